Background: an optimization exercise with open tools, aiming at small area, a short achievable clock period and few clock cycles per item. Do not read the settings as production practice. At most, simulation tests tie the RTL to the original design; equivalence was not proved. Runs are listed by start time; runs that overlapped did not see each other's results, and the first one shown may already differ from the original design. The series may have gaps, and a smaller design here may also do less where the tests do not look. Function not checked in run 3: the RTL went through the layout flow alone. Power and IR drop assume default switching activity.

### run.sh
#!/bin/bash
# synth_recipe.tcl (not shown) runs the flow's synth.tcl, then flattens the netlist and writes it again
# the make line also repeats each setting of config.mk as NAME=value (left out here)
make -C /OpenROAD-flow-scripts/flow DESIGN_CONFIG=/design/flow/config.mk WORK_HOME=/design/flow/orfs CLKGATE_MAP_FILE= SYNTH_SCRIPT=/design/flow/synth_recipe.tcl finish
### config.mk
export PLATFORM = sky130hd
export DESIGN_NAME = weighted_reaction_selector
export DESIGN_NICKNAME = weighted_reaction_selector
export VERILOG_FILES = /design/flow/design.v
export SDC_FILE = /design/flow/constraint.sdc
export NUM_CORES = 4
export LEC_CHECK = 0
export CAP_MARGIN = 20
export CORE_MARGIN = 2
export CORE_UTILIZATION = 40
export SLEW_MARGIN = 20
### constraint.sdc
create_clock -name core_clock -period 9.5 [get_ports {clk}]
set_input_delay 1.9000 -clock core_clock [delete_from_list [all_inputs] [get_ports {clk}]]
set_output_delay 1.9000 -clock core_clock [all_outputs]
set_load 0.01 [all_outputs]
### design.v
package wrs_pkg;
    localparam int RATE_W   = 32;    
    localparam int PREFIX_W = 36;    
    localparam int CNT_W    = 5;     
    localparam int IDX_W    = 4;     
    localparam logic [CNT_W-1:0] CNT_RESET = 5'd1;
    localparam logic REG_REACTIONS_IN_USE = 1'b0;
    typedef enum logic
    {
        OP_WRITE = 1'b0,
        OP_DRAW  = 1'b1
    } op_t;
    typedef enum logic [1:0]
    {
        STATUS_OK      = 2'd0,
        STATUS_BEYOND  = 2'd1,
        STATUS_WRITTEN = 2'd2
    } status_t;
    typedef struct packed
    {
        op_t                 operation;
        logic [IDX_W-1:0]    reaction_index;
        logic [RATE_W-1:0]   rate_value;
        logic [PREFIX_W-1:0] draw_point;
    } cmd_t;
    typedef struct packed
    {
        logic [IDX_W-1:0]    chosen_reaction;
        logic [PREFIX_W-1:0] total_rate;
        status_t             status;
    } result_t;
    typedef enum logic [2:0]
    {
        S_IDLE,
        S_LOAD,
        S_REBUILD,
        S_FETCH,
        S_WR_END,
        S_DRAW_TOT,
        S_SEARCH
    } state_t;
endpackage
module wrs_table #(
    parameter int DEPTH = 16,
    parameter int WIDTH = 32
) (
    input  logic                     clk,
    input  logic                     rst_n,
    input  logic                     we,
    input  logic [$clog2(DEPTH)-1:0] waddr,
    input  logic [WIDTH-1:0]         wdata,
    input  logic                     re,
    input  logic [$clog2(DEPTH)-1:0] raddr,
    output logic [WIDTH-1:0]         rdata
);
    logic [WIDTH-1:0] mem_reg [DEPTH];
    logic [DEPTH-1:0] valid_reg;
    logic [WIDTH-1:0] rdata_reg;
    logic             rvalid_reg;
    always_ff @(posedge clk)
    begin
        if (we)
        begin
            mem_reg[waddr] <= wdata;
        end
        if (re)
        begin
            rdata_reg <= mem_reg[raddr];
        end
    end
    always_ff @(posedge clk or negedge rst_n)
    begin
        if (!rst_n)
        begin
            valid_reg  <= '0;
            rvalid_reg <= 1'b0;
        end
        else
        begin
            if (we)
            begin
                valid_reg[waddr] <= 1'b1;
            end
            if (re)
            begin
                rvalid_reg <= valid_reg[raddr];
            end
        end
    end
    assign rdata = rvalid_reg ? rdata_reg : '0;
endmodule
module weighted_reaction_selector #(
    parameter int MAX_REACTIONS = 16
) (
    input  logic         clk,
    input  logic         rst_n,
    input  logic         psel,
    input  logic         penable,
    input  logic         pwrite,
    input  logic [2:0]   paddr,
    input  logic [31:0]  pwdata,
    output logic [31:0]  prdata,
    output logic         pready,
    input  logic         start,
    input  logic [72:0]  cmd_in,      
    output logic         busy,
    output logic         done,
    output logic [41:0]  result_out   
);
    wrs_pkg::cmd_t    cmd;
    wrs_pkg::result_t result;
    assign cmd        = wrs_pkg::cmd_t'(cmd_in);
    assign result_out = result;
    localparam int RW = $clog2(MAX_REACTIONS);        
    localparam int CW = $clog2(MAX_REACTIONS + 1);    
    logic [wrs_pkg::CNT_W-1:0] cfg_reg;
    logic             cfg_wr;
    assign pready = 1'b1;
    assign cfg_wr = psel && penable && pwrite && (paddr[2] == wrs_pkg::REG_REACTIONS_IN_USE);
    always_ff @(posedge clk or negedge rst_n)
    begin
        if (!rst_n)
        begin
            cfg_reg <= wrs_pkg::CNT_RESET;
        end
        else if (cfg_wr)
        begin
            cfg_reg <= pwdata[wrs_pkg::CNT_W-1:0];
        end
    end
    assign prdata = (paddr[2] == wrs_pkg::REG_REACTIONS_IN_USE) ? {{(32-wrs_pkg::CNT_W){1'b0}}, cfg_reg} : '0;
    logic [CW-1:0] n_act;
    assign n_act = (32'(cfg_reg) > MAX_REACTIONS) ? CW'(MAX_REACTIONS) : CW'(cfg_reg);
    logic                rate_we, rate_re;
    logic [RW-1:0]       rate_waddr, rate_raddr;
    logic [wrs_pkg::RATE_W-1:0]   rate_wdata, rate_rdata;
    logic                cum_we, cum_re;
    logic [CW-1:0]       cum_waddr, cum_raddr;
    logic [wrs_pkg::PREFIX_W-1:0] cum_wdata, cum_rdata;
    wrs_table #(.DEPTH(MAX_REACTIONS), .WIDTH(wrs_pkg::RATE_W)) u_rate (
        .clk   (clk),
        .rst_n (rst_n),
        .we    (rate_we),
        .waddr (rate_waddr),
        .wdata (rate_wdata),
        .re    (rate_re),
        .raddr (rate_raddr),
        .rdata (rate_rdata)
    );
    wrs_table #(.DEPTH(MAX_REACTIONS + 1), .WIDTH(wrs_pkg::PREFIX_W)) u_cum (
        .clk   (clk),
        .rst_n (rst_n),
        .we    (cum_we),
        .waddr (cum_waddr),
        .wdata (cum_wdata),
        .re    (cum_re),
        .raddr (cum_raddr),
        .rdata (cum_rdata)
    );
    wrs_pkg::state_t              state_reg, state_next;
    logic [wrs_pkg::PREFIX_W-1:0] acc_reg, acc_next;        
    logic [RW-1:0]       k_reg, k_next;            
    logic [CW-1:0]       lo_reg, lo_next;
    logic [CW-1:0]       hi_reg, hi_next;
    logic [CW-1:0]       mid_reg, mid_next;
    logic [wrs_pkg::PREFIX_W-1:0] point_reg, point_next;
    logic [wrs_pkg::PREFIX_W-1:0] total_reg, total_next;
    logic                done_reg, done_next;
    wrs_pkg::result_t             result_reg, result_next;
    logic accept;
    logic in_range;
    assign accept   = start && (state_reg == wrs_pkg::S_IDLE);
    assign in_range = 32'(cmd.reaction_index) < MAX_REACTIONS;
    assign busy     = (state_reg != wrs_pkg::S_IDLE);
    assign done     = done_reg;
    assign result   = result_reg;
    logic [CW-1:0]       k_inc;
    logic                k_last;
    logic [wrs_pkg::PREFIX_W:0]   sum_wide;
    logic [wrs_pkg::PREFIX_W-1:0] sum_sat;
    logic                flagged;
    logic                le;
    logic [CW-1:0]       step_lo, step_hi, step_mid;
    logic [CW:0]         mid_wide;
    logic                step_more;
    always_comb
    begin
        k_inc    = CW'(k_reg) + CW'(1);
        k_last   = (k_reg == RW'(MAX_REACTIONS - 1));
        sum_wide = {1'b0, acc_reg} + (wrs_pkg::PREFIX_W + 1)'(rate_rdata);
        sum_sat  = sum_wide[wrs_pkg::PREFIX_W] ? '1 : sum_wide[wrs_pkg::PREFIX_W-1:0];
        flagged  = (n_act == '0) || (point_reg >= cum_rdata);
        le       = (cum_rdata <= point_reg);
        if (state_reg == wrs_pkg::S_SEARCH)
        begin
            step_lo = le ? mid_reg : lo_reg;
            step_hi = le ? hi_reg : (mid_reg - CW'(1));
        end
        else
        begin
            step_lo = '0;
            step_hi = n_act - CW'(1);
        end
        mid_wide  = ({1'b0, step_lo} + {1'b0, step_hi} + (CW + 1)'(1)) >> 1;
        step_mid  = mid_wide[CW-1:0];
        step_more = (step_lo < step_hi);
    end
    always_comb
    begin
        state_next = state_reg;
        unique case (state_reg)
            wrs_pkg::S_IDLE:
            begin
                if (accept)
                begin
                    if (cmd.operation == wrs_pkg::OP_DRAW)
                    begin
                        state_next = wrs_pkg::S_DRAW_TOT;
                    end
                    else if (in_range)
                    begin
                        state_next = wrs_pkg::S_LOAD;
                    end
                    else
                    begin
                        state_next = wrs_pkg::S_WR_END;
                    end
                end
            end
            wrs_pkg::S_LOAD:
            begin
                state_next = wrs_pkg::S_REBUILD;
            end
            wrs_pkg::S_REBUILD:
            begin
                if (k_last)
                begin
                    state_next = wrs_pkg::S_FETCH;
                end
            end
            wrs_pkg::S_FETCH:
            begin
                state_next = wrs_pkg::S_WR_END;
            end
            wrs_pkg::S_WR_END:
            begin
                state_next = wrs_pkg::S_IDLE;
            end
            wrs_pkg::S_DRAW_TOT:
            begin
                state_next = (!flagged && step_more) ? wrs_pkg::S_SEARCH : wrs_pkg::S_IDLE;
            end
            wrs_pkg::S_SEARCH:
            begin
                state_next = step_more ? wrs_pkg::S_SEARCH : wrs_pkg::S_IDLE;
            end
            default:
            begin
                state_next = wrs_pkg::S_IDLE;
            end
        endcase
    end
    always_comb
    begin
        rate_we     = 1'b0;
        rate_waddr  = RW'(cmd.reaction_index);
        rate_wdata  = cmd.rate_value;
        rate_re     = 1'b0;
        rate_raddr  = k_reg;
        cum_we      = 1'b0;
        cum_waddr   = k_inc;
        cum_wdata   = sum_sat;
        cum_re      = 1'b0;
        cum_raddr   = n_act;
        acc_next    = acc_reg;
        k_next      = k_reg;
        lo_next     = lo_reg;
        hi_next     = hi_reg;
        mid_next    = mid_reg;
        point_next  = point_reg;
        total_next  = total_reg;
        done_next   = 1'b0;
        result_next = result_reg;
        unique case (state_reg)
            wrs_pkg::S_IDLE:
            begin
                if (accept)
                begin
                    point_next = cmd.draw_point;
                    cum_re     = 1'b1;
                    if (cmd.operation == wrs_pkg::OP_WRITE && in_range)
                    begin
                        rate_we   = 1'b1;
                        k_next    = RW'(cmd.reaction_index);
                        cum_raddr = CW'(cmd.reaction_index);
                    end
                end
            end
            wrs_pkg::S_LOAD:
            begin
                acc_next = cum_rdata;
                rate_re  = 1'b1;
            end
            wrs_pkg::S_REBUILD:
            begin
                cum_we     = 1'b1;
                acc_next   = sum_sat;
                k_next     = RW'(k_inc);
                rate_re    = !k_last;
                rate_raddr = RW'(k_inc);
            end
            wrs_pkg::S_FETCH:
            begin
                cum_re = 1'b1;
            end
            wrs_pkg::S_WR_END:
            begin
                done_next   = 1'b1;
                result_next = {wrs_pkg::IDX_W'(0), cum_rdata, wrs_pkg::STATUS_WRITTEN};
            end
            wrs_pkg::S_DRAW_TOT:
            begin
                total_next = cum_rdata;
                lo_next    = step_lo;
                hi_next    = step_hi;
                mid_next   = step_mid;
                if (flagged)
                begin
                    done_next   = 1'b1;
                    result_next = {wrs_pkg::IDX_W'(0), cum_rdata, wrs_pkg::STATUS_BEYOND};
                end
                else if (step_more)
                begin
                    cum_re    = 1'b1;
                    cum_raddr = step_mid;
                end
                else
                begin
                    done_next   = 1'b1;
                    result_next = {wrs_pkg::IDX_W'(0), cum_rdata, wrs_pkg::STATUS_OK};
                end
            end
            wrs_pkg::S_SEARCH:
            begin
                lo_next  = step_lo;
                hi_next  = step_hi;
                mid_next = step_mid;
                if (step_more)
                begin
                    cum_re    = 1'b1;
                    cum_raddr = step_mid;
                end
                else
                begin
                    done_next   = 1'b1;
                    result_next = {step_lo[wrs_pkg::IDX_W-1:0], total_reg, wrs_pkg::STATUS_OK};
                end
            end
            default:
            begin
                done_next = 1'b0;
            end
        endcase
    end
    always_ff @(posedge clk or negedge rst_n)
    begin
        if (!rst_n)
        begin
            state_reg <= wrs_pkg::S_IDLE;
            done_reg  <= 1'b0;
        end
        else
        begin
            state_reg <= state_next;
            done_reg  <= done_next;
        end
    end
    always_ff @(posedge clk)
    begin
        acc_reg    <= acc_next;
        k_reg      <= k_next;
        lo_reg     <= lo_next;
        hi_reg     <= hi_next;
        mid_reg    <= mid_next;
        point_reg  <= point_next;
        total_reg  <= total_next;
        result_reg <= result_next;
    end
endmodule
==> impl_results.md, run 1 <==
- Post-synth top flop: edfxtp_1
- Synthesis warning total: 3
- FF/Latch Area: 0.04197 mm2
- Power after layout: roughly 25 mW
- Synth unique cells: 82
- M3 GR Usage: 3.020%
- Vias in the first global route: 32.34k
- Max Fclk: approximately 0.11 GHz
- Ports: 191
- Arr. time, crit path: 9.37 ns
- Comb power frac: between 40% and 50%
- Pins Over Slew Limit: 0
- Max-cap viol count: 0
- Fraction of layout cells with a size suffix above 1: 16.64%
- Max reg flops: 612
- Post-synth ARST share: 3.132%
- Worst Setup End Kind: flop
- Final nets: 4009
- Initial antenna violation count: 11
- Hpwl dp: ~81000 um
- Die width: 386.6 um
- Initial Util: 40.23%
- Die Height: 386.6 um
- Global-route wire length before repair: 222100 um
- Clk pin slew, worst setup/hold paths: about 0.06 ns
- Post-synthesis cell count: 3633
- Crit-path max FO: 19
- CTS Root Cell: clkbuf_16
- Type of origin of the critical path: flop
- Routed WL: 153000 um
- Total GRT Usage: 20.20%
- Pint: between 15 and 20 mW
- Hold_buf cts: 0
- Congestion Overflow GR: 0
- Sequential power share: about a third
- Core footprint: 0.1456 mm2
- CTS resizes: 0
- Row count: 140
- Filler instances: 12.43k
- Sum Neg Setup Slack: 0 ns
- Via density: 5.657
- Sw Ratio: 37.83%
- TritonCTS clock tree: built
- WS Path Type: reg2reg
- IO Port Bufs: 133
- Post-route ant nets: 0
- Drt pass-1 iters: 6
- GRT Max-Usage Layer: met2
- Post-synth EDFFs: 1361
- Area grow syn2layout: 14.65%
- Pwr dens: 373.2 mW/mm2
- Final period util: 92.04%
- Clk latency of the worst-skew pair: 0.77 ns
- Data required, critical path: 10.13 ns
- Largest net degree at the start of global routing: 133
- Post-CTS Setup Bufs: 0
- Worst-Margin Slew: 1.054 ns
- Leak: 22.88 nW
- Setup Viol. Count Final: 0
- Slew HR: between 20% and 30%
- Final Skew: about 0.023 ns
- Final GP Congestion: 0.8811
- Commonest non-fill, non-tap cell in the layout: edfxtp_1
- Via count: 33.02k
- Hold_sp: u_rate.valid_reg[1]
- Die ar.: 0.1495 mm2
- Reg2Reg Launch Point: u_cum.rvalid_reg
- Met1 Usage GRT: 27.46%
- Tightest Hold Check Type: reg2reg
- # DRC: 0
- Met2 GRT Util: 33.13%
- Switching Power: 9.480 mW
- H-tree levels: 4
- Hold Fails Final Rpt: 0
- Drt wl/cell: 26.21 um
- Fin crit period: 8.744 ns
- Worst Setup SP: u_cum.rvalid_reg
- Commonest non-fill, non-tap cells in the layout: edfxtp_1, nand2_1, mux4_2
- Status: finished clean
- Post-synthesis sequential area ratio: 71.67%
- Sink Count: 1405
- Post-synthesis cell area: between 0.05 and 0.06 mm2
- Multi-input gate area: ~0.015 mm2
- Starting DRT DRC Count: between 3k and 4k
- CTS max path bufs: 3
- Number of CTS-inserted buffers: 140
- Maximum VDD drop: between 300 and 400 uV
- Clk network pwr share: around 22%
- Post-Syn Area per Cell: between 15 and 20 um2
- FF+latch count, synth: 1405
- RSZ-0062 raised after global routing: false
-- logic make-up (layout without fill, tap and decap cells) --
family	after synthesis	after routing	synth area share [%]
mux	230	230	7.595
other cells	2	29	0.01282
compound gates	633	633	8.114
buf+inv	326	586	2.707
flops	1405	1405	71.67
simple gates	905	905	7.322
xor+xnor	41	41	0.6131
fa+ha+maj	91	91	1.970
-- per-layer routing --
layer,part of all wire (%),wire [um]
met1,41,63450
met2,49,74480
met3,6.6,10090
met4,3.2,4902
met5,0.037,57
-- cell usage after synthesis, types with 6 or more instances --
library cell,n,area (um2)
edfxtp_1,1361,40870
nand2_1,430,1614
mux4_2,165,3716
and3_1,153,957.2
a311oi_1,144,1261
clkbuf_1,117,439.2
a211oi_1,110,825.8
nor2_1,97,364.1
ha_1,89,1114
inv_1,86,322.8
o21ai_1,76,380.4
and2_1,69,431.7
a21oi_1,64,320.3
o21ai_0,58,290.3
mux2_2,57,641.9
nand3_1,57,285.3
buf_2,43,215.2
dfrtp_1,43,1076
buf_4,41,307.8
a21o_1,40,300.3
a211oi_2,39,488.0
nor3_1,26,130.1
xnor2_1,24,210.2
a31oi_1,18,112.6
nor2b_1,18,112.6
xor2_1,17,148.9
buf_6,16,180.2
buf_1,15,56.30
nand4_1,15,93.84
nand2b_1,12,75.07
o211ai_1,9,67.56
o21bai_1,8,60.06
a31o_2,6,52.55
clkbuf_4,6,45.04
mux2i_1,6,60.06
nor4_1,6,37.54
-- through the flow --
stage                     instance area [um2]  setup slack (ns)  utilization, %  std cells  hold WS [ns]
after floorplan                         58660             3.323               -       3659        0.4140
after global placement                  62540             1.033           42.97       5578        0.4263
after global routing                    67140            0.2510           46.13       5836        0.4640
final                                   67150            0.7563           46.13       5837        0.4495
after detailed placement                62570             1.055           42.98       5579        0.4359
after CTS                               67130             1.005           46.12       5836        0.4539
-- final cells by class --
class	instances	share of cell area, %
antenna	1	0.003727
sequential	1405	62.51
inverter	87	0.4864
multi-input combinational	1928	23.04
tap	1917	3.572
clock inverter	89	1.394
clock buffer	168	5.406
timing repair buffer	242	3.589
-- power groups by stage --
stage | clock network, mW | registers (mW) | logic (mW)
after detailed placement | 0 | 8.97 | 10.7
after floorplan | 0 | 8.84 | 7.23
after global routing | 5.91 | 8.90 | 11.5
after CTS | 5.65 | 8.85 | 10.7
final | 5.56 | 8.85 | 10.6
after global placement | 0 | 8.96 | 10.6
-- path summary, 6_finish.rpt --
check | to | slack [ns] | cells past startpoint
setup / recovery | u_cum.rdata_reg[26] | 0.76 | 24
hold / removal | u_rate.valid_reg[1] | 0.45 | 1
setup reg to reg | u_cum.rdata_reg[26] | 0.76 | 24
hold reg to reg | u_rate.valid_reg[1] | 0.45 | 1
max in group asynchronous | state_reg[0] | 7.94 | 1
min in group asynchronous | cfg_reg[4] | 1.15 | 1
-- worst max-delay path, stage by stage (launching register included) --
cell and delay, ns:
dfrtp_1 1.04, buf_4 0.31, and2_1 0.25, ha_1 0.18, a21oi_1 0.06, o21ai_0 0.31, a21oi_1 0.07, o21ai_0 0.69
o21ba_1 0.40, nor2_1 0.69, nand2_1 0.11, o211ai_1 0.12, o21ai_0 0.18, ha_1 0.47, nor2b_1 0.07, o21ai_0 0.20
a21oi_1 0.10, nor2_1 0.41, inv_1 0.27, o31a_1 0.33, o31ai_1 0.66, nor2b_4 0.88, buf_4 0.49, o21ai_1 0.16
nand3_1 0.12
Testbench counts, summed over its fixed seeds: cycles 78,045, items 6,630.
==> run 2: changes to the inputs <==
==> design.v (replaced) <==
package wrs_pkg;
    localparam int RATE_W   = 32;    
    localparam int PREFIX_W = 36;    
    localparam int CNT_W    = 5;     
    localparam int IDX_W    = 4;     
    localparam logic [CNT_W-1:0] CNT_RESET = 5'd1;
    localparam logic REG_REACTIONS_IN_USE = 1'b0;
    typedef enum logic
    {
        OP_WRITE = 1'b0,
        OP_DRAW  = 1'b1
    } op_t;
    typedef enum logic [1:0]
    {
        STATUS_OK      = 2'd0,
        STATUS_BEYOND  = 2'd1,
        STATUS_WRITTEN = 2'd2
    } status_t;
    typedef struct packed
    {
        op_t                 operation;
        logic [IDX_W-1:0]    reaction_index;
        logic [RATE_W-1:0]   rate_value;
        logic [PREFIX_W-1:0] draw_point;
    } cmd_t;
    typedef struct packed
    {
        logic [IDX_W-1:0]    chosen_reaction;
        logic [PREFIX_W-1:0] total_rate;
        status_t             status;
    } result_t;
    typedef enum logic [2:0]
    {
        S_IDLE,
        S_LOAD,
        S_REBUILD,
        S_FETCH,
        S_WR_END,
        S_DRAW_TOT,
        S_SEARCH
    } state_t;
endpackage
module weighted_reaction_selector #(
    parameter int MAX_REACTIONS = 16
) (
    input  logic         clk,
    input  logic         rst_n,
    input  logic         psel,
    input  logic         penable,
    input  logic         pwrite,
    input  logic [2:0]   paddr,
    input  logic [31:0]  pwdata,
    output logic [31:0]  prdata,
    output logic         pready,
    input  logic         start,
    input  logic [72:0]  cmd_in,      
    output logic         busy,
    output logic         done,
    output logic [41:0]  result_out   
);
    localparam int RW = wrs_pkg::RATE_W;
    localparam int PW = wrs_pkg::PREFIX_W;
    logic [wrs_pkg::CNT_W-1:0] cfg_reg;
    logic                      cfg_wr;
    assign pready = 1'b1;
    assign cfg_wr = psel && penable && pwrite && (paddr[2] == wrs_pkg::REG_REACTIONS_IN_USE);
    always_ff @(posedge clk or negedge rst_n)
    begin
        if (!rst_n)
        begin
            cfg_reg <= wrs_pkg::CNT_RESET;
        end
        else if (cfg_wr)
        begin
            cfg_reg <= pwdata[wrs_pkg::CNT_W-1:0];
        end
    end
    assign prdata = (paddr[2] == wrs_pkg::REG_REACTIONS_IN_USE) ? {{(32-wrs_pkg::CNT_W){1'b0}}, cfg_reg} : '0;
    logic [4:0] n_act;
    assign n_act = cfg_reg[4] ? 5'd16 : cfg_reg;
    logic [RW-1:0] rate_q [16];
    logic [15:0]   valid_q;
    logic [RW-1:0] rate_rd [16];
    always_comb
    begin
        for (int k = 0; k < 16; k++)
        begin
            rate_rd[k] = valid_q[k] ? rate_q[k] : '0;
        end
    end
    logic [33:0] base1_q;
    logic [34:0] base2_q;
    logic [35:0] base3_q;
    logic [35:0] base4_q;
    logic [35:0] tot_q;
    logic        a_v, a_rc;
    logic [72:0] a_cmd;
    logic        b_v, b_rc;
    assign busy = a_rc || b_rc;
    logic accept;
    assign accept = start && !busy;
    always_ff @(posedge clk or negedge rst_n)
    begin
        if (!rst_n)
        begin
            a_v  <= 1'b0;
            a_rc <= 1'b0;
        end
        else
        begin
            a_v  <= accept;
            a_rc <= cfg_wr;
        end
    end
    always_ff @(posedge clk)
    begin
        a_cmd <= cmd_in;
    end
    logic          a_op;
    logic [3:0]    a_idx;
    logic [RW-1:0] a_rate;
    logic [PW-1:0] a_pt;
    assign a_op   = a_cmd[72];
    assign a_idx  = a_cmd[71:68];
    assign a_rate = a_cmd[67:36];
    assign a_pt   = a_cmd[35:0];
    logic          a_wr;
    logic [RW-1:0] a_old;
    logic [32:0]   delta;
    logic [35:0]   delta_x;
    logic          a_act;
    logic [35:0]   tot_upd;
    assign a_wr    = a_v && (a_op == wrs_pkg::OP_WRITE);
    assign a_old   = rate_rd[a_idx];
    assign delta   = {1'b0, a_rate} - {1'b0, a_old};
    assign delta_x = {{3{delta[32]}}, delta};
    assign a_act   = ({1'b0, a_idx} < n_act);
    assign tot_upd = tot_q + ((a_wr && a_act) ? delta_x : 36'd0);
    logic [36:0] d1, d2, d3;
    logic        c1, c2, c3;
    logic        a_beyond;
    logic [1:0]  a_g;
    logic [35:0] a_rest;
    assign d1 = {1'b0, a_pt} - {3'b0, base1_q};
    assign d2 = {1'b0, a_pt} - {2'b0, base2_q};
    assign d3 = {1'b0, a_pt} - {1'b0, base3_q};
    assign c1 = !d1[36];
    assign c2 = !d2[36];
    assign c3 = !d3[36];
    assign a_beyond = (a_pt >= tot_q);
    always_comb
    begin
        if (a_rc)
        begin
            a_g = n_act[3:2];
            case (n_act[4:2])
                3'd0:    a_rest = 36'd0;
                3'd1:    a_rest = {2'b0, base1_q};
                3'd2:    a_rest = {1'b0, base2_q};
                3'd3:    a_rest = base3_q;
                default: a_rest = base4_q;
            endcase
        end
        else if (a_op == wrs_pkg::OP_WRITE)
        begin
            a_g    = 2'd0;
            a_rest = tot_upd;
        end
        else if (c3)
        begin
            a_g    = 2'd3;
            a_rest = d3[35:0];
        end
        else if (c2)
        begin
            a_g    = 2'd2;
            a_rest = d2[35:0];
        end
        else if (c1)
        begin
            a_g    = 2'd1;
            a_rest = d1[35:0];
        end
        else
        begin
            a_g    = 2'd0;
            a_rest = a_pt;
        end
    end
    always_ff @(posedge clk)
    begin
        for (int k = 0; k < 16; k++)
        begin
            if (a_wr && (a_idx == 4'(k)))
            begin
                rate_q[k] <= a_rate;
            end
        end
    end
    always_ff @(posedge clk or negedge rst_n)
    begin
        if (!rst_n)
        begin
            valid_q <= '0;
            base1_q <= '0;
            base2_q <= '0;
            base3_q <= '0;
            base4_q <= '0;
        end
        else
        begin
            for (int k = 0; k < 16; k++)
            begin
                if (a_wr && (a_idx == 4'(k)))
                begin
                    valid_q[k] <= 1'b1;
                end
            end
            base1_q <= base1_q + ((a_wr && a_idx[3:2] == 2'd0) ? delta_x[33:0] : 34'd0);
            base2_q <= base2_q + ((a_wr && a_idx[3]   == 1'b0) ? delta_x[34:0] : 35'd0);
            base3_q <= base3_q + ((a_wr && a_idx[3:2] != 2'd3) ? delta_x : 36'd0);
            base4_q <= base4_q + (a_wr ? delta_x : 36'd0);
        end
    end
    logic        b_op;
    logic        b_beyond;
    logic [1:0]  b_g;
    logic [35:0] b_rest;
    always_ff @(posedge clk or negedge rst_n)
    begin
        if (!rst_n)
        begin
            b_v  <= 1'b0;
            b_rc <= 1'b0;
        end
        else
        begin
            b_v  <= a_v;
            b_rc <= a_rc;
        end
    end
    always_ff @(posedge clk)
    begin
        b_op     <= a_op;
        b_beyond <= a_beyond;
        b_g      <= a_g;
        b_rest   <= a_rest;
    end
    logic [RW-1:0] r0, r1, r2;
    logic [32:0]   s2;
    logic [33:0]   s3;
    logic          e1, e2, e3;
    logic [1:0]    b_cnt;
    logic [33:0]   b_loc;
    assign r0 = rate_rd[{b_g, 2'd0}];
    assign r1 = rate_rd[{b_g, 2'd1}];
    assign r2 = rate_rd[{b_g, 2'd2}];
    assign s2 = {1'b0, r0} + {1'b0, r1};
    assign s3 = {1'b0, s2} + {2'b0, r2};
    assign e1 = ({2'b0, r0} <= b_rest[33:0]);
    assign e2 = ({1'b0, s2} <= b_rest[33:0]);
    assign e3 = (s3 <= b_rest[33:0]);
    assign b_cnt = e3 ? 2'd3 : (e2 ? 2'd2 : (e1 ? 2'd1 : 2'd0));
    always_comb
    begin
        case (n_act[1:0])
            2'd0:    b_loc = 34'd0;
            2'd1:    b_loc = {2'b0, r0};
            2'd2:    b_loc = {1'b0, s2};
            default: b_loc = s3;
        endcase
    end
    always_ff @(posedge clk or negedge rst_n)
    begin
        if (!rst_n)
        begin
            tot_q <= '0;
        end
        else if (b_rc)
        begin
            tot_q <= b_rest + {2'b0, b_loc};
        end
        else
        begin
            tot_q <= tot_upd;
        end
    end
    logic        done_reg;
    logic [41:0] result_reg;
    always_ff @(posedge clk or negedge rst_n)
    begin
        if (!rst_n)
        begin
            done_reg <= 1'b0;
        end
        else
        begin
            done_reg <= b_v;
        end
    end
    always_ff @(posedge clk)
    begin
        if (b_op == wrs_pkg::OP_WRITE)
        begin
            result_reg <= {wrs_pkg::IDX_W'(0), b_rest, wrs_pkg::STATUS_WRITTEN};
        end
        else if (b_beyond)
        begin
            result_reg <= {wrs_pkg::IDX_W'(0), tot_q, wrs_pkg::STATUS_BEYOND};
        end
        else
        begin
            result_reg <= {b_g, b_cnt, tot_q, wrs_pkg::STATUS_OK};
        end
    end
    assign done       = done_reg;
    assign result_out = result_reg;
endmodule
==> impl_results.md, run 2 <==
- Clk pin slew, worst setup/hold paths: 0.06 ns (about the same)
- Routed WL: 241400 um (was 153000 um)
- Via density: 6.257 (was 5.657)
- Synth cell count leaders: ha_1, nand2_1, nor2_1 (was edfxtp_1, nand2_1, mux4_2)
- Max Fclk: 0.1111 GHz (was 0.1144 GHz)
- Total GRT Usage: 31.11% (was 20.20%)
- Vias in the first global route: 50.06k (was 32.34k)
- Synthesis warning total: 3 (unchanged)
- CTS resizes: 0 (unchanged)
- Filler instances: 14.06k (was 12.43k)
- R2r setup slk: 0.50 ns (was 0.76 ns)
- Final Skew: 0.08229 ns (was 0.02334 ns)
- Die width: 388.1 um (was 386.6 um)
- Final GP Congestion: 0.9895 (was 0.8811)
- Die Height: 388.1 um (was 386.6 um)
- RSZ-0062 raised after global routing: false (unchanged)
- Slowest stage delay, CP: 0.66 ns (was 1.04 ns)
- WL met2: 103000 um (was 74480 um)
- Ports: 191 (unchanged)
- Final nets: 7211 (was 4009)
- Worst Setup EP: tot_q[34] (was u_cum.rdata_reg[26])
- Sink Count: 870 (was 1405)
- Maximum VDD drop: 166.2 uV (was 329.5 uV)
- Post-synthesis sequential area ratio: 39.93% (was 71.67%)
- Finished Layout Cells: 8545 (was 5837)
- Pins Over Slew Limit: 0 (unchanged)
- Post-synthesis cell area: 0.05900 mm2 (was 0.05856 mm2)
- Initial antenna violation count: 16 (was 11)
- Top-count cell post-synth: ha_1 (was edfxtp_1)
- Largest family of logic cells by synthesized area: compound AO/OA/AOI/OAI gates (unchanged)
- # DRC: 0 (unchanged)
- Congestion Overflow GR: 0 (unchanged)
- Hpwl dp: 181800 um (was 81280 um)
- Worst Setup SP: b_g[1] (was u_cum.rvalid_reg)
- Reg2Reg Launch Point: b_g[1] (was u_cum.rvalid_reg)
- Final hold slack: 0.3582 ns (was 0.4495 ns)
- Row count: 140 (unchanged)
- Die ar.: 0.1506 mm2 (was 0.1495 mm2)
- Type of origin of the critical path: flop (unchanged)
- Hold Path Depth: 0 (was 1)
- Slew HR: 19.73% (was 28.63%)
- Worst-Margin Slew: 1.204 ns (was 1.054 ns)
- Clk latency of the worst-skew pair: 0.78 ns (was 0.77 ns)
- Arr. time, crit path: 9.62 ns (was 9.37 ns)
- H-tree levels: 3 (was 4)
- Leak: 28.16 nW (was 22.88 nW)
- Critical path's most frequent cell: a21o_1 (was o21ai_0)
- Post-synthesis xor/xnor area fraction: 5.225% (was 0.6132%)
- Wire length on met1: 99620 um (was 63450 um)
- Commonest non-fill, non-tap cells in the layout: ha_1, nand2_1, edfxtp_1 (was edfxtp_1, nand2_1, mux4_2)
- Drt wl/cell: 28.25 um (was 26.21 um)
- Slowest cell on the critical path: dfxtp_4 (was dfrtp_1)
- Via count: 53.47k (was 33.02k)
- Sum Neg Setup Slack: 0 ns (unchanged)
- Dpl cells: 8356 (was 5579)
- CTS max path bufs: 3 (unchanged)
- Post-Syn Area per Cell: 9.233 um2 (was 16.12 um2)
- Data required, critical path: 10.12 ns (was 10.13 ns)
- Max reg flops: 512 (was 612)
- Synth area leader: edfxtp_1 (unchanged)
- Pwr dens: 352.4 mW/mm2 (was 373.2 mW/mm2)
- Fin crit period: 8.999 ns (was 8.744 ns)
- Hold_buf cts: 0 (unchanged)
- Global-route wire length before repair: 345500 um (was 222100 um)
- Worst Setup End Kind: flop (unchanged)
- Synth unique cells: 89 (was 82)
- Post-synth top flop: edfxtp_1 (unchanged)
- Metal3 WL: 25900 um (was 10090 um)
- Crit-path max FO: 39 (was 19)
- Synthesized-area fraction occupied by adder cells: 12.01% (was 1.970%)
- Post-synth EDFFs: 512 (was 1361)
- Top Layer Used: met5 (unchanged)
- Number of CTS-inserted buffers: 97 (was 140)
- IO Port Bufs: 133 (unchanged)
- Post-route ant nets: 0 (unchanged)
- Synth top area cells: edfxtp_1, ha_1, dfrtp_1 (was edfxtp_1, mux4_2, nand2_1)
- R2R cell count: 34 (was 24)
- Synth top area share: 26.06% (was 69.78%)
- Starting DRT DRC Count: 6745 (was 3580)
- Commonest non-fill, non-tap cell in the layout: ha_1 (was edfxtp_1)
- Simple-Gate Fraction of Synth Area: 15.38% (was 7.322%)
- Tightest Hold Check Type: reg2reg (unchanged)
- FF+latch count, synth: 870 (was 1405)
- R2R Path End: tot_q[34] (was u_cum.rdata_reg[26])
- Initial Util: 40.39% (was 40.23%)
- WS Path Type: reg2reg (unchanged)
- Core footprint: 0.1461 mm2 (was 0.1456 mm2)
- TritonCTS clock tree: built (unchanged)
- Fraction of layout cells with a size suffix above 1: 7.882% (was 16.64%)
- CTS Root Cell: clkbuf_16 (unchanged)
- Post-CTS Setup Bufs: 0 (unchanged)
- Max-cap viol count: 0 (unchanged)
- Post-synth ARST share: 23.33% (was 3.132%)
- Setup Viol. Count Final: 0 (unchanged)
- Post-synthesis cell count: 6390 (was 3633)
- Final period util: 94.73% (was 92.04%)
- Area grow syn2layout: 13.36% (was 14.65%)
- Mux share of post-synthesis cell area: 1.048% (was 7.595%)
- Hold Fails Final Rpt: 0 (unchanged)
- Status: finished clean (unchanged)
- Compound-cell area share of the yosys netlist: 22.15% (was 8.114%)
- Largest net degree at the start of global routing: 107 (was 133)
- Drt pass-1 iters: 6 (unchanged)
==> run 2: cell types whose count changed after synthesis, moves of 195 or more <==
| cell | before | now |
|---|---|---|
| nor2_1 | 97 | 513 |
| ha_1 | 89 | 547 |
| a21oi_1 | 64 | 473 |
| o21ai_0 | 58 | 352 |
| xnor2_1 | 24 | 219 |
| edfxtp_1 | 1361 | 512 |
| nand3_1 | 57 | 290 |
| inv_1 | 86 | 312 |
==> run 2: worst min path at each step <==
stage | start | endpoint
after floorplan | b_v | done_reg
after global placement | b_v | done_reg
after detailed placement | b_v | done_reg
after CTS | b_v | done_reg
after global routing | b_v | done_reg
final | b_v | done_reg
==> run 2: metal layers <==
layer	track usage, %	up-vias
met5	0	-
met4	14.48	18
met3	7.214	576
met2	46.75	2905
met1	42.31	25831
li1	-	24140
==> run 2: final cells by class <==
class                           instances  area (um2)  share of cell area [%]
Multi-Input combinational cell       4907       33220                   49.67
Sequential cell                       870       23580                   35.26
Timing Repair Buffer                  348        3100                   4.636
Clock buffer                          140        2864                   4.282
Tap cell                             1917        2399                   3.586
Inverter                              314        1179                   1.762
Clock inverter                         44       524.3                  0.7839
Antenna cell                            5       12.51                 0.01871
==> run 2: power by group <==
| part | total, mW | leakage (nW) | internal [mW] | switching [mW] |
|---|---|---|---|---|
| Combinational | 14.2 | 18.2 | 5.59 | 8.65 |
| Clock | 3.99 | 1.66 | 2.28 | 1.71 |
| Sequential | 5.33 | 8.29 | 4.63 | 0.700 |
==> run 2: logic make-up (layout without fill, tap and decap cells) <==
family / Yosys count / count (layout)
muxes: 57 / 57
and+or+nand+nor: 1925 / 1925
xor gates and xnor gates: 352 / 352
DFF: 870 / 870
AOI/OAI and AO/OA: 1986 / 1986
adders and majority gates: 559 / 559
other: 2 / 33
buffers and inverters: 639 / 846
==> run 2: worst max-delay path, delay by kind of cell (launching register included) <==
kind | cells | cell delay [ns]
AOI/OAI and AO/OA | 19 | 4.74
and+or+nand+nor | 5 | 1.02
adders and majority gates | 3 | 1.01
DFF | 1 | 0.66
muxes | 2 | 0.54
buffers and inverters | 2 | 0.53
xor gates and xnor gates | 3 | 0.36
==> run 2: through the flow <==
stage	total power, mW	setup slack, ns	instance area (um2)	utilization [%]
after floorplan	14.78	1.544	59100	-
after global placement	19.13	0.8353	63470	43.45
after detailed placement	19.23	0.8057	63470	43.45
after CTS	23.29	0.7815	66860	45.77
after global routing	25.09	0.1966	66870	45.77
final	23.57	0.5010	66880	45.78
Testbench counts for the RTL of run 2, summed over its fixed seeds: cycles 6,662, items 6,630.
==> run 3: changes to the inputs <==
==> design.v (replaced) <==
package wrs_pkg;
    localparam int RATE_W   = 32;    
    localparam int PREFIX_W = 36;    
    localparam int CNT_W    = 5;     
    localparam int IDX_W    = 4;     
    localparam logic [CNT_W-1:0] CNT_RESET = 5'd1;
    localparam logic REG_REACTIONS_IN_USE = 1'b0;
    typedef enum logic
    {
        OP_WRITE = 1'b0,
        OP_DRAW  = 1'b1
    } op_t;
    typedef enum logic [1:0]
    {
        STATUS_OK      = 2'd0,
        STATUS_BEYOND  = 2'd1,
        STATUS_WRITTEN = 2'd2
    } status_t;
    typedef struct packed
    {
        op_t                 operation;
        logic [IDX_W-1:0]    reaction_index;
        logic [RATE_W-1:0]   rate_value;
        logic [PREFIX_W-1:0] draw_point;
    } cmd_t;
    typedef struct packed
    {
        logic [IDX_W-1:0]    chosen_reaction;
        logic [PREFIX_W-1:0] total_rate;
        status_t             status;
    } result_t;
    typedef enum logic [2:0]
    {
        S_IDLE,
        S_LOAD,
        S_REBUILD,
        S_FETCH,
        S_WR_END,
        S_DRAW_TOT,
        S_SEARCH
    } state_t;
endpackage
module weighted_reaction_selector #(
    parameter int MAX_REACTIONS = 16
) (
    input  logic         clk,
    input  logic         rst_n,
    input  logic         psel,
    input  logic         penable,
    input  logic         pwrite,
    input  logic [2:0]   paddr,
    input  logic [31:0]  pwdata,
    output logic [31:0]  prdata,
    output logic         pready,
    input  logic         start,
    input  logic [72:0]  cmd_in,      
    output logic         busy,
    output logic         done,
    output logic [41:0]  result_out   
);
    localparam int RW = wrs_pkg::RATE_W;
    localparam int PW = wrs_pkg::PREFIX_W;
    logic [wrs_pkg::CNT_W-1:0] cfg_reg;
    logic                      cfg_wr;
    assign pready = 1'b1;
    assign cfg_wr = psel && penable && pwrite && (paddr[2] == wrs_pkg::REG_REACTIONS_IN_USE);
    always_ff @(posedge clk or negedge rst_n)
    begin
        if (!rst_n)
        begin
            cfg_reg <= wrs_pkg::CNT_RESET;
        end
        else if (cfg_wr)
        begin
            cfg_reg <= pwdata[wrs_pkg::CNT_W-1:0];
        end
    end
    assign prdata = (paddr[2] == wrs_pkg::REG_REACTIONS_IN_USE) ? {{(32-wrs_pkg::CNT_W){1'b0}}, cfg_reg} : '0;
    logic [4:0] n_act;
    assign n_act = cfg_reg[4] ? 5'd16 : cfg_reg;
    function automatic logic [35:0] bk_add(input logic [35:0] x, input logic [35:0] z);
        logic [35:0] g, p, p0;
        begin
            g  = x & z;
            p  = x ^ z;
            p0 = p;
            for (int d = 1; d < 36; d = d * 2)
            begin
                for (int i = 2 * d - 1; i < 36; i = i + 2 * d)
                begin
                    g[i] = g[i] | (p[i] & g[i - d]);
                    p[i] = p[i] & p[i - d];
                end
            end
            for (int d = 16; d >= 1; d = d / 2)
            begin
                for (int i = 3 * d - 1; i < 36; i = i + 2 * d)
                begin
                    g[i] = g[i] | (p[i] & g[i - d]);
                    p[i] = p[i] & p[i - d];
                end
            end
            bk_add = p0 ^ {g[34:0], 1'b0};
        end
    endfunction
    logic [RW-1:0] rate_q [16];
    logic [15:0]   valid_q;
    logic [RW-1:0] rate_rd [16];
    always_comb
    begin
        for (int k = 0; k < 16; k++)
        begin
            rate_rd[k] = valid_q[k] ? rate_q[k] : '0;
        end
    end
    logic [33:0] base1_q;
    logic [34:0] base2_q;
    logic [35:0] base3_q;
    logic [35:0] tot_q;
    logic [4:0] new_n;
    logic [1:0] new_g;
    logic [2:0] new_m;
    logic [3:0] rc_idx;
    logic [2:0] rc_left;
    logic       rc_busy;
    assign new_n   = pwdata[4] ? 5'd16 : pwdata[4:0];
    assign new_g   = new_n[4] ? 2'd3 : new_n[3:2];
    assign new_m   = new_n[4] ? 3'd4 : {1'b0, new_n[1:0]};
    assign rc_busy = (rc_left != 3'd0);
    assign busy    = rc_busy;
    always_ff @(posedge clk or negedge rst_n)
    begin
        if (!rst_n)
        begin
            rc_left <= 3'd0;
            rc_idx  <= 4'd0;
        end
        else if (cfg_wr)
        begin
            rc_left <= new_m;
            rc_idx  <= {new_g, 2'd0};
        end
        else if (rc_busy)
        begin
            rc_left <= rc_left - 3'd1;
            rc_idx  <= rc_idx + 4'd1;
        end
    end
    logic        accept;
    logic        a_v;
    logic [72:0] a_cmd;
    assign accept = start && !busy;
    always_ff @(posedge clk or negedge rst_n)
    begin
        if (!rst_n)
        begin
            a_v <= 1'b0;
        end
        else
        begin
            a_v <= accept;
        end
    end
    always_ff @(posedge clk)
    begin
        a_cmd <= cmd_in;
    end
    logic          a_op;
    logic [3:0]    a_idx;
    logic [RW-1:0] a_rate;
    logic [PW-1:0] a_pt;
    assign a_op   = a_cmd[72];
    assign a_idx  = a_cmd[71:68];
    assign a_rate = a_cmd[67:36];
    assign a_pt   = a_cmd[35:0];
    logic          b_v, b_rc;
    logic          b_op;
    logic [3:0]    b_idx;
    logic [RW-1:0] b_rate;
    logic [PW-1:0] b_data;
    logic          b_wr;
    assign b_wr = b_v && (b_op == wrs_pkg::OP_WRITE);
    logic [3:0]    a_ridx;
    logic [RW-1:0] a_old;
    logic [32:0]   delta;
    assign a_ridx = rc_busy ? rc_idx : a_idx;
    assign a_old  = (b_wr && (b_idx == a_ridx)) ? b_rate : rate_rd[a_ridx];
    assign delta  = {1'b0, a_rate} - {1'b0, a_old};
    always_ff @(posedge clk or negedge rst_n)
    begin
        if (!rst_n)
        begin
            b_v  <= 1'b0;
            b_rc <= 1'b0;
        end
        else
        begin
            b_v  <= a_v && !rc_busy;
            b_rc <= rc_busy && !cfg_wr;
        end
    end
    always_ff @(posedge clk)
    begin
        b_op   <= a_op;
        b_idx  <= a_idx;
        b_rate <= a_rate;
        if (rc_busy)
        begin
            b_data <= {4'b0, a_old};
        end
        else if (a_op == wrs_pkg::OP_WRITE)
        begin
            b_data <= {{3{delta[32]}}, delta};
        end
        else
        begin
            b_data <= a_pt;
        end
    end
    logic        b_act;
    logic [35:0] tot_upd;
    logic        c1, c2, c3;
    logic        b_beyond;
    logic [1:0]  b_g;
    assign b_act   = ({1'b0, b_idx} < n_act);
    assign tot_upd = bk_add(tot_q, ((b_wr && b_act) || b_rc) ? b_data : 36'd0);
    assign c1 = ({2'b0, base1_q} <= b_data);
    assign c2 = ({1'b0, base2_q} <= b_data);
    assign c3 = (base3_q <= b_data);
    assign b_g = c3 ? 2'd3 : (c2 ? 2'd2 : (c1 ? 2'd1 : 2'd0));
    assign b_beyond = (b_data >= tot_q);
    always_ff @(posedge clk)
    begin
        for (int k = 0; k < 16; k++)
        begin
            if (b_wr && (b_idx == 4'(k)))
            begin
                rate_q[k] <= b_rate;
            end
        end
    end
    always_ff @(posedge clk or negedge rst_n)
    begin
        if (!rst_n)
        begin
            valid_q <= '0;
            base1_q <= '0;
            base2_q <= '0;
            base3_q <= '0;
            tot_q   <= '0;
        end
        else
        begin
            for (int k = 0; k < 16; k++)
            begin
                if (b_wr && (b_idx == 4'(k)))
                begin
                    valid_q[k] <= 1'b1;
                end
            end
            base1_q <= 34'(bk_add({2'b0, base1_q}, (b_wr && b_idx[3:2] == 2'd0) ? b_data : 36'd0));
            base2_q <= 35'(bk_add({1'b0, base2_q}, (b_wr && b_idx[3]   == 1'b0) ? b_data : 36'd0));
            base3_q <= bk_add(base3_q, (b_wr && b_idx[3:2] != 2'd3) ? b_data : 36'd0);
            if (cfg_wr)
            begin
                case (new_g)
                    2'd0:    tot_q <= 36'd0;
                    2'd1:    tot_q <= {2'b0, base1_q};
                    2'd2:    tot_q <= {1'b0, base2_q};
                    default: tot_q <= base3_q;
                endcase
            end
            else
            begin
                tot_q <= tot_upd;
            end
        end
    end
    logic        c_v;
    logic        c_op;
    logic        c_beyond;
    logic [1:0]  c_g;
    logic [35:0] c_data;
    always_ff @(posedge clk or negedge rst_n)
    begin
        if (!rst_n)
        begin
            c_v <= 1'b0;
        end
        else
        begin
            c_v <= b_v;
        end
    end
    always_ff @(posedge clk)
    begin
        c_op     <= b_op;
        c_beyond <= b_beyond;
        c_g      <= b_g;
        c_data   <= (b_op == wrs_pkg::OP_WRITE) ? tot_upd : b_data;
    end
    logic [35:0]   c_base;
    logic [RW-1:0] r0, r1, r2;
    logic          e1, e2, e3;
    logic [1:0]    c_cnt;
    always_comb
    begin
        case (c_g)
            2'd0:    c_base = 36'd0;
            2'd1:    c_base = {2'b0, base1_q};
            2'd2:    c_base = {1'b0, base2_q};
            default: c_base = base3_q;
        endcase
    end
    logic [37:0] x1, x2, n0, n1, n2;
    logic [37:0] y1, y2, z1, z2, u1, u2;
    logic [37:0] f1, f2, f3;
    assign r0 = rate_rd[{c_g, 2'd0}];
    assign r1 = rate_rd[{c_g, 2'd1}];
    assign r2 = rate_rd[{c_g, 2'd2}];
    assign x1 = {2'b0, c_data};
    assign x2 = ~{2'b0, c_base};
    assign n0 = ~{6'b0, r0};
    assign n1 = ~{6'b0, r1};
    assign n2 = ~{6'b0, r2};
    assign y1 = x1 ^ x2 ^ n0;
    assign y2 = {(x1[36:0] & x2[36:0]) | (x1[36:0] & n0[36:0]) | (x2[36:0] & n0[36:0]), 1'b1};
    assign z1 = y1 ^ y2 ^ n1;
    assign z2 = {(y1[36:0] & y2[36:0]) | (y1[36:0] & n1[36:0]) | (y2[36:0] & n1[36:0]), 1'b1};
    assign u1 = z1 ^ z2 ^ n2;
    assign u2 = {(z1[36:0] & z2[36:0]) | (z1[36:0] & n2[36:0]) | (z2[36:0] & n2[36:0]), 1'b1};
    assign f1 = y1 + y2 + 38'd1;
    assign f2 = z1 + z2 + 38'd1;
    assign f3 = u1 + u2 + 38'd1;
    assign e1 = !f1[37];
    assign e2 = !f2[37];
    assign e3 = !f3[37];
    assign c_cnt = e3 ? 2'd3 : (e2 ? 2'd2 : (e1 ? 2'd1 : 2'd0));
    logic        done_reg;
    logic [41:0] result_reg;
    always_ff @(posedge clk or negedge rst_n)
    begin
        if (!rst_n)
        begin
            done_reg <= 1'b0;
        end
        else
        begin
            done_reg <= c_v;
        end
    end
    always_ff @(posedge clk)
    begin
        if (c_op == wrs_pkg::OP_WRITE)
        begin
            result_reg <= {wrs_pkg::IDX_W'(0), c_data, wrs_pkg::STATUS_WRITTEN};
        end
        else if (c_beyond)
        begin
            result_reg <= {wrs_pkg::IDX_W'(0), tot_q, wrs_pkg::STATUS_BEYOND};
        end
        else
        begin
            result_reg <= {c_g, c_cnt, tot_q, wrs_pkg::STATUS_OK};
        end
    end
    assign done       = done_reg;
    assign result_out = result_reg;
endmodule
--- a/config.mk
+++ b/config.mk
@@ -5,7 +5,9 @@
 export SDC_FILE = /design/flow/constraint.sdc
 export NUM_CORES = 4
 export LEC_CHECK = 0
+export ABC_CLOCK_PERIOD_IN_PS = 4500
 export CAP_MARGIN = 20
 export CORE_MARGIN = 2
 export CORE_UTILIZATION = 40
+export SETUP_SLACK_MARGIN = 5
 export SLEW_MARGIN = 20
==> impl_results.md, run 3 <==
- Initial antenna violation count: 12 (was 16)
- TritonCTS clock tree: built (unchanged)
- CTS max path bufs: 3 (unchanged)
- Commonest non-fill, non-tap cells in the layout: edfxtp_1, nand2_1, ha_1 (was ha_1, nand2_1, edfxtp_1)
- H-tree levels: 3 (unchanged)
- Core footprint: 0.1310 mm2 (was 0.1461 mm2)
- Slew HR: 19.94% (was 19.73%)
- Area grow syn2layout: 26.28% (was 13.36%)
- Synth top area share: 29.24% (was 26.06%)
- Placed cell area: 0.05598 mm2 (was 0.06347 mm2)
- Max Fclk: 0.1823 GHz (was 0.1111 GHz)
- Vias in the first global route: 42.15k (was 50.06k)
- Clk pin slew, worst setup/hold paths: 0.06 ns (about the same)
- Final hold slack: 0.3564 ns (was 0.3582 ns)
- Die width: 366.6 um (was 388.1 um)
- Tightest Hold Check Type: reg2reg (unchanged)
- Congestion Overflow GR: 0 (unchanged)
- Final period util: 57.74% (was 94.73%)
- Slowest stage delay, CP: 0.39 ns (was 0.66 ns)
- Post-synthesis cell area: 0.05258 mm2 (was 0.05900 mm2)
- Commonest non-fill, non-tap cell in the layout: edfxtp_1 (was ha_1)
- # DRC: 0 (unchanged)
- Sink Count: 914 (was 870)
- Drt wl/cell: 31.01 um (was 28.25 um)
- Post-synth top flop: edfxtp_1 (unchanged)
- Pwr dens: 332.1 mW/mm2 (was 352.4 mW/mm2)
- Synth cell count leaders: edfxtp_1, nand2_1, ha_1 (was ha_1, nand2_1, nor2_1)
- Sum Neg Setup Slack: 0 ns (unchanged)
- Final GP Congestion: 0.9559 (was 0.9895)
- Max reg flops: 512 (unchanged)
- Post-synthesis cell count: 4851 (was 6390)
- Synth area leader: edfxtp_1 (unchanged)
- Die ar.: 0.1344 mm2 (was 0.1506 mm2)
- Routed WL: 220100 um (was 241400 um)
- WS Path Type: reg2reg (unchanged)
- Via count: 44.45k (was 53.47k)
- Initial Util: 40.15% (was 40.39%)
- Post-synthesis sequential area ratio: 46.21% (was 39.93%)
- Leak: 27.40 nW (was 28.16 nW)
- Post-place setup slack: 2.524 ns (was 0.8057 ns)
- Worst Setup End Kind: flop (unchanged)
- Synthesis warning total: 3 (unchanged)
- Total GRT Usage: 31.25% (was 31.11%)
- Crit-path max FO: 7 (was 39)
- Top-count cell post-synth: edfxtp_1 (was ha_1)
- Post-route ant nets: 0 (unchanged)
- Fin area: 0.06640 mm2 (was 0.06688 mm2)
- Post-synth ARST share: 19.04% (was 23.33%)
- Hpwl dp: 136800 um (was 181800 um)
- Slowest cell on the critical path: dfrtp_1 (was dfxtp_4)
- FF/Latch Area: 0.02434 mm2 (was 0.02358 mm2)
- CTS Root Cell: clkbuf_16 (unchanged)
- Synth top area cells: edfxtp_1, ha_1, dfxtp_1 (was edfxtp_1, ha_1, dfrtp_1)
- Final Skew: 0.1060 ns (was 0.08229 ns)
- R2R cell count: 27 (was 34)
- FF+latch count, synth: 914 (was 870)
- Post-synth EDFFs: 512 (unchanged)
- Drt pass-1 iters: 12 (was 6)
- Post-Syn Area per Cell: 10.84 um2 (was 9.233 um2)
- Global-route wire length before repair: 302600 um (was 345500 um)
- Row count: 133 (was 140)
- Max-cap viol count: 0 (unchanged)
- Status: finished clean (unchanged)
- Multi-input gate area: 0.02888 mm2 (was 0.03322 mm2)
- Type of origin of the critical path: flop (unchanged)
- Final nets: 5956 (was 7211)
- Hold Path Depth: 0 (unchanged)
- Number of CTS-inserted buffers: 101 (was 97)
- RSZ-0062 raised after global routing: true (was false)
- Hold Fails Final Rpt: 0 (unchanged)
- Maximum VDD drop: 204.6 uV (was 166.2 uV)
- Ports: 191 (unchanged)
- Arr. time, crit path: 6.05 ns (was 9.62 ns)
- Synth unique cells: 95 (was 89)
- Starting DRT DRC Count: 6558 (was 6745)
- Largest net degree at the start of global routing: 69 (was 107)
- Filler instances: 11.50k (was 14.06k)
- Setup Viol. Count Final: 0 (unchanged)
- Clk latency of the worst-skew pair: 0.77 ns (was 0.78 ns)
- Final core utilization: 50.70% (was 45.78%)
- Via density: 6.263 (was 6.257)
- Data required, critical path: 10.06 ns (was 10.12 ns)
- Fraction of layout cells with a size suffix above 1: 22.42% (was 7.882%)
- Fin crit period: 5.486 ns (was 8.999 ns)
- IO Port Bufs: 133 (unchanged)
- Worst-Margin Slew: 1.201 ns (was 1.204 ns)
- Post-route setup slack: 4.014 ns (was 0.5010 ns)
- Die Height: 366.6 um (was 388.1 um)
- Pins Over Slew Limit: 0 (unchanged)
==> run 3: kinds of logic (layout without fill, tap and decap cells) <==
logic type                 after synthesis  in the layout  share of synthesized area, %
xor gates and xnor gates               102            102                         1.699
muxes                                  136            136                         3.277
buffers and inverters                  621           1080                         4.795
DFF                                    914            914                         46.21
adders and majority gates              592            592                         16.46
and+or+nand+nor                       1255           1256                         11.33
other                                    2             33                       0.01428
AOI/OAI and AO/OA                     1229           1230                         16.22
==> run 3: repair_timing <==
action                     4_1_cts  5_1_grt
hold buffers                     0        0
pin swaps                      129      171
setup endpoints to repair      168       92
resized for setup              447      336
gates cloned                    22       10
hold endpoints to repair         0        0
setup buffers                  185      118
==> run 3: critical path, delay by kind of cell, from the launching register on <==
| family | cells | cell delay (ns) |
|---|---|---|
| AOI/OAI and AO/OA | 12 | 2.29 |
| buffers and inverters | 8 | 1.17 |
| adders and majority gates | 3 | 0.78 |
| and+or+nand+nor | 4 | 0.65 |
| DFF | 1 | 0.39 |
==> run 3: worst paths after layout <==
check | start | endpoint | slack (ns)
setup / recovery | rc_left[1] | b_data[33] | 4.01
hold / removal | c_v | done_reg | 0.36
setup reg to reg | rc_left[1] | b_data[33] | 4.01
hold reg to reg | c_v | done_reg | 0.36
max in group asynchronous | rst_n | tot_q[35] | 6.79
min in group asynchronous | rst_n | base3_q[8] | 1.15
==> run 3: final cells by class <==
cell class | instances | area share, %
flip-flops and latches | 914 | 36.65
multi-input cells | 3344 | 43.50
inverters | 325 | 1.860
clock inverters | 50 | 0.8650
repair inverters | 2 | 0.01884
clock buffers | 141 | 4.417
repair buffers | 562 | 9.364
diodes | 5 | 0.01884
well taps | 1755 | 3.307
==> run 3: power breakdown <==
group	leakage, nW	switching (mW)	internal, mW	total (mW)
logic	16.9	7.17	5.29	12.5
registers	8.81	0.733	4.69	5.43
clock network	1.73	1.77	2.39	4.16
total	27.4	9.67	12.4	22.0
==> run 3: per-layer routing <==
layer  track usage (%)  vias to the layer above  wire (um)
li1                  -                    18660          -
met2             45.12                     3247      91810
met1             40.56                    21728      80860
met3             10.42                      809      31710
met5                 0                        -         53
met4             18.68                       10      15650
==> run 3: through the flow <==
step	power, mW	std cells
global placement	14.98	6567
CTS	20.73	6965
floorplan	11.72	4877
detailed placement	15.14	6567
finish	22.05	7098
global route	23.24	7093
==> run 4: changes to the inputs <==
--- a/design.v
+++ b/design.v
@@ -105,14 +105,6 @@
     endfunction
     logic [RW-1:0] rate_q [16];
     logic [15:0]   valid_q;
-    logic [RW-1:0] rate_rd [16];
-    always_comb
-    begin
-        for (int k = 0; k < 16; k++)
-        begin
-            rate_rd[k] = valid_q[k] ? rate_q[k] : '0;
-        end
-    end
     logic [33:0] base1_q;
     logic [34:0] base2_q;
     logic [35:0] base3_q;
@@ -120,9 +112,9 @@
     logic [4:0] new_n;
     logic [1:0] new_g;
     logic [2:0] new_m;
-    logic [3:0] rc_idx;
-    logic [2:0] rc_left;
-    logic       rc_busy;
+    logic [15:0] rc_hot;     
+    logic [2:0]  rc_left;
+    logic        rc_busy;
     assign new_n   = pwdata[4] ? 5'd16 : pwdata[4:0];
     assign new_g   = new_n[4] ? 2'd3 : new_n[3:2];
     assign new_m   = new_n[4] ? 3'd4 : {1'b0, new_n[1:0]};
@@ -133,22 +125,26 @@
         if (!rst_n)
         begin
             rc_left <= 3'd0;
-            rc_idx  <= 4'd0;
+            rc_hot  <= 16'd0;
         end
         else if (cfg_wr)
         begin
             rc_left <= new_m;
-            rc_idx  <= {new_g, 2'd0};
+            for (int k = 0; k < 16; k++)
+            begin
+                rc_hot[k] <= (new_m != 3'd0) && ({new_g, 2'd0} == 4'(k));
+            end
         end
         else if (rc_busy)
         begin
             rc_left <= rc_left - 3'd1;
-            rc_idx  <= rc_idx + 4'd1;
+            rc_hot  <= (rc_left == 3'd1) ? 16'd0 : {rc_hot[14:0], 1'b0};
         end
     end
     logic        accept;
     logic        a_v;
     logic [72:0] a_cmd;
+    logic [15:0] a_hot;      
     assign accept = start && !busy;
     always_ff @(posedge clk or negedge rst_n)
     begin
@@ -164,6 +160,10 @@
     always_ff @(posedge clk)
     begin
         a_cmd <= cmd_in;
+        for (int k = 0; k < 16; k++)
+        begin
+            a_hot[k] <= accept && (cmd_in[71:68] == 4'(k));
+        end
     end
     logic          a_op;
     logic [3:0]    a_idx;
@@ -180,12 +180,21 @@
     logic [PW-1:0] b_data;
     logic          b_wr;
     assign b_wr = b_v && (b_op == wrs_pkg::OP_WRITE);
-    logic [3:0]    a_ridx;
+    logic          a_fwd;
+    logic [RW-1:0] a_tab;
     logic [RW-1:0] a_old;
     logic [32:0]   delta;
-    assign a_ridx = rc_busy ? rc_idx : a_idx;
-    assign a_old  = (b_wr && (b_idx == a_ridx)) ? b_rate : rate_rd[a_ridx];
-    assign delta  = {1'b0, a_rate} - {1'b0, a_old};
+    assign a_fwd = b_wr && (b_idx == a_idx);
+    always_comb
+    begin
+        a_tab = '0;
+        for (int k = 0; k < 16; k++)
+        begin
+            a_tab = a_tab | ((valid_q[k] && (a_hot[k] || rc_hot[k])) ? rate_q[k] : '0);
+        end
+    end
+    assign a_old = a_fwd ? b_rate : a_tab;
+    assign delta = {1'b0, a_rate} - {1'b0, a_old};
     always_ff @(posedge clk or negedge rst_n)
     begin
         if (!rst_n)
@@ -219,16 +228,40 @@
     end
     logic        b_act;
     logic [35:0] tot_upd;
-    logic        c1, c2, c3;
+    logic [36:0] d1, d2, d3;
     logic        b_beyond;
-    logic [1:0]  b_g;
+    logic [3:0]  b_ghot;
+    logic [35:0] b_rest;
     assign b_act   = ({1'b0, b_idx} < n_act);
     assign tot_upd = bk_add(tot_q, ((b_wr && b_act) || b_rc) ? b_data : 36'd0);
-    assign c1 = ({2'b0, base1_q} <= b_data);
-    assign c2 = ({1'b0, base2_q} <= b_data);
-    assign c3 = (base3_q <= b_data);
-    assign b_g = c3 ? 2'd3 : (c2 ? 2'd2 : (c1 ? 2'd1 : 2'd0));
+    assign d1 = {1'b0, b_data} - {3'b0, base1_q};
+    assign d2 = {1'b0, b_data} - {2'b0, base2_q};
+    assign d3 = {1'b0, b_data} - {1'b0, base3_q};
     assign b_beyond = (b_data >= tot_q);
+    always_comb
+    begin
+        b_ghot = 4'b0000;
+        if (!d3[36])
+        begin
+            b_ghot[3] = 1'b1;
+            b_rest    = d3[35:0];
+        end
+        else if (!d2[36])
+        begin
+            b_ghot[2] = 1'b1;
+            b_rest    = d2[35:0];
+        end
+        else if (!d1[36])
+        begin
+            b_ghot[1] = 1'b1;
+            b_rest    = d1[35:0];
+        end
+        else
+        begin
+            b_ghot[0] = 1'b1;
+            b_rest    = b_data;
+        end
+    end
     always_ff @(posedge clk)
     begin
         for (int k = 0; k < 16; k++)
@@ -279,8 +312,8 @@
     logic        c_v;
     logic        c_op;
     logic        c_beyond;
-    logic [1:0]  c_g;
-    logic [35:0] c_data;
+    logic [3:0]  c_ghot;
+    logic [35:0] c_rest;
     always_ff @(posedge clk or negedge rst_n)
     begin
         if (!rst_n)
@@ -296,43 +329,40 @@
     begin
         c_op     <= b_op;
         c_beyond <= b_beyond;
-        c_g      <= b_g;
-        c_data   <= (b_op == wrs_pkg::OP_WRITE) ? tot_upd : b_data;
+        c_ghot   <= b_ghot;
+        c_rest   <= b_rest;
     end
-    logic [35:0]   c_base;
     logic [RW-1:0] r0, r1, r2;
+    logic [1:0]    c_g;
     logic          e1, e2, e3;
     logic [1:0]    c_cnt;
     always_comb
     begin
-        case (c_g)
-            2'd0:    c_base = 36'd0;
-            2'd1:    c_base = {2'b0, base1_q};
-            2'd2:    c_base = {1'b0, base2_q};
-            default: c_base = base3_q;
-        endcase
-    end
-    logic [37:0] x1, x2, n0, n1, n2;
-    logic [37:0] y1, y2, z1, z2, u1, u2;
-    logic [37:0] f1, f2, f3;
-    assign r0 = rate_rd[{c_g, 2'd0}];
-    assign r1 = rate_rd[{c_g, 2'd1}];
-    assign r2 = rate_rd[{c_g, 2'd2}];
-    assign x1 = {2'b0, c_data};
-    assign x2 = ~{2'b0, c_base};
+        r0 = '0;
+        r1 = '0;
+        r2 = '0;
+        for (int g = 0; g < 4; g++)
+        begin
+            r0 = r0 | ((valid_q[4 * g + 0] && c_ghot[g]) ? rate_q[4 * g + 0] : '0);
+            r1 = r1 | ((valid_q[4 * g + 1] && c_ghot[g]) ? rate_q[4 * g + 1] : '0);
+            r2 = r2 | ((valid_q[4 * g + 2] && c_ghot[g]) ? rate_q[4 * g + 2] : '0);
+        end
+    end
+    assign c_g = {c_ghot[3] || c_ghot[2], c_ghot[3] || c_ghot[1]};
+    logic [37:0] x1, n0, n1, n2;
+    logic [37:0] z1, z2, u1, u2;
+    logic [37:0] f2, f3;
+    assign x1 = {2'b0, c_rest};
     assign n0 = ~{6'b0, r0};
     assign n1 = ~{6'b0, r1};
     assign n2 = ~{6'b0, r2};
-    assign y1 = x1 ^ x2 ^ n0;
-    assign y2 = {(x1[36:0] & x2[36:0]) | (x1[36:0] & n0[36:0]) | (x2[36:0] & n0[36:0]), 1'b1};
-    assign z1 = y1 ^ y2 ^ n1;
-    assign z2 = {(y1[36:0] & y2[36:0]) | (y1[36:0] & n1[36:0]) | (y2[36:0] & n1[36:0]), 1'b1};
+    assign z1 = x1 ^ n0 ^ n1;
+    assign z2 = {(x1[36:0] & n0[36:0]) | (x1[36:0] & n1[36:0]) | (n0[36:0] & n1[36:0]), 1'b1};
     assign u1 = z1 ^ z2 ^ n2;
     assign u2 = {(z1[36:0] & z2[36:0]) | (z1[36:0] & n2[36:0]) | (z2[36:0] & n2[36:0]), 1'b1};
-    assign f1 = y1 + y2 + 38'd1;
     assign f2 = z1 + z2 + 38'd1;
     assign f3 = u1 + u2 + 38'd1;
-    assign e1 = !f1[37];
+    assign e1 = ({4'b0, r0} <= c_rest);
     assign e2 = !f2[37];
     assign e3 = !f3[37];
     assign c_cnt = e3 ? 2'd3 : (e2 ? 2'd2 : (e1 ? 2'd1 : 2'd0));
@@ -353,7 +383,7 @@
     begin
         if (c_op == wrs_pkg::OP_WRITE)
         begin
-            result_reg <= {wrs_pkg::IDX_W'(0), c_data, wrs_pkg::STATUS_WRITTEN};
+            result_reg <= {wrs_pkg::IDX_W'(0), tot_q, wrs_pkg::STATUS_WRITTEN};
         end
         else if (c_beyond)
         begin
--- a/config.mk
+++ b/config.mk
@@ -5,7 +5,6 @@
 export SDC_FILE = /design/flow/constraint.sdc
 export NUM_CORES = 4
 export LEC_CHECK = 0
-export ABC_CLOCK_PERIOD_IN_PS = 4500
 export CAP_MARGIN = 20
 export CORE_MARGIN = 2
 export CORE_UTILIZATION = 40
==> impl_results.md, run 4 <==
- Post-synthesis xor/xnor area fraction: 2.972% (was 1.699%)
- Row count: 132 (was 133)
- R2R cell count: 28 (was 27)
- Synth area leader: edfxtp_1 (unchanged)
- Type of origin of the critical path: flop (unchanged)
- FF+latch count, synth: 944 (was 914)
- Sink Count: 944 (was 914)
- Die ar.: 0.1339 mm2 (was 0.1344 mm2)
- RSZ-0062 raised after global routing: true (unchanged)
- Slowest cell on the critical path: dfrtp_1 (unchanged)
- Initial Util: 40.38% (was 40.15%)
- Arr. time, crit path: 6.01 ns (was 6.05 ns)
- H-tree levels: 3 (unchanged)
- Synth cell count leaders: edfxtp_1, inv_1, ha_1 (was edfxtp_1, nand2_1, ha_1)
- Final nets: 5707 (was 5956)
- Post-place setup slack: 3.072 ns (was 2.524 ns)
- Max-cap viol count: 0 (unchanged)
- Slowest stage delay, CP: 0.41 ns (was 0.39 ns)
- Pint: 10.71 mW (was 12.38 mW)
- Pwr dens: 284.9 mW/mm2 (was 332.1 mW/mm2)
- CTS max path bufs: 3 (unchanged)
- Filler instances: 11.69k (was 11.50k)
- Congestion Overflow GR: 0 (unchanged)
- Fraction of layout cells with a size suffix above 1: 15.02% (was 22.42%)
- Mux share of post-synthesis cell area: 0.9334% (was 3.277%)
- Final period util: 57.32% (was 57.74%)
- Total GRT Usage: 26.53% (was 31.25%)
- Crit-path max FO: 4 (was 7)
- Ports: 191 (unchanged)
- Leak: 26.70 nW (was 27.40 nW)
- Synthesized-area fraction occupied by adder cells: 14.79% (was 16.46%)
- Switching Power: 7.221 mW (was 9.671 mW)
- Worst-Margin Slew: 1.071 ns (was 1.201 ns)
- Sw Ratio: 40.26% (was 43.86%)
- Synth unique cells: 84 (was 95)
- Global-route wire length before repair: 265100 um (was 302600 um)
- Max reg flops: 512 (unchanged)
- Finished Layout Cells: 6889 (was 7098)
- Tightest Hold Check Type: reg2reg (unchanged)
- Sum Neg Setup Slack: 0 ns (unchanged)
- Comb power frac: 47.0% (was 56.5%)
- Post-route setup slack: 4.055 ns (was 4.014 ns)
- Synthesis warning total: 2 (was 3)
- Data required, critical path: 10.07 ns (was 10.06 ns)
- Status: finished clean (unchanged)
- WS Path Type: reg2reg (unchanged)
- Synth top area cells: edfxtp_1, ha_1, dfxtp_1 (unchanged)
- Final Skew: 0.03393 ns (was 0.1060 ns)
- Commonest non-fill, non-tap cell in the layout: edfxtp_1 (unchanged)
- Post-Syn Area per Cell: 11.06 um2 (was 10.84 um2)
- Hold Fails Final Rpt: 0 (unchanged)
- Pins Over Slew Limit: 0 (unchanged)
- Simple-Gate Fraction of Synth Area: 9.680% (was 11.33%)
- Setup Viol. Count Final: 0 (unchanged)
- CTS Root Cell: clkbuf_16 (unchanged)
- Commonest non-fill, non-tap cells in the layout: edfxtp_1, inv_1, ha_1 (was edfxtp_1, nand2_1, ha_1)
- Number of CTS-inserted buffers: 101 (unchanged)
- Post-synthesis cell count: 4740 (was 4851)
- Clk latency of the worst-skew pair: 0.72 ns (was 0.77 ns)
- Placed cell area: 0.05587 mm2 (was 0.05598 mm2)
- Via density: 5.992 (was 6.263)
- Dpl cells: 6505 (was 6567)
- Fin area: 0.06295 mm2 (was 0.06640 mm2)
- Die width: 366.0 um (was 366.6 um)
- Post-synth EDFFs: 512 (unchanged)
- Largest net degree at the start of global routing: 103 (was 69)
- Vias in the first global route: 39.76k (was 42.15k)
- Hpwl dp: 120300 um (was 136800 um)
- Starting DRT DRC Count: 5229 (was 6558)
- Area grow syn2layout: 20.11% (was 26.28%)
- Routed WL: 186600 um (was 220100 um)
- Compound-cell area share of the yosys netlist: 19.22% (was 16.22%)
- Synth top area share: 29.33% (was 29.24%)
- Post-route ant nets: 0 (unchanged)
- Clk network pwr share: 22.4% (was 18.8%)
- Drt pass-1 iters: 8 (was 12)
- Clk pin slew, worst setup/hold paths: 0.06 ns (about the same)
- Initial antenna violation count: 7 (was 12)
- Max Fclk: 0.1836 GHz (was 0.1823 GHz)
- Post-synth ARST share: 19.70% (was 19.04%)
- Post-synthesis cell area: 0.05241 mm2 (was 0.05258 mm2)
- Core footprint: 0.1298 mm2 (was 0.1310 mm2)
- Post-synth top flop: edfxtp_1 (unchanged)
- Hold Path Depth: 0 (unchanged)
- IO Port Bufs: 133 (unchanged)
- Via count: 41.28k (was 44.45k)
- Critical path's most frequent cell: a21o_1
- Hold_buf cts: 0 (unchanged)
- Maximum VDD drop: 319.7 uV (was 204.6 uV)
- # DRC: 0 (unchanged)
- Post-synthesis sequential area ratio: 47.61% (was 46.21%)
- TritonCTS clock tree: built (unchanged)
- Power after layout: 17.94 mW (was 22.05 mW)
- Worst Setup End Kind: flop (unchanged)
- Fin crit period: 5.446 ns (was 5.486 ns)
- Sequential power share: 30.5% (was 24.6%)
- R2r setup slk: 4.05 ns (was 4.01 ns)
- Slew HR: 28.14% (was 19.94%)
- Top-count cell post-synth: edfxtp_1 (unchanged)
- Die Height: 366.0 um (was 366.6 um)
- Drt wl/cell: 27.09 um (was 31.01 um)
- Largest family of logic cells by synthesized area: compound AO/OA/AOI/OAI gates (was adder cells)
- Final GP Congestion: 0.9256 (was 0.9559)
run 4: cells by family (layout without fill, tap and decap cells):
logic type / after synthesis / count (layout)
other: 2 / 29
buffers and inverters: 626 / 1006
AND/OR/NAND/NOR: 1005 / 1005
AO/OA/AOI/OAI: 1400 / 1400
multiplexers: 48 / 48
flip-flops: 944 / 944
XOR/XNOR: 177 / 177
adder cells (fa/ha/maj): 538 / 538
run 4: critical path: cells and delay by family, from the launching register on:
family / cells / cell delay, ns
XOR/XNOR: 2 / 0.28
AO/OA/AOI/OAI: 15 / 2.59
adder cells (fa/ha/maj): 4 / 1.11
AND/OR/NAND/NOR: 6 / 0.76
flip-flops: 1 / 0.41
buffers and inverters: 1 / 0.13
run 4: power by group through the flow:
stage,Sequential (mW),Clock [mW],Combinational [mW]
global placement,5.54,0,7.43
floorplan,5.25,0,5.49
finish,5.47,4.03,8.44
CTS,5.47,4.06,7.97
detailed placement,5.55,0,7.49
global route,5.52,4.23,9.27
run 4: path summary, 6_finish.rpt:
path / startpoint / to
max in group asynchronous: rst_n / valid_q[13]
worst min-delay path: a_cmd[71] / b_idx[3]
worst max-delay path: cfg_reg[4] / tot_q[35]
worst max register to register: cfg_reg[4] / tot_q[35]
min in group asynchronous: rst_n / tot_q[29]
worst min register to register: a_cmd[71] / b_idx[3]
run 4: timing repair:
action                                 4_1_cts  5_1_grt
endpoints found under the hold margin        0        0
gates resized for setup                    316      189
setup endpoints to repair                  128       99
pin swaps                                   94      130
cloned                                       7        9
setup buffers                               88       89
run 4: per-layer routing:
metal	routed length (um)	vias up	track usage (%)
met1	78100	20240	37.03
li1	-	18174	-
met2	79240	2409	39.44
met5	27	-	0
met3	20620	450	6.270
met4	8612	4	11.02
run 4: cell type report:
class / instances / area, um2 / share of cell area [%]
diodes: 1 / 2.502 / 0.003975
inverters: 408 / 1531 / 2.433
clock inverters: 52 / 491.7 / 0.7811
clock buffers: 138 / 2851 / 4.529
flip-flops and latches: 944 / 25020 / 39.74
multi-input cells: 3196 / 26640 / 42.32
repair buffers: 408 / 4242 / 6.738
well taps: 1742 / 2180 / 3.462
run 4: stage by stage:
stage	utilization (%)	hold WS (ns)
2_1_floorplan	-	0.3290
3_3_place_gp	43.04	0.3371
3_5_place_dp	43.04	0.3485
6_report	48.50	0.3560
5_1_grt	48.49	0.3595
4_1_cts	47.22	0.3566
Testbench counts for the RTL of run 4, summed over its fixed seeds: cycles 6,672, items 6,630.
==> run 5: changes to the inputs <==
--- a/design.v
+++ b/design.v
@@ -78,15 +78,15 @@
     assign prdata = (paddr[2] == wrs_pkg::REG_REACTIONS_IN_USE) ? {{(32-wrs_pkg::CNT_W){1'b0}}, cfg_reg} : '0;
     logic [4:0] n_act;
     assign n_act = cfg_reg[4] ? 5'd16 : cfg_reg;
-    function automatic logic [35:0] bk_add(input logic [35:0] x, input logic [35:0] z);
-        logic [35:0] g, p, p0;
+    function automatic logic [37:0] bk_add38(input logic [37:0] x, input logic [37:0] z);
+        logic [37:0] g, p, p0;
         begin
             g  = x & z;
             p  = x ^ z;
             p0 = p;
-            for (int d = 1; d < 36; d = d * 2)
+            for (int d = 1; d < 38; d = d * 2)
             begin
-                for (int i = 2 * d - 1; i < 36; i = i + 2 * d)
+                for (int i = 2 * d - 1; i < 38; i = i + 2 * d)
                 begin
                     g[i] = g[i] | (p[i] & g[i - d]);
                     p[i] = p[i] & p[i - d];
@@ -94,13 +94,27 @@
             end
             for (int d = 16; d >= 1; d = d / 2)
             begin
-                for (int i = 3 * d - 1; i < 36; i = i + 2 * d)
+                for (int i = 3 * d - 1; i < 38; i = i + 2 * d)
                 begin
                     g[i] = g[i] | (p[i] & g[i - d]);
                     p[i] = p[i] & p[i - d];
                 end
             end
-            bk_add = p0 ^ {g[34:0], 1'b0};
+            bk_add38 = p0 ^ {g[36:0], 1'b0};
+        end
+    endfunction
+    function automatic logic [35:0] bk_add(input logic [35:0] x, input logic [35:0] z);
+        logic [37:0] t;
+        begin
+            t      = bk_add38({2'b0, x}, {2'b0, z});
+            bk_add = t[35:0];
+        end
+    endfunction
+    function automatic logic [36:0] bk_sub(input logic [35:0] x, input logic [35:0] z);
+        logic [37:0] t;
+        begin
+            t      = bk_add38({1'b0, x, 1'b1}, {1'b1, ~z, 1'b1});
+            bk_sub = t[37:1];
         end
     endfunction
     logic [RW-1:0] rate_q [16];
@@ -113,6 +127,7 @@
     logic [1:0] new_g;
     logic [2:0] new_m;
     logic [15:0] rc_hot;     
+    logic [15:0] act_q;      
     logic [2:0]  rc_left;
     logic        rc_busy;
     assign new_n   = pwdata[4] ? 5'd16 : pwdata[4:0];
@@ -126,12 +141,17 @@
         begin
             rc_left <= 3'd0;
             rc_hot  <= 16'd0;
+            act_q   <= 16'd1;
         end
         else if (cfg_wr)
         begin
             rc_left <= new_m;
             for (int k = 0; k < 16; k++)
             begin
+                act_q[k] <= (5'(k) < new_n);
+            end
+            for (int k = 0; k < 16; k++)
+            begin
                 rc_hot[k] <= (new_m != 3'd0) && ({new_g, 2'd0} == 4'(k));
             end
         end
@@ -179,11 +199,14 @@
     logic [RW-1:0] b_rate;
     logic [PW-1:0] b_data;
     logic          b_wr;
+    logic [3:0]    b_en;     
     assign b_wr = b_v && (b_op == wrs_pkg::OP_WRITE);
     logic          a_fwd;
     logic [RW-1:0] a_tab;
     logic [RW-1:0] a_old;
     logic [32:0]   delta;
+    logic          a_wr;
+    assign a_wr = a_v && !rc_busy && (a_op == wrs_pkg::OP_WRITE);
     assign a_fwd = b_wr && (b_idx == a_idx);
     always_comb
     begin
@@ -201,11 +224,16 @@
         begin
             b_v  <= 1'b0;
             b_rc <= 1'b0;
+            b_en <= 4'b0000;
         end
         else
         begin
-            b_v  <= a_v && !rc_busy;
-            b_rc <= rc_busy && !cfg_wr;
+            b_v   <= a_v && !rc_busy;
+            b_rc  <= rc_busy && !cfg_wr;
+            b_en[0] <= a_wr && (a_idx[3:2] == 2'd0);
+            b_en[1] <= a_wr && !a_idx[3];
+            b_en[2] <= a_wr && (a_idx[3:2] != 2'd3);
+            b_en[3] <= (a_wr && ((a_hot & act_q) != 16'd0)) || (rc_busy && !cfg_wr);
         end
     end
     always_ff @(posedge clk)
@@ -226,17 +254,15 @@
             b_data <= a_pt;
         end
     end
-    logic        b_act;
     logic [35:0] tot_upd;
     logic [36:0] d1, d2, d3;
     logic        b_beyond;
     logic [3:0]  b_ghot;
     logic [35:0] b_rest;
-    assign b_act   = ({1'b0, b_idx} < n_act);
-    assign tot_upd = bk_add(tot_q, ((b_wr && b_act) || b_rc) ? b_data : 36'd0);
-    assign d1 = {1'b0, b_data} - {3'b0, base1_q};
-    assign d2 = {1'b0, b_data} - {2'b0, base2_q};
-    assign d3 = {1'b0, b_data} - {1'b0, base3_q};
+    assign tot_upd = bk_add(tot_q, b_en[3] ? b_data : 36'd0);
+    assign d1 = bk_sub(b_data, {2'b0, base1_q});
+    assign d2 = bk_sub(b_data, {1'b0, base2_q});
+    assign d3 = bk_sub(b_data, base3_q);
     assign b_beyond = (b_data >= tot_q);
     always_comb
     begin
@@ -291,9 +317,9 @@
                     valid_q[k] <= 1'b1;
                 end
             end
-            base1_q <= 34'(bk_add({2'b0, base1_q}, (b_wr && b_idx[3:2] == 2'd0) ? b_data : 36'd0));
-            base2_q <= 35'(bk_add({1'b0, base2_q}, (b_wr && b_idx[3]   == 1'b0) ? b_data : 36'd0));
-            base3_q <= bk_add(base3_q, (b_wr && b_idx[3:2] != 2'd3) ? b_data : 36'd0);
+            base1_q <= 34'(bk_add({2'b0, base1_q}, b_en[0] ? b_data : 36'd0));
+            base2_q <= 35'(bk_add({1'b0, base2_q}, b_en[1] ? b_data : 36'd0));
+            base3_q <= bk_add(base3_q, b_en[2] ? b_data : 36'd0);
             if (cfg_wr)
             begin
                 case (new_g)
@@ -312,7 +338,8 @@
     logic        c_v;
     logic        c_op;
     logic        c_beyond;
-    logic [3:0]  c_ghot;
+    logic [1:0]  c_g;
+    logic [11:0] c_sel;      
     logic [35:0] c_rest;
     always_ff @(posedge clk or negedge rst_n)
     begin
@@ -329,11 +356,17 @@
     begin
         c_op     <= b_op;
         c_beyond <= b_beyond;
-        c_ghot   <= b_ghot;
+        c_g      <= {b_ghot[3] || b_ghot[2], b_ghot[3] || b_ghot[1]};
+        for (int g = 0; g < 4; g++)
+        begin
+            for (int j = 0; j < 3; j++)
+            begin
+                c_sel[3 * g + j] <= b_ghot[g] && valid_q[4 * g + j];
+            end
+        end
         c_rest   <= b_rest;
     end
     logic [RW-1:0] r0, r1, r2;
-    logic [1:0]    c_g;
     logic          e1, e2, e3;
     logic [1:0]    c_cnt;
     always_comb
@@ -343,12 +376,11 @@
         r2 = '0;
         for (int g = 0; g < 4; g++)
         begin
-            r0 = r0 | ((valid_q[4 * g + 0] && c_ghot[g]) ? rate_q[4 * g + 0] : '0);
-            r1 = r1 | ((valid_q[4 * g + 1] && c_ghot[g]) ? rate_q[4 * g + 1] : '0);
-            r2 = r2 | ((valid_q[4 * g + 2] && c_ghot[g]) ? rate_q[4 * g + 2] : '0);
+            r0 = r0 | (c_sel[3 * g + 0] ? rate_q[4 * g + 0] : '0);
+            r1 = r1 | (c_sel[3 * g + 1] ? rate_q[4 * g + 1] : '0);
+            r2 = r2 | (c_sel[3 * g + 2] ? rate_q[4 * g + 2] : '0);
         end
     end
-    assign c_g = {c_ghot[3] || c_ghot[2], c_ghot[3] || c_ghot[1]};
     logic [37:0] x1, n0, n1, n2;
     logic [37:0] z1, z2, u1, u2;
     logic [37:0] f2, f3;
==> impl_results.md, run 5 <==
- Critical path's most frequent cell: buf_6 (was a21o_1)
- Commonest non-fill, non-tap cell in the layout: edfxtp_1 (unchanged)
- Max-cap viol count: 0 (unchanged)
- Via density: 6.023 (was 5.992)
- Starting DRT DRC Count: 5290 (was 5229)
- Pwr dens: 316.5 mW/mm2 (was 284.9 mW/mm2)
- Final core utilization: 49.04% (was 48.50%)
- Power after layout: 20.15 mW (was 17.94 mW)
- FF+latch count, synth: 972 (was 944)
- Pins Over Slew Limit: 0 (unchanged)
- Synth area leader: edfxtp_1 (unchanged)
- Dpl cells: 6301 (was 6505)
- Core footprint: 0.1298 mm2 (unchanged)
- Type of origin of the critical path: flop (unchanged)
- Routed WL: 189500 um (was 186600 um)
- Area grow syn2layout: 21.42% (was 20.11%)
- Via count: 40.33k (was 41.28k)
- Post-synthesis cell count: 4533 (was 4740)
- Synth top area share: 29.32% (was 29.33%)
- Multi-input gate area: 0.02617 mm2 (was 0.02664 mm2)
- Clk latency of the worst-skew pair: 0.74 ns (was 0.72 ns)
- Maximum VDD drop: 443.9 uV (was 319.7 uV)
- Die width: 366.1 um (was 366.0 um)
- Top-count cell post-synth: edfxtp_1 (unchanged)
- Worst-Margin Slew: 1.021 ns (was 1.071 ns)
- Drt wl/cell: 28.31 um (was 27.09 um)
- Synth cell count leaders: edfxtp_1, inv_1, ha_1 (unchanged)
- Fraction of layout cells with a size suffix above 1: 16.14% (was 15.02%)
- Finished Layout Cells: 6695 (was 6889)
- Die Height: 366.1 um (was 366.0 um)
- Final hold slack: 0.3474 ns (was 0.3560 ns)
- FF/Latch Area: 0.02568 mm2 (was 0.02502 mm2)
- Sink Count: 972 (was 944)
- CTS max path bufs: 3 (unchanged)
- Hold_buf cts: 0 (unchanged)
- Final GP Congestion: 0.9250 (was 0.9256)
- Total GRT Usage: 27.31% (was 26.53%)
- Number of CTS-inserted buffers: 105 (was 101)
- Sum Neg Setup Slack: 0 ns (unchanged)
- Slew HR: 31.67% (was 28.14%)
- Leak: 26.76 nW (was 26.70 nW)
- Hpwl dp: 116400 um (was 120300 um)
- Post-route ant nets: 0 (unchanged)
- Tightest Hold Check Type: reg2reg (unchanged)
- WS Path Type: reg2reg (unchanged)
- Post-route setup slack: 4.336 ns (was 4.055 ns)
- CTS Root Cell: clkbuf_16 (unchanged)
- Fin crit period: 5.164 ns (was 5.446 ns)
- Post-synthesis cell area: 0.05243 mm2 (was 0.05241 mm2)
- Global-route wire length before repair: 269300 um (was 265100 um)
- Crit path max-delay family: compound AO/OA/AOI/OAI gates (unchanged)
- TritonCTS clock tree: built (unchanged)
- Synth unique cells: 101 (was 84)
- Post-synthesis sequential area ratio: 48.84% (was 47.61%)
- Hold Fails Final Rpt: 0 (unchanged)
- Synth top area cells: edfxtp_1, dfxtp_1, dfrtp_1 (was edfxtp_1, ha_1, dfxtp_1)
- Vias in the first global route: 38.52k (was 39.76k)
- Initial antenna violation count: 9 (was 7)
- IO Port Bufs: 133 (unchanged)
- # DRC: 0 (unchanged)
- Slowest stage delay, CP: 0.45 ns (was 0.41 ns)
- Setup Viol. Count Final: 0 (unchanged)
- Final period util: 54.36% (was 57.32%)
- Arr. time, crit path: 5.77 ns (was 6.01 ns)
- Worst path cell trace: o21a_4 > buf_12 > a22o_1 > a221oi_2 > and3_1 > a41oi_4 > inv_2 > ha_4 > nor2b_4 > o211ai_1 > nand4b_1 > a2111oi_4 > buf_4 > o31ai_4 > a221oi_4 > buf_6 > nor4_2 > a211oi_4 > buf_6 > nor2_4 > a311oi_2 > xor2_1 > o211a_1 > a21oi_2
- Final Skew: 0.03079 ns (was 0.03393 ns)
- Ports: 191 (unchanged)
- Worst Setup End Kind: flop (unchanged)
- Filler instances: 11.49k (was 11.69k)
- Post-place setup slack: 3.160 ns (was 3.072 ns)
- Sum of buffers and inverters on the critical path: 5 (was 1)
- Crit-path max FO: 4 (unchanged)
- Die ar.: 0.1340 mm2 (was 0.1339 mm2)
- Clk pin slew, worst setup/hold paths: 0.06 ns (about the same)
- RSZ-0062 raised after global routing: true (unchanged)
- Post-synth top flop: edfxtp_1 (unchanged)
- Max reg flops: 512 (unchanged)
- Congestion Overflow GR: 0 (unchanged)
- Data required, critical path: 10.10 ns (was 10.07 ns)
- Final nets: 5552 (was 5707)
- Row count: 132 (unchanged)
- Post-synth ARST share: 20.99% (was 19.70%)
- Placed cell area: 0.05586 mm2 (was 0.05587 mm2)
- Status: finished clean (unchanged)
- Drt pass-1 iters: 6 (was 8)
- Synthesis warning total: 2 (unchanged)
- H-tree levels: 3 (unchanged)
- Commonest non-fill, non-tap cells in the layout: edfxtp_1, inv_1, ha_1 (unchanged)
- Fin area: 0.06367 mm2 (was 0.06295 mm2)
- Post-Syn Area per Cell: 11.57 um2 (was 11.06 um2)
- Initial Util: 40.39% (was 40.38%)
- Largest net degree at the start of global routing: 88 (was 103)
- Max Fclk: 0.1936 GHz (was 0.1836 GHz)
- Post-synth EDFFs: 512 (unchanged)
- Slowest cell on the critical path: dfrtp_2 (was dfrtp_1)
-- run 5: changes by cell type after synthesis, moves of 23 or more --
cell,before,now
a22o_1,201,152
nor3_1,68,44
nor2_1,220,141
xor2_1,87,64
a22oi_1,126,228
fa_1,137,186
o21ai_1,3,38
o21ai_0,177,147
a21oi_1,247,168
nand3_1,65,41
mux2i_1,41,16
-- run 5: power by group --
| part | switching, mW | internal, mW | total [mW] |
|---|---|---|---|
| clock network | 1.84 | 2.58 | 4.42 |
| logic | 5.41 | 4.59 | 10.0 |
| registers | 0.765 | 4.97 | 5.74 |
-- run 5: path summary, 6_finish.rpt --
kind | startpoint | endpoint | slack (ns) | cells after the start
worst max-delay path | rc_hot[5] | b_data[23] | 4.34 | 24
worst min-delay path | c_v | done_reg | 0.35 | 0
worst max register to register | rc_hot[5] | b_data[23] | 4.34 | 24
worst min register to register | c_v | done_reg | 0.35 | 0
max in group asynchronous | rst_n | b_en[2] | 6.79 | 2
min in group asynchronous | rst_n | tot_q[30] | 1.20 | 1
-- run 5: final cells by class --
cell class | instances | share of cell area (%)
antenna | 3 | 0.01179
clock buffer | 135 | 4.561
clock inverter | 64 | 1.216
inverter | 414 | 2.462
multi-input combinational | 2968 | 41.11
sequential | 972 | 40.34
tap | 1742 | 3.423
timing repair buffer | 397 | 6.882
-- run 5: layer usage --
layer / global-route usage [%] / up-vias / routed length [um] / share of wire, %
met1: 38.15 / 19990 / 77920 / 41
met2: 40.55 / 2465 / 80960 / 43
met3: 6.629 / 484 / 21620 / 11
met4: 11.14 / 10 / 8941 / 4.7
met5: 0 / - / 71 / 0.037
li1: - / 17376 / - / -
-- run 5: logic make-up after synthesis --
logic type	Yosys count	synth area share, %
muxes	19	0.3699
AOI/OAI and AO/OA	1287	17.92
DFF	972	48.84
xor gates and xnor gates	154	2.601
other	2	0.01432
adders and majority gates	587	16.64
and+or+nand+nor	892	8.848
buffers and inverters	620	4.765
-- run 5: what timing repair did --
item                       CTS  global route
resized for setup          320           181
pin swaps                  100           108
setup buffers              114            54
cloned                      16             8
setup endpoints to repair  129            88
Testbench counts for the RTL of run 5, summed over its fixed seeds: cycles 6,672, items 6,630.
==> run 6: changes to the inputs <==
--- a/config.mk
+++ b/config.mk
@@ -7,6 +7,6 @@
 export LEC_CHECK = 0
 export CAP_MARGIN = 20
 export CORE_MARGIN = 2
-export CORE_UTILIZATION = 40
+export CORE_UTILIZATION = 65
 export SETUP_SLACK_MARGIN = 5
 export SLEW_MARGIN = 20
==> impl_results.md, run 6 <==
- Status: finished clean (unchanged)
- Die ar.: 0.08296 mm2 (was 0.1340 mm2)
- Pins Over Slew Limit: 0 (unchanged)
- Die width: 288.0 um (was 366.1 um)
- Final GP Congestion: 0.9531 (was 0.9250)
- Fraction of layout cells with a size suffix above 1: 16.55% (was 16.14%)
- Commonest non-fill, non-tap cell in the layout: edfxtp_1 (unchanged)
- Post-synth ARST share: 20.99% (unchanged)
- Final core utilization: 78.40% (was 49.04%)
- RSZ-0062 raised after global routing: true (unchanged)
- Critical path's most frequent cell: buf_6 (unchanged)
- Crit path max-delay family: compound AO/OA/AOI/OAI gates (unchanged)
- Tightest Hold Check Type: reg2reg (unchanged)
- Initial antenna violation count: 17 (was 9)
- Post-route ant nets: 0 (unchanged)
- Post-synthesis cell area: 0.05243 mm2 (unchanged)
- Post-synthesis cell count: 4533 (unchanged)
- Finished Layout Cells: 6048 (was 6695)
- TritonCTS clock tree: built (unchanged)
- Via count: 41.40k (was 40.33k)
- Number of CTS-inserted buffers: 99 (was 105)
- Global-route wire length before repair: 260300 um (was 269300 um)
- Synth cell count leaders: edfxtp_1, inv_1, ha_1 (unchanged)
- Final nets: 5585 (was 5552)
- Ports: 191 (unchanged)
- Routed WL: 181700 um (was 189500 um)
- Vias in the first global route: 40.56k (was 38.52k)
- Clk pin slew, worst setup/hold paths: 0.06 ns (about the same)
- Arr. time, crit path: 5.68 ns (was 5.77 ns)
- Top-count cell post-synth: edfxtp_1 (unchanged)
- Sum of buffers and inverters on the critical path: 5 (unchanged)
- Synth top area cells: edfxtp_1, dfxtp_1, dfrtp_1 (unchanged)
- Worst path cell trace: o21a_4 > buf_6 > a22oi_1 > and3_1 > a41oi_2 > inv_1 > ha_1 > nor2b_4 > o211ai_1 > nand4b_1 > buf_6 > a2111oi_4 > o21ai_2 > a221oi_4 > buf_12 > o21bai_4 > a211oi_4 > nor2_2 > buf_4 > a311oi_2 > xor2_1 > o31ai_1 (was o21a_4 > buf_12 > a22o_1 > a221oi_2 > and3_1 > a41oi_4 > inv_2 > ha_4 > nor2b_4 > o211ai_1 > nand4b_1 > a2111oi_4 > buf_4 > o31ai_4 > a221oi_4 > buf_6 > nor4_2 > a211oi_4 > buf_6 > nor2_4 > a311oi_2 > xor2_1 > o211a_1 > a21oi_2)
- Post-Syn Area per Cell: 11.57 um2 (unchanged)
- Slowest cell on the critical path: dfrtp_2 (unchanged)
- Synth area leader: edfxtp_1 (unchanged)
- Commonest non-fill, non-tap cells in the layout: edfxtp_1, inv_1, ha_1 (unchanged)
- Crit-path max FO: 19 (was 4)
- CTS max path bufs: 3 (unchanged)
- Final Skew: 0.04347 ns (was 0.03079 ns)
- Fin area: 0.06284 mm2 (was 0.06367 mm2)
- Post-synth top flop: edfxtp_1 (unchanged)
- Die Height: 288.0 um (was 366.1 um)
- Post-synthesis sequential area ratio: 48.84% (unchanged)
- Drt pass-1 iters: 7 (was 6)
- Max Fclk: 0.1974 GHz (was 0.1936 GHz)
- # DRC: 0 (unchanged)
- Worst Setup End Kind: flop (unchanged)
- Final period util: 53.31% (was 54.36%)
- Setup Viol. Count Final: 0 (unchanged)
- Dpl cells: 5623 (was 6301)
- Clk latency of the worst-skew pair: 0.72 ns (was 0.74 ns)
- Post-synth EDFFs: 512 (unchanged)
- Largest net degree at the start of global routing: 85 (was 88)
- Slew HR: 23.11% (was 31.67%)
- Area grow syn2layout: 19.85% (was 21.42%)
- Max-cap viol count: 0 (unchanged)
- R2r setup slk: 4.44 ns (was 4.34 ns)
- Synth top area share: 29.32% (unchanged)
- Synth unique cells: 101 (unchanged)
- Initial Util: 65.41% (was 40.39%)
- Drt wl/cell: 30.04 um (was 28.31 um)
- Max reg flops: 512 (unchanged)
- FF+latch count, synth: 972 (unchanged)
- Type of origin of the critical path: flop (unchanged)
- Leak: 26.85 nW (was 26.76 nW)
- Fin crit period: 5.065 ns (was 5.164 ns)
- Synthesis warning total: 2 (unchanged)
- IO Port Bufs: 133 (unchanged)
- Post-route setup slack: 4.435 ns (was 4.336 ns)
- Sink Count: 972 (unchanged)
- Starting DRT DRC Count: 5587 (was 5290)
- Post-place setup slack: 3.377 ns (was 3.160 ns)
- Hold Fails Final Rpt: 0 (unchanged)
- Total GRT Usage: 43.20% (was 27.31%)
- Row count: 104 (was 132)
- Sum Neg Setup Slack: 0 ns (unchanged)
- Pwr dens: 307.9 mW/mm2 (was 316.5 mW/mm2)
- H-tree levels: 3 (unchanged)
- Slowest stage delay, CP: 0.47 ns (was 0.45 ns)
- Data required, critical path: 10.11 ns (was 10.10 ns)
- Worst-Margin Slew: 1.143 ns (was 1.021 ns)
- Congestion Overflow GR: 0 (unchanged)
- Core footprint: 0.08016 mm2 (was 0.1298 mm2)
- Maximum VDD drop: 430.6 uV (was 443.9 uV)
- WS Path Type: reg2reg (unchanged)
- Via density: 6.845 (was 6.023)
- CTS Root Cell: clkbuf_16 (unchanged)
- Hold_buf cts: 0 (unchanged)
- Hpwl dp: 108900 um (was 116400 um)
- Placed cell area: 0.05504 mm2 (was 0.05586 mm2)
## run 6: cell counts after synthesis
Identical to the previous run, type by type.
## run 6: worst register-to-register path, cell delays in order, from the launching register on
cell	delay (ns)
dfrtp_2	0.47
o21a_4	0.22
buf_6	0.29
a22oi_1	0.14
and3_1	0.20
a41oi_2	0.22
inv_1	0.09
ha_1	0.29
nor2b_4	0.13
o211ai_1	0.22
nand4b_1	0.14
buf_6	0.16
a2111oi_4	0.47
o21ai_2	0.13
a221oi_4	0.32
buf_12	0.16
o21bai_4	0.09
a211oi_4	0.38
nor2_2	0.11
buf_4	0.15
a311oi_2	0.28
xor2_1	0.10
o31ai_1	0.21
## run 6: worst paths after layout
check | cells past startpoint | endpoint | startpoint
max in group asynchronous | 2 | b_en[0] | rst_n
max | 22 | b_data[25] | valid_q[1]
min in group asynchronous | 1 | base1_q[4] | rst_n
min | 0 | b_rate[0] | a_cmd[36]
min reg2reg | 0 | b_rate[0] | a_cmd[36]
max reg2reg | 22 | b_data[25] | valid_q[1]
## run 6: metal layers
metal / global-route usage, % / part of all wire, % / vias up
met5: 0 / 0.048 / -
met4: 28.74 / 8.2 / 12
met3: 12.75 / 14 / 819
met2: 63.22 / 43 / 3160
met1: 55.97 / 36 / 19970
li1: - / - / 17436
## run 6: metrics by stage
| step | hold WS [ns] | total power [mW] |
|---|---|---|
| final | 0.3579 | 19.35 |
| after CTS | 0.3566 | 18.02 |
| after global placement | 0.3517 | 12.93 |
| after global routing | 0.3612 | 20.43 |
| after detailed placement | 0.3448 | 13.13 |
| after floorplan | 0.3290 | 10.82 |
## run 6: layout make-up
cell class,instances,area [um2]
Multi-Input combinational cell,2968,25950
Sequential cell,972,25700
Fill cell,5047,17310
Timing Repair Buffer,435,4697
Clock buffer,123,2786
Inverter,414,1584
Tap cell,1060,1326
Clock inverter,65,757.0
Antenna cell,10,25.02
Timing Repair inverter,1,11.26
## run 6: timing repair
action / CTS / global route
cloned: 17 / 5
pin swaps: 127 / 117
endpoints found under the hold margin: 0 / 0
setup endpoints to repair: 120 / 86
setup buffers: 152 / 52
gates resized for setup: 346 / 130
## run 6: kinds of logic after synthesis
logic type | Yosys count | share of synthesized area, %
buffers and inverters | 620 | 4.765
flip-flops | 972 | 48.84
multiplexers | 19 | 0.3699
AO/OA/AOI/OAI | 1287 | 17.92
AND/OR/NAND/NOR | 892 | 8.848
adder cells (fa/ha/maj) | 587 | 16.64
XOR/XNOR | 154 | 2.601
other | 2 | 0.01432
## run 6: power by group
group | switching, mW | internal (mW)
Clock | 1.82 | 2.39
Combinational | 5.13 | 4.26
Sequential | 0.776 | 4.97
==> run 7: changes to the inputs <==
--- a/design.v
+++ b/design.v
@@ -135,6 +135,25 @@
     assign new_m   = new_n[4] ? 3'd4 : {1'b0, new_n[1:0]};
     assign rc_busy = (rc_left != 3'd0);
     assign busy    = rc_busy;
+    logic [15:0] rc_hot_d;
+    always_comb
+    begin
+        if (cfg_wr)
+        begin
+            for (int k = 0; k < 16; k++)
+            begin
+                rc_hot_d[k] = (new_m != 3'd0) && ({new_g, 2'd0} == 4'(k));
+            end
+        end
+        else if (rc_busy && (rc_left != 3'd1))
+        begin
+            rc_hot_d = {rc_hot[14:0], 1'b0};
+        end
+        else
+        begin
+            rc_hot_d = 16'd0;
+        end
+    end
     always_ff @(posedge clk or negedge rst_n)
     begin
         if (!rst_n)
@@ -143,28 +162,29 @@
             rc_hot  <= 16'd0;
             act_q   <= 16'd1;
         end
-        else if (cfg_wr)
+        else
         begin
-            rc_left <= new_m;
-            for (int k = 0; k < 16; k++)
+            rc_hot <= rc_hot_d;
+            if (cfg_wr)
             begin
-                act_q[k] <= (5'(k) < new_n);
+                rc_left <= new_m;
+                for (int k = 0; k < 16; k++)
+                begin
+                    act_q[k] <= (5'(k) < new_n);
+                end
             end
-            for (int k = 0; k < 16; k++)
+            else if (rc_busy)
             begin
-                rc_hot[k] <= (new_m != 3'd0) && ({new_g, 2'd0} == 4'(k));
+                rc_left <= rc_left - 3'd1;
             end
         end
-        else if (rc_busy)
-        begin
-            rc_left <= rc_left - 3'd1;
-            rc_hot  <= (rc_left == 3'd1) ? 16'd0 : {rc_hot[14:0], 1'b0};
-        end
     end
     logic        accept;
     logic        a_v;
     logic [72:0] a_cmd;
-    logic [15:0] a_hot;      
+    logic [15:0] a_sel;      
+    logic        a_act;      
+    logic [15:0] valid_d;    
     assign accept = start && !busy;
     always_ff @(posedge clk or negedge rst_n)
     begin
@@ -180,9 +200,10 @@
     always_ff @(posedge clk)
     begin
         a_cmd <= cmd_in;
+        a_act <= act_q[cmd_in[71:68]];
         for (int k = 0; k < 16; k++)
         begin
-            a_hot[k] <= accept && (cmd_in[71:68] == 4'(k));
+            a_sel[k] <= valid_d[k] && (rc_hot_d[k] || (accept && (cmd_in[71:68] == 4'(k))));
         end
     end
     logic          a_op;
@@ -213,7 +234,7 @@
         a_tab = '0;
         for (int k = 0; k < 16; k++)
         begin
-            a_tab = a_tab | ((valid_q[k] && (a_hot[k] || rc_hot[k])) ? rate_q[k] : '0);
+            a_tab = a_tab | (a_sel[k] ? rate_q[k] : '0);
         end
     end
     assign a_old = a_fwd ? b_rate : a_tab;
@@ -233,7 +254,7 @@
             b_en[0] <= a_wr && (a_idx[3:2] == 2'd0);
             b_en[1] <= a_wr && !a_idx[3];
             b_en[2] <= a_wr && (a_idx[3:2] != 2'd3);
-            b_en[3] <= (a_wr && ((a_hot & act_q) != 16'd0)) || (rc_busy && !cfg_wr);
+            b_en[3] <= (a_wr && a_act) || (rc_busy && !cfg_wr);
         end
     end
     always_ff @(posedge clk)
@@ -288,6 +309,13 @@
             b_rest    = b_data;
         end
     end
+    always_comb
+    begin
+        for (int k = 0; k < 16; k++)
+        begin
+            valid_d[k] = valid_q[k] || (b_wr && (b_idx == 4'(k)));
+        end
+    end
     always_ff @(posedge clk)
     begin
         for (int k = 0; k < 16; k++)
@@ -310,13 +338,7 @@
         end
         else
         begin
-            for (int k = 0; k < 16; k++)
-            begin
-                if (b_wr && (b_idx == 4'(k)))
-                begin
-                    valid_q[k] <= 1'b1;
-                end
-            end
+            valid_q <= valid_d;
             base1_q <= 34'(bk_add({2'b0, base1_q}, b_en[0] ? b_data : 36'd0));
             base2_q <= 35'(bk_add({1'b0, base2_q}, b_en[1] ? b_data : 36'd0));
             base3_q <= bk_add(base3_q, b_en[2] ? b_data : 36'd0);
==> impl_results.md, run 7 <==
- IO Port Bufs: 133 (unchanged)
- Slowest cell on the critical path: buf_4 (was dfrtp_2)
- Final GP Congestion: 0.9400 (was 0.9531)
- Drt pass-1 iters: 6 (was 7)
- Routed WL: 167300 um (was 181700 um)
- FF/Latch Area: 0.02566 mm2 (was 0.02570 mm2)
- Post-synth top flop: edfxtp_1 (unchanged)
- H-tree levels: 3 (unchanged)
- CTS max path bufs: 3 (unchanged)
- Post-Syn Area per Cell: 11.68 um2 (was 11.57 um2)
- Sink Count: 972 (unchanged)
- Fraction of layout cells with a size suffix above 1: 12.14% (was 16.55%)
- Leak: 26.19 nW (was 26.85 nW)
- Arr. time, crit path: 5.15 ns (was 5.68 ns)
- Drt wl/cell: 28.69 um (was 30.04 um)
- Core footprint: 0.07913 mm2 (was 0.08016 mm2)
- Top-count cell post-synth: edfxtp_1 (unchanged)
- Die Height: 286.9 um (was 288.0 um)
- Hpwl dp: 105500 um (was 108900 um)
- TritonCTS clock tree: built (unchanged)
- Post-synthesis cell area: 0.05203 mm2 (was 0.05243 mm2)
- R2R cell count: 21 (was 22)
- R2R Path End: b_data[25] (unchanged)
- Synth cell count leaders: edfxtp_1, inv_1, ha_1 (unchanged)
- Multi-input gate area: 0.02524 mm2 (was 0.02595 mm2)
- Max-cap viol count: 0 (unchanged)
- R2r setup slk: 4.87 ns (was 4.44 ns)
- Clk latency of the worst-skew pair: 0.69 ns (was 0.72 ns)
- Setup Viol. Count Final: 0 (unchanged)
- Post-synthesis cell count: 4456 (was 4533)
- Die ar.: 0.08232 mm2 (was 0.08296 mm2)
- Tightest Hold Check Type: reg2reg (unchanged)
- Post-synth ARST share: 20.88% (was 20.99%)
- Type of origin of the critical path: flop (unchanged)
- Starting DRT DRC Count: 5196 (was 5587)
- Post-synthesis sequential area ratio: 49.21% (was 48.84%)
- Final Skew: 0.02718 ns (was 0.04347 ns)
- Synth top area share: 29.55% (was 29.32%)
- Reg2Reg Launch Point: a_sel[9] (was valid_q[1])
- Max Fclk: 0.2160 GHz (was 0.1974 GHz)
- Worst path cell trace: buf_4 > buf_6 > a22oi_1 > nand4_1 > nor2_2 > a21oi_4 > inv_2 > ha_4 > nand2b_1 > a21oi_4 > o21ai_2 > o21a_2 > maj3_2 > o211ai_4 > a31oi_4 > o31ai_4 > buf_4 > a21oi_4 > o21bai_1 > xnor2_1 > o221ai_1 (was o21a_4 > buf_6 > a22oi_1 > and3_1 > a41oi_2 > inv_1 > ha_1 > nor2b_4 > o211ai_1 > nand4b_1 > buf_6 > a2111oi_4 > o21ai_2 > a221oi_4 > buf_12 > o21bai_4 > a211oi_4 > nor2_2 > buf_4 > a311oi_2 > xor2_1 > o31ai_1)
- Number of CTS-inserted buffers: 98 (was 99)
- Synth unique cells: 101 (unchanged)
- Initial antenna violation count: 2 (was 17)
- Crit-path max FO: 17 (was 19)
- Worst-Margin Slew: 1.092 ns (was 1.143 ns)
- Largest net degree at the start of global routing: 93 (was 85)
- Die width: 286.9 um (was 288.0 um)
- Hold Fails Final Rpt: 0 (unchanged)
- Maximum VDD drop: 293.6 uV (was 430.6 uV)
- Synth top area cells: edfxtp_1, dfxtp_1, dfrtp_1 (unchanged)
- Fin crit period: 4.630 ns (was 5.065 ns)
- Synth area leader: edfxtp_1 (unchanged)
- Finished Layout Cells: 5829 (was 6048)
- Via count: 39.02k (was 41.40k)
- Filler instances: 5219 (was 5047)
- CTS Root Cell: clkbuf_16 (unchanged)
- Synthesis warning total: 2 (unchanged)
- Hold worst-path end: b_idx[0] (was b_rate[0])
- Critical path's most frequent cell: a21oi_4 (was buf_6)
- Status: finished clean (unchanged)
- Congestion Overflow GR: 0 (unchanged)
- Vias in the first global route: 38.27k (was 40.56k)
- Area grow syn2layout: 15.88% (was 19.85%)
- Pwr dens: 275.3 mW/mm2 (was 307.9 mW/mm2)
- Worst Setup SP: a_sel[9] (was valid_q[1])
- Ports: 191 (unchanged)
- Total GRT Usage: 40.40% (was 43.20%)
- Row count: 103 (was 104)
- Sum Neg Setup Slack: 0 ns (unchanged)
- Data required, critical path: 10.02 ns (was 10.11 ns)
- Post-synth EDFFs: 512 (unchanged)
- Hold Path Depth: 0 (unchanged)
- # diodes: 0 (was 10)
- Via density: 6.694 (was 6.845)
- Commonest non-fill, non-tap cell in the layout: edfxtp_1 (unchanged)
- Pins Over Slew Limit: 0 (unchanged)
- Final nets: 5390 (was 5585)
- Slowest stage delay, CP: 0.37 ns (was 0.47 ns)
- WS Path Type: reg2reg (unchanged)
- Initial Util: 65.75% (was 65.41%)
- Post-route ant nets: 0 (unchanged)
- FF+latch count, synth: 972 (unchanged)
- # DRC: 0 (unchanged)
- Commonest non-fill, non-tap cells in the layout: edfxtp_1, inv_1, ha_1 (unchanged)
- Final period util: 48.73% (was 53.31%)
- Dpl cells: 5549 (was 5623)
- Hold_sp: a_cmd[68] (was a_cmd[36])
- Max reg flops: 512 (unchanged)
- Global-route wire length before repair: 244600 um (was 260300 um)
- RSZ-0062 raised after global routing: true (unchanged)
- Clk pin slew, worst setup/hold paths: 0.06 ns (about the same)
- Slew HR: 26.51% (was 23.11%)
- Worst Setup End Kind: flop (unchanged)
## run 7: what timing repair did
action | 4_1_cts | 5_1_grt
setup endpoints to repair | 110 | 93
pin swaps | 62 | 67
cloned | 9 | 1
hold buffers | 0 | 0
setup buffers | 60 | 27
resized for setup | 212 | 143
## run 7: cell type report
type	count	share of cell area, %
sequential	972	42.56
multi-input combinational	2904	41.86
timing repair buffer	305	5.174
clock buffer	128	4.524
inverter	414	2.590
tap	1050	2.179
clock inverter	55	1.102
timing repair inverter	1	0.01245
## run 7: routing by layer
| metal | global-route usage, % | vias to the layer above | part of all wire (%) |
|---|---|---|---|
| met5 | 0 | - | 0.019 |
| met4 | 20.70 | 2 | 6.3 |
| met3 | 9.381 | 582 | 12 |
| met2 | 60.83 | 2565 | 44 |
| met1 | 55.14 | 19000 | 38 |
| li1 | - | 16873 | - |
## run 7: where the power goes
| part | leakage (nW) | switching, mW | internal, mW |
|---|---|---|---|
| logic | 15.1 | 3.92 | 3.20 |
| clock network | 1.66 | 1.74 | 2.36 |
| registers | 9.46 | 0.527 | 4.85 |
| total | 26.2 | 6.18 | 10.4 |
## run 7: worst max-delay path by stage
stage	end	cells past startpoint	slack (ns)
after floorplan	b_data[32]	22	5.00
after global placement	b_data[35]	17	3.64
after detailed placement	b_data[34]	17	3.59
after CTS	b_data[34]	22	4.89
after global routing	b_data[34]	20	4.82
final	b_data[25]	21	4.87
## run 7: logic make-up (layout without fill, tap and decap cells)
group           after synthesis  count (layout)  synth area share (%)
simple gates                875             877                 8.648
xor+xnor                    149             149                 2.508
mux                          57              57                 1.303
flops                       972             972                 49.21
fa+ha+maj                   583             583                 16.69
buf+inv                     608             903                 4.658
compound gates             1210            1210                 16.96
other cells                   2              28               0.01444
## run 7: critical path: cells and delay by family (launching register included)
| kind | cells | cell delay [ns] |
|---|---|---|
| compound gates | 11 | 1.96 |
| buf+inv | 4 | 1.01 |
| fa+ha+maj | 2 | 0.65 |
| simple gates | 3 | 0.33 |
| flops | 1 | 0.31 |
| xor+xnor | 1 | 0.18 |
## run 7: through the flow
| step | cell area, um2 | hold slack (ns) | total power [mW] | worst slack (ns) | util, % |
|---|---|---|---|---|---|
| detailed placement | 54620 | 0.3383 | 11.62 | 3.591 | 69.02 |
| global route | 60290 | 0.3572 | 17.48 | 4.823 | 76.19 |
| CTS | 59520 | 0.3430 | 16.18 | 4.886 | 75.22 |
| floorplan | 52120 | 0.3290 | 9.603 | 5.003 | - |
| finish | 60290 | 0.3419 | 16.60 | 4.871 | 76.19 |
| global placement | 54620 | 0.3362 | 11.47 | 3.637 | 69.02 |
Testbench counts for the RTL of run 7, summed over its fixed seeds: cycles 6,672, items 6,630.
==> run 8: changes to the inputs <==
--- a/config.mk
+++ b/config.mk
@@ -8,5 +8,5 @@
 export CAP_MARGIN = 20
 export CORE_MARGIN = 2
 export CORE_UTILIZATION = 65
-export SETUP_SLACK_MARGIN = 5
+export SETUP_SLACK_MARGIN = 4.3
 export SLEW_MARGIN = 20
==> impl_results.md, run 8 <==
- Status: finished clean (unchanged)
- CTS Root Cell: clkbuf_16 (unchanged)
- H-tree levels: 3 (unchanged)
- Pint: 10.09 mW (was 10.42 mW)
- Vias in the first global route: 37.49k (was 38.27k)
- Final nets: 5304 (was 5390)
- Setup Viol. Count Final: 0 (unchanged)
- Clk pin slew, worst setup/hold paths: 0.06 ns (about the same)
- Core footprint: 0.07913 mm2 (unchanged)
- Drt pass-1 iters: 6 (unchanged)
- Number of CTS-inserted buffers: 98 (unchanged)
- Filler instances: 5487 (was 5219)
- Die Height: 286.9 um (unchanged)
- Post-synthesis cell area: 0.05203 mm2 (unchanged)
- Row count: 103 (unchanged)
- FF+latch count, synth: 972 (unchanged)
- M3 GR Usage: 8.278% (was 9.381%)
- Sink Count: 972 (unchanged)
- Area grow syn2layout: 12.26% (was 15.88%)
- Max-cap viol count: 0 (unchanged)
- Met2 GRT Util: 59.10% (was 60.83%)
- Power after layout: 16.03 mW (was 16.60 mW)
- Pins Over Slew Limit: 0 (unchanged)
- Crit-path max FO: 32 (was 17)
- Met1 Usage GRT: 53.95% (was 55.14%)
- Via density: 6.658 (was 6.694)
- Synth unique cells: 101 (unchanged)
- Total GRT Usage: 39.15% (was 40.40%)
- Fraction of layout cells with a size suffix above 1: 7.863% (was 12.14%)
- Die ar.: 0.08232 mm2 (unchanged)
- WS Path Type: reg2reg (unchanged)
- Starting DRT DRC Count: 4462 (was 5196)
- Final Skew: 0.03006 ns (was 0.02718 ns)
- Max reg flops: 512 (unchanged)
- Commonest non-fill, non-tap cells in the layout: edfxtp_1, inv_1, ha_1 (unchanged)
- Post-synthesis sequential area ratio: 49.21% (unchanged)
- Post-synth top flop: edfxtp_1 (unchanged)
- Tightest Hold Check Type: reg2reg (unchanged)
- Hpwl dp: 105500 um (unchanged)
- Switching Power: 5.935 mW (was 6.183 mW)
- Hold_buf cts: 0 (unchanged)
- Post-Syn Area per Cell: 11.68 um2 (unchanged)
- Congestion Overflow GR: 0 (unchanged)
- Leak: 25.43 nW (was 26.19 nW)
- Post-synth EDFFs: 512 (unchanged)
- Global-route wire length before repair: 238100 um (was 244600 um)
- Fin crit period: 5.122 ns (was 4.630 ns)
- Post-place setup slack: 3.591 ns (unchanged)
- Comb power frac: 41.0% (was 42.9%)
- Synth top area cells: edfxtp_1, dfxtp_1, dfrtp_1 (unchanged)
- Via count: 38.24k (was 39.02k)
- GRT Max-Usage Layer: met2 (unchanged)
- Sw Ratio: 37.03% (was 37.25%)
- Worst Setup End Kind: flop (unchanged)
- Commonest non-fill, non-tap cell in the layout: edfxtp_1 (unchanged)
- Top-count cell post-synth: edfxtp_1 (unchanged)
- Routed WL: 161100 um (was 167300 um)
- Clk network pwr share: 25.5% (was 24.7%)
- Type of origin of the critical path: flop (unchanged)
- Final hold slack: 0.3454 ns (was 0.3419 ns)
- Sequential power share: 33.5% (was 32.4%)
- # DRC: 0 (unchanged)
- Slew HR: 23.83% (was 26.51%)
- Synth area leader: edfxtp_1 (unchanged)
- Worst-Margin Slew: 1.132 ns (was 1.092 ns)
- RSZ-0062 raised after global routing: false (was true)
- Initial antenna violation count: 2 (unchanged)
- Post-synthesis cell count: 4456 (unchanged)
- CTS max path bufs: 3 (unchanged)
- Final GP Congestion: 0.9400 (unchanged)
- Synthesis warning total: 2 (unchanged)
- Max Fclk: 0.1952 GHz (was 0.2160 GHz)
- Die width: 286.9 um (unchanged)
- FF/Latch Area: 0.02561 mm2 (was 0.02566 mm2)
- Final period util: 53.92% (was 48.73%)
- Synth cell count leaders: edfxtp_1, inv_1, ha_1 (unchanged)
- Data required, critical path: 10.00 ns (was 10.02 ns)
- Maximum VDD drop: 281.8 uV (was 293.6 uV)
- Finished Layout Cells: 5744 (was 5829)
- Post-synth ARST share: 20.88% (unchanged)
- Ports: 191 (unchanged)
- TritonCTS clock tree: built (unchanged)
- Hold Fails Final Rpt: 0 (unchanged)
- Clk latency of the worst-skew pair: 0.68 ns (was 0.69 ns)
- Post-route setup slack: 4.378 ns (was 4.871 ns)
- Pwr dens: 274.5 mW/mm2 (was 275.3 mW/mm2)
- Arr. time, crit path: 5.62 ns (was 5.15 ns)
- Drt wl/cell: 28.04 um (was 28.69 um)
- Multi-input gate area: 0.02446 mm2 (was 0.02524 mm2)
- Synth top area share: 29.55% (unchanged)
- Largest net degree at the start of global routing: 93 (unchanged)
- IO Port Bufs: 133 (unchanged)
- Sum Neg Setup Slack: 0 ns (unchanged)
- Initial Util: 65.75% (unchanged)
- Dpl cells: 5549 (unchanged)
- Post-route ant nets: 0 (unchanged)
-- run 8: layer usage --
| layer | vias up | wire length [um] |
|---|---|---|
| met5 | - | 11 |
| li1 | 16701 | - |
| met2 | 2320 | 70730 |
| met1 | 18718 | 62460 |
| met4 | 2 | 9586 |
| met3 | 500 | 18280 |
-- run 8: what timing repair did --
| action | in CTS | in global routing |
|---|---|---|
| pin swaps | 2 | 8 |
| resized for setup | 28 | 44 |
| setup buffers | 3 | 6 |
| setup endpoints to repair | 68 | 66 |
| cloned | 1 | 1 |
-- run 8: cell families after synthesis --
logic type               Yosys count  share of synthesized area, %
AO/OA/AOI/OAI                   1210                         16.96
XOR/XNOR                         149                         2.508
multiplexers                      57                         1.303
adder cells (fa/ha/maj)          583                         16.69
flip-flops                       972                         49.21
AND/OR/NAND/NOR                  875                         8.648
other                              2                       0.01444
buffers and inverters            608                         4.658
-- run 8: cell type report --
type,count,share of cell area (%)
flip-flops and latches,972,43.85
multi-input cells,2903,41.88
clock buffers,128,4.670
repair buffers,220,3.526
inverters,414,2.674
well taps,1050,2.249
clock inverters,55,1.138
repair inverters,1,0.01285
diodes,1,0.004285
-- run 8: path summary, 6_finish.rpt --
path                                start        endpoint  slack, ns  cells after the start
max in group asynchronous           rst_n     base3_q[10]       6.82                      2
worst max-delay path             c_sel[9]  result_reg[39]       4.38                     21
worst max register to register   c_sel[9]  result_reg[39]       4.38                     21
worst min-delay path            a_cmd[68]        b_idx[0]       0.35                      0
min in group asynchronous           rst_n      rc_left[2]       1.26                      1
worst min register to register  a_cmd[68]        b_idx[0]       0.35                      0
-- run 8: critical path: stages (launching register included) --
cell and delay [ns]:
dfxtp_1 0.30, buf_4 0.58, a22oi_1 0.14, nand2_1 0.17, inv_1 0.07, fa_1 0.53
inv_1 0.06, fa_1 0.50, inv_1 0.04, ha_1 0.30, a21o_1 0.17, a21o_1 0.17
a21o_1 0.17, a21o_1 0.16, a21oi_1 0.13, nor2b_1 0.06, o21ai_0 0.14, nand2_1 0.14
a221oi_1 0.53, o31ai_1 0.18, a21oi_1 0.21, a21oi_1 0.17
-- run 8: power by group through the flow --
stage,registers (mW),clock network (mW),logic (mW)
3_3_place_gp,5.44,0,6.03
3_5_place_dp,5.45,0,6.17
5_1_grt,5.42,4.26,7.25
4_1_cts,5.37,4.10,6.34
2_1_floorplan,5.25,0,4.36
6_report,5.37,4.08,6.58
-- run 8: through the flow --
step	util [%]	instance area, um2
2_1_floorplan	-	52120
3_3_place_gp	69.02	54620
3_5_place_dp	69.02	54620
4_1_cts	73.46	58130
5_1_grt	73.81	58400
6_report	73.81	58400
==> run 9: changes to the inputs <==
--- a/config.mk
+++ b/config.mk
@@ -8,5 +8,5 @@
 export CAP_MARGIN = 20
 export CORE_MARGIN = 2
 export CORE_UTILIZATION = 65
-export SETUP_SLACK_MARGIN = 4.3
+export SETUP_SLACK_MARGIN = 4.7
 export SLEW_MARGIN = 20
==> impl_results.md, run 9 <==
- Via density: 6.680 (was 6.658)
- Global-route wire length before repair: 239700 um (was 238100 um)
- Type of origin of the critical path: flop (unchanged)
- Vias in the first global route: 37.68k (was 37.49k)
- Worst-Margin Slew: 1.112 ns (was 1.132 ns)
- Max Fclk: 0.2097 GHz (was 0.1952 GHz)
- TritonCTS clock tree: built (unchanged)
- Final period util: 50.20% (was 53.92%)
- Status: finished clean (unchanged)
- Crit-path max FO: 25 (was 32)
- Synth unique cells: 101 (unchanged)
- Hold_buf cts: 0 (unchanged)
- IO Port Bufs: 133 (unchanged)
- Clk latency of the worst-skew pair: 0.68 ns (about the same)
- Synth top area share: 29.55% (unchanged)
- Initial Util: 65.75% (unchanged)
- Synth top area cells: edfxtp_1, dfxtp_1, dfrtp_1 (unchanged)
- # DRC: 0 (unchanged)
- Die Height: 286.9 um (unchanged)
- Sink Count: 972 (unchanged)
- Synth cell count leaders: edfxtp_1, inv_1, ha_1 (unchanged)
- Worst Setup SP: a_sel[11] (was c_sel[9])
- Clk pin slew, worst setup/hold paths: 0.06 ns (about the same)
- Die ar.: 0.08232 mm2 (unchanged)
- Pins Over Slew Limit: 0 (unchanged)
- WS Path Type: reg2reg (unchanged)
- Number of CTS-inserted buffers: 98 (unchanged)
- Area grow syn2layout: 13.62% (was 12.26%)
- Post-synth top flop: edfxtp_1 (unchanged)
- Drt pass-1 iters: 7 (was 6)
- Fin crit period: 4.769 ns (was 5.122 ns)
- Final GP Congestion: 0.9400 (unchanged)
- Final Skew: 0.03322 ns (was 0.03006 ns)
- Power after layout: 16.25 mW (was 16.03 mW)
- Placed cell area: 0.05462 mm2 (unchanged)
- Synth area leader: edfxtp_1 (unchanged)
- Via count: 38.56k (was 38.24k)
- Post-Syn Area per Cell: 11.68 um2 (unchanged)
- Post-route ant nets: 0 (unchanged)
- Final nets: 5334 (was 5304)
- FF+latch count, synth: 972 (unchanged)
- Hpwl dp: 105500 um (unchanged)
- Fin area: 0.05911 mm2 (was 0.05840 mm2)
- Post-route setup slack: 4.731 ns (was 4.378 ns)
- Post-synthesis sequential area ratio: 49.21% (unchanged)
- Setup Viol. Count Final: 0 (unchanged)
- Largest net degree at the start of global routing: 93 (unchanged)
- Max reg flops: 512 (unchanged)
- Drt wl/cell: 28.18 um (was 28.04 um)
- Die width: 286.9 um (unchanged)
- Data required, critical path: 10.02 ns (was 10.00 ns)
- Post-synthesis cell area: 0.05203 mm2 (unchanged)
- Reg2Reg Launch Point: a_sel[11] (was c_sel[9])
- Max-cap viol count: 0 (unchanged)
- Fraction of layout cells with a size suffix above 1: 9.358% (was 7.863%)
- Total GRT Usage: 39.40% (was 39.15%)
- Post-place setup slack: 3.591 ns (unchanged)
- Congestion Overflow GR: 0 (unchanged)
- Starting DRT DRC Count: 4714 (was 4462)
- CTS Root Cell: clkbuf_16 (unchanged)
- H-tree levels: 3 (unchanged)
- Sum Neg Setup Slack: 0 ns (unchanged)
- Worst Setup End Kind: flop (unchanged)
- Routed WL: 162700 um (was 161100 um)
- Hold Fails Final Rpt: 0 (unchanged)
- # diodes: 0 (was 1)
- Top-count cell post-synth: edfxtp_1 (unchanged)
- Commonest non-fill, non-tap cell in the layout: edfxtp_1 (unchanged)
- Synthesis warning total: 2 (unchanged)
- Ports: 191 (unchanged)
- Post-synth EDFFs: 512 (unchanged)
- Commonest non-fill, non-tap cells in the layout: edfxtp_1, inv_1, ha_1 (unchanged)
- Post-synth ARST share: 20.88% (unchanged)
- Leak: 25.74 nW (was 25.43 nW)
- Post-synthesis cell count: 4456 (unchanged)
- Row count: 103 (unchanged)
- Final hold slack: 0.3464 ns (was 0.3454 ns)
- Initial antenna violation count: 1 (was 2)
- Core footprint: 0.07913 mm2 (unchanged)
- Slew HR: 25.18% (was 23.83%)
- RSZ-0062 raised after global routing: true (was false)
- Hold_sp: a_cmd[66] (was a_cmd[68])
- Maximum VDD drop: 283.5 uV (was 281.8 uV)
- CTS max path bufs: 3 (unchanged)
- Filler instances: 5397 (was 5487)
- Tightest Hold Check Type: reg2reg (unchanged)
- Arr. time, crit path: 5.29 ns (was 5.62 ns)
- Pwr dens: 274.8 mW/mm2 (was 274.5 mW/mm2)
run 9: cell count changes in the layout (fill, tap and decap cells not counted), moves of 4 or more:
cell / previous run / this run
a21oi_1: 159 / 154
buf_4: 73 / 87
buf_6: 12 / 18
o21ai_0: 145 / 138
o21ai_4: 0 / 4
ha_1: 394 / 389
dlymetal6s2s_1: 0 / 5
buf_8: 1 / 5
dfxtp_1: 251 / 246
buf_12: 2 / 7
clkdlybuf4s50_1: 132 / 126
run 9: logic make-up (layout without fill, tap and decap cells):
logic type,Yosys count,after routing,share of synthesized area (%)
buffers and inverters,608,847,4.658
DFF,972,972,49.21
xor gates and xnor gates,149,149,2.508
muxes,57,57,1.303
and+or+nand+nor,875,877,8.648
AOI/OAI and AO/OA,1210,1210,16.96
other,2,28,0.01444
adders and majority gates,583,583,16.69
run 9: area by class of cell:
type / count / area [um2] / share of cell area, %
Inverter: 414 / 1562 / 2.642
Sequential cell: 972 / 25620 / 43.35
Clock buffer: 128 / 2728 / 4.614
Timing Repair inverter: 1 / 7.507 / 0.01270
Clock inverter: 55 / 664.4 / 1.124
Timing Repair Buffer: 249 / 2404 / 4.066
Multi-Input combinational cell: 2904 / 24810 / 41.97
Tap cell: 1050 / 1314 / 2.222
run 9: through the flow:
stage                     cells  util (%)
after floorplan            4482         -
after global placement     5549     69.02
after detailed placement   5549     69.02
after CTS                  5752     73.97
after global routing       5773     74.71
final                      5773     74.71
run 9: per-layer routing:
layer	global-route usage, %	share of wire, %	vias up
li1	-	-	16763
met1	54.41	39	18813
met2	59.58	44	2443
met3	8.000	11	542
met4	20.05	6.0	0
met5	0	0	-
run 9: path summary, 6_finish.rpt:
path                               endpoint  slack, ns  cells after the start
worst max-delay path             b_data[31]       4.73                     19
worst min-delay path             b_rate[30]       0.35                      0
worst max register to register   b_data[31]       4.73                     19
worst min register to register   b_rate[30]       0.35                      0
max in group asynchronous       base3_q[10]       6.75                      2
min in group asynchronous        rc_left[2]       1.26                      1
run 9: where the power goes:
group	internal, mW	total [mW]	switching, mW
Sequential	4.85	5.37	0.521
Clock	2.36	4.09	1.72
Combinational	3.01	6.79	3.77
Total	10.2	16.2	6.02
run 9: what timing repair did:
| action | in CTS | in global routing |
|---|---|---|
| setup buffers | 17 | 21 |
| pin swaps | 12 | 34 |
| endpoints found under the setup margin | 92 | 81 |
| gates resized for setup | 93 | 91 |
| cloned | 3 | 0 |
run 9: worst max-delay path: stages, from the launching register on:
cell and delay [ns]:
dfxtp_1 0.77, buf_6 0.49, a22oi_1 0.13, and3_1 0.22
nand4_1 0.11, o21ai_2 0.12, ha_1 0.40, o211ai_1 0.11
nand2_1 0.08, o21ai_2 0.07, o21a_2 0.25, maj3_1 0.40
o211ai_2 0.13, a31oi_4 0.15, o31ai_4 0.23, buf_4 0.19
a41oi_4 0.16, o31ai_4 0.29, xnor2_1 0.15, o221ai_1 0.13
==> run 10: changes to the inputs <==
--- a/config.mk
+++ b/config.mk
@@ -8,5 +8,7 @@
 export CAP_MARGIN = 20
 export CORE_MARGIN = 2
 export CORE_UTILIZATION = 65
-export SETUP_SLACK_MARGIN = 4.7
+export CTS_CLUSTER_DIAMETER = 60
+export CTS_CLUSTER_SIZE = 22
+export SETUP_SLACK_MARGIN = 5
 export SLEW_MARGIN = 20
==> impl_results.md, run 10 <==
- CTS Root Cell: clkbuf_16 (unchanged)
- Pins Over Slew Limit: 0 (unchanged)
- R2r setup slk: 4.85 ns (was 4.73 ns)
- Area grow syn2layout: 14.72% (was 13.62%)
- Ports: 191 (unchanged)
- Worst Setup EP: b_data[34] (was b_data[31])
- Die Height: 286.9 um (unchanged)
- Max reg flops: 512 (unchanged)
- RSZ-0062 raised after global routing: true (unchanged)
- Post-synthesis cell count: 4456 (unchanged)
- Pwr dens: 265.8 mW/mm2 (was 274.8 mW/mm2)
- Fin crit period: 4.648 ns (was 4.769 ns)
- Sum Neg Setup Slack: 0 ns (unchanged)
- Post-synth top flop: edfxtp_1 (unchanged)
- Hold Fails Final Rpt: 0 (unchanged)
- Synthesis warning total: 2 (unchanged)
- Synth unique cells: 101 (unchanged)
- Arr. time, crit path: 5.23 ns (was 5.29 ns)
- R2R Path End: b_data[34] (was b_data[31])
- Clk pin slew, worst setup/hold paths: 0.09 ns (was 0.06 ns)
- Worst-Margin Slew: 1.142 ns (was 1.112 ns)
- Setup Viol. Count Final: 0 (unchanged)
- Max-cap viol count: 0 (unchanged)
- Drt wl/cell: 28.79 um (was 28.18 um)
- Final nets: 5377 (was 5334)
- Post-synth ARST share: 20.88% (unchanged)
- Hold Path Depth: 0 (unchanged)
- Fraction of layout cells with a size suffix above 1: 11.85% (was 9.358%)
- CTS max path bufs: 3 (unchanged)
- Maximum VDD drop: 317.0 uV (was 283.5 uV)
- Final Skew: 0.04073 ns (was 0.03322 ns)
- Commonest non-fill, non-tap cells in the layout: edfxtp_1, inv_1, ha_1 (unchanged)
- Starting DRT DRC Count: 4897 (was 4714)
- Total GRT Usage: 40.03% (was 39.40%)
- Data required, critical path: 10.08 ns (was 10.02 ns)
- Largest net degree at the start of global routing: 93 (unchanged)
- Synth area leader: edfxtp_1 (unchanged)
- Via density: 6.728 (was 6.680)
- Drt pass-1 iters: 8 (was 7)
- Commonest non-fill, non-tap cell in the layout: edfxtp_1 (unchanged)
- Synth top area share: 29.55% (unchanged)
- Multi-input gate area: 0.02527 mm2 (was 0.02481 mm2)
- Initial antenna violation count: 7 (was 1)
- Global-route wire length before repair: 242300 um (was 239700 um)
- Fin area: 0.05968 mm2 (was 0.05911 mm2)
- Max Fclk: 0.2151 GHz (was 0.2097 GHz)
- Routed WL: 166900 um (was 162700 um)
- Type of origin of the critical path: flop (unchanged)
- Post-synth EDFFs: 512 (unchanged)
- R2R cell count: 20 (was 19)
- Top-count cell post-synth: edfxtp_1 (unchanged)
- Worst Setup End Kind: flop (unchanged)
- Row count: 103 (unchanged)
- Post-route ant nets: 0 (unchanged)
- Placed cell area: 0.05462 mm2 (unchanged)
- FF+latch count, synth: 972 (unchanged)
- WS Path Type: reg2reg (unchanged)
- Hpwl dp: 105500 um (unchanged)
- IO Port Bufs: 133 (unchanged)
- Crit-path max FO: 4 (was 25)
- Post-synthesis sequential area ratio: 49.21% (unchanged)
- Sink Count: 972 (unchanged)
- Tightest Hold Check Type: reg2reg (unchanged)
- Die ar.: 0.08232 mm2 (unchanged)
- Status: finished clean (unchanged)
- # DRC: 0 (unchanged)
- Leak: 25.86 nW (was 25.74 nW)
- Synth cell count leaders: edfxtp_1, inv_1, ha_1 (unchanged)
- Clk latency of the worst-skew pair: 0.67 ns (was 0.68 ns)
- Post-Syn Area per Cell: 11.68 um2 (unchanged)
- Final GP Congestion: 0.9400 (unchanged)
- Hold_buf cts: 0 (unchanged)
- H-tree levels: 3 (unchanged)
- Die width: 286.9 um (unchanged)
- Reg2Reg Launch Point: a_cmd[70] (was a_sel[11])
- TritonCTS clock tree: built (unchanged)
- Via count: 38.99k (was 38.56k)
- Final period util: 48.93% (was 50.20%)
- Core footprint: 0.07913 mm2 (unchanged)
- Initial Util: 65.75% (unchanged)
- Number of CTS-inserted buffers: 72 (was 98)
- Vias in the first global route: 37.90k (was 37.68k)
- Post-synthesis cell area: 0.05203 mm2 (unchanged)
- Congestion Overflow GR: 0 (unchanged)
- Worst Setup SP: a_cmd[70] (was a_sel[11])
- FF/Latch Area: 0.02566 mm2 (was 0.02562 mm2)
- Synth top area cells: edfxtp_1, dfxtp_1, dfrtp_1 (unchanged)
- Slew HR: 23.15% (was 25.18%)
- Filler instances: 5313 (was 5397)
-- run 10: logic make-up (layout without fill, tap and decap cells) --
logic type	count (synthesis)	in the layout	share of synthesized area, %
xor gates and xnor gates	149	149	2.508
buffers and inverters	608	867	4.658
AOI/OAI and AO/OA	1210	1210	16.96
muxes	57	57	1.303
and+or+nand+nor	875	877	8.648
adders and majority gates	583	583	16.69
DFF	972	972	49.21
other	2	31	0.01444
-- run 10: power breakdown --
group / internal (mW) / switching [mW]
Combinational: 3.21 / 3.91
Clock: 1.64 / 1.74
Sequential: 4.85 / 0.528
Total: 9.69 / 6.17
-- run 10: what timing repair did --
| action | in CTS | in global routing |
|---|---|---|
| cloned | 9 | 3 |
| resized for setup | 223 | 143 |
| pin swaps | 65 | 84 |
| setup buffers | 54 | 44 |
| setup endpoints to repair | 111 | 92 |
-- run 10: area by class of cell --
| class | instances | area share (%) |
|---|---|---|
| timing repair buffer | 318 | 5.495 |
| timing repair inverter | 1 | 0.01258 |
| inverter | 414 | 2.616 |
| multi-input combinational | 2904 | 42.35 |
| clock buffer | 92 | 3.409 |
| antenna | 3 | 0.01258 |
| tap | 1050 | 2.201 |
| sequential | 972 | 42.99 |
| clock inverter | 42 | 0.9161 |
-- run 10: stage by stage --
stage                     setup slack (ns)  hold slack [ns]  utilization (%)  std cells  power, mW
final                                4.852           0.3402            75.43       5796      15.86
after global routing                 4.775           0.3517            75.42       5794      16.73
after CTS                            4.912           0.3443            74.17       5746      15.44
after detailed placement             3.591           0.3383            69.02       5549      11.62
after global placement               3.637           0.3362            69.02       5549      11.47
after floorplan                      5.003           0.3290                -       4482      9.603
-- run 10: how the worst min path moves through the flow --
stage,from,slack (ns),end
after floorplan,a_cmd[72],0.33,b_op
after global placement,a_cmd[68],0.34,b_idx[0]
after detailed placement,b_op,0.34,c_op
after CTS,a_cmd[68],0.34,b_idx[0]
after global routing,a_cmd[68],0.35,b_idx[0]
final,a_cmd[68],0.34,b_idx[0]
-- run 10: routing by layer --
metal,global-route usage (%),vias to the layer above,wire length [um]
li1,-,16834,-
met1,54.80,19023,63490
met2,60.65,2545,72990
met3,8.738,585,20270
met4,20.27,6,10060
met5,0,-,39
-- run 10: worst max-delay path: stages (launching register included) --
cell and delay (ns):
dfxtp_2 0.34, xor2_1 0.16, a2111o_1 0.46, buf_6 0.16, or2_4 0.28, a21oi_4 0.28
ha_4 0.19, fa_2 0.23, nor2b_4 0.06, o31ai_4 0.25, a31oi_4 0.13, a21o_1 0.25
maj3_2 0.38, o21bai_4 0.19, a31o_4 0.23, a21oi_4 0.09, o32ai_4 0.24, o21ai_2 0.12
a211oi_4 0.25, buf_12 0.16, a21o_1 0.09
==> run 11: changes to the inputs <==
--- a/config.mk
+++ b/config.mk
@@ -8,7 +8,7 @@
 export CAP_MARGIN = 20
 export CORE_MARGIN = 2
 export CORE_UTILIZATION = 65
-export CTS_CLUSTER_DIAMETER = 60
-export CTS_CLUSTER_SIZE = 22
+export CTS_CLUSTER_DIAMETER = 70
+export CTS_CLUSTER_SIZE = 32
 export SETUP_SLACK_MARGIN = 5
 export SLEW_MARGIN = 20
==> impl_results.md, run 11 <==
- Finished Layout Cells: 5726 (was 5796)
- Hold_buf cts: 0 (unchanged)
- Core footprint: 0.07913 mm2 (unchanged)
- Commonest non-fill, non-tap cells in the layout: edfxtp_1, inv_1, ha_1 (unchanged)
- Hold Path Depth: 0 (unchanged)
- Post-synthesis cell area: 0.05203 mm2 (unchanged)
- Post-Syn Area per Cell: 11.68 um2 (unchanged)
- Clk pin slew, worst setup/hold paths: 0.11 ns (was 0.09 ns)
- Synth unique cells: 101 (unchanged)
- Initial Util: 65.75% (unchanged)
- Via density: 6.728 (about the same)
- Routed WL: 163800 um (was 166900 um)
- Worst-Margin Slew: 1.156 ns (was 1.142 ns)
- Final GP Congestion: 0.9400 (unchanged)
- Post-synth ARST share: 20.88% (unchanged)
- CTS max path bufs: 3 (unchanged)
- Synth top area cells: edfxtp_1, dfxtp_1, dfrtp_1 (unchanged)
- Clk latency of the worst-skew pair: 0.67 ns (about the same)
- Final hold slack: 0.3599 ns (was 0.3402 ns)
- H-tree levels: 2 (was 3)
- Starting DRT DRC Count: 4879 (was 4897)
- Maximum VDD drop: 331.4 uV (was 317.0 uV)
- R2R cell count: 20 (unchanged)
- Dpl cells: 5549 (unchanged)
- RSZ-0062 raised after global routing: true (unchanged)
- Fraction of layout cells with a size suffix above 1: 10.46% (was 11.85%)
- # diodes: 0 (was 3)
- Final core utilization: 74.10% (was 75.43%)
- Slew HR: 22.24% (was 23.15%)
- Max reg flops: 512 (unchanged)
- Top-count cell post-synth: edfxtp_1 (unchanged)
- R2r setup slk: 4.78 ns (was 4.85 ns)
- CTS Root Cell: clkbuf_16 (unchanged)
- Vias in the first global route: 37.53k (was 37.90k)
- Final Skew: 0.04280 ns (was 0.04073 ns)
- Hold Fails Final Rpt: 0 (unchanged)
- Slowest stage delay, CP: 0.51 ns (was 0.46 ns)
- Post-synth top flop: edfxtp_1 (unchanged)
- Drt wl/cell: 28.60 um (was 28.79 um)
- Crit-path max FO: 5 (was 4)
- Hpwl dp: 105500 um (unchanged)
- Worst Setup End Kind: flop (unchanged)
- # DRC: 0 (unchanged)
- Sum Neg Setup Slack: 0 ns (unchanged)
- Type of origin of the critical path: flop (unchanged)
- Die Height: 286.9 um (unchanged)
- Status: finished clean (unchanged)
- Via count: 38.52k (was 38.99k)
- Number of CTS-inserted buffers: 50 (was 72)
- Slowest cell on the critical path: a2111o_1 (unchanged)
- Synth area leader: edfxtp_1 (unchanged)
- Worst path cell trace: xor2_1 > a2111o_1 > buf_6 > or2_4 > a21oi_4 > ha_4 > fa_2 > nor2b_4 > o31ai_4 > a31oi_2 > a21o_1 > maj3_2 > o21bai_4 > a31o_4 > a21oi_4 > o32ai_4 > o21ai_2 > a211oi_4 > buf_12 > a21o_1 (was xor2_1 > a2111o_1 > buf_6 > or2_4 > a21oi_4 > ha_4 > fa_2 > nor2b_4 > o31ai_4 > a31oi_4 > a21o_1 > maj3_2 > o21bai_4 > a31o_4 > a21oi_4 > o32ai_4 > o21ai_2 > a211oi_4 > buf_12 > a21o_1)
- Largest net degree at the start of global routing: 93 (unchanged)
- Drt pass-1 iters: 6 (was 8)
- Max Fclk: 0.2117 GHz (was 0.2151 GHz)
- Global-route wire length before repair: 239900 um (was 242300 um)
- Fin crit period: 4.723 ns (was 4.648 ns)
- Post-route ant nets: 0 (unchanged)
- IO Port Bufs: 133 (unchanged)
- Filler instances: 5470 (was 5313)
- Post-synth EDFFs: 512 (unchanged)
- Pwr dens: 258.1 mW/mm2 (was 265.8 mW/mm2)
- Synthesis warning total: 2 (unchanged)
- Row count: 103 (unchanged)
- Synth top area share: 29.55% (unchanged)
- Sink Count: 972 (unchanged)
- Congestion Overflow GR: 0 (unchanged)
- Setup Viol. Count Final: 0 (unchanged)
- TritonCTS clock tree: built (unchanged)
- Area grow syn2layout: 12.71% (was 14.72%)
- Synth cell count leaders: edfxtp_1, inv_1, ha_1 (unchanged)
- Post-synthesis cell count: 4456 (unchanged)
- Tightest Hold Check Type: reg2reg (unchanged)
- Ports: 191 (unchanged)
- FF+latch count, synth: 972 (unchanged)
- Die ar.: 0.08232 mm2 (unchanged)
- Arr. time, crit path: 5.32 ns (was 5.23 ns)
- Final nets: 5329 (was 5377)
- Pins Over Slew Limit: 0 (unchanged)
- Die width: 286.9 um (unchanged)
- Leak: 25.37 nW (was 25.86 nW)
- Post-synthesis sequential area ratio: 49.21% (unchanged)
- Data required, critical path: 10.09 ns (was 10.08 ns)
- WS Path Type: reg2reg (unchanged)
- Commonest non-fill, non-tap cell in the layout: edfxtp_1 (unchanged)
- Power after layout: 15.14 mW (was 15.86 mW)
- Final period util: 49.71% (was 48.93%)
- Total GRT Usage: 39.53% (was 40.03%)
- Max-cap viol count: 0 (unchanged)
- Initial antenna violation count: 6 (was 7)
## run 11: repair_timing
item                                    CTS  global route
setup buffers                            47            27
gates cloned                              9             1
pin swaps                                56            60
gates resized for setup                 209           121
endpoints found under the setup margin  110            90
## run 11: layout make-up
class | count | area, um2 | share of cell area [%]
inverter | 414 | 1562 | 2.663
tap | 1050 | 1314 | 2.241
clock inverter | 37 | 603.1 | 1.029
timing repair buffer | 292 | 3012 | 5.136
multi-input combinational | 2904 | 25160 | 42.91
timing repair inverter | 1 | 7.507 | 0.01280
sequential | 972 | 25660 | 43.76
clock buffer | 56 | 1316 | 2.245
## run 11: report_power, final
group | leakage [nW] | switching (mW) | internal [mW]
Clock | 0.920 | 1.61 | 1.18
Sequential | 9.46 | 0.526 | 4.85
Combinational | 15.0 | 3.86 | 3.12
## run 11: per-layer routing
metal / routed length, um / track usage [%] / share of wire (%) / up-vias
li1: - / - / - / 16709
met1: 62910 / 54.60 / 38 / 18866
met2: 72300 / 59.95 / 44 / 2448
met3: 19070 / 8.119 / 12 / 494
met4: 9456 / 19.54 / 5.8 / 6
met5: 37 / 0 / 0.023 / -
## run 11: cells by family (layout without fill, tap and decap cells)
logic type / after synthesis / after routing / synth area share [%]
AND/OR/NAND/NOR: 875 / 877 / 8.648
AO/OA/AOI/OAI: 1210 / 1210 / 16.96
multiplexers: 57 / 57 / 1.303
other: 2 / 28 / 0.01444
buffers and inverters: 608 / 800 / 4.658
adder cells (fa/ha/maj): 583 / 583 / 16.69
XOR/XNOR: 149 / 149 / 2.508
flip-flops: 972 / 972 / 49.21
## run 11: through the flow
stage / setup slack [ns] / instance area (um2)
2_1_floorplan: 5.003 / 52120
3_3_place_gp: 3.637 / 54620
3_5_place_dp: 3.591 / 54620
4_1_cts: 4.858 / 57910
5_1_grt: 4.687 / 58640
6_report: 4.777 / 58640
## run 11: final timing paths
kind,endpoint,start
max in group asynchronous,base3_q[16],rst_n
min in group asynchronous,act_q[6],rst_n
hold / removal,b_rate[0],a_cmd[36]
setup / recovery,b_data[34],b_idx[2]
hold reg to reg,b_rate[0],a_cmd[36]
setup reg to reg,b_data[34],b_idx[2]
## run 11: worst max-delay path, delay by kind of cell (launching register included)
kind | cells | cell delay (ns)
compound gates | 12 | 2.64
xor+xnor | 1 | 0.14
fa+ha+maj | 3 | 0.80
buf+inv | 2 | 0.33
flops | 1 | 0.36
simple gates | 2 | 0.36

[separate check: timing with driven ports]
No port has a modelled driver above. Below, the same layouts with a new extraction and two added sets of constraints.
Step 1 (the two cells are an assumption about what drives the block):
set clk [get_ports {clk}]
set_driving_cell -lib_cell sky130_fd_sc_hd__clkbuf_16 $clk
set_driving_cell -lib_cell sky130_fd_sc_hd__buf_2 [delete_from_list [all_inputs] $clk]
Step 2 times the ports against the registers' clock, not the clock port: input delays grow and output delays shrink by t, the midpoint of the rising clock arrivals with the driver on.
a / b / c = ideal ports / drivers / drivers and shift; a / b = the first two.
run | t (ns) | slack for setup (ns) | slew at the worst register clock pin (ns) | pins driven straight from the clock port
run 1 | 0.831 | 0.756 / 0.756 / 0.756 | 0.07 / 0.07 | 1
run 2 | 0.816 | 0.501 / 0.501 / 0.501 | 0.07 / 0.07 | 1
run 3 | 0.792 | 4.014 / 4.014 / 4.014 | 0.07 / 0.07 | 1
run 4 | 0.770 | 4.055 / 4.055 / 4.055 | 0.07 / 0.07 | 1
run 5 | 0.801 | 4.336 / 4.336 / 4.336 | 0.07 / 0.07 | 1
run 6 | 0.763 | 4.435 / 4.435 / 4.435 | 0.07 / 0.07 | 1
run 7 | 0.749 | 4.870 / 4.870 / 4.326 | 0.07 / 0.07 | 1
run 8 | 0.736 | 4.378 / 4.378 / 3.886 | 0.07 / 0.07 | 1
run 9 | 0.736 | 4.731 / 4.731 / 4.328 | 0.07 / 0.07 | 1
run 10 | 0.722 | 4.852 / 4.852 / 4.591 | 0.09 / 0.09 | 1
run 11 | 0.725 | 4.777 / 4.777 / 4.580 | 0.12 / 0.12 | 1
After both steps setup and hold are still met in every run listed. The setup slack of run 7, which loses most, moves by 0.000 ns with the drivers and by -0.544 ns with both steps.
